This design comes from an exercise in tuning for small area and a short achievable clock period on the open sky130 flow, not from production work.
At most, simulation tests tie the RTL to the original design; equivalence was not proved.
Order is by start time. A run may have started before the one above it ended, and the first run may already hold edits.
Some runs may be left out. An edit can pass the tests and still lose a function that they never use.
The RTL of runs 7 to 9 and 23 was laid out without a check of its function.
Power figures rest on the tool's default switching activity, not on a simulated workload.

<file path="design/flow/design.v">
`timescale 1ns/1ps
`default_nettype none
package ex_cp0_pkg;
    typedef enum logic [4:0] {
        SYS = 5'd8,
        BP  = 5'd9,
        RI  = 5'd10,
        OV  = 5'd12
    } exc_code_t;
    typedef enum logic [4:0] {
        STATUS = 5'd12,
        CAUSE  = 5'd13,
        EPC    = 5'd14,
        EBASE  = 5'd15
    } cp0_idx_t;
    localparam int STATUS_EXL   = 1;
    localparam int CAUSE_IP_HI  = 15;  
    localparam int CAUSE_IP_LO  = 10;
    localparam int CAUSE_EXC_HI = 6;
    localparam int CAUSE_EXC_LO = 2;
endpackage
`default_nettype wire
`timescale 1ns/1ps
`default_nettype none
package ex_isa_pkg;
    typedef enum logic [5:0] {
        OP_SPECIAL = 6'h00, OP_J     = 6'h02, OP_JAL   = 6'h03, OP_BEQ  = 6'h04,
        OP_BNE     = 6'h05, OP_BLEZ  = 6'h06, OP_BGTZ  = 6'h07, OP_ADDI = 6'h08,
        OP_ADDIU   = 6'h09, OP_SLTI  = 6'h0a, OP_SLTIU = 6'h0b, OP_ANDI = 6'h0c,
        OP_ORI     = 6'h0d, OP_XORI  = 6'h0e, OP_LUI   = 6'h0f, OP_COP0 = 6'h10
    } opcode_t;
    typedef enum logic [5:0] {
        F_SLL     = 6'h00, F_SRL  = 6'h02, F_SRA  = 6'h03, F_SLLV = 6'h04,
        F_SRLV    = 6'h06, F_SRAV = 6'h07, F_JR   = 6'h08, F_JALR = 6'h09,
        F_SYSCALL = 6'h0c, F_BREAK = 6'h0d, F_ADD = 6'h20, F_ADDU = 6'h21,
        F_SUB     = 6'h22, F_SUBU = 6'h23, F_AND  = 6'h24, F_OR   = 6'h25,
        F_XOR     = 6'h26, F_NOR  = 6'h27, F_SLT  = 6'h2a, F_SLTU = 6'h2b
    } funct_t;
    localparam logic [4:0] RS_MF      = 5'b00000;
    localparam logic [4:0] RS_MT      = 5'b00100;
    localparam logic [5:0] ERET_FUNCT = 6'h18;
    typedef enum logic [3:0] {
        ALU, BRANCH, JUMP, JUMP_REG, MFC0, MTC0, ERET, SYSCALL, BREAK, RESERVED
    } instr_class_t;
    typedef enum logic [4:0] {
        ALU_ADD, ALU_ADDU, ALU_SUB, ALU_SUBU, ALU_AND, ALU_OR, ALU_XOR, ALU_NOR,
        ALU_SLL, ALU_SRL, ALU_SRA, ALU_SLLV, ALU_SRLV, ALU_SRAV, ALU_SLT, ALU_SLTU,
        ALU_ADDI, ALU_ADDIU, ALU_ANDI, ALU_ORI, ALU_XORI, ALU_SLTI, ALU_SLTIU, ALU_LUI
    } alu_op_t;
    typedef struct packed {
        logic                reg_write;
        logic [32-1:0] result;
    } wb_t;
    typedef struct packed {
        logic                  redirect;
        logic                  exception;
        logic [32-1:0]   target;
        logic [4:0]            code;
    } redirect_t;
endpackage
`default_nettype wire
`timescale 1ns/1ps
`default_nettype none
module ex_alu (
    input  logic [32-1:0] instr_i,
    input  ex_isa_pkg::alu_op_t alu_op_i,
    input  logic [32-1:0] data_a_i,
    input  logic [32-1:0] data_b_i,
    output logic [32-1:0] result_o,
    output logic                overflow_o
);
    logic [32-1:0] simm;
    logic [32-1:0] zimm;
    logic [32-1:0] b_op;
    logic [4:0]          shamt;
    logic [32:0]   sum;
    logic [32:0]   diff;
    assign simm  = {{(32-16){instr_i[15]}}, instr_i[15:0]};
    assign zimm  = {{(32-16){1'b0}}, instr_i[15:0]};
    assign shamt = instr_i[10:6];
    always_comb begin
        case (alu_op_i)
            ex_isa_pkg::ALU_ADDI, ex_isa_pkg::ALU_ADDIU, ex_isa_pkg::ALU_SLTI, ex_isa_pkg::ALU_SLTIU: b_op = simm;
            ex_isa_pkg::ALU_ANDI, ex_isa_pkg::ALU_ORI, ex_isa_pkg::ALU_XORI, ex_isa_pkg::ALU_LUI:     b_op = zimm;
            default:                                  b_op = data_b_i;
        endcase
    end
    assign sum  = {data_a_i[32-1], data_a_i} + {b_op[32-1], b_op};
    assign diff = {data_a_i[32-1], data_a_i} - {data_b_i[32-1], data_b_i};
    always_comb begin
        case (alu_op_i)
            ex_isa_pkg::ALU_ADD, ex_isa_pkg::ALU_ADDI:   overflow_o = sum[32] ^ sum[32-1];
            ex_isa_pkg::ALU_SUB:             overflow_o = diff[32] ^ diff[32-1];
            default:             overflow_o = 1'b0;
        endcase
    end
    always_comb begin
        case (alu_op_i)
            ex_isa_pkg::ALU_ADD, ex_isa_pkg::ALU_ADDU, ex_isa_pkg::ALU_ADDI, ex_isa_pkg::ALU_ADDIU: result_o = sum[32-1:0];
            ex_isa_pkg::ALU_SUB, ex_isa_pkg::ALU_SUBU:   result_o = diff[32-1:0];
            ex_isa_pkg::ALU_AND, ex_isa_pkg::ALU_ANDI:   result_o = data_a_i & b_op;
            ex_isa_pkg::ALU_OR, ex_isa_pkg::ALU_ORI:     result_o = data_a_i | b_op;
            ex_isa_pkg::ALU_XOR, ex_isa_pkg::ALU_XORI:   result_o = data_a_i ^ b_op;
            ex_isa_pkg::ALU_NOR:             result_o = ~(data_a_i | b_op);
            ex_isa_pkg::ALU_SLL:             result_o = data_b_i << shamt;
            ex_isa_pkg::ALU_SRL:             result_o = data_b_i >> shamt;
            ex_isa_pkg::ALU_SRA:             result_o = $signed(data_b_i) >>> shamt;
            ex_isa_pkg::ALU_SLLV:            result_o = data_b_i << data_a_i[4:0];
            ex_isa_pkg::ALU_SRLV:            result_o = data_b_i >> data_a_i[4:0];
            ex_isa_pkg::ALU_SRAV:            result_o = $signed(data_b_i) >>> data_a_i[4:0];
            ex_isa_pkg::ALU_SLT, ex_isa_pkg::ALU_SLTI:   result_o = 32'($signed(data_a_i) < $signed(b_op));
            ex_isa_pkg::ALU_SLTU, ex_isa_pkg::ALU_SLTIU: result_o = 32'(data_a_i < b_op);
            ex_isa_pkg::ALU_LUI:             result_o = b_op << 16;
            default:             result_o = '0;
        endcase
    end
endmodule
`default_nettype wire
`timescale 1ns/1ps
`default_nettype none
module ex_branch_unit (
    input  logic [32-1:0]      instr_i,
    input  logic [32-1:0]      data_a_i,
    input  logic [32-1:0]      data_b_i,
    input  logic [32-1:0]      npc_i,
    input  ex_isa_pkg::instr_class_t class_i,
    output logic                     taken_o,
    output logic [32-1:0]      target_o,
    output logic [32-1:0]      link_o
);
    ex_isa_pkg::opcode_t             op;
    logic [32-1:0] offset;
    assign op     = ex_isa_pkg::opcode_t'(instr_i[31:26]);
    assign offset = {{(32-18){instr_i[15]}}, instr_i[15:0], 2'b00};
    assign link_o = npc_i + 32'd4;
    always_comb begin
        taken_o  = 1'b0;
        target_o = npc_i;
        case (class_i)
            ex_isa_pkg::BRANCH: begin
                target_o = npc_i + offset;
                case (op)
                    ex_isa_pkg::OP_BEQ:  taken_o = data_a_i == data_b_i;
                    ex_isa_pkg::OP_BNE:  taken_o = data_a_i != data_b_i;
                    ex_isa_pkg::OP_BLEZ: taken_o = $signed(data_a_i) <= $signed(data_b_i);  
                    ex_isa_pkg::OP_BGTZ: taken_o = $signed(data_a_i) > $signed(data_b_i);
                    default: taken_o = 1'b0;
                endcase
            end
            ex_isa_pkg::JUMP: begin
                taken_o  = 1'b1;
                target_o = {npc_i[32-1:28], instr_i[25:0], 2'b00};  
            end
            ex_isa_pkg::JUMP_REG: begin
                taken_o  = 1'b1;
                target_o = data_a_i;
            end
            default: ;
        endcase
    end
endmodule
`default_nettype wire
`timescale 1ns/1ps
`default_nettype none
module ex_flush_counter (
    input  logic clk,
    input  logic rst,
    input  logic load_i,
    input  logic count_i,
    output logic zero_o
);
    localparam int CW = $clog2(2 + 1);
    logic [CW-1:0] cnt;
    always_ff @(posedge clk or negedge rst) begin
        if (!rst) begin
            cnt <= '0;
        end else if (load_i) begin
            cnt <= CW'(2);
        end else if (count_i) begin
            cnt <= cnt - 1'b1;
        end
    end
    assign zero_o = cnt == '0;
endmodule
`default_nettype wire
`timescale 1ns/1ps
`default_nettype none
module ex_cp0_regs (
    input  logic                  clk,
    input  logic                  rst,
    input  logic [5:0]            ip_i,
    input  logic                  exc_enter_i,
    input  ex_cp0_pkg::exc_code_t exc_code_i,
    input  logic                  eret_i,
    input  logic                  mtc0_i,
    input  ex_cp0_pkg::cp0_idx_t  reg_idx_i,
    input  logic [32-1:0]   wdata_i,
    input  logic [32-1:0]   npc_i,
    output logic [32-1:0]   rdata_o,
    output logic [32-1:0]   vector_o,
    output logic [32-1:0]   epc_o
);
    logic [32-1:0] status, cause, epc, ebase;
    always_ff @(posedge clk or negedge rst) begin
        if (!rst) begin
            status <= 32'h0000FA01;
            cause  <= '0;
            epc    <= '0;
            ebase  <= 32'h80001000;
        end else begin
            cause[ex_cp0_pkg::CAUSE_IP_HI:ex_cp0_pkg::CAUSE_IP_LO] <= ip_i;  
            if (exc_enter_i) begin
                cause[ex_cp0_pkg::CAUSE_EXC_HI:ex_cp0_pkg::CAUSE_EXC_LO] <= exc_code_i;
                if (!status[ex_cp0_pkg::STATUS_EXL]) begin  
                    status[ex_cp0_pkg::STATUS_EXL] <= 1'b1;
                    epc <= npc_i - 32'd4;
                end
            end else if (eret_i) begin
                status[ex_cp0_pkg::STATUS_EXL] <= 1'b0;
            end else if (mtc0_i) begin
                case (reg_idx_i)
                    ex_cp0_pkg::STATUS:  status <= wdata_i;
                    ex_cp0_pkg::EPC:     epc <= wdata_i;
                    ex_cp0_pkg::EBASE:   ebase <= wdata_i;
                    default: ;  
                endcase
            end
        end
    end
    always_comb begin
        case (reg_idx_i)
            ex_cp0_pkg::STATUS:  rdata_o = status;
            ex_cp0_pkg::CAUSE:   rdata_o = cause;
            ex_cp0_pkg::EPC:     rdata_o = epc;
            ex_cp0_pkg::EBASE:   rdata_o = ebase;
            default: rdata_o = '0;
        endcase
    end
    assign vector_o = ebase + 32'h00000180;
    assign epc_o    = {epc[32-1:2], 2'b00};
endmodule
`default_nettype wire
`timescale 1ns/1ps
`default_nettype none
module ex_out_reg #(
    parameter int WIDTH = 1
) (
    input  logic     clk,
    input  logic     rst,
    input  logic     load_i,
    input  logic [WIDTH-1:0] d_i,
    output logic [WIDTH-1:0] q_o,
    output logic     valid_o
);
    always_ff @(posedge clk or negedge rst) begin
        if (!rst) begin
            q_o     <= '0;
            valid_o <= 1'b0;
        end else begin
            valid_o <= load_i;  
            if (load_i) begin
                q_o <= d_i;
            end
        end
    end
endmodule
`default_nettype wire
`timescale 1ns/1ps
`default_nettype none
module ex_control_fsm (
    input  logic                     clk,
    input  logic                     rst,
    input  logic                     valid_i,
    input  logic [32-1:0]      instr_i,
    input  logic [32-1:0]      alu_result_i,
    input  logic                     overflow_i,
    input  logic                     taken_i,
    input  logic [32-1:0]      target_i,
    input  logic [32-1:0]      link_i,
    input  logic [32-1:0]      cp0_rdata_i,
    input  logic [32-1:0]      vector_i,
    input  logic [32-1:0]      epc_i,
    input  logic                     zero_i,
    output ex_isa_pkg::alu_op_t      alu_op_o,
    output ex_isa_pkg::instr_class_t class_o,
    output logic                     load_o,
    output logic                     count_o,
    output logic                     exc_enter_o,
    output ex_cp0_pkg::exc_code_t    exc_code_o,
    output logic                     eret_o,
    output logic                     mtc0_o,
    output ex_cp0_pkg::cp0_idx_t     cp0_idx_o,
    output ex_isa_pkg::wb_t          wb_o,
    output ex_isa_pkg::redirect_t    redir_o
);
    typedef enum logic {RUN, FLUSH} state_t;
    state_t  state;
    ex_isa_pkg::opcode_t op;
    ex_isa_pkg::funct_t  fn;
    logic    squash;
    logic    live;
    logic    exc;
    assign op        = ex_isa_pkg::opcode_t'(instr_i[31:26]);
    assign fn        = ex_isa_pkg::funct_t'(instr_i[5:0]);
    assign cp0_idx_o = ex_cp0_pkg::cp0_idx_t'(instr_i[15:11]);
    always_comb begin
        class_o  = ex_isa_pkg::ALU;
        alu_op_o = ex_isa_pkg::ALU_ADDU;
        case (op)
            ex_isa_pkg::OP_SPECIAL: begin
                case (fn)
                    ex_isa_pkg::F_ADD:     alu_op_o = ex_isa_pkg::ALU_ADD;
                    ex_isa_pkg::F_ADDU:    alu_op_o = ex_isa_pkg::ALU_ADDU;
                    ex_isa_pkg::F_SUB:     alu_op_o = ex_isa_pkg::ALU_SUB;
                    ex_isa_pkg::F_SUBU:    alu_op_o = ex_isa_pkg::ALU_SUBU;
                    ex_isa_pkg::F_AND:     alu_op_o = ex_isa_pkg::ALU_AND;
                    ex_isa_pkg::F_OR:      alu_op_o = ex_isa_pkg::ALU_OR;
                    ex_isa_pkg::F_XOR:     alu_op_o = ex_isa_pkg::ALU_XOR;
                    ex_isa_pkg::F_NOR:     alu_op_o = ex_isa_pkg::ALU_NOR;
                    ex_isa_pkg::F_SLL:     alu_op_o = ex_isa_pkg::ALU_SLL;
                    ex_isa_pkg::F_SRL:     alu_op_o = ex_isa_pkg::ALU_SRL;
                    ex_isa_pkg::F_SRA:     alu_op_o = ex_isa_pkg::ALU_SRA;
                    ex_isa_pkg::F_SLLV:    alu_op_o = ex_isa_pkg::ALU_SLLV;
                    ex_isa_pkg::F_SRLV:    alu_op_o = ex_isa_pkg::ALU_SRLV;
                    ex_isa_pkg::F_SRAV:    alu_op_o = ex_isa_pkg::ALU_SRAV;
                    ex_isa_pkg::F_SLT:     alu_op_o = ex_isa_pkg::ALU_SLT;
                    ex_isa_pkg::F_SLTU:    alu_op_o = ex_isa_pkg::ALU_SLTU;
                    ex_isa_pkg::F_JR, ex_isa_pkg::F_JALR: class_o = ex_isa_pkg::JUMP_REG;
                    ex_isa_pkg::F_SYSCALL: class_o = ex_isa_pkg::SYSCALL;
                    ex_isa_pkg::F_BREAK:   class_o = ex_isa_pkg::BREAK;
                    default:   class_o = ex_isa_pkg::RESERVED;
                endcase
            end
            ex_isa_pkg::OP_ADDI:  alu_op_o = ex_isa_pkg::ALU_ADDI;
            ex_isa_pkg::OP_ADDIU: alu_op_o = ex_isa_pkg::ALU_ADDIU;
            ex_isa_pkg::OP_SLTI:  alu_op_o = ex_isa_pkg::ALU_SLTI;
            ex_isa_pkg::OP_SLTIU: alu_op_o = ex_isa_pkg::ALU_SLTIU;
            ex_isa_pkg::OP_ANDI:  alu_op_o = ex_isa_pkg::ALU_ANDI;
            ex_isa_pkg::OP_ORI:   alu_op_o = ex_isa_pkg::ALU_ORI;
            ex_isa_pkg::OP_XORI:  alu_op_o = ex_isa_pkg::ALU_XORI;
            ex_isa_pkg::OP_LUI:   alu_op_o = ex_isa_pkg::ALU_LUI;
            ex_isa_pkg::OP_BEQ, ex_isa_pkg::OP_BNE, ex_isa_pkg::OP_BLEZ, ex_isa_pkg::OP_BGTZ: class_o = ex_isa_pkg::BRANCH;
            ex_isa_pkg::OP_J, ex_isa_pkg::OP_JAL: class_o = ex_isa_pkg::JUMP;
            ex_isa_pkg::OP_COP0: begin
                if (instr_i[25] && instr_i[5:0] == ex_isa_pkg::ERET_FUNCT)
                    class_o = ex_isa_pkg::ERET;
                else if (instr_i[25:21] == ex_isa_pkg::RS_MF)
                    class_o = ex_isa_pkg::MFC0;
                else if (instr_i[25:21] == ex_isa_pkg::RS_MT)
                    class_o = ex_isa_pkg::MTC0;
                else
                    class_o = ex_isa_pkg::RESERVED;
            end
            default: class_o = ex_isa_pkg::RESERVED;
        endcase
    end
    assign squash = state == FLUSH && !zero_i;
    assign live   = valid_i && !squash;
    always_comb begin
        exc        = 1'b0;
        exc_code_o = ex_cp0_pkg::exc_code_t'(5'd0);
        wb_o       = '0;
        redir_o    = '0;
        case (class_o)
            ex_isa_pkg::ALU: begin
                exc            = overflow_i;
                exc_code_o     = ex_cp0_pkg::OV;
                wb_o.reg_write = !overflow_i;
                wb_o.result    = alu_result_i;
            end
            ex_isa_pkg::BRANCH, ex_isa_pkg::JUMP, ex_isa_pkg::JUMP_REG: begin
                redir_o.redirect = taken_i;
                redir_o.target   = target_i;
                wb_o.reg_write   = op == ex_isa_pkg::OP_JAL || (class_o == ex_isa_pkg::JUMP_REG && fn == ex_isa_pkg::F_JALR);
                wb_o.result      = link_i;
            end
            ex_isa_pkg::MFC0: begin
                wb_o.reg_write = 1'b1;
                wb_o.result    = cp0_rdata_i;
            end
            ex_isa_pkg::ERET: begin
                redir_o.redirect = 1'b1;
                redir_o.target   = epc_i;
            end
            ex_isa_pkg::SYSCALL: begin
                exc        = 1'b1;
                exc_code_o = ex_cp0_pkg::SYS;
            end
            ex_isa_pkg::BREAK: begin
                exc        = 1'b1;
                exc_code_o = ex_cp0_pkg::BP;
            end
            ex_isa_pkg::RESERVED: begin
                exc        = 1'b1;
                exc_code_o = ex_cp0_pkg::RI;
            end
            default: ;  
        endcase
        if (exc) begin
            redir_o.redirect  = 1'b1;
            redir_o.exception = 1'b1;
            redir_o.target    = vector_i;
            redir_o.code      = exc_code_o;
        end
        if (!live) begin
            wb_o.reg_write    = 1'b0;
            redir_o.redirect  = 1'b0;
            redir_o.exception = 1'b0;
        end
    end
    assign load_o      = redir_o.redirect;
    assign count_o     = valid_i && squash;
    assign exc_enter_o = live && exc;
    assign eret_o      = live && class_o == ex_isa_pkg::ERET;
    assign mtc0_o      = live && class_o == ex_isa_pkg::MTC0;
    always_ff @(posedge clk or negedge rst) begin
        if (!rst) begin
            state <= RUN;
        end else if (load_o) begin
            state <= FLUSH;
        end else if (state == FLUSH && zero_i) begin
            state <= RUN;
        end
    end
endmodule
`default_nettype wire
`timescale 1ns/1ps
`default_nettype none
module ex_stage (
    input  logic                  clk,
    input  logic                  rst,
    input  logic [32-1:0]   instr_i,
    input  logic [32-1:0]   data_a_i,
    input  logic [32-1:0]   data_b_i,
    input  logic [32-1:0]   npc_i,
    input  logic                  valid_i,
    input  logic [5:0]            ip_i,
    output logic                  out_valid_o,
    output logic                  reg_write_o,
    output logic [32-1:0]   result_o,
    output logic                  redirect_o,
    output logic [32-1:0]   redirect_pc_o,
    output logic                  exception_o,
    output logic [4:0]            exc_code_o
);
    ex_isa_pkg::alu_op_t             alu_op;
    ex_isa_pkg::instr_class_t        cls;
    logic [32-1:0] alu_result, target, link, cp0_rdata, vector, epc;
    logic                overflow, taken;
    logic                load, count, zero;
    logic                exc_enter, eret, mtc0;
    ex_cp0_pkg::exc_code_t           exc_code;
    ex_cp0_pkg::cp0_idx_t            cp0_idx;
    ex_isa_pkg::wb_t                 wb_d, wb_q;
    ex_isa_pkg::redirect_t           redir_d, redir_q;
    ex_alu alu_i (
        .instr_i(instr_i), .alu_op_i(alu_op), .data_a_i(data_a_i), .data_b_i(data_b_i),
        .result_o(alu_result), .overflow_o(overflow)
    );
    ex_branch_unit branch_i (
        .instr_i(instr_i), .data_a_i(data_a_i), .data_b_i(data_b_i), .npc_i(npc_i),
        .class_i(cls), .taken_o(taken), .target_o(target), .link_o(link)
    );
    ex_flush_counter flush_i (
        .clk(clk), .rst(rst), .load_i(load), .count_i(count), .zero_o(zero)
    );
    ex_cp0_regs cp0_i (
        .clk(clk), .rst(rst), .ip_i(ip_i), .exc_enter_i(exc_enter), .exc_code_i(exc_code),
        .eret_i(eret), .mtc0_i(mtc0), .reg_idx_i(cp0_idx), .wdata_i(data_b_i),
        .npc_i(npc_i), .rdata_o(cp0_rdata), .vector_o(vector), .epc_o(epc)
    );
    ex_control_fsm fsm_i (
        .clk(clk), .rst(rst), .valid_i(valid_i), .instr_i(instr_i),
        .alu_result_i(alu_result), .overflow_i(overflow), .taken_i(taken),
        .target_i(target), .link_i(link), .cp0_rdata_i(cp0_rdata), .vector_i(vector),
        .epc_i(epc), .zero_i(zero), .alu_op_o(alu_op), .class_o(cls), .load_o(load),
        .count_o(count), .exc_enter_o(exc_enter), .exc_code_o(exc_code), .eret_o(eret),
        .mtc0_o(mtc0), .cp0_idx_o(cp0_idx), .wb_o(wb_d), .redir_o(redir_d)
    );
    ex_out_reg #(.WIDTH(1 + 32)) wb_reg (
        .clk(clk), .rst(rst), .load_i(valid_i), .d_i(wb_d), .q_o(wb_q),
        .valid_o(out_valid_o)
    );
    ex_out_reg #(.WIDTH(2 + 32 + 5)) redir_reg (
        .clk(clk), .rst(rst), .load_i(valid_i), .d_i(redir_d), .q_o(redir_q),
        .valid_o()
    );
    assign reg_write_o   = wb_q.reg_write;
    assign result_o      = wb_q.result;
    assign redirect_o    = redir_q.redirect;
    assign redirect_pc_o = redir_q.target;
    assign exception_o   = redir_q.exception;
    assign exc_code_o    = redir_q.code;
endmodule
`default_nettype wire
</file>
<file path="design/flow/run.sh">
#!/bin/bash
# synth_recipe.tcl (not shown) runs the flow's synth.tcl, then flattens the netlist and writes it again
# the make line also repeats each setting of config.mk as NAME=value (left out here)
make -C /OpenROAD-flow-scripts/flow DESIGN_CONFIG=/design/flow/config.mk WORK_HOME=/design/flow/orfs CLKGATE_MAP_FILE= SYNTH_SCRIPT=/design/flow/synth_recipe.tcl finish
</file>
<file path="design/flow/constraint.sdc">
create_clock -name core_clock -period 8.0 [get_ports {clk}]
set_input_delay 1.6000 -clock core_clock [delete_from_list [all_inputs] [get_ports {clk}]]
set_output_delay 1.6000 -clock core_clock [all_outputs]
set_load 0.01 [all_outputs]
</file>
<file path="design/flow/config.mk">
export PLATFORM = sky130hd
export DESIGN_NAME = ex_stage
export DESIGN_NICKNAME = ex_stage
export VERILOG_FILES = /design/flow/design.v
export SDC_FILE = /design/flow/constraint.sdc
export NUM_CORES = 4
export LEC_CHECK = 0
export CAP_MARGIN = 20
export CORE_MARGIN = 2
export CORE_UTILIZATION = 40
export SLEW_MARGIN = 20
</file>
==> results.sh, run 1 <==
export IMPL_initial_utilization=0.404
export IMPL_critPathArrivalTime_ps=7630
export IMPL_multiInputGateArea_um2=19800
export IMPL_max_stage_delay_ps=810
export IMPL_cpMostUsedCell="buf_4"
export IMPL_power_total_mw=4.01
export IMPL_ff2ff_path_depth=12
export IMPL_netlist_area_um2=25900
export IMPL_cts_buffers=17
export IMPL_yosys_warnings=7
export IMPL_finClkSkew_ps=9.84
export IMPL_min_path_cells=1
export IMPL_holdWs_ps=475
export IMPL_fin_crit_ps=7300
export IMPL_synthToLayoutAreaGrowth_pct=18.2
export IMPL_fill_cells=6558
export IMPL_worstHoldStart="cp0_i.cause[5]"
export IMPL_ctsHtreeMaxLevel=4
export IMPL_grt_pass1_vias=29100
export IMPL_reg2reg_from="flush_i.cnt[0]"
export IMPL_relSlewSlack=0.160
export IMPL_gp_congestion=1.15
export IMPL_final_common_cell="nand2_1"
export IMPL_syn_inst=3390
export IMPL_hold_violations=0
export IMPL_crit_buf_inv=6
export IMPL_cts_resized=0
export IMPL_cap_violations=0
export IMPL_clockBufferDepth=2
export IMPL_synthFlopType="dfrtp_1"
export IMPL_static_leakage_power_nw=13.0
export IMPL_ioPinCount=210
export IMPL_final_setup_viol_count=0
export IMPL_io_buffers=208
export IMPL_status="finished clean"
export IMPL_grt_max_degree=78
export IMPL_ys_ff_latch=181
export IMPL_rsz0062_at_grt="no"
export IMPL_drt_total_wl_um=164000
export IMPL_die_w_um=259
export IMPL_r2r_end="cp0_i.epc[27]"
export IMPL_antenna_found_initial=18
export IMPL_routedWlPerCell_um=36.8
export IMPL_vias=31400
export IMPL_drtIter0Drc=5379
export IMPL_synthArstFlopShare=1.00
export IMPL_nets=3901
export IMPL_path_clk_slew_ps=80
export IMPL_grt_use_total=0.477
export IMPL_synth_edf_count=0
export IMPL_synthDistinctLibCells=101
export IMPL_clockRootBuffer="clkbuf_16"
export IMPL_cp_max_fo=24
export IMPL_syn_nets=3697
export IMPL_critPathLaunch="instr_i[4]"
export IMPL_power_density_nw_per_um2=131
export IMPL_crit_slowest_cell="clkdlybuf4s50_1"
export IMPL_mostFrequentLayoutCells="nand2_1 (329), nor2_1 (277), buf_4 (253)"
export IMPL_viasPerCell=7.04
export IMPL_antenna_left=0
export IMPL_clock_sinks=181
export IMPL_ys_seq_area_frac=0.175
export IMPL_crit_chain="clkdlybuf4s50_1, buf_4, or3_1, a211o_4, nor4_4, buf_4, nand3_1, and2_1, buf_4, nand3_1, o21ai_0, a221oi_1, nand4_1, buf_4, a2111oi_0, buf_4, o221ai_1"
export IMPL_final_setup_tns_ps=0
export IMPL_clkLatencyLatePin_ps=470
export IMPL_cts_tree="done"
export IMPL_area_sequential_um2=4540
export IMPL_syn_avg_cell_area_um2=7.65
export IMPL_grt_overflow_total=0
export IMPL_required_ps=8330
export IMPL_fmax_mhz=137
export IMPL_report_final_slew_viol_count=0
export IMPL_fp_row_count=93
export IMPL_drc_errors=0
export IMPL_core_area_um2=64200
export IMPL_die_area_um2=66900
export IMPL_path_class="primary input to flip-flop"
export IMPL_hold_class="flip-flop to flip-flop"
export IMPL_drive_gt1_frac=0.132
export IMPL_cp_top_family="buffers and inverters"
export IMPL_hpwlAfterDp_um=132000
export IMPL_tightest_slew_ps=1260
export IMPL_hold_buffers=0
export IMPL_post_route_period_util=0.912
export IMPL_critPathCaptureType="flip-flop"
export IMPL_grt_first_pass_wirelength_um=227000
export IMPL_die_y_um=259
export IMPL_hold_path_end="cp0_i.cause[5]"
export IMPL_rrSetupSlack_ps=4520
export IMPL_critPathLaunchType="primary input"
export IMPL_ir_worst_vdd_mv=0.168
export IMPL_cts_setup_buffers=0
export IMPL_dr_pass1_iters=9
## final cells by class
| type | instances | area share |
|---|---|---|
| sequential | 181 | 0.148 |
| clock buffer | 18 | 0.0143 |
| antenna | 5 | 0.000408 |
| inverter | 147 | 0.0180 |
| multi-input combinational | 2782 | 0.646 |
| timing repair buffer | 465 | 0.132 |
| tap | 855 | 0.0349 |
| clock inverter | 14 | 0.00600 |
## worst max-delay path by stage
stage / endpoint / depth (start not counted)
floorplan: cp0_i.epc[10] / 27
finish: wb_reg.q_o[18] / 17
global placement: cp0_i.epc[30] / 25
global route: cp0_i.epc[23] / 25
CTS: cp0_i.epc[15] / 23
detailed placement: cp0_i.epc[24] / 23
## where the power goes
group          internal [mW]  switching (mW)  total (mW)
clock network          0.485           0.442       0.927
logic                  0.714            1.22        1.93
registers               1.03           0.119        1.15
## cells in the mapped netlist (55+ instances only)
cell type | n | share of area
a211oi_1 | 69 | 0.020
a21oi_1 | 200 | 0.039
a221o_1 | 71 | 0.027
a221oi_1 | 61 | 0.021
clkbuf_1 | 233 | 0.034
dfrtp_1 | 172 | 0.17
ha_1 | 167 | 0.081
inv_1 | 145 | 0.021
mux2_2 | 92 | 0.040
mux2i_1 | 205 | 0.079
nand2_1 | 329 | 0.048
nand3_1 | 81 | 0.016
nor2_1 | 282 | 0.041
nor3_1 | 109 | 0.021
o21a_1 | 55 | 0.016
o21ai_0 | 159 | 0.031
xnor2_1 | 79 | 0.027
xor2_1 | 64 | 0.022
## sequential cells by signal, indices dropped and copies added, names as in the netlist
register,count
cp0_i.cause,10
cp0_i.ebase,32
cp0_i.epc,32
cp0_i.status,32
flush_i.cnt,2
fsm_i.state,1
redir_reg.q_o,38
wb_reg.q_o,33
wb_reg.valid_o,1
## routing by layer
layer / vias up / track usage / wire length, um
met5: - / 0 / 150
met4: 20 / 0.321 / 13900
met3: 618 / 0.147 / 20100
met2: 2319 / 0.705 / 68000
met1: 15300 / 0.595 / 62200
li1: 13200 / - / -
## cell families (layout without fill, tap and decap cells)
| group | after synthesis | in the layout | share of synthesized area |
|---|---|---|---|
| other | 1 | 6 | 0.000145 |
| flip-flops | 181 | 181 | 0.175 |
| AO/OA/AOI/OAI | 1077 | 1077 | 0.299 |
| AND/OR/NAND/NOR | 1080 | 1080 | 0.199 |
| buffers and inverters | 427 | 644 | 0.0656 |
| multiplexers | 311 | 311 | 0.130 |
| XOR/XNOR | 143 | 143 | 0.0483 |
| adder cells (fa/ha/maj) | 170 | 170 | 0.0829 |
## through the flow
| stage | instance area, um2 | utilization | setup WS (ps) | cells |
|---|---|---|---|---|
| 5_1_grt | 30600 | 0.477 | 387 | 4462 |
| 3_3_place_gp | 30000 | 0.467 | 412 | 4429 |
| 2_1_floorplan | 25900 | - | 869 | 3390 |
| 3_5_place_dp | 30000 | 0.467 | 409 | 4429 |
| 4_1_cts | 30600 | 0.477 | 870 | 4461 |
| 6_report | 30700 | 0.477 | 704 | 4467 |
==> run 2, diff against run 1 <==
==> design/flow/design.v (replaced) <==
`timescale 1ns/1ps
`default_nettype none
package ex_cp0_pkg;
    typedef enum logic [4:0] {
        SYS = 5'd8,
        BP  = 5'd9,
        RI  = 5'd10,
        OV  = 5'd12
    } exc_code_t;
    typedef enum logic [4:0] {
        STATUS = 5'd12,
        CAUSE  = 5'd13,
        EPC    = 5'd14,
        EBASE  = 5'd15
    } cp0_idx_t;
    localparam int STATUS_EXL   = 1;
    localparam int CAUSE_IP_HI  = 15;  
    localparam int CAUSE_IP_LO  = 10;
    localparam int CAUSE_EXC_HI = 6;
    localparam int CAUSE_EXC_LO = 2;
endpackage
`default_nettype wire
`timescale 1ns/1ps
`default_nettype none
package ex_isa_pkg;
    typedef enum logic [5:0] {
        OP_SPECIAL = 6'h00, OP_J     = 6'h02, OP_JAL   = 6'h03, OP_BEQ  = 6'h04,
        OP_BNE     = 6'h05, OP_BLEZ  = 6'h06, OP_BGTZ  = 6'h07, OP_ADDI = 6'h08,
        OP_ADDIU   = 6'h09, OP_SLTI  = 6'h0a, OP_SLTIU = 6'h0b, OP_ANDI = 6'h0c,
        OP_ORI     = 6'h0d, OP_XORI  = 6'h0e, OP_LUI   = 6'h0f, OP_COP0 = 6'h10
    } opcode_t;
    typedef enum logic [5:0] {
        F_SLL     = 6'h00, F_SRL  = 6'h02, F_SRA  = 6'h03, F_SLLV = 6'h04,
        F_SRLV    = 6'h06, F_SRAV = 6'h07, F_JR   = 6'h08, F_JALR = 6'h09,
        F_SYSCALL = 6'h0c, F_BREAK = 6'h0d, F_ADD = 6'h20, F_ADDU = 6'h21,
        F_SUB     = 6'h22, F_SUBU = 6'h23, F_AND  = 6'h24, F_OR   = 6'h25,
        F_XOR     = 6'h26, F_NOR  = 6'h27, F_SLT  = 6'h2a, F_SLTU = 6'h2b
    } funct_t;
    localparam logic [4:0] RS_MF      = 5'b00000;
    localparam logic [4:0] RS_MT      = 5'b00100;
    localparam logic [5:0] ERET_FUNCT = 6'h18;
    typedef enum logic [3:0] {
        ALU, BRANCH, JUMP, JUMP_REG, MFC0, MTC0, ERET, SYSCALL, BREAK, RESERVED
    } instr_class_t;
    typedef enum logic [4:0] {
        ALU_ADD, ALU_ADDU, ALU_SUB, ALU_SUBU, ALU_AND, ALU_OR, ALU_XOR, ALU_NOR,
        ALU_SLL, ALU_SRL, ALU_SRA, ALU_SLLV, ALU_SRLV, ALU_SRAV, ALU_SLT, ALU_SLTU,
        ALU_ADDI, ALU_ADDIU, ALU_ANDI, ALU_ORI, ALU_XORI, ALU_SLTI, ALU_SLTIU, ALU_LUI
    } alu_op_t;
    typedef struct packed {
        logic                reg_write;
        logic [32-1:0] result;
    } wb_t;
    typedef struct packed {
        logic                  redirect;
        logic                  exception;
        logic [32-1:0]   target;
        logic [4:0]            code;
    } redirect_t;
endpackage
`default_nettype wire
`timescale 1ns/1ps
`default_nettype none
module ex_stage (
    input  logic                  clk,
    input  logic                  rst,
    input  logic [32-1:0]   instr_i,
    input  logic [32-1:0]   data_a_i,
    input  logic [32-1:0]   data_b_i,
    input  logic [32-1:0]   npc_i,
    input  logic                  valid_i,
    input  logic [5:0]            ip_i,
    output logic                  out_valid_o,
    output logic                  reg_write_o,
    output logic [32-1:0]   result_o,
    output logic                  redirect_o,
    output logic [32-1:0]   redirect_pc_o,
    output logic                  exception_o,
    output logic [4:0]            exc_code_o
);
    logic [5:0]  op, fn;
    logic [4:0]  rs, rd;
    logic [15:0] imm;
    assign op  = instr_i[31:26];
    assign fn  = instr_i[5:0];
    assign rs  = instr_i[25:21];
    assign rd  = instr_i[15:11];
    assign imm = instr_i[15:0];
    logic sp, i_alu, br, jmp, jreg, cop0, eret, mfc0, mtc0;
    logic sp_alu, sys, brk, rsv, ovf_cand;
    assign sp    = op == 6'h00;
    assign i_alu = op[5:3] == 3'b001;
    assign br    = op[5:2] == 4'b0001;
    assign jmp   = op[5:1] == 5'b00001;
    assign cop0  = op == 6'h10;
    assign eret  = cop0 & instr_i[25] & (fn == 6'h18);
    assign mfc0  = cop0 & (rs == 5'd0);
    assign mtc0  = cop0 & (rs == 5'd4);
    assign jreg  = sp & (fn[5:1] == 5'b00100);
    assign sys   = sp & (fn == 6'h0c);
    assign brk   = sp & (fn == 6'h0d);
    assign sp_alu = sp & ((fn[5:3] == 3'b100) | (fn[5:1] == 5'b10101) |
                          ((fn[5:3] == 3'b000) & (fn[1:0] != 2'b01)));
    assign rsv    = sp ? !(sp_alu | jreg | sys | brk)
                       : !(i_alu | br | jmp | eret | mfc0 | mtc0);
    assign ovf_cand = sp ? ((fn[5:3] == 3'b100) & !fn[2] & !fn[0]) : (op == 6'h08);
    logic [31:0] simm, zimm, bop, bx;
    logic        sub, uns;
    logic [33:0] sum_w;
    logic [31:0] sum;
    logic        cout, ovf, lts, lt, eq, le, taken;
    assign simm = {{16{imm[15]}}, imm};
    assign zimm = {16'd0, imm};
    assign bop  = op[3] ? (op[2] ? zimm : simm) : data_b_i;
    assign sub  = sp ? fn[1] : (op[3] ? op[1] : 1'b1);
    assign uns  = sp ? fn[0] : op[0];
    assign bx   = bop ^ {32{sub}};
    assign sum_w = {1'b0, data_a_i, 1'b1} + {1'b0, bx, sub};
    assign sum   = sum_w[32:1];
    assign cout  = sum_w[33];
    assign ovf   = ovf_cand & (data_a_i[31] == bx[31]) & (sum[31] != data_a_i[31]);
    assign lts   = (data_a_i[31] ^ bop[31]) ? data_a_i[31] : sum[31];
    assign lt    = uns ? !cout : lts;
    assign eq    = &(data_a_i ^ bx);
    assign le    = lts | eq;
    assign taken = op[1] ? (le ^ op[0]) : (eq ^ op[0]);
    logic [1:0]  lsel;
    logic [31:0] logic_r;
    assign lsel = sp ? fn[1:0] : op[1:0];
    always_comb begin
        case (lsel)
            2'b00:   logic_r = data_a_i & bop;
            2'b01:   logic_r = data_a_i | bop;
            2'b10:   logic_r = data_a_i ^ bop;
            default: logic_r = sp ? ~(data_a_i | bop) : {imm, 16'd0};
        endcase
    end
    logic [4:0]  s, r;
    logic        right, fill;
    logic [31:0] r0, r1, r2, r3, r4, keep, shift_r;
    assign s     = fn[2] ? data_a_i[4:0] : instr_i[10:6];
    assign right = fn[1];
    assign fill  = right & fn[0] & data_b_i[31];
    assign r     = right ? s : 5'd0 - s;
    assign r0 = r[0] ? {data_b_i[0],    data_b_i[31:1]} : data_b_i;
    assign r1 = r[1] ? {r0[1:0],  r0[31:2]}  : r0;
    assign r2 = r[2] ? {r1[3:0],  r1[31:4]}  : r1;
    assign r3 = r[3] ? {r2[7:0],  r2[31:8]}  : r2;
    assign r4 = r[4] ? {r3[15:0], r3[31:16]} : r3;
    always_comb begin
        for (int i = 0; i < 32; i++)
            keep[i] = right ? ({1'b0, s} <= 6'(31 - i)) : ({1'b0, s} <= 6'(i));
    end
    assign shift_r = (r4 & keep) | ({32{fill}} & ~keep);
    logic [29:0] k2;
    logic [31:0] npc_sum;
    assign k2      = br ? {{14{imm[15]}}, imm} : ((jreg | jmp) ? 30'd1 : {30{1'b1}});
    assign npc_sum = {npc_i[31:2] + k2, npc_i[1:0]};
    logic [31:0] status, epc, ebase, cause, cp0_rdata, vector;
    logic [5:0]  cause_ip;
    logic [3:0]  cause_exc;    
    assign cause  = {16'd0, cause_ip, 3'd0, 1'b0, cause_exc, 2'd0};
    assign vector = ebase + 32'h00000180;
    always_comb begin
        cp0_rdata = '0;
        if (rd[4:2] == 3'b011) begin
            case (rd[1:0])
                2'b00: cp0_rdata = status;
                2'b01: cp0_rdata = cause;
                2'b10: cp0_rdata = epc;
                2'b11: cp0_rdata = ebase;
            endcase
        end
    end
    logic s1, s0, live, exc, exc_enter, wr, redirect_d, exl;
    assign live      = valid_i & !(s1 | s0);
    assign exc       = sys | brk | rsv | ovf;
    assign exc_enter = live & exc;
    assign exl       = status[1];
    assign wr        = ((i_alu | sp_alu) & !ovf) | (jmp & op[0]) | (jreg & fn[0]) | mfc0;
    assign redirect_d = live & (exc | eret | jmp | jreg | (br & taken));
    always_ff @(posedge clk or negedge rst) begin
        if (!rst) begin
            s1 <= 1'b0;
            s0 <= 1'b0;
        end else begin
            s1 <= redirect_d | (!valid_i & s1);
            s0 <= valid_i ? s1 : s0;
        end
    end
    always_ff @(posedge clk or negedge rst) begin
        if (!rst) begin
            status    <= 32'h0000FA01;
            epc       <= '0;
            ebase     <= 32'h80001000;
            cause_ip  <= '0;
            cause_exc <= '0;
        end else begin
            cause_ip <= ip_i;
            if (exc_enter)
                cause_exc <= {1'b1, ovf_cand, rsv, brk};
            if (exc_enter && !exl) begin
                status[1] <= 1'b1;
                epc       <= npc_sum;
            end else if (live && eret) begin
                status[1] <= 1'b0;
            end else if (live && mtc0) begin
                case (rd)
                    5'd12: status <= data_b_i;
                    5'd14: epc    <= data_b_i;
                    5'd15: ebase  <= data_b_i;
                    default: ;
                endcase
            end
        end
    end
    logic sel_slt, sel_sum, sel_log, sel_sh, sel_link, sel_cp0;
    logic [31:0] result_d, target_d;
    assign sel_slt  = sp ? (fn[5] & fn[3])            : (op[3] & !op[2] & op[1]);
    assign sel_sum  = sp ? (fn[5] & !fn[3] & !fn[2])  : (op[3] & !op[2] & !op[1]);
    assign sel_log  = sp ? (fn[5] & !fn[3] & fn[2])   : (op[3] & op[2]);
    assign sel_sh   = sp & !fn[5] & !fn[3];
    assign sel_link = sp ? (!fn[5] & fn[3])           : (!op[3] & !op[4]);
    assign sel_cp0  = !sp & !op[3] & op[4];
    assign result_d = ({32{sel_sum}}  & sum)
                    | ({32{sel_log}}  & logic_r)
                    | ({32{sel_sh}}   & shift_r)
                    | {31'd0, sel_slt & lt}
                    | ({32{sel_link}} & npc_sum)
                    | ({32{sel_cp0}}  & cp0_rdata);
    always_comb begin
        if (br)        target_d = npc_sum;
        else if (jmp)  target_d = {npc_i[31:28], instr_i[25:0], 2'b00};
        else if (jreg) target_d = data_a_i;
        else if (eret) target_d = {epc[31:2], 2'b00};
        else           target_d = vector;
    end
    logic        valid_q, wr_q, redirect_q, exc_q;
    logic [31:0] result_q, target_q;
    always_ff @(posedge clk or negedge rst) begin
        if (!rst) valid_q <= 1'b0;
        else      valid_q <= valid_i;
    end
    always_ff @(posedge clk) begin
        wr_q       <= live & wr;
        redirect_q <= redirect_d;
        exc_q      <= exc_enter;
        result_q   <= result_d;
        target_q   <= target_d;
    end
    assign out_valid_o   = valid_q;
    assign reg_write_o   = wr_q;
    assign result_o      = result_q;
    assign redirect_o    = redirect_q;
    assign redirect_pc_o = target_q;
    assign exception_o   = exc_q;
    assign exc_code_o    = {1'b0, cause_exc};
endmodule
`default_nettype wire
==> run 2 against run 1 <==
Total power is 6.6% lower. Design area is 30% lower. Clock-buffer cell count is 1 higher. Maximum frequency is 9.0% higher. Core utilization is 0.55 points higher. Sequential cell count is 5 lower. First-iteration DRC count is 42% lower. Critical path depth is 2 lower. Sequential share of layout area is 4.3 points higher. Largest cell class unchanged.
==> results.sh, run 2 <==
export IMPL_hpwlAfterDp_um=71500
export IMPL_final_setup_viol_count=0
export IMPL_syn_inst=2138
export IMPL_power_frac_clock=0.236
export IMPL_synth_area_top_cells="dfrtp_1 (14%), ha_1 (9.3%), dfxtp_1 (7.4%)"
export IMPL_tightest_slew_ps=1230
export IMPL_netlist_area_um2=18000
export IMPL_synth_top_area_share=0.139
export IMPL_viasPerCell=6.74
export IMPL_core_area_um2=44300
export IMPL_drive_gt1_frac=0.128
export IMPL_grt_max_degree=76
export IMPL_final_common_cell="clkdlybuf4s50_1"
export IMPL_nets=2554
export IMPL_routedWlPerCell_um=31.9
export IMPL_yosysTopAreaCell="dfrtp_1"
export IMPL_p_sw_mw=1.62
export IMPL_synth_edf_count=0
export IMPL_die_area_um2=46800
export IMPL_ir_worst_vdd_mv=0.214
export IMPL_gp_congestion=1.04
export IMPL_critPathCaptureType="flip-flop"
export IMPL_hold_class="flip-flop to flip-flop"
export IMPL_die_y_um=216
export IMPL_cp_max_fo=42
export IMPL_n_antenna_cell=0
export IMPL_clockRootBuffer="clkbuf_16"
export IMPL_synth_most_common_cell="o21ai_0"
export IMPL_required_ps=8450
export IMPL_syn_nets=2410
export IMPL_synthDistinctLibCells=86
export IMPL_path_class="primary input to flip-flop"
export IMPL_cts_resized=0
export IMPL_grt_use_total=0.388
export IMPL_syn_avg_cell_area_um2=8.43
export IMPL_fmax_mhz=149
export IMPL_synthArstFlopShare=0.619
export IMPL_ys_seq_area_frac=0.226
export IMPL_cts_buffers=17
export IMPL_static_leakage_power_nw=9.05
export IMPL_hold_violations=0
export IMPL_grt_pass1_vias=17900
export IMPL_clock_sinks=176
export IMPL_io_buffers=208
export IMPL_power_total_mw=3.75
export IMPL_clkLatencyLatePin_ps=520
export IMPL_yosys_top_cells_count="o21ai_0 (167), nor2_1 (159), a21oi_1 (154), nand2_1 (152), ha_1 (134)"
export IMPL_die_w_um=216
export IMPL_hold_buffers=0
export IMPL_cts_tree="done"
export IMPL_final_setup_tns_ps=0
export IMPL_fp_row_count=77
export IMPL_cap_violations=0
export IMPL_power_density_nw_per_um2=175
export IMPL_fin_crit_ps=6690
export IMPL_seqPwrFrac=0.295
export IMPL_yosys_warnings=1
export IMPL_switching_share=0.433
export IMPL_finClkSkew_ps=25.4
export IMPL_status="finished clean"
export IMPL_rsz0062_at_grt="no"
export IMPL_clockBufferDepth=2
export IMPL_synthFlopType="dfrtp_1"
export IMPL_initial_utilization=0.406
export IMPL_internal_power_mw=2.12
export IMPL_mostFrequentLayoutCells="clkdlybuf4s50_1 (203), o21ai_0 (167), nor2_1 (158)"
export IMPL_antenna_found_initial=2
export IMPL_dr_pass1_iters=9
export IMPL_ys_ff_latch=176
export IMPL_critPathLaunchType="primary input"
export IMPL_antenna_left=0
export IMPL_drc_errors=0
export IMPL_cts_setup_buffers=0
export IMPL_p_comb_frac=0.469
export IMPL_grt_first_pass_wirelength_um=130000
export IMPL_relSlewSlack=0.183
export IMPL_ctsHtreeMaxLevel=4
export IMPL_drt_total_wl_um=92200
export IMPL_vias=19400
export IMPL_synthToLayoutAreaGrowth_pct=18.8
export IMPL_drtIter0Drc=3098
export IMPL_grt_overflow_total=0
export IMPL_post_route_period_util=0.837
export IMPL_path_clk_slew_ps=80
export IMPL_ioPinCount=210
export IMPL_critPathArrivalTime_ps=7140
export IMPL_report_final_slew_viol_count=0
==> run 2: cell types whose count changed after synthesis, sizes merged, moves of 46 or more <==
cell	previous run	this run
a21oi	202	156
a221o	71	15
clkbuf	233	114
dfrtp	172	100
dfxtp	0	67
mux2i	207	121
nand2	330	153
nor2	282	159
nor3	111	33
o21a	55	4
==> run 2: final cells by class <==
cell class,count,area (um2)
clock inverters,13,119
flip-flops and latches,176,4080
clock buffers,19,453
well taps,592,741
multi-input cells,1702,13000
inverters,104,390
fillers,4361,22900
repair buffers,281,2620
==> run 2: critical path, stage by stage <==
cell and delay [ps]:
buf_2 740, nor2_1 350, a32oi_4 740, buf_12 320, xnor2_1 110, ha_1 390
a21oi_1 310, o21ai_0 150, a41oi_1 360, o221a_2 370, a2bb2oi_2 290, a21oi_4 80
buf_4 230, nor2_1 770, a221o_1 280
==> run 2: kinds of logic (layout without fill, tap and decap cells) <==
family,after synthesis,in the layout,share of synthesized area
compound gates,684,684,0.253
simple gates,517,517,0.134
buf+inv,260,417,0.0579
mux,257,257,0.181
flops,176,176,0.226
fa+ha+maj,135,135,0.0942
xor+xnor,108,108,0.0529
other cells,1,1,0.000208
==> run 2: metrics by stage <==
step | instance area, um2 | hold WS, ps | worst slack (ps) | std cells | utilization
6_report | 21400 | 514 | 1310 | 2887 | 0.483
3_3_place_gp | 20800 | 482 | 1030 | 2855 | 0.470
3_5_place_dp | 20800 | 495 | 961 | 2855 | 0.470
5_1_grt | 21400 | 522 | 1080 | 2887 | 0.483
2_1_floorplan | 18000 | 459 | 2400 | 2138 | -
4_1_cts | 21400 | 512 | 1500 | 2887 | 0.483
==> run 2: path summary, 6_finish.rpt <==
check                       startpoint           end  slack, ps  cells past startpoint
setup / recovery           instr_i[29]        epc[5]       1310                     15
hold / removal               status[2]     status[2]        510                      1
setup reg to reg              ebase[9]  target_q[30]       4830                      9
hold reg to reg              status[2]     status[2]        510                      1
max in group asynchronous          rst  cause_exc[3]       5610                      2
min in group asynchronous          rst       epc[29]       1040                      1
==> run 2: metal layers <==
metal / vias to the layer above / global-route usage / share of wire
met4: 0 / 0.230 / 0.066
met2: 1457 / 0.532 / 0.40
met3: 219 / 0.108 / 0.13
met5: - / 0 / 0
li1: 8304 / - / -
met1: 9468 / 0.538 / 0.41
==> run 2: power by group through the flow <==
stage	Clock, mW	Sequential, mW	Combinational [mW]
after global routing	0.927	1.12	1.84
after CTS	0.891	1.10	1.69
after global placement	0	1.12	1.68
after floorplan	0	1.10	0.996
after detailed placement	0	1.12	1.68
final	0.883	1.10	1.76
==> run 3, diff against run 2 <==
--- a/design/flow/config.mk
+++ b/design/flow/config.mk
@@ -8,4 +8,5 @@
 export CAP_MARGIN = 20
 export CORE_MARGIN = 2
 export CORE_UTILIZATION = 40
+export SETUP_SLACK_MARGIN = 3
 export SLEW_MARGIN = 20
==> run 3 against run 2 <==
Critical path type unchanged. Non-clock buffer count increased by 63. Combinational power increased by 11%. Largest cell class unchanged. Critical endpoint is now result_q[15]. Global-route usage increased by 0.36 points. Still clean on timing, DRC and antenna. Sequential cell count unchanged.
==> results.sh, run 3 <==
export IMPL_die_w_um=216
export IMPL_grt_use_total=0.392
export IMPL_hold_class="flip-flop to flip-flop"
export IMPL_syn_avg_cell_area_um2=8.43
export IMPL_critPathArrivalTime_ps=5370
export IMPL_path_clk_slew_ps=80
export IMPL_die_area_um2=46800
export IMPL_yosys_warnings=1
export IMPL_finClkSkew_ps=15.2
export IMPL_finalNonFillerCells=2956
export IMPL_relSlewSlack=0.288
export IMPL_synthToLayoutAreaGrowth_pct=28.1
export IMPL_synthArstFlopShare=0.619
export IMPL_status="finished clean"
export IMPL_critPathLaunchType="primary input"
export IMPL_cp_max_fo=8
export IMPL_crit_buf_inv=4
export IMPL_synthFlopType="dfrtp_1"
export IMPL_initial_utilization=0.406
export IMPL_gp_congestion=1.07
export IMPL_r2r_end="target_q[30]"
export IMPL_clockRootBuffer="clkbuf_16"
export IMPL_synth_area_top_cells="dfrtp_1 (14%), ha_1 (9.3%), dfxtp_1 (7.4%)"
export IMPL_min_path_cells=1
export IMPL_grt_overflow_total=0
export IMPL_worstHoldStart="status[22]"
export IMPL_crit_slowest_cell="mux4_2"
export IMPL_drtIter0Drc=3036
export IMPL_cpMostUsedCell="mux2i_1"
export IMPL_drt_total_wl_um=94500
export IMPL_ff2ff_path_depth=9
export IMPL_die_y_um=216
export IMPL_drc_errors=0
export IMPL_dpl_instance_area_um2=21000
export IMPL_required_ps=8360
export IMPL_dr_pass1_iters=8
export IMPL_hpwlAfterDp_um=71200
export IMPL_ioPinCount=210
export IMPL_nets=2621
export IMPL_final_common_cell="clkdlybuf4s50_1"
export IMPL_viasPerCell=6.72
export IMPL_syn_inst=2138
export IMPL_fp_row_count=77
export IMPL_ys_seq_area_frac=0.226
export IMPL_io_buffers=208
export IMPL_path_class="primary input to flip-flop"
export IMPL_hold_path_end="status[22]"
export IMPL_tightest_slew_ps=1070
export IMPL_antenna_found_initial=4
export IMPL_routedWlPerCell_um=32.0
export IMPL_reg2reg_from="ebase[9]"
export IMPL_hold_buffers=0
export IMPL_post_route_period_util=0.626
export IMPL_postLayoutCellArea_um2=23100
export IMPL_static_leakage_power_nw=9.62
export IMPL_cp_top_family="multiplexers"
export IMPL_antenna_left=0
export IMPL_cts_buffers=17
export IMPL_cap_violations=0
export IMPL_grt_first_pass_wirelength_um=132000
export IMPL_mostFrequentLayoutCells="clkdlybuf4s50_1 (188), nor2_1 (150), nand2_1 (149)"
export IMPL_final_setup_tns_ps=0
export IMPL_synthDistinctLibCells=86
export IMPL_report_final_slew_viol_count=0
export IMPL_synth_top_area_share=0.139
export IMPL_synth_most_common_cell="o21ai_0"
export IMPL_clkLatencyLatePin_ps=500
export IMPL_syn_nets=2410
export IMPL_power_density_nw_per_um2=173
export IMPL_final_setup_viol_count=0
export IMPL_ir_worst_vdd_mv=0.171
export IMPL_fmax_mhz=200
export IMPL_ctsHtreeMaxLevel=4
export IMPL_clockBufferDepth=2
export IMPL_fin_crit_ps=5000
export IMPL_synth_edf_count=0
export IMPL_grt_pass1_vias=18400
export IMPL_dp_cells=2857
export IMPL_ys_ff_latch=176
export IMPL_grt_max_degree=64
export IMPL_critPathCaptureType="flip-flop"
export IMPL_hold_violations=0
export IMPL_yosys_top_cells_count="o21ai_0 (167), nor2_1 (159), a21oi_1 (154), nand2_1 (152), ha_1 (134)"
export IMPL_yosysTopAreaCell="dfrtp_1"
export IMPL_crit_chain="clkdlybuf4s50_1, buf_6, mux2_4, inv_1, ha_4, nor2_4, xnor2_4, buf_2, mux4_2, mux2i_1, mux2i_1, mux2i_1, mux2i_2, a221oi_2, o21ai_1"
export IMPL_max_stage_delay_ps=520
export IMPL_rsz0062_at_grt="yes"
export IMPL_cts_tree="done"
export IMPL_netlist_area_um2=18000
export IMPL_vias=19900
export IMPL_clock_sinks=176
export IMPL_drive_gt1_frac=0.213
export IMPL_rrSetupSlack_ps=4700
export IMPL_core_area_um2=44300
[run 3: kinds of logic (layout without fill, tap and decap cells)]
kind of cell	count (synthesis)	in the layout	share of synthesized area
flip-flops	176	176	0.226
AND/OR/NAND/NOR	517	518	0.134
XOR/XNOR	108	109	0.0529
multiplexers	257	257	0.181
buffers and inverters	260	480	0.0579
other	1	3	0.000208
AO/OA/AOI/OAI	684	686	0.253
adder cells (fa/ha/maj)	135	135	0.0942
[run 3: worst max-delay path by stage]
stage	startpoint	endpoint	slack, ps	depth (start not counted)
6_report	data_a_i[1]	result_q[15]	3000	15
4_1_cts	data_a_i[0]	result_q[15]	2920	14
5_1_grt	data_a_i[1]	result_q[15]	2900	15
3_5_place_dp	instr_i[27]	epc[17]	1200	16
3_3_place_gp	instr_i[27]	epc[17]	1310	16
2_1_floorplan	instr_i[26]	epc[11]	2880	18
[run 3: power by group]
group | leakage [nW] | total, mW | internal (mW) | switching (mW)
Sequential | 1.95 | 1.11 | 1.01 | 0.0994
Combinational | 7.38 | 1.95 | 0.794 | 1.16
Clock | 0.296 | 0.921 | 0.451 | 0.470
Total | 9.62 | 3.99 | 2.26 | 1.73
[run 3: timing repair]
item / 4_1_cts / 5_1_grt
setup buffers: 31 / 27
cloned: 4 / 3
setup endpoints to repair: 93 / 81
gates resized for setup: 123 / 122
pin swaps: 22 / 28
[run 3: layer usage]
metal | vias up | global-route usage | part of all wire
li1 | 8465 | - | -
met1 | 9786 | 0.547 | 0.41
met2 | 1389 | 0.543 | 0.40
met3 | 227 | 0.114 | 0.13
met4 | 2 | 0.203 | 0.059
met5 | - | 0 | 0.00012
[run 3: through the flow]
step	hold WS, ps	worst slack [ps]	utilization	power (mW)
after CTS	511	2920	0.504	3.83
after detailed placement	494	1200	0.473	2.82
final	512	3000	0.521	3.99
after global routing	531	2900	0.521	4.12
after global placement	486	1310	0.473	2.80
after floorplan	459	2880	-	2.12
[run 3: worst reg2reg max path: stages (launching register included)]
cell and delay [ps]:
dfrtp_1 460, o2111ai_1 330, nor4_1 690, nor2b_1 400, nand4_1 180, xnor2_1 150, mux2i_1 230, nor2_1 110
a211oi_1 430, o22ai_1 180
[run 3: area by class of cell]
type | count | area [um2]
fill | 4154 | 21200
clock inverter | 15 | 185
tap | 592 | 741
sequential | 176 | 4080
clock buffer | 17 | 425
inverter | 104 | 395
antenna | 2 | 5.00
multi-input combinational | 1706 | 14000
timing repair buffer | 344 | 3210
==> run 4, diff against run 3 <==
--- a/design/flow/config.mk
+++ b/design/flow/config.mk
@@ -8,5 +8,5 @@
 export CAP_MARGIN = 20
 export CORE_MARGIN = 2
 export CORE_UTILIZATION = 40
-export SETUP_SLACK_MARGIN = 3
+export SETUP_SLACK_MARGIN = 4
 export SLEW_MARGIN = 20
==> run 4 against run 3 <==
Critical path type unchanged. Register-to-register slack improved by 40 ps. Cell count is 6.6% higher. Still clean on timing, DRC and antenna. Sequential cell count stayed put. Critical path depth rose by 4. Clock power grew 3.4%. Combinational power grew 38%. Clock-buffer cell count rose by 1. Design area rose by 23%. Clock skew increased by 7.9 ps. Synthesized cell count unchanged.
==> results.sh, run 4 <==
export IMPL_status="finished clean"
export IMPL_fin_crit_ps=4760
export IMPL_finClkSkew_ps=23.1
export IMPL_tightest_slew_ps=1110
export IMPL_yosys_warnings=1
export IMPL_synthFlopType="dfrtp_1"
export IMPL_worstHoldStart="status[31]"
export IMPL_gp_congestion=1.05
export IMPL_antenna_found_initial=3
export IMPL_min_path_cells=1
export IMPL_p_sw_mw=2.03
export IMPL_grt_max_degree=64
export IMPL_holdWs_ps=515
export IMPL_die_area_um2=46800
export IMPL_synth_top_area_share=0.139
export IMPL_power_frac_clock=0.200
export IMPL_internal_power_mw=2.73
export IMPL_p_comb_frac=0.568
export IMPL_io_buffers=208
export IMPL_rrSetupSlack_ps=4740
export IMPL_ys_ff_latch=176
export IMPL_synth_most_common_cell="o21ai_0"
export IMPL_relSlewSlack=0.252
export IMPL_ir_worst_vdd_mv=0.166
export IMPL_drc_errors=0
export IMPL_path_clk_slew_ps=80
export IMPL_final_common_cell="buf_4"
export IMPL_clockBufferDepth=2
export IMPL_ys_seq_area_frac=0.226
export IMPL_critPathCaptureType="flip-flop"
export IMPL_wl_met2_um=42300
export IMPL_antenna_left=0
export IMPL_grt_overflow_total=0
export IMPL_rsz0062_at_grt="yes"
export IMPL_final_setup_viol_count=0
export IMPL_grt_first_pass_wirelength_um=142000
export IMPL_hold_violations=0
export IMPL_initial_utilization=0.406
export IMPL_static_leakage_power_nw=11.5
export IMPL_final_setup_tns_ps=0
export IMPL_report_final_slew_viol_count=0
export IMPL_critPathArrivalTime_ps=5110
export IMPL_yosysTopAreaCell="dfrtp_1"
export IMPL_required_ps=8350
export IMPL_path_class="primary input to flip-flop"
export IMPL_clock_sinks=176
export IMPL_wl_met3_um=13700
export IMPL_yosys_top_cells_count="o21ai_0 (167), nor2_1 (159), a21oi_1 (154), nand2_1 (152), ha_1 (134)"
export IMPL_grt_use_total=0.419
export IMPL_cap_violations=0
export IMPL_die_y_um=216
export IMPL_fp_row_count=77
export IMPL_switching_share=0.426
export IMPL_clockRootBuffer="clkbuf_16"
export IMPL_max_stage_delay_ps=350
export IMPL_ioPinCount=210
export IMPL_synthArstFlopShare=0.619
export IMPL_ff2ff_path_depth=9
export IMPL_cts_tree="done"
export IMPL_drive_gt1_frac=0.399
export IMPL_die_w_um=216
export IMPL_fmax_mhz=210
export IMPL_seqPwrFrac=0.232
export IMPL_syn_inst=2138
export IMPL_grt_pass1_vias=20100
export IMPL_reg2reg_from="ebase[9]"
export IMPL_crit_slowest_cell="a211o_1"
export IMPL_nets=2817
export IMPL_viasPerCell=6.82
export IMPL_critPathLaunch="instr_i[30]"
export IMPL_netlist_area_um2=18000
export IMPL_power_density_nw_per_um2=168
export IMPL_routedWlPerCell_um=32.5
export IMPL_mostFrequentLayoutCells="buf_4 (220), clkdlybuf4s50_1 (167), nand2_1 (130)"
export IMPL_critPathLaunchType="primary input"
export IMPL_clkLatencyLatePin_ps=510
export IMPL_utilization=0.639
export IMPL_synth_edf_count=0
export IMPL_cts_buffers=17
export IMPL_dr_pass1_iters=10
export IMPL_hpwlAfterDp_um=70600
export IMPL_drt_total_wl_um=102000
export IMPL_syn_nets=2410
export IMPL_wl_met1_um=38100
export IMPL_ctsHtreeMaxLevel=4
export IMPL_cp_max_fo=8
export IMPL_dpl_instance_area_um2=21300
export IMPL_syn_avg_cell_area_um2=8.43
export IMPL_synth_area_top_cells="dfrtp_1 (14%), ha_1 (9.3%), dfxtp_1 (7.4%)"
export IMPL_hold_class="flip-flop to flip-flop"
export IMPL_synthDistinctLibCells=86
export IMPL_post_route_period_util=0.595
export IMPL_power_total_mw=4.76
export IMPL_vias=21500
export IMPL_crit_chain="buf_12, nor4_4, buf_4, nand2_4, nor2_4, nand2_4, nand2_8, nor2_1, ha_1, o211ai_1, nand2_1, a32oi_2, buf_6, o211ai_1, a211o_1, a31o_4, a21oi_4, xnor2_4, o2111ai_2"
export IMPL_drtIter0Drc=3397
export IMPL_core_area_um2=44300
export IMPL_highest_layer="met5"
export IMPL_postLayoutCellArea_um2=28300
export IMPL_synthToLayoutAreaGrowth_pct=57.2
[run 4: cell counts after synthesis]
Identical to the previous run, type by type.
[run 4: area by class of cell]
class                           instances  area [um2]
Inverter                              104         400
Timing Repair Buffer                  538        5480
Clock inverter                         14         194
Sequential cell                       176        4080
Clock buffer                           18         439
Multi-Input combinational cell       1708       17000
Antenna cell                            1        2.50
Fill cell                            3563       16000
Tap cell                              592         741
[run 4: stage by stage]
step                      std cells  setup WS [ps]
after global routing           3150           3190
after global placement         2851           1230
after CTS                      3089           3390
after floorplan                2138           2890
after detailed placement       2853           1130
final                          3151           3240
[run 4: power by group through the flow]
stage	clock network, mW	logic (mW)	registers [mW]
3_3_place_gp	0	1.73	1.11
4_1_cts	0.962	2.33	1.10
5_1_grt	0.986	2.78	1.11
6_report	0.952	2.70	1.10
2_1_floorplan	0	1.08	1.10
3_5_place_dp	0	1.74	1.12
[run 4: worst max-delay path: cells and delay by family]
family | cells | cell delay, ps
adder cells (fa/ha/maj) | 1 | 310
buffers and inverters | 3 | 440
AO/OA/AOI/OAI | 7 | 1620
AND/OR/NAND/NOR | 7 | 930
XOR/XNOR | 1 | 200
[run 4: worst paths after layout]
kind | end
max | result_q[31]
min | status[31]
max reg2reg | target_q[30]
min reg2reg | status[31]
max in group asynchronous | ebase[25]
min in group asynchronous | status[7]
[run 4: what timing repair did]
| action | in CTS | in global routing |
|---|---|---|
| endpoints found under the setup margin | 168 | 137 |
| setup buffers | 185 | 61 |
| hold buffers | 0 | 0 |
| pin swaps | 187 | 130 |
| gates resized for setup | 672 | 228 |
| cloned | 19 | 0 |
[run 4: kinds of logic (layout without fill, tap and decap cells)]
kind of cell | Yosys count | count (layout) | synth area share
AO/OA/AOI/OAI | 684 | 686 | 0.253
XOR/XNOR | 108 | 110 | 0.0529
adder cells (fa/ha/maj) | 135 | 135 | 0.0942
buffers and inverters | 260 | 674 | 0.0579
flip-flops | 176 | 176 | 0.226
multiplexers | 257 | 257 | 0.181
other | 1 | 2 | 0.000208
AND/OR/NAND/NOR | 517 | 519 | 0.134
[run 4: metal layers]
layer | track usage | vias up
met5 | 0 | -
met4 | 0.269 | 4
met3 | 0.124 | 444
met2 | 0.607 | 1730
met1 | 0.542 | 10400
li1 | - | 8889
==> run 5, diff against run 4 <==
--- a/design/flow/design.v
+++ b/design/flow/design.v
@@ -112,8 +112,8 @@
     assign simm = {{16{imm[15]}}, imm};
     assign zimm = {16'd0, imm};
     assign bop  = op[3] ? (op[2] ? zimm : simm) : data_b_i;
-    assign sub  = sp ? fn[1] : (op[3] ? op[1] : 1'b1);
-    assign uns  = sp ? fn[0] : op[0];
+    assign sub  = op[3] ? op[1] : (op[2] | fn[1]);
+    assign uns  = op[3] ? op[0] : fn[0];
     assign bx   = bop ^ {32{sub}};
     assign sum_w = {1'b0, data_a_i, 1'b1} + {1'b0, bx, sub};
     assign sum   = sum_w[32:1];
@@ -126,32 +126,28 @@
     assign taken = op[1] ? (le ^ op[0]) : (eq ^ op[0]);
     logic [1:0]  lsel;
     logic [31:0] logic_r;
-    assign lsel = sp ? fn[1:0] : op[1:0];
+    assign lsel = op[3] ? op[1:0] : fn[1:0];
     always_comb begin
         case (lsel)
             2'b00:   logic_r = data_a_i & bop;
             2'b01:   logic_r = data_a_i | bop;
             2'b10:   logic_r = data_a_i ^ bop;
-            default: logic_r = sp ? ~(data_a_i | bop) : {imm, 16'd0};
+            default: logic_r = op[3] ? {imm, 16'd0} : ~(data_a_i | bop);
         endcase
     end
-    logic [4:0]  s, r;
+    logic [4:0]  s;
     logic        right, fill;
-    logic [31:0] r0, r1, r2, r3, r4, keep, shift_r;
+    logic [31:0] sx, sz, shift_r;
     assign s     = fn[2] ? data_a_i[4:0] : instr_i[10:6];
     assign right = fn[1];
     assign fill  = right & fn[0] & data_b_i[31];
-    assign r     = right ? s : 5'd0 - s;
-    assign r0 = r[0] ? {data_b_i[0],    data_b_i[31:1]} : data_b_i;
-    assign r1 = r[1] ? {r0[1:0],  r0[31:2]}  : r0;
-    assign r2 = r[2] ? {r1[3:0],  r1[31:4]}  : r1;
-    assign r3 = r[3] ? {r2[7:0],  r2[31:8]}  : r2;
-    assign r4 = r[4] ? {r3[15:0], r3[31:16]} : r3;
-    always_comb begin
-        for (int i = 0; i < 32; i++)
-            keep[i] = right ? ({1'b0, s} <= 6'(31 - i)) : ({1'b0, s} <= 6'(i));
-    end
-    assign shift_r = (r4 & keep) | ({32{fill}} & ~keep);
+    always_comb begin
+        for (int i = 0; i < 32; i++) sx[i] = right ? data_b_i[i] : data_b_i[31 - i];
+    end
+    assign sz = 32'($signed({fill, sx}) >>> s);
+    always_comb begin
+        for (int i = 0; i < 32; i++) shift_r[i] = right ? sz[i] : sz[31 - i];
+    end
     logic [29:0] k2;
     logic [31:0] npc_sum;
     assign k2      = br ? {{14{imm[15]}}, imm} : ((jreg | jmp) ? 30'd1 : {30{1'b1}});
==> design/flow/flow/run.sh (new file) <==
#!/bin/bash
# The standard layout (ORFS, standard synthesis script and steps) with three ORFS
# variables changed: no full-adder extraction (ADDER_MAP_FILE empty), Yosys's default
# carry-lookahead map instead of the Kogge-Stone one (SYNTH_OPERATIONS_ARGS set), and
# port buffers of the plain buffer cell. Registers, names and all later steps are the
# standard flow's. The full make output goes to standard.log in the work folder.
set -euo pipefail
bash standard.sh ADDER_MAP_FILE= SYNTH_OPERATIONS_ARGS=-noshare \
  "BUFFER_PORTS_ARGS=-buffer_cell sky130_fd_sc_hd__buf_2" finish > standard.log 2>&1
==> design/flow/standard.sh (new file) <==
#!/bin/bash
# synth_recipe.tcl (not shown) runs the flow's synth.tcl, then flattens the netlist and writes it again
# the make line also repeats each setting of config.mk as NAME=value (left out here)
make -C /OpenROAD-flow-scripts/flow DESIGN_CONFIG=/design/flow/config.mk WORK_HOME=/design/flow/orfs CLKGATE_MAP_FILE= SYNTH_SCRIPT=/design/flow/synth_recipe.tcl "${@:-finish}"
--- a/design/flow/config.mk
+++ b/design/flow/config.mk
@@ -5,6 +5,7 @@
 export SDC_FILE = /design/flow/constraint.sdc
 export NUM_CORES = 4
 export LEC_CHECK = 0
+export ABC_AREA = 1
 export CAP_MARGIN = 20
 export CORE_MARGIN = 2
 export CORE_UTILIZATION = 40
removed: design/flow/run.sh
==> run 5 against run 4 <==
Critical path type unchanged. First-iteration DRC count fell by 11%. Routed wire length fell by 4.1%. Sequential power fell by 14%. Via count is 4.1% higher. Highest routed layer unchanged. Core utilization is 12 points lower.
==> results.sh, run 5 <==
export IMPL_status="finished clean"
export IMPL_power_density_nw_per_um2=147
export IMPL_die_w_um=207
export IMPL_io_buffers=208
export IMPL_vias=22400
export IMPL_critPathCaptureType="flip-flop"
export IMPL_fmax_mhz=245
export IMPL_synthToLayoutAreaGrowth_pct=27.0
export IMPL_grt_overflow_total=0
export IMPL_fp_row_count=74
export IMPL_drive_gt1_frac=0.223
export IMPL_hold_buffers=0
export IMPL_crit_buf_inv=6
export IMPL_hold_violations=0
export IMPL_crit_slowest_cell="o21ai_0"
export IMPL_crit_chain="buf_2, inv_1, o21ai_4, buf_12, clkinvlp_4, o21ai_1, a21oi_1, inv_1, a21oi_1, inv_1, a21oi_1, o21ai_0, a211oi_2, a211oi_4, nand3_2"
export IMPL_post_route_period_util=0.510
export IMPL_yosysTopAreaCell="nand2_1"
export IMPL_ioPinCount=210
export IMPL_yosys_mux_area_fraction=0.00182
export IMPL_core_area_um2=40800
export IMPL_syn_avg_cell_area_um2=5.72
export IMPL_die_y_um=207
export IMPL_cp_max_fo=23
export IMPL_dp_cells=3513
export IMPL_final_setup_tns_ps=0
export IMPL_holdWs_ps=486
export IMPL_hold_class="flip-flop to flip-flop"
export IMPL_max_stage_delay_ps=530
export IMPL_routedWlPerCell_um=26.8
export IMPL_netlist_area_um2=16500
export IMPL_synth_top_area_share=0.229
export IMPL_finClkSkew_ps=27.6
export IMPL_cap_violations=0
export IMPL_yosys_warnings=1
export IMPL_syn_inst=2890
export IMPL_syn_nets=3027
export IMPL_synth_area_top_cells="nand2_1 (23%), dfrtp_1 (15%), o21ai_0 (11%)"
export IMPL_required_ps=8370
export IMPL_synth_simple_gate_area_share=0.393
export IMPL_nets=3254
export IMPL_synthArstFlopShare=0.619
export IMPL_grt_pass1_vias=19900
export IMPL_cts_buffers=17
export IMPL_report_final_slew_viol_count=0
export IMPL_drc_errors=0
export IMPL_initial_utilization=0.405
export IMPL_antenna_left=0
export IMPL_drt_total_wl_um=98200
export IMPL_dr_pass1_iters=8
export IMPL_clockRootBuffer="clkbuf_16"
export IMPL_yosys_top_cells_count="nand2_1 (1007), o21ai_0 (354), inv_1 (291), nor2_1 (231), nand3_1 (225)"
export IMPL_finalNonFillerCells=3665
export IMPL_static_leakage_power_nw=10.2
export IMPL_grt_max_degree=70
export IMPL_synthFlopType="dfrtp_1"
export IMPL_fin_crit_ps=4080
export IMPL_cts_tree="done"
export IMPL_rsz0062_at_grt="yes"
export IMPL_final_setup_viol_count=0
export IMPL_clockBufferDepth=2
export IMPL_synth_edf_count=0
export IMPL_ys_seq_area_frac=0.247
export IMPL_synth_most_common_cell="nand2_1"
export IMPL_synth_compound_area_frac=0.229
export IMPL_ir_worst_vdd_mv=0.126
export IMPL_grt_first_pass_wirelength_um=135000
export IMPL_clkLatencyLatePin_ps=510
export IMPL_tightest_slew_ps=934
export IMPL_gp_congestion=1.07
export IMPL_drtIter0Drc=3029
export IMPL_relSlewSlack=0.371
export IMPL_critPathLaunchType="primary input"
export IMPL_viasPerCell=6.10
export IMPL_grt_use_total=0.434
export IMPL_die_area_um2=43000
export IMPL_ctsHtreeMaxLevel=4
export IMPL_path_class="primary input to flip-flop"
export IMPL_ys_ff_latch=176
export IMPL_mostFrequentLayoutCells="nand2_1 (918), o21ai_0 (306), inv_1 (275)"
export IMPL_synth_xor_area_share=0.0163
export IMPL_antenna_found_initial=5
export IMPL_critPathArrivalTime_ps=4450
export IMPL_final_common_cell="nand2_1"
export IMPL_clock_sinks=176
export IMPL_yosys_area_share_adder=0
export IMPL_hpwlAfterDp_um=72200
export IMPL_synth_comb_area_leader="simple AND/OR/NAND/NOR gates"
export IMPL_synthDistinctLibCells=62
export IMPL_path_clk_slew_ps=80
export IMPL_cp_top_family="compound AO/OA/AOI/OAI gates"
==> run 5: cell types whose count changed after synthesis, sizes merged, moves of 37 or more <==
cell | before | now
a21oi | 156 | 119
a22oi | 39 | 2
ha | 134 | 0
inv | 104 | 307
mux2 | 90 | 0
mux2i | 121 | 3
mux4 | 46 | 0
nand2 | 153 | 1026
nand3 | 53 | 233
nor2 | 159 | 240
o21ai | 168 | 375
xnor2 | 83 | 9
==> run 5: worst paths after layout <==
kind | start | to | slack [ps] | depth (start not counted)
setup reg to reg | ebase[7] | target_q[29] | 4660 | 15
setup / recovery | instr_i[6] | result_q[31] | 3920 | 15
max in group asynchronous | rst | epc[26] | 5600 | 2
hold reg to reg | s1 | s1 | 490 | 2
hold / removal | s1 | s1 | 490 | 2
min in group asynchronous | rst | epc[16] | 1160 | 1
==> run 5: layout make-up <==
cell class | instances | area (um2)
fillers | 4289 | 19800
well taps | 532 | 666
multi-input cells | 2264 | 11900
clock inverters | 12 | 149
flip-flops and latches | 176 | 4080
clock buffers | 20 | 437
repair buffers | 341 | 2440
diodes | 3 | 7.51
inverters | 309 | 1300
repair inverters | 8 | 68.8
==> run 5: repair_timing <==
item | in CTS | in global routing
setup buffers | 53 | 43
resized for setup | 177 | 241
endpoints found under the setup margin | 104 | 96
pin swaps | 22 | 46
gates cloned | 14 | 7
==> run 5: kinds of logic after synthesis <==
logic type,after synthesis
muxes,3
xor gates and xnor gates,30
AOI/OAI and AO/OA,660
and+or+nand+nor,1564
buffers and inverters,456
DFF,176
other,1
==> run 5: power by group <==
group / switching, mW / total [mW] / internal, mW / leakage, nW
registers: 0.0191 / 0.942 / 0.923 / 1.99
logic: 0.858 / 1.23 / 0.374 / 7.96
clock network: 0.446 / 0.916 / 0.470 / 0.288
total: 1.32 / 3.09 / 1.77 / 10.2
==> run 5: per-layer routing <==
metal | global-route usage | up-vias | share of wire
li1 | - | 9927 | -
met1 | 0.565 | 10500 | 0.39
met2 | 0.631 | 1571 | 0.41
met3 | 0.0985 | 351 | 0.11
met4 | 0.311 | 2 | 0.086
met5 | 0 | - | 0.00013
==> run 5: worst reg2reg max path, delay by kind of cell (launching register included) <==
| kind | cells | cell delay, ps |
|---|---|---|
| AOI/OAI and AO/OA | 2 | 570 |
| xor gates and xnor gates | 1 | 100 |
| buffers and inverters | 1 | 160 |
| DFF | 1 | 420 |
| and+or+nand+nor | 11 | 1980 |
==> run 5: stage by stage <==
stage	worst slack (ps)	area [um2]	power [mW]	utilization
CTS	3980	19700	2.94	0.483
global route	3810	21000	3.19	0.514
finish	3920	21000	3.09	0.514
floorplan	4070	16500	1.55	-
detailed placement	1500	17800	1.94	0.436
global placement	1550	17800	1.94	0.436
==> run 6, diff against run 5 <==
--- a/design/flow/config.mk
+++ b/design/flow/config.mk
@@ -9,5 +9,5 @@
 export CAP_MARGIN = 20
 export CORE_MARGIN = 2
 export CORE_UTILIZATION = 40
-export SETUP_SLACK_MARGIN = 4
+export SETUP_SLACK_MARGIN = 3.5
 export SLEW_MARGIN = 20
==> run 6 against run 5 <==
Design area down 8.8%. Critical path type unchanged. Routed wire length shrank 4.2%. Synthesized cell count unchanged. Critical endpoint is now result_q[19]. Non-clock buffer count shrank 71. Sequential power about the same. Sequential cell count stayed put. Total power is 5.1% lower. Core utilization shrank 4.5 points. Clock-buffer cell count did not move.
==> results.sh, run 6 <==
export IMPL_grt_pass1_vias=19500
export IMPL_postLayoutCellArea_um2=19100
export IMPL_path_clk_slew_ps=80
export IMPL_post_route_period_util=0.558
export IMPL_die_area_um2=43000
export IMPL_drc_errors=0
export IMPL_cts_buffers=17
export IMPL_fmax_mhz=224
export IMPL_cp_max_fo=33
export IMPL_gp_congestion=1.07
export IMPL_io_buffers=208
export IMPL_max_stage_delay_ps=360
export IMPL_yosysTopAreaCell="nand2_1"
export IMPL_hold_class="flip-flop to flip-flop"
export IMPL_critPathLaunch="instr_i[7]"
export IMPL_synth_edf_count=0
export IMPL_critPathLaunchType="primary input"
export IMPL_nets=3176
export IMPL_critPathArrivalTime_ps=4800
export IMPL_synthToLayoutAreaGrowth_pct=15.8
export IMPL_grt_use_total=0.422
export IMPL_finClkSkew_ps=25.4
export IMPL_status="finished clean"
export IMPL_crit_chain="buf_2, inv_1, o21ai_2, buf_4, clkinvlp_4, buf_4, buf_4, nand2_1, nand2_1, o21ai_0, nand2_1, a31oi_1, nand2_1, nand3_1, nand3_1, a21oi_1, o21ai_0"
export IMPL_fp_row_count=74
export IMPL_mostFrequentLayoutCells="nand2_1 (991), o21ai_0 (346), inv_1 (284)"
export IMPL_final_setup_viol_count=0
export IMPL_cap_violations=0
export IMPL_core_area_um2=40800
export IMPL_drt_total_wl_um=94100
export IMPL_fin_ws_ps=3540
export IMPL_hold_buffers=0
export IMPL_routedWlPerCell_um=26.2
export IMPL_viasPerCell=6.02
export IMPL_final_common_cell="nand2_1"
export IMPL_clock_sinks=176
export IMPL_ys_ff_latch=176
export IMPL_ys_seq_area_frac=0.247
export IMPL_synthArstFlopShare=0.619
export IMPL_grt_overflow_total=0
export IMPL_cpMostUsedCell="nand2_1"
export IMPL_ir_worst_vdd_mv=0.126
export IMPL_rsz0062_at_grt="yes"
export IMPL_drtIter0Drc=2786
export IMPL_fin_crit_ps=4460
export IMPL_grt_first_pass_wirelength_um=132000
export IMPL_die_w_um=207
export IMPL_crit_slowest_cell="buf_4"
export IMPL_synthFlopType="dfrtp_1"
export IMPL_relSlewSlack=0.254
export IMPL_cts_tree="done"
export IMPL_report_final_slew_viol_count=0
export IMPL_cp_top_family="buffers and inverters"
export IMPL_yosys_warnings=1
export IMPL_drive_gt1_frac=0.146
export IMPL_syn_nets=3027
export IMPL_initial_utilization=0.405
export IMPL_netlist_area_um2=16500
export IMPL_final_setup_tns_ps=0
export IMPL_syn_inst=2890
export IMPL_antenna_left=0
export IMPL_reg2reg_from="ebase[7]"
export IMPL_tightest_slew_ps=1110
export IMPL_synth_most_common_cell="nand2_1"
export IMPL_synth_area_top_cells="nand2_1 (23%), dfrtp_1 (15%), o21ai_0 (11%)"
export IMPL_synth_top_area_share=0.229
export IMPL_ioPinCount=210
export IMPL_vias=21600
export IMPL_dpl_instance_area_um2=17800
export IMPL_yosys_top_cells_count="nand2_1 (1007), o21ai_0 (354), inv_1 (291), nor2_1 (231), nand3_1 (225)"
export IMPL_ctsHtreeMaxLevel=4
export IMPL_worstHoldStart="s1"
export IMPL_antenna_found_initial=10
export IMPL_clockRootBuffer="clkbuf_16"
export IMPL_critPathCaptureType="flip-flop"
export IMPL_synthDistinctLibCells=62
export IMPL_dr_pass1_iters=9
export IMPL_dp_slack_ps=1500
export IMPL_clockBufferDepth=2
export IMPL_power_density_nw_per_um2=153
export IMPL_crit_buf_inv=6
export IMPL_grt_max_degree=70
export IMPL_syn_avg_cell_area_um2=5.72
export IMPL_path_class="primary input to flip-flop"
export IMPL_hpwlAfterDp_um=72200
export IMPL_static_leakage_power_nw=9.52
export IMPL_die_y_um=207
export IMPL_clkLatencyLatePin_ps=510
export IMPL_required_ps=8340
export IMPL_hold_violations=0
==> run 6: cell counts after synthesis <==
No cell type changed its count.
==> run 6: area by class of cell <==
cell class	count	area, um2
fill	4444	21700
multi-input combinational	2261	10900
sequential	176	4080
timing repair buffer	270	1650
inverter	309	1220
tap	532	666
clock buffer	20	437
clock inverter	12	149
timing repair inverter	4	27.5
antenna	2	5.00
==> run 6: timing repair <==
| action | 4_1_cts | 5_1_grt |
|---|---|---|
| resized for setup | 32 | 73 |
| endpoints found under the setup margin | 101 | 87 |
| cloned | 4 | 5 |
| pin swaps | 4 | 6 |
| setup buffers | 9 | 21 |
==> run 6: power breakdown <==
part | switching [mW] | internal, mW | total, mW
logic | 0.777 | 0.297 | 1.07
registers | 0.0191 | 0.923 | 0.942
clock network | 0.447 | 0.470 | 0.917
==> run 6: per-stage QoR <==
stage          std cells  power (mW)  utilization  hold slack, ps
6_report            3586        2.93        0.469             486
5_1_grt             3584        3.04        0.469             511
4_1_cts             3558        2.86        0.456             486
3_5_place_dp        3513        1.94        0.436             468
3_3_place_gp        3513        1.94        0.436             464
2_1_floorplan       2890        1.55            -             448
==> run 6: path summary, 6_finish.rpt <==
| path | to | slack [ps] | cells past startpoint |
|---|---|---|---|
| max | result_q[19] | 3540 | 17 |
| min | s1 | 490 | 2 |
| max reg2reg | target_q[29] | 4660 | 15 |
| min reg2reg | s1 | 490 | 2 |
| max in group asynchronous | epc[26] | 5580 | 2 |
| min in group asynchronous | epc[16] | 1180 | 1 |
==> run 6: logic make-up (layout without fill, tap and decap cells) <==
logic type,after synthesis,count (layout),synth area share
AO/OA/AOI/OAI,660,660,0.229
other,1,3,0.000227
AND/OR/NAND/NOR,1564,1567,0.393
buffers and inverters,456,615,0.112
multiplexers,3,3,0.00182
flip-flops,176,176,0.247
XOR/XNOR,30,30,0.0163
==> run 6: worst reg2reg max path: stages (launching register included) <==
cell and delay, ps:
dfrtp_1 420, nor2_1 100, nor2_1 290, nand3_1 210, nor2_1 160, nand2_1 120
nor2_1 330, nand3_1 270, inv_1 160, nand2_1 130, nor2_1 190, xor2_1 110
a221oi_1 380, nor2_1 80, a21oi_1 200, nand2_1 80
==> run 6: routing by layer <==
| layer | up-vias | global-route usage | share of wire |
|---|---|---|---|
| met5 | - | 0 | 0.00060 |
| met4 | 8 | 0.308 | 0.084 |
| met3 | 319 | 0.109 | 0.12 |
| met2 | 1473 | 0.617 | 0.41 |
| met1 | 10000 | 0.536 | 0.38 |
| li1 | 9762 | - | - |
==> run 7, diff against run 6 <==
--- a/design/flow/design.v
+++ b/design/flow/design.v
@@ -152,8 +152,11 @@
     logic [31:0] npc_sum;
     assign k2      = br ? {{14{imm[15]}}, imm} : ((jreg | jmp) ? 30'd1 : {30{1'b1}});
     assign npc_sum = {npc_i[31:2] + k2, npc_i[1:0]};
+    logic        valid_q, wr_q, redirect_q, exc_q;
+    logic [31:0] result_q, target_q;
     logic [31:0] status, epc, ebase, cause, cp0_rdata, vector;
     logic [5:0]  cause_ip;
+    logic        epc_pend;
     logic [3:0]  cause_exc;    
     assign cause  = {16'd0, cause_ip, 3'd0, 1'b0, cause_exc, 2'd0};
     assign vector = ebase + 32'h00000180;
@@ -191,13 +194,16 @@
             ebase     <= 32'h80001000;
             cause_ip  <= '0;
             cause_exc <= '0;
+            epc_pend  <= 1'b0;
         end else begin
             cause_ip <= ip_i;
             if (exc_enter)
                 cause_exc <= {1'b1, ovf_cand, rsv, brk};
+            epc_pend <= exc_enter && !exl;
+            if (epc_pend)
+                epc <= target_q;
             if (exc_enter && !exl) begin
                 status[1] <= 1'b1;
-                epc       <= npc_sum;
             end else if (live && eret) begin
                 status[1] <= 1'b0;
             end else if (live && mtc0) begin
@@ -225,14 +231,11 @@
                     | ({32{sel_link}} & npc_sum)
                     | ({32{sel_cp0}}  & cp0_rdata);
     always_comb begin
-        if (br)        target_d = npc_sum;
-        else if (jmp)  target_d = {npc_i[31:28], instr_i[25:0], 2'b00};
+        if (jmp)       target_d = {npc_i[31:28], instr_i[25:0], 2'b00};
         else if (jreg) target_d = data_a_i;
         else if (eret) target_d = {epc[31:2], 2'b00};
-        else           target_d = vector;
-    end
-    logic        valid_q, wr_q, redirect_q, exc_q;
-    logic [31:0] result_q, target_q;
+        else           target_d = npc_sum;
+    end
     always_ff @(posedge clk or negedge rst) begin
         if (!rst) valid_q <= 1'b0;
         else      valid_q <= valid_i;
@@ -248,7 +251,7 @@
     assign reg_write_o   = wr_q;
     assign result_o      = result_q;
     assign redirect_o    = redirect_q;
-    assign redirect_pc_o = target_q;
+    assign redirect_pc_o = exc_q ? vector : target_q;
     assign exception_o   = exc_q;
     assign exc_code_o    = {1'b0, cause_exc};
 endmodule
==> run 7 against run 6 <==
Still clean. Clock skew fell by 6.5 ps. Clock-buffer cell count fell by 2. Register-to-register slack improved by 790 ps. Synthesized area rose by 1.4%. Hold slack improved by 7.5 ps. First-iteration DRC count fell by 4.1%. Critical endpoint is now redirect_pc_o[22]. Highest routed layer unchanged.
==> results.sh, run 7 <==
export IMPL_status="finished clean"
export IMPL_required_ps=6400
export IMPL_post_route_period_util=0.550
export IMPL_hold_class="flip-flop to flip-flop"
export IMPL_hold_violations=0
export IMPL_io_buffers=208
export IMPL_antenna_left=0
export IMPL_cp_depth=14
export IMPL_report_final_slew_viol_count=0
export IMPL_relSlewSlack=0.376
export IMPL_n_antenna_cell=0
export IMPL_grt_max_degree=80
export IMPL_ctsHtreeMaxLevel=4
export IMPL_critPathCaptureType="output port"
export IMPL_syn_nets=3051
export IMPL_yosys_warnings=1
export IMPL_gp_congestion=1.01
export IMPL_synth_top_area_share=0.220
export IMPL_syn_inst=2914
export IMPL_max_stage_delay_ps=510
export IMPL_hold_buffers=0
export IMPL_min_path_cells=2
export IMPL_grt_pass1_vias=19500
export IMPL_crit_chain="nand3_4, nor2_4, nand4_1, nor2_2, nand2_2, nor2_4, nand2_2, nor2_4, nand2_2, nor2_4, xor2_1, nand2_1, o21ai_2, buf_2"
export IMPL_ys_seq_area_frac=0.245
export IMPL_grt_first_pass_wirelength_um=129000
export IMPL_ioPinCount=210
export IMPL_grt_overflow_total=0
export IMPL_yosys_top_cells_count="nand2_1 (982), o21ai_0 (397), inv_1 (289), nand3_1 (214), nor2_1 (198)"
export IMPL_cp_top_family="simple AND/OR/NAND/NOR gates"
export IMPL_cap_violations=0
export IMPL_synth_most_common_cell="nand2_1"
export IMPL_fin_crit_ps=4400
export IMPL_fmax_mhz=227
export IMPL_initial_utilization=0.403
export IMPL_die_area_um2=43600
export IMPL_cts_tree="done"
export IMPL_finClkSkew_ps=18.9
export IMPL_final_common_cell="nand2_1"
export IMPL_antenna_found_initial=3
export IMPL_mostFrequentLayoutCells="nand2_1 (971), o21ai_0 (390), inv_1 (285)"
export IMPL_netlist_area_um2=16800
export IMPL_cts_buffers=17
export IMPL_critPathArrivalTime_ps=2800
export IMPL_fill_cells=4595
export IMPL_ys_ff_latch=177
export IMPL_die_w_um=209
export IMPL_utilization=0.463
export IMPL_hpwlAfterDp_um=70500
export IMPL_critPathLaunchType="flip-flop"
export IMPL_final_setup_tns_ps=0
export IMPL_core_area_um2=41700
export IMPL_syn_avg_cell_area_um2=5.76
export IMPL_static_leakage_power_nw=9.42
export IMPL_tightest_slew_ps=926
export IMPL_yosysTopAreaCell="nand2_1"
export IMPL_viasPerCell=5.97
export IMPL_drc_errors=0
export IMPL_path_class="flip-flop to output port"
export IMPL_clockBufferDepth=2
export IMPL_synth_area_top_cells="nand2_1 (22%), dfrtp_1 (15%), o21ai_0 (12%)"
export IMPL_clock_sinks=177
export IMPL_clockRootBuffer="clkbuf_16"
export IMPL_postLayoutCellArea_um2=19300
export IMPL_drt_total_wl_um=92500
export IMPL_clkLatencyLatePin_ps=530
export IMPL_synthFlopType="dfrtp_1"
export IMPL_ir_worst_vdd_mv=0.148
export IMPL_rrSetupSlack_ps=5450
export IMPL_synthArstFlopShare=0.621
export IMPL_dpl_instance_area_um2=18000
export IMPL_path_clk_slew_ps=80
export IMPL_drtIter0Drc=2673
export IMPL_nets=3185
export IMPL_drive_gt1_frac=0.144
export IMPL_final_setup_viol_count=0
export IMPL_cpMostUsedCell="nor2_4"
export IMPL_power_density_nw_per_um2=175
export IMPL_grt_use_total=0.412
export IMPL_ff2ff_path_depth=7
export IMPL_vias=21500
export IMPL_routedWlPerCell_um=25.7
export IMPL_die_y_um=209
export IMPL_crit_slowest_cell="dfrtp_1"
export IMPL_fp_row_count=75
export IMPL_synthToLayoutAreaGrowth_pct=15.0
export IMPL_cp_max_fo=5
export IMPL_synth_edf_count=0
export IMPL_rsz0062_at_grt="yes"
export IMPL_dr_pass1_iters=6
export IMPL_synthDistinctLibCells=63
export IMPL_crit_buf_inv=1
## run 7: cell count changes after synthesis, moves of 17 or more
cell      change
nor2_1       -33
nand4_1      +19
nand2_1      -25
o21ai_0      +43
o21bai_1     +17
## run 7: cell families after synthesis
family	Yosys count	share of synthesized area
other cells	1	0.000224
buf+inv	472	0.114
simple gates	1516	0.378
flops	177	0.245
compound gates	694	0.234
mux	10	0.00597
xor+xnor	44	0.0230
## run 7: repair_timing
action                     CTS  global route
gates cloned                 3             6
setup buffers               19             6
pin swaps                    8            13
setup endpoints to repair   76            56
resized for setup           35            57
## run 7: worst register-to-register path, cell delays in order, from the launching register on
cell,delay [ps]
dfrtp_1,390
nor2_1,130
nand2_1,120
inv_1,240
nand2_1,230
nor3_4,530
buf_4,550
o21ai_0,220
## run 7: area by class of cell
| type | count | area (um2) | area share |
|---|---|---|---|
| Inverter | 315 | 1210 | 0.0627 |
| Clock inverter | 14 | 176 | 0.00915 |
| Sequential cell | 177 | 4110 | 0.213 |
| Timing Repair Buffer | 264 | 1600 | 0.0830 |
| Tap cell | 539 | 674 | 0.0350 |
| Multi-Input combinational cell | 2270 | 11100 | 0.574 |
| Clock buffer | 18 | 439 | 0.0228 |
| Timing Repair inverter | 3 | 15.0 | 0.000778 |
## run 7: worst paths after layout
kind / start / endpoint
setup / recovery: ebase[9] / redirect_pc_o[22]
hold / removal: status[26] / status[26]
setup reg to reg: s1 / epc[28]
hold reg to reg: status[26] / status[26]
max in group asynchronous: rst / epc[6]
min in group asynchronous: rst / epc[27]
## run 7: report_power, final
part	switching (mW)	internal, mW	leakage (nW)
clock network	0.478	0.459	0.303
registers	0.136	1.03	1.94
logic	0.886	0.381	7.18
total	1.50	1.87	9.42
## run 7: per-layer routing
layer | GRT usage | wire length [um] | vias to the layer above | part of all wire
li1 | - | - | 9846 | -
met2 | 0.651 | 41100 | 1286 | 0.44
met3 | 0.0576 | 7770 | 278 | 0.084
met5 | 0 | 13 | - | 0.00014
met4 | 0.288 | 7200 | 2 | 0.078
met1 | 0.521 | 36400 | 10100 | 0.39
## run 7: metrics by stage
| step | power (mW) | instances | worst slack [ps] | hold WS, ps |
|---|---|---|---|---|
| 2_1_floorplan | 1.86 | 2914 | 4020 | 448 |
| 3_3_place_gp | 2.36 | 3534 | 1870 | 463 |
| 3_5_place_dp | 2.37 | 3534 | 1750 | 469 |
| 4_1_cts | 3.32 | 3588 | 3450 | 487 |
| 5_1_grt | 3.51 | 3600 | 3450 | 515 |
| 6_report | 3.37 | 3600 | 3600 | 493 |
==> run 8, diff against run 7 <==
--- a/design/flow/design.v
+++ b/design/flow/design.v
@@ -137,7 +137,7 @@
     end
     logic [4:0]  s;
     logic        right, fill;
-    logic [31:0] sx, sz, shift_r;
+    logic [31:0] sx, sz, shift_r, result_fix;
     assign s     = fn[2] ? data_a_i[4:0] : instr_i[10:6];
     assign right = fn[1];
     assign fill  = right & fn[0] & data_b_i[31];
@@ -145,18 +145,13 @@
         for (int i = 0; i < 32; i++) sx[i] = right ? data_b_i[i] : data_b_i[31 - i];
     end
     assign sz = 32'($signed({fill, sx}) >>> s);
-    always_comb begin
-        for (int i = 0; i < 32; i++) shift_r[i] = right ? sz[i] : sz[31 - i];
-    end
+    assign shift_r = sz;
     logic [29:0] k2;
     logic [31:0] npc_sum;
     assign k2      = br ? {{14{imm[15]}}, imm} : ((jreg | jmp) ? 30'd1 : {30{1'b1}});
     assign npc_sum = {npc_i[31:2] + k2, npc_i[1:0]};
-    logic        valid_q, wr_q, redirect_q, exc_q;
-    logic [31:0] result_q, target_q;
     logic [31:0] status, epc, ebase, cause, cp0_rdata, vector;
     logic [5:0]  cause_ip;
-    logic        epc_pend;
     logic [3:0]  cause_exc;    
     assign cause  = {16'd0, cause_ip, 3'd0, 1'b0, cause_exc, 2'd0};
     assign vector = ebase + 32'h00000180;
@@ -194,16 +189,13 @@
             ebase     <= 32'h80001000;
             cause_ip  <= '0;
             cause_exc <= '0;
-            epc_pend  <= 1'b0;
         end else begin
             cause_ip <= ip_i;
             if (exc_enter)
                 cause_exc <= {1'b1, ovf_cand, rsv, brk};
-            epc_pend <= exc_enter && !exl;
-            if (epc_pend)
-                epc <= target_q;
             if (exc_enter && !exl) begin
                 status[1] <= 1'b1;
+                epc       <= npc_sum;
             end else if (live && eret) begin
                 status[1] <= 1'b0;
             end else if (live && mtc0) begin
@@ -231,17 +223,21 @@
                     | ({32{sel_link}} & npc_sum)
                     | ({32{sel_cp0}}  & cp0_rdata);
     always_comb begin
-        if (jmp)       target_d = {npc_i[31:28], instr_i[25:0], 2'b00};
+        if (br)        target_d = npc_sum;
+        else if (jmp)  target_d = {npc_i[31:28], instr_i[25:0], 2'b00};
         else if (jreg) target_d = data_a_i;
         else if (eret) target_d = {epc[31:2], 2'b00};
-        else           target_d = npc_sum;
-    end
+        else           target_d = vector;
+    end
+    logic        valid_q, wr_q, redirect_q, exc_q, rev_q;
+    logic [31:0] result_q, target_q;
     always_ff @(posedge clk or negedge rst) begin
         if (!rst) valid_q <= 1'b0;
         else      valid_q <= valid_i;
     end
     always_ff @(posedge clk) begin
         wr_q       <= live & wr;
+        rev_q      <= sel_sh & !right;
         redirect_q <= redirect_d;
         exc_q      <= exc_enter;
         result_q   <= result_d;
@@ -249,9 +245,12 @@
     end
     assign out_valid_o   = valid_q;
     assign reg_write_o   = wr_q;
-    assign result_o      = result_q;
+    always_comb begin
+        for (int i = 0; i < 32; i++) result_fix[i] = rev_q ? result_q[31 - i] : result_q[i];
+    end
+    assign result_o      = result_fix;
     assign redirect_o    = redirect_q;
-    assign redirect_pc_o = exc_q ? vector : target_q;
+    assign redirect_pc_o = target_q;
     assign exception_o   = exc_q;
     assign exc_code_o    = {1'b0, cause_exc};
 endmodule
--- a/design/flow/flow/run.sh
+++ b/design/flow/flow/run.sh
@@ -6,4 +6,4 @@
 # standard flow's. The full make output goes to standard.log in the work folder.
 set -euo pipefail
 bash standard.sh ADDER_MAP_FILE= SYNTH_OPERATIONS_ARGS=-noshare \
-  "BUFFER_PORTS_ARGS=-buffer_cell sky130_fd_sc_hd__buf_2" finish > standard.log 2>&1
+  "BUFFER_PORTS_ARGS=-buffer_cell sky130_fd_sc_hd__buf_1" finish > standard.log 2>&1
==> run 8 against run 7 <==
Setup slack got worse by 210 ps. Sequential share of layout area fell by 0.18 points. Global-route usage rose by 4.1 points. Clock power rose by 2.5%. Critical endpoint is now s1. Largest cell class unchanged. Largest power group unchanged.
==> results.sh, run 8 <==
export IMPL_status="finished clean"
export IMPL_fp_row_count=74
export IMPL_yosys_top_cells_count="nand2_1 (968), o21ai_0 (354), inv_1 (311), nand3_1 (240), nor2_1 (192)"
export IMPL_final_setup_viol_count=0
export IMPL_critPathArrivalTime_ps=5010
export IMPL_ys_ff_latch=177
export IMPL_synthArstFlopShare=0.616
export IMPL_viasPerCell=6.14
export IMPL_finClkSkew_ps=15.5
export IMPL_antenna_found_initial=7
export IMPL_critPathLaunchType="primary input"
export IMPL_drtIter0Drc=3593
export IMPL_yosys_mux_area_fraction=0.00361
export IMPL_clock_sinks=177
export IMPL_final_setup_tns_ps=0
export IMPL_static_leakage_power_nw=9.17
export IMPL_syn_inst=2872
export IMPL_ir_worst_vdd_mv=0.242
export IMPL_die_area_um2=43200
export IMPL_relSlewSlack=0.311
export IMPL_postLayoutCellArea_um2=19400
export IMPL_drive_gt1_frac=0.0893
export IMPL_nets=3169
export IMPL_gp_congestion=1.05
export IMPL_ioPinCount=210
export IMPL_netlist_area_um2=16600
export IMPL_mostFrequentLayoutCells="nand2_1 (956), o21ai_0 (346), inv_1 (310)"
export IMPL_hold_class="flip-flop to flip-flop"
export IMPL_initial_utilization=0.406
export IMPL_synth_compound_area_frac=0.234
export IMPL_antenna_left=0
export IMPL_path_class="primary input to flip-flop"
export IMPL_cp_max_fo=4
export IMPL_drc_errors=0
export IMPL_yosys_area_share_adder=0
export IMPL_rsz0062_at_grt="no"
export IMPL_dp_cells=3498
export IMPL_synth_most_common_cell="nand2_1"
export IMPL_die_w_um=208
export IMPL_grt_use_total=0.453
export IMPL_cap_violations=0
export IMPL_io_buffers=208
export IMPL_path_clk_slew_ps=80
export IMPL_syn_avg_cell_area_um2=5.79
export IMPL_hold_buffers=0
export IMPL_vias=22000
export IMPL_synthToLayoutAreaGrowth_pct=16.7
export IMPL_yosys_warnings=1
export IMPL_report_final_slew_viol_count=0
export IMPL_dr_pass1_iters=6
export IMPL_post_route_period_util=0.576
export IMPL_hpwlAfterDp_um=76300
export IMPL_clockBufferDepth=2
export IMPL_grt_overflow_total=0
export IMPL_final_common_cell="nand2_1"
export IMPL_synth_simple_gate_area_share=0.376
export IMPL_ctsHtreeMaxLevel=4
export IMPL_holdWs_ps=493
export IMPL_dpl_instance_area_um2=17700
export IMPL_synth_top_area_share=0.219
export IMPL_syn_nets=3009
export IMPL_grt_pass1_vias=19200
export IMPL_clockRootBuffer="clkbuf_16"
export IMPL_core_area_um2=40900
export IMPL_grt_max_degree=70
export IMPL_fmax_mhz=217
export IMPL_grt_first_pass_wirelength_um=140000
export IMPL_drt_total_wl_um=102000
export IMPL_yosysTopAreaCell="nand2_1"
export IMPL_required_ps=8400
export IMPL_ys_seq_area_frac=0.247
export IMPL_routedWlPerCell_um=28.4
export IMPL_die_y_um=208
export IMPL_synth_edf_count=0
export IMPL_cts_tree="done"
export IMPL_synth_comb_area_leader="simple AND/OR/NAND/NOR gates"
export IMPL_synthDistinctLibCells=69
export IMPL_synth_area_top_cells="nand2_1 (22%), dfrtp_1 (15%), o21ai_0 (11%)"
export IMPL_critPathCaptureType="flip-flop"
export IMPL_fin_crit_ps=4610
export IMPL_cts_buffers=17
export IMPL_hold_violations=0
export IMPL_power_density_nw_per_um2=155
export IMPL_finalNonFillerCells=3579
export IMPL_tightest_slew_ps=1030
export IMPL_synth_xor_area_share=0.0205
export IMPL_synthFlopType="dfrtp_1"
export IMPL_clkLatencyLatePin_ps=510
## run 8: layout make-up
cell class              instances  area [um2]
well taps                     532         666
clock buffers                  17         425
repair buffers                286        1640
diodes                          2        5.00
inverters                     333        1310
fillers                      4443       21500
multi-input cells            2216       11000
flip-flops and latches        177        4100
clock inverters                15         220
repair inverters                1        5.00
## run 8: kinds of logic after synthesis
kind of cell / Yosys count
simple gates: 1497
compound gates: 666
buf+inv: 486
flops: 177
xor+xnor: 39
mux: 6
other cells: 1
## run 8: power by group
| group | switching (mW) | internal [mW] | leakage [nW] | total (mW) |
|---|---|---|---|---|
| Combinational | 0.798 | 0.287 | 6.86 | 1.08 |
| Clock | 0.520 | 0.439 | 0.309 | 0.960 |
| Sequential | 0.0382 | 0.928 | 2.00 | 0.967 |
| Total | 1.36 | 1.65 | 9.17 | 3.01 |
## run 8: per-stage QoR
stage	utilization	setup slack, ps	power [mW]
2_1_floorplan	-	4060	1.55
3_3_place_gp	0.432	1600	1.95
3_5_place_dp	0.432	1610	1.95
4_1_cts	0.463	3500	2.94
5_1_grt	0.474	3480	3.11
6_report	0.474	3390	3.01
## run 8: final timing paths
| check | startpoint | end | slack, ps | cells after the start |
|---|---|---|---|---|
| max | data_b_i[31] | s1 | 3390 | 17 |
| min | s1 | s1 | 490 | 2 |
| max reg2reg | ebase[8] | target_q[30] | 4380 | 20 |
| min reg2reg | s1 | s1 | 490 | 2 |
| max in group asynchronous | rst | epc[17] | 5550 | 2 |
| min in group asynchronous | rst | status[23] | 1090 | 1 |
## run 8: critical path: stages
cell,delay (ps)
buf_1,370
inv_1,400
a21oi_1,430
xor2_1,230
inv_1,80
nand2_1,100
nand2_1,290
nor4_2,330
nand3_1,230
nor2_1,240
nand2_1,150
nand2_1,100
nand2_1,50
nand3_1,120
nand2_1,80
nand2_1,130
nand2_1,60
## run 8: metal layers
layer,vias up,GRT usage,wire (um)
met2,1651,0.618,39800
met1,10200,0.611,39800
met3,317,0.141,14000
met4,4,0.298,7890
li1,9781,-,-
met5,-,0,26
## run 8: timing repair
action | in CTS | in global routing
cloned | 7 | 6
resized for setup | 59 | 64
setup endpoints to repair | 99 | 73
pin swaps | 11 | 10
setup buffers | 24 | 10
==> run 9, diff against run 8 <==
--- a/design/flow/config.mk
+++ b/design/flow/config.mk
@@ -9,5 +9,6 @@
 export CAP_MARGIN = 20
 export CORE_MARGIN = 2
 export CORE_UTILIZATION = 40
+export PLACE_DENSITY = 0.85
 export SETUP_SLACK_MARGIN = 3.5
 export SLEW_MARGIN = 20
==> run 9 against run 8 <==
Largest power group unchanged. Combinational power decreased by 4%. Global-route usage is 5.3 points lower. Register-to-register slack improved by 110 ps. Synthesized area did not move. Still clean. Clock-buffer cell count is 2 higher. Largest cell class unchanged. Die area is the same. Clock power down 3.9%. Total power down 3.0%. First-iteration DRC count increased by 9.9%. Maximum frequency is 1.6% higher. Sequential power fell by 0.4%.
==> results.sh, run 9 <==
export IMPL_status="finished clean"
export IMPL_grt_max_degree=81
export IMPL_utilization=0.469
export IMPL_final_common_cell="nand2_1"
export IMPL_drt_total_wl_um=91400
export IMPL_syn_inst=2872
export IMPL_cpMostUsedCell="inv_1"
export IMPL_met3_usage=0.131
export IMPL_ir_worst_vdd_mv=0.115
export IMPL_finClkSkew_ps=20.8
export IMPL_synth_most_common_cell="nand2_1"
export IMPL_cts_buffers=17
export IMPL_die_y_um=208
export IMPL_yosysTopAreaCell="nand2_1"
export IMPL_synth_edf_count=0
export IMPL_synthDistinctLibCells=69
export IMPL_fin_ws_ps=3460
export IMPL_cp_max_fo=17
export IMPL_max_stage_delay_ps=670
export IMPL_hold_violations=0
export IMPL_gp_congestion=1.15
export IMPL_rsz0062_at_grt="no"
export IMPL_met2_usage=0.559
export IMPL_power_density_nw_per_um2=152
export IMPL_syn_avg_cell_area_um2=5.79
export IMPL_synthFlopType="dfrtp_1"
export IMPL_syn_nets=3009
export IMPL_dp_slack_ps=1730
export IMPL_switching_share=0.419
export IMPL_yosys_top_cells_count="nand2_1 (968), o21ai_0 (354), inv_1 (311), nand3_1 (240), nor2_1 (192)"
export IMPL_static_leakage_power_nw=9.05
export IMPL_yosys_warnings=1
export IMPL_cap_violations=0
export IMPL_required_ps=8330
export IMPL_p_sw_mw=1.22
export IMPL_holdWs_ps=487
export IMPL_viasPerCell=6.17
export IMPL_drtIter0Drc=3948
export IMPL_cp_top_family="buffers and inverters"
export IMPL_report_final_slew_viol_count=0
export IMPL_critPathLaunchType="primary input"
export IMPL_grt_busiest_layer="met2"
export IMPL_clkLatencyLatePin_ps=470
export IMPL_synth_area_top_cells="nand2_1 (22%), dfrtp_1 (15%), o21ai_0 (11%)"
export IMPL_final_setup_tns_ps=0
export IMPL_vias=22100
export IMPL_die_w_um=208
export IMPL_final_setup_viol_count=0
export IMPL_ctsHtreeMaxLevel=4
export IMPL_seqPwrFrac=0.330
export IMPL_finalNonFillerCells=3580
export IMPL_ys_seq_area_frac=0.247
export IMPL_routedWlPerCell_um=25.5
export IMPL_reg2reg_from="ebase[7]"
export IMPL_hold_class="flip-flop to flip-flop"
export IMPL_cts_tree="done"
export IMPL_clockBufferDepth=2
export IMPL_fmax_mhz=220
export IMPL_drc_errors=0
export IMPL_path_clk_slew_ps=80
export IMPL_power_total_mw=2.92
export IMPL_grt_pass1_vias=19100
export IMPL_synthArstFlopShare=0.616
export IMPL_post_route_period_util=0.567
export IMPL_use_met1=0.510
export IMPL_tightest_slew_ps=1060
export IMPL_critPathCaptureType="flip-flop"
export IMPL_hold_buffers=0
export IMPL_mostFrequentLayoutCells="nand2_1 (958), o21ai_0 (345), inv_1 (306)"
export IMPL_antenna_left=0
export IMPL_crit_buf_inv=5
export IMPL_fp_row_count=74
export IMPL_postLayoutCellArea_um2=19200
export IMPL_hpwlAfterDp_um=68500
export IMPL_critPathArrivalTime_ps=4870
export IMPL_nets=3165
export IMPL_grt_first_pass_wirelength_um=127000
export IMPL_clockRootBuffer="clkbuf_16"
export IMPL_ys_ff_latch=177
export IMPL_dr_pass1_iters=8
export IMPL_dpl_instance_area_um2=17700
export IMPL_clock_sinks=177
export IMPL_p_comb_frac=0.354
export IMPL_relSlewSlack=0.294
export IMPL_fill_cells=4368
export IMPL_dp_cells=3499
export IMPL_grt_overflow_total=0
export IMPL_drive_gt1_frac=0.0898
export IMPL_synth_top_area_share=0.219
export IMPL_synthToLayoutAreaGrowth_pct=15.3
export IMPL_ioPinCount=210
export IMPL_core_area_um2=40900
export IMPL_grt_use_total=0.400
export IMPL_antenna_found_initial=4
export IMPL_initial_utilization=0.406
export IMPL_crit_slowest_cell="a221oi_1"
export IMPL_critPathLaunch="instr_i[12]"
export IMPL_crit_chain="clkbuf_2, inv_1, nor2_1, buf_4, inv_1, o221ai_1, a221oi_1, buf_2, nand3_1"
export IMPL_die_area_um2=43200
export IMPL_io_buffers=208
export IMPL_fin_crit_ps=4540
export IMPL_netlist_area_um2=16600
export IMPL_path_class="primary input to flip-flop"
export IMPL_worstHoldStart="status[22]"
export IMPL_internal_power_mw=1.70
export IMPL_power_frac_clock=0.316
[run 9: what timing repair did]
action                                  4_1_cts  5_1_grt
setup buffers                                14       16
cloned                                        3        8
endpoints found under the setup margin      102       84
pin swaps                                     6       10
gates resized for setup                      40       73
[run 9: cell families (layout without fill, tap and decap cells)]
| logic type | count (synthesis) | in the layout | share of synthesized area |
|---|---|---|---|
| simple gates | 1497 | 1504 | 0.376 |
| compound gates | 666 | 667 | 0.234 |
| buf+inv | 486 | 647 | 0.119 |
| flops | 177 | 177 | 0.247 |
| xor+xnor | 39 | 39 | 0.0205 |
| mux | 6 | 6 | 0.00361 |
| other cells | 1 | 8 | 0.000226 |
[run 9: metal layers]
layer,vias up,wire length (um)
met5,-,38
met4,6,8830
met3,450,14900
met2,1968,35200
met1,9925,32400
li1,9757,-
[run 9: layout make-up]
class / instances / area (um2) / share of cell area
timing repair buffer: 281 / 1520 / 0.0791
clock inverter: 13 / 165 / 0.00861
timing repair inverter: 1 / 5.00 / 0.000261
inverter: 333 / 1290 / 0.0673
sequential: 177 / 4100 / 0.214
tap: 532 / 666 / 0.0347
clock buffer: 19 / 453 / 0.0236
antenna: 7 / 17.5 / 0.000913
multi-input combinational: 2217 / 11000 / 0.572
[run 9: worst min-delay path, stage by stage, from the launching register on]
cell and delay [ps]:
dfrtp_1 340, nand2_1 50, o21ai_0 60
[run 9: power groups by stage]
stage	Clock (mW)	Sequential [mW]	Combinational, mW
finish	0.923	0.963	1.04
global route	0.947	0.964	1.10
CTS	0.914	0.960	0.948
detailed placement	0	0.978	0.924
global placement	0	0.979	0.921
floorplan	0	0.962	0.587
[run 9: worst paths after layout]
path	cells past startpoint	to	slack (ps)
worst max-delay path	9	result_q[25]	3460
max in group asynchronous	2	epc[27]	5810
worst max register to register	20	target_q[30]	4490
min in group asynchronous	1	ebase[28]	1110
worst min-delay path	2	status[22]	490
worst min register to register	2	status[22]	490
==> run 10, diff against run 9 <==
--- a/design/flow/design.v
+++ b/design/flow/design.v
@@ -144,14 +144,18 @@
     always_comb begin
         for (int i = 0; i < 32; i++) sx[i] = right ? data_b_i[i] : data_b_i[31 - i];
     end
-    assign sz = 32'($signed({fill, sx}) >>> s);
+    assign sz = 32'($signed({fill, sx}) >>> s[2:0]);
     assign shift_r = sz;
+    logic [31:0] fix3, fix4;
     logic [29:0] k2;
     logic [31:0] npc_sum;
     assign k2      = br ? {{14{imm[15]}}, imm} : ((jreg | jmp) ? 30'd1 : {30{1'b1}});
     assign npc_sum = {npc_i[31:2] + k2, npc_i[1:0]};
+    logic        valid_q, wr_q, redirect_q, exc_q, rev_q, s3_q, s4_q, fill_q;
+    logic [31:0] result_q, target_q;
     logic [31:0] status, epc, ebase, cause, cp0_rdata, vector;
     logic [5:0]  cause_ip;
+    logic        epc_pend;
     logic [3:0]  cause_exc;    
     assign cause  = {16'd0, cause_ip, 3'd0, 1'b0, cause_exc, 2'd0};
     assign vector = ebase + 32'h00000180;
@@ -189,13 +193,16 @@
             ebase     <= 32'h80001000;
             cause_ip  <= '0;
             cause_exc <= '0;
+            epc_pend  <= 1'b0;
         end else begin
             cause_ip <= ip_i;
             if (exc_enter)
                 cause_exc <= {1'b1, ovf_cand, rsv, brk};
+            epc_pend <= exc_enter && !exl;
+            if (epc_pend)
+                epc <= target_q;
             if (exc_enter && !exl) begin
                 status[1] <= 1'b1;
-                epc       <= npc_sum;
             end else if (live && eret) begin
                 status[1] <= 1'b0;
             end else if (live && mtc0) begin
@@ -223,14 +230,11 @@
                     | ({32{sel_link}} & npc_sum)
                     | ({32{sel_cp0}}  & cp0_rdata);
     always_comb begin
-        if (br)        target_d = npc_sum;
-        else if (jmp)  target_d = {npc_i[31:28], instr_i[25:0], 2'b00};
+        if (jmp)       target_d = {npc_i[31:28], instr_i[25:0], 2'b00};
         else if (jreg) target_d = data_a_i;
         else if (eret) target_d = {epc[31:2], 2'b00};
-        else           target_d = vector;
-    end
-    logic        valid_q, wr_q, redirect_q, exc_q, rev_q;
-    logic [31:0] result_q, target_q;
+        else           target_d = npc_sum;
+    end
     always_ff @(posedge clk or negedge rst) begin
         if (!rst) valid_q <= 1'b0;
         else      valid_q <= valid_i;
@@ -238,6 +242,9 @@
     always_ff @(posedge clk) begin
         wr_q       <= live & wr;
         rev_q      <= sel_sh & !right;
+        s3_q       <= sel_sh & s[3];
+        s4_q       <= sel_sh & s[4];
+        fill_q     <= fill;
         redirect_q <= redirect_d;
         exc_q      <= exc_enter;
         result_q   <= result_d;
@@ -245,12 +252,14 @@
     end
     assign out_valid_o   = valid_q;
     assign reg_write_o   = wr_q;
-    always_comb begin
-        for (int i = 0; i < 32; i++) result_fix[i] = rev_q ? result_q[31 - i] : result_q[i];
+    assign fix3 = s3_q ? {{8{fill_q}}, result_q[31:8]} : result_q;
+    assign fix4 = s4_q ? {{16{fill_q}}, fix3[31:16]} : fix3;
+    always_comb begin
+        for (int i = 0; i < 32; i++) result_fix[i] = rev_q ? fix4[31 - i] : fix4[i];
     end
     assign result_o      = result_fix;
     assign redirect_o    = redirect_q;
-    assign redirect_pc_o = target_q;
+    assign redirect_pc_o = exc_q ? vector : target_q;
     assign exception_o   = exc_q;
     assign exc_code_o    = {1'b0, cause_exc};
 endmodule
--- a/design/flow/config.mk
+++ b/design/flow/config.mk
@@ -10,5 +10,5 @@
 export CORE_MARGIN = 2
 export CORE_UTILIZATION = 40
 export PLACE_DENSITY = 0.85
-export SETUP_SLACK_MARGIN = 3.5
+export SETUP_SLACK_MARGIN = 3.6
 export SLEW_MARGIN = 20
==> run 10 against run 9 <==
Cell count fell by 1.1%. Combinational power rose by 14%. First-iteration DRC count fell by 14%. Critical path type unchanged.
==> results.sh, run 10 <==
export IMPL_netlist_area_um2=16700
export IMPL_synth_compound_area_frac=0.254
export IMPL_status="finished clean"
export IMPL_post_route_period_util=0.568
export IMPL_routedWlPerCell_um=23.2
export IMPL_clockBufferDepth=2
export IMPL_fin_crit_ps=4550
export IMPL_drive_gt1_frac=0.0788
export IMPL_drt_total_wl_um=82300
export IMPL_synth_edf_count=0
export IMPL_cap_violations=0
export IMPL_vias=21500
export IMPL_core_area_um2=41000
export IMPL_drc_errors=0
export IMPL_antenna_found_initial=6
export IMPL_finClkSkew_ps=17.6
export IMPL_final_setup_tns_ps=0
export IMPL_rsz0062_at_grt="yes"
export IMPL_hold_buffers=0
export IMPL_static_leakage_power_nw=8.76
export IMPL_die_w_um=209
export IMPL_ys_ff_latch=181
export IMPL_synth_area_top_cells="nand2_1 (21%), dfrtp_1 (15%), o21ai_0 (13%)"
export IMPL_die_y_um=209
export IMPL_synthToLayoutAreaGrowth_pct=13.5
export IMPL_final_common_cell="nand2_1"
export IMPL_critPathArrivalTime_ps=4930
export IMPL_clock_sinks=181
export IMPL_rrSetupSlack_ps=5610
export IMPL_ctsHtreeMaxLevel=4
export IMPL_synthFlopType="dfrtp_1"
export IMPL_synthDistinctLibCells=68
export IMPL_syn_nets=3005
export IMPL_yosysTopAreaCell="nand2_1"
export IMPL_dp_cells=3472
export IMPL_hold_violations=0
export IMPL_path_clk_slew_ps=70
export IMPL_fp_row_count=74
export IMPL_critPathLaunchType="primary input"
export IMPL_synth_comb_area_leader="simple AND/OR/NAND/NOR gates"
export IMPL_report_final_slew_viol_count=0
export IMPL_grt_pass1_vias=19300
export IMPL_ys_seq_area_frac=0.250
export IMPL_grt_first_pass_wirelength_um=118000
export IMPL_grt_use_total=0.364
export IMPL_synth_simple_gate_area_share=0.350
export IMPL_power_density_nw_per_um2=172
export IMPL_relSlewSlack=0.206
export IMPL_gp_congestion=1.09
export IMPL_grt_overflow_total=0
export IMPL_tightest_slew_ps=1190
export IMPL_final_setup_viol_count=0
export IMPL_crit_slowest_cell="a21oi_1"
export IMPL_ir_worst_vdd_mv=0.167
export IMPL_clkLatencyLatePin_ps=480
export IMPL_synthArstFlopShare=0.608
export IMPL_hold_class="flip-flop to flip-flop"
export IMPL_mostFrequentLayoutCells="nand2_1 (938), o21ai_0 (427), inv_1 (292)"
export IMPL_drtIter0Drc=3415
export IMPL_nets=3131
export IMPL_yosys_warnings=1
export IMPL_synth_xor_area_share=0.0234
export IMPL_path_class="primary input to flip-flop"
export IMPL_crit_chain="buf_1, nand2_1, nor2_1, nand2_1, inv_1, buf_4, o21ai_0, a21oi_1, a31oi_1, o2111ai_1"
export IMPL_required_ps=8390
export IMPL_synth_top_area_share=0.214
export IMPL_cts_tree="done"
export IMPL_fill_cells=4261
export IMPL_yosys_area_share_adder=0
export IMPL_yosys_mux_area_fraction=0.00778
export IMPL_io_buffers=208
export IMPL_dr_pass1_iters=9
export IMPL_holdWs_ps=484
export IMPL_die_area_um2=43500
export IMPL_syn_inst=2868
export IMPL_finalNonFillerCells=3542
export IMPL_viasPerCell=6.08
export IMPL_cpMostUsedCell="nand2_1"
export IMPL_antenna_left=0
export IMPL_critPathCaptureType="flip-flop"
export IMPL_cp_max_fo=17
export IMPL_initial_utilization=0.408
export IMPL_max_stage_delay_ps=890
export IMPL_hpwlAfterDp_um=61100
export IMPL_ioPinCount=210
export IMPL_fmax_mhz=220
export IMPL_grt_max_degree=73
export IMPL_cts_buffers=17
export IMPL_clockRootBuffer="clkbuf_16"
export IMPL_yosys_top_cells_count="nand2_1 (952), o21ai_0 (431), inv_1 (293), nor2_1 (186), nand3_1 (166)"
export IMPL_syn_avg_cell_area_um2=5.83
export IMPL_synth_most_common_cell="nand2_1"
run 10: timing repair:
| action | 4_1_cts | 5_1_grt |
|---|---|---|
| resized for setup | 34 | 61 |
| pin swaps | 4 | 9 |
| setup buffers | 12 | 15 |
| endpoints found under the setup margin | 76 | 68 |
| cloned | 2 | 5 |
run 10: cells by family after synthesis:
logic type	Yosys count
AOI/OAI and AO/OA	748
xor gates and xnor gates	43
buffers and inverters	471
DFF	181
muxes	13
other	1
and+or+nand+nor	1411
run 10: layout make-up:
cell class,instances,area (um2),area share
Antenna cell,3,7.51,0.000395
Clock buffer,21,450,0.0237
Clock inverter,11,146,0.00771
Inverter,311,1220,0.0643
Multi-Input combinational cell,2216,10800,0.571
Sequential cell,181,4190,0.221
Tap cell,532,666,0.0351
Timing Repair Buffer,266,1460,0.0770
Timing Repair inverter,1,7.51,0.000395
run 10: layer usage:
metal	up-vias	track usage	routed length (um)
met5	-	0	53
met4	8	0.287	7880
met1	9755	0.450	29900
li1	9666	-	-
met2	1653	0.538	33700
met3	440	0.0934	10800
run 10: critical path: cells and delay by family:
family          cells  cell delay, ps
compound gates      4            1400
simple gates        3             730
buf+inv             3            1180
run 10: per-stage QoR:
stage	util	cell area (um2)	worst slack [ps]	total power [mW]
final	0.463	19000	3450	3.26
after global routing	0.463	19000	3510	3.40
after CTS	0.451	18500	3610	3.15
after detailed placement	0.431	17700	2300	2.26
after global placement	0.431	17700	2350	2.25
after floorplan	-	16700	4110	1.84
run 10: worst paths after layout:
| kind | start | end | cells past startpoint |
|---|---|---|---|
| min in group asynchronous | rst | ebase[25] | 1 |
| min reg2reg | status[3] | status[3] | 2 |
| min | status[3] | status[3] | 2 |
| max reg2reg | s1 | epc[6] | 8 |
| max in group asynchronous | rst | epc_pend | 2 |
| max | instr_i[13] | result_q[12] | 10 |
run 10: power by group:
group	switching (mW)	leakage, nW	internal (mW)	total (mW)
combinational	0.834	6.49	0.353	1.19
clock	0.424	0.289	0.478	0.903
sequential	0.119	1.97	1.05	1.17
==> run 11, diff against run 10 <==
==> design/flow/flow/run.sh (replaced) <==
#!/bin/bash
# The standard layout (ORFS make targets, the standard flow's synthesis script) with these changes:
#  - synthesis: no full-adder extraction (ADDER_MAP_FILE empty), Yosys's default
#    Brent-Kung carry map instead of the Kogge-Stone one (SYNTH_OPERATIONS_ARGS set), and
#    ABC mapping with flow/abc_area.script (ORFS's area script with a delay relaxation of 0.5 for
#    area recovery, map -B 0.5 instead of 0.9). It runs from a copy of ORFS's scripts folder that differs
#    only in that file; registers, their names and cell types are the standard synthesis's.
#  - port buffers of the plain buffer cell.
# Each step's full output goes to a log of its own in the work folder.
set -euo pipefail
W=$PWD
rm -rf "$W/orfs_scripts"
cp -r "$FLOW_HOME/scripts" "$W/orfs_scripts"
cp "$W/flow/abc_area.script" "$W/orfs_scripts/abc_area.script"
bash standard.sh SCRIPTS_DIR="$W/orfs_scripts" ADDER_MAP_FILE= SYNTH_OPERATIONS_ARGS=-noshare \
  synth > synth.log 2>&1
bash standard.sh ADDER_MAP_FILE= SYNTH_OPERATIONS_ARGS=-noshare \
  "BUFFER_PORTS_ARGS=-buffer_cell sky130_fd_sc_hd__buf_1" finish > standard.log 2>&1
==> design/flow/flow/abc_area.script (new file) <==
strash
dch
map -B 0.5
topo
stime -c
buffer -c
upsize -c
dnsize -c
==> run 11 against run 10 <==
Maximum frequency rose by 2.2%. Still clean on timing, DRC and antenna. Total power rose by 0.12%. Cell count fell by 4.9%.
==> results.sh, run 11 <==
export IMPL_syn_avg_cell_area_um2=6.08
export IMPL_power_frac_clock=0.274
export IMPL_synthFlopType="dfrtp_1"
export IMPL_post_route_period_util=0.556
export IMPL_cts_tree="done"
export IMPL_drive_gt1_frac=0.0864
export IMPL_switching_share=0.428
export IMPL_cp_top_family="buffers and inverters"
export IMPL_ys_seq_area_frac=0.256
export IMPL_finalNonFillerCells=3370
export IMPL_p_comb_frac=0.371
export IMPL_grt_overflow_total=0
export IMPL_synthToLayoutAreaGrowth_pct=13.3
export IMPL_final_common_cell="nand2_1"
export IMPL_initial_utilization=0.403
export IMPL_drtIter0Drc=3253
export IMPL_die_y_um=206
export IMPL_synthDistinctLibCells=68
export IMPL_status="finished clean"
export IMPL_cp_max_fo=39
export IMPL_seqPwrFrac=0.355
export IMPL_synth_edf_count=0
export IMPL_synth_most_common_cell="nand2_1"
export IMPL_die_area_um2=42600
export IMPL_grt_pass1_vias=18600
export IMPL_crit_buf_inv=4
export IMPL_fp_row_count=74
export IMPL_final_setup_tns_ps=0
export IMPL_grt_busiest_layer="met2"
export IMPL_crit_slowest_cell="buf_4"
export IMPL_fin_crit_ps=4450
export IMPL_critPathLaunchType="primary input"
export IMPL_die_w_um=206
export IMPL_gp_congestion=1.08
export IMPL_clockBufferDepth=2
export IMPL_syn_inst=2693
export IMPL_critPathArrivalTime_ps=4770
export IMPL_drc_errors=0
export IMPL_clkLatencyLatePin_ps=470
export IMPL_finClkSkew_ps=14.3
export IMPL_yosysTopAreaCell="nand2_1"
export IMPL_synthArstFlopShare=0.608
export IMPL_path_clk_slew_ps=80
export IMPL_required_ps=8320
export IMPL_tightest_slew_ps=1060
export IMPL_fill_cells=4316
export IMPL_drt_total_wl_um=81900
export IMPL_antenna_left=0
export IMPL_nets=2959
export IMPL_use_met1=0.477
export IMPL_cap_violations=0
export IMPL_internal_power_mw=1.87
export IMPL_core_area_um2=40600
export IMPL_crit_chain="buf_1, inv_2, o21ai_4, inv_1, nor2_2, buf_4, o21ai_0, nand3_1, o31ai_1, a221oi_2, o31ai_1"
export IMPL_netlist_area_um2=16400
export IMPL_met2_usage=0.539
export IMPL_hpwlAfterDp_um=63000
export IMPL_clockRootBuffer="clkbuf_16"
export IMPL_relSlewSlack=0.285
export IMPL_hold_violations=0
export IMPL_hold_class="flip-flop to flip-flop"
export IMPL_met3_usage=0.0904
export IMPL_hold_buffers=0
export IMPL_fmax_mhz=225
export IMPL_syn_nets=2830
export IMPL_ys_ff_latch=181
export IMPL_routedWlPerCell_um=24.3
export IMPL_max_stage_delay_ps=440
export IMPL_mostFrequentLayoutCells="nand2_1 (748), o21ai_0 (398), inv_1 (233)"
export IMPL_ioPinCount=210
export IMPL_viasPerCell=6.23
export IMPL_io_buffers=208
export IMPL_yosys_warnings=1
export IMPL_grt_max_degree=65
export IMPL_cts_buffers=17
export IMPL_static_leakage_power_nw=8.19
export IMPL_vias=21000
export IMPL_ir_worst_vdd_mv=0.129
export IMPL_final_setup_viol_count=0
export IMPL_antenna_found_initial=5
export IMPL_synth_top_area_share=0.174
export IMPL_cpMostUsedCell="o31ai_1"
export IMPL_report_final_slew_viol_count=0
export IMPL_grt_use_total=0.375
export IMPL_clock_sinks=181
export IMPL_critPathCaptureType="flip-flop"
export IMPL_grt_first_pass_wirelength_um=116000
export IMPL_path_class="primary input to flip-flop"
export IMPL_ctsHtreeMaxLevel=4
export IMPL_yosys_top_cells_count="nand2_1 (758), o21ai_0 (402), inv_1 (236), a21oi_1 (190), nand3_1 (163)"
export IMPL_rsz0062_at_grt="yes"
export IMPL_dr_pass1_iters=9
export IMPL_holdWs_ps=489
export IMPL_synth_area_top_cells="nand2_1 (17%), dfrtp_1 (15%), o21ai_0 (12%)"
export IMPL_p_sw_mw=1.39
export IMPL_power_density_nw_per_um2=176
export IMPL_dp_cells=3309
-- run 11: metrics by stage --
stage	cell area [um2]	util	setup slack, ps	power (mW)
global route	18500	0.456	3560	3.40
floorplan	16400	-	4110	1.88
finish	18500	0.456	3550	3.26
detailed placement	17400	0.427	2380	2.30
global placement	17300	0.427	2330	2.29
CTS	18200	0.447	3570	3.19
-- run 11: worst paths after layout --
| check | endpoint | from | depth (start not counted) | slack [ps] |
|---|---|---|---|---|
| worst max-delay path | result_q[14] | instr_i[0] | 11 | 3550 |
| worst min-delay path | status[27] | status[27] | 2 | 490 |
| worst max register to register | epc[19] | s1 | 7 | 5570 |
| worst min register to register | status[27] | status[27] | 2 | 490 |
| max in group asynchronous | s1 | rst | 2 | 5510 |
| min in group asynchronous | ebase[23] | rst | 1 | 1200 |
-- run 11: final cells by class --
| class | count | area, um2 | area share |
|---|---|---|---|
| repair inverters | 1 | 7.51 | 0.000405 |
| multi-input cells | 2110 | 10800 | 0.581 |
| flip-flops and latches | 181 | 4190 | 0.226 |
| inverters | 248 | 955 | 0.0515 |
| diodes | 3 | 7.51 | 0.000405 |
| clock buffers | 18 | 429 | 0.0231 |
| well taps | 532 | 666 | 0.0359 |
| clock inverters | 14 | 181 | 0.00978 |
| repair buffers | 263 | 1340 | 0.0721 |
-- run 11: power groups by stage --
stage,Combinational [mW],Clock (mW),Sequential [mW]
after floorplan,0.758,0,1.12
after global placement,1.12,0,1.17
after detailed placement,1.13,0,1.17
after CTS,1.14,0.893,1.15
after global routing,1.31,0.927,1.16
final,1.21,0.894,1.16
-- run 11: cell families (layout without fill, tap and decap cells) --
| logic type | Yosys count | after routing | share of synthesized area |
|---|---|---|---|
| muxes | 14 | 14 | 0.00856 |
| buffers and inverters | 405 | 544 | 0.102 |
| AOI/OAI and AO/OA | 843 | 845 | 0.298 |
| DFF | 181 | 181 | 0.256 |
| and+or+nand+nor | 1202 | 1203 | 0.310 |
| other | 1 | 4 | 0.000229 |
| xor gates and xnor gates | 47 | 47 | 0.0256 |
-- run 11: what timing repair did --
item                                    in CTS  in global routing
endpoints found under the setup margin      84                124
resized for setup                           30                 68
pin swaps                                    3                 11
cloned                                       1                  4
setup buffers                               11                 10
-- run 11: worst reg2reg max path, stage by stage, from the launching register on --
cell and delay (ps):
dfrtp_1 380, nor2_1 140, nand2_1 250, nor2_1 390
nand3_2 520, buf_12 370, o211ai_1 120, o21ai_0 130
-- run 11: per-layer routing --
layer,wire length [um],vias to the layer above
met5,30,-
met3,10500,365
met1,30500,9641
met2,33400,1598
li1,-,9401
met4,7520,4
==> run 12, diff against run 11 <==
--- a/design/flow/flow/run.sh
+++ b/design/flow/flow/run.sh
@@ -6,6 +6,7 @@
 #    area recovery, map -B 0.5 instead of 0.9). It runs from a copy of ORFS's scripts folder that differs
 #    only in that file; registers, their names and cell types are the standard synthesis's.
 #  - port buffers of the plain buffer cell.
+#  - clock tree: no dummy loads, leaf clusters of up to 30 registers.
 # Each step's full output goes to a log of its own in the work folder.
 set -euo pipefail
 W=$PWD
@@ -15,4 +16,6 @@
 bash standard.sh SCRIPTS_DIR="$W/orfs_scripts" ADDER_MAP_FILE= SYNTH_OPERATIONS_ARGS=-noshare \
   synth > synth.log 2>&1
 bash standard.sh ADDER_MAP_FILE= SYNTH_OPERATIONS_ARGS=-noshare \
-  "BUFFER_PORTS_ARGS=-buffer_cell sky130_fd_sc_hd__buf_1" finish > standard.log 2>&1
+  "BUFFER_PORTS_ARGS=-buffer_cell sky130_fd_sc_hd__buf_1" \
+  "CTS_ARGS=-sink_clustering_enable -repair_clock_nets -dont_use_dummy_load -sink_clustering_size 30" \
+  finish > standard.log 2>&1
==> run 12 against run 11 <==
Largest cell class unchanged. Critical path type unchanged. Sequential cell count unchanged. Maximum frequency decreased by 1.8%. Setup slack worse by 82 ps. Sequential power barely moved. Sequential share of layout area up 0.20 points.
==> results.sh, run 12 <==
export IMPL_status="finished clean"
export IMPL_drt_total_wl_um=82000
export IMPL_ys_seq_area_frac=0.256
export IMPL_crit_chain="buf_1, inv_2, o21ai_4, inv_1, nor2_2, buf_4, o21ai_0, nand3_1, o31ai_1, a221oi_2, o31ai_1"
export IMPL_hold_path_end="status[27]"
export IMPL_ff2ff_path_depth=7
export IMPL_worstHoldStart="status[27]"
export IMPL_antenna_left=0
export IMPL_final_setup_tns_ps=0
export IMPL_yosys_mux_area_fraction=0.00856
export IMPL_yosys_warnings=1
export IMPL_cpMostUsedCell="o31ai_1"
export IMPL_synth_edf_count=0
export IMPL_clkLatencyLatePin_ps=470
export IMPL_synthFlopType="dfrtp_1"
export IMPL_ir_worst_vdd_mv=0.126
export IMPL_viasPerCell=6.21
export IMPL_utilization=0.452
export IMPL_grt_max_degree=65
export IMPL_mostFrequentLayoutCells="nand2_1 (749), o21ai_0 (397), inv_1 (232)"
export IMPL_critPathLaunchType="primary input"
export IMPL_crit_slowest_cell="buf_1"
export IMPL_synthDistinctLibCells=68
export IMPL_power_density_nw_per_um2=168
export IMPL_fmax_mhz=221
export IMPL_ioPinCount=210
export IMPL_grt_use_total=0.376
export IMPL_cts_buffers=17
export IMPL_yosys_area_share_adder=0
export IMPL_routedWlPerCell_um=24.4
export IMPL_clockRootBuffer="clkbuf_16"
export IMPL_rsz0062_at_grt="yes"
export IMPL_reg2reg_from="s1"
export IMPL_report_final_slew_viol_count=0
export IMPL_rrSetupSlack_ps=5550
export IMPL_finClkSkew_ps=34.0
export IMPL_dr_pass1_iters=6
export IMPL_grt_overflow_total=0
export IMPL_synth_most_common_cell="nand2_1"
export IMPL_ctsHtreeMaxLevel=4
export IMPL_r2r_end="epc[23]"
export IMPL_relSlewSlack=0.258
export IMPL_final_common_cell="nand2_1"
export IMPL_syn_inst=2693
export IMPL_die_y_um=206
export IMPL_hold_violations=0
export IMPL_syn_nets=2830
export IMPL_ys_ff_latch=181
export IMPL_path_clk_slew_ps=60
export IMPL_holdWs_ps=488
export IMPL_cp_max_fo=39
export IMPL_drtIter0Drc=3330
export IMPL_initial_utilization=0.403
export IMPL_cap_violations=0
export IMPL_synth_area_top_cells="nand2_1 (17%), dfrtp_1 (15%), o21ai_0 (12%)"
export IMPL_io_buffers=208
export IMPL_yosys_top_cells_count="nand2_1 (758), o21ai_0 (402), inv_1 (236), a21oi_1 (190), nand3_1 (163)"
export IMPL_vias=20800
export IMPL_die_w_um=206
export IMPL_tightest_slew_ps=1100
export IMPL_hold_class="flip-flop to flip-flop"
export IMPL_drc_errors=0
export IMPL_netlist_area_um2=16400
export IMPL_synth_xor_area_share=0.0256
export IMPL_static_leakage_power_nw=8.14
export IMPL_nets=2960
export IMPL_grt_pass1_vias=18600
export IMPL_clock_sinks=181
export IMPL_drive_gt1_frac=0.0798
export IMPL_synth_comb_area_leader="simple AND/OR/NAND/NOR gates"
export IMPL_synthToLayoutAreaGrowth_pct=12.3
export IMPL_critPathCaptureType="flip-flop"
export IMPL_synth_simple_gate_area_share=0.310
export IMPL_gp_congestion=1.08
export IMPL_final_setup_viol_count=0
export IMPL_antenna_found_initial=3
export IMPL_path_class="primary input to flip-flop"
export IMPL_min_path_cells=2
export IMPL_cts_tree="done"
export IMPL_clockBufferDepth=2
export IMPL_required_ps=8290
export IMPL_die_area_um2=42600
export IMPL_fin_crit_ps=4530
export IMPL_critPathArrivalTime_ps=4820
export IMPL_hpwlAfterDp_um=63000
export IMPL_synth_top_area_share=0.174
export IMPL_synth_compound_area_frac=0.298
export IMPL_max_stage_delay_ps=430
export IMPL_yosysTopAreaCell="nand2_1"
export IMPL_fp_row_count=74
export IMPL_post_route_period_util=0.566
export IMPL_syn_avg_cell_area_um2=6.08
export IMPL_grt_first_pass_wirelength_um=116000
export IMPL_core_area_um2=40600
export IMPL_synthArstFlopShare=0.608
==> run 12: cell count changes in the layout (fill, tap and decap cells not counted), sizes merged <==
cell | before | now
inv | 251 | 244
clkbuf | 28 | 25
bufinv | 1 | 0
clkinv | 8 | 2
diode | 3 | 2
a21oi | 197 | 196
buf | 253 | 257
==> run 12: worst max-delay path by stage <==
stage,startpoint,end,slack [ps],cells past startpoint
floorplan,ebase[7],redirect_pc_o[30],4110,14
detailed placement,instr_i[28],result_q[22],2380,20
global route,ebase[8],redirect_pc_o[30],3510,16
global placement,instr_i[28],result_q[22],2330,20
finish,instr_i[0],result_q[14],3470,11
CTS,instr_i[29],result_q[22],3540,21
==> run 12: cell families (layout without fill, tap and decap cells) <==
group / Yosys count / after routing
buf+inv: 405 / 531
xor+xnor: 47 / 47
mux: 14 / 14
simple gates: 1202 / 1203
flops: 181 / 181
compound gates: 843 / 844
other cells: 1 / 3
==> run 12: layer usage <==
layer	wire [um]	GRT usage	vias to the layer above	part of all wire
li1	-	-	9375	-
met1	30700	0.474	9461	0.37
met2	33000	0.538	1628	0.40
met3	10400	0.101	380	0.13
met4	7890	0.302	2	0.096
met5	11	0	-	0.00013
==> run 12: final cells by class <==
| type | instances | area, um2 |
|---|---|---|
| clock buffer | 17 | 425 |
| tap | 532 | 666 |
| multi-input combinational | 2109 | 10800 |
| sequential | 181 | 4190 |
| inverter | 248 | 955 |
| timing repair inverter | 1 | 7.51 |
| timing repair buffer | 265 | 1380 |
| antenna | 2 | 5.00 |
| fill | 4331 | 22300 |
==> run 12: repair_timing <==
item,CTS,global route
pin swaps,4,8
hold buffers,0,0
gates cloned,1,4
setup buffers,13,9
endpoints found under the setup margin,86,128
gates resized for setup,31,64
==> run 12: report_power, final <==
group          switching (mW)  internal (mW)  total (mW)
Sequential              0.107           1.05        1.16
Clock                   0.346          0.369       0.716
Combinational           0.842          0.369        1.21
==> run 12: worst max-delay path, delay by kind of cell <==
family	cells	cell delay [ps]
compound gates	5	1260
simple gates	2	460
buf+inv	4	1470
==> run 12: stage by stage <==
step / setup slack [ps] / instance area [um2] / cells / power (mW)
after floorplan: 4110 / 16400 / 2693 / 1.88
after global placement: 2330 / 17300 / 3308 / 2.29
after detailed placement: 2380 / 17400 / 3309 / 2.30
after CTS: 3540 / 18000 / 3340 / 3.01
after global routing: 3510 / 18400 / 3354 / 3.22
final: 3470 / 18400 / 3355 / 3.08
==> run 13, diff against run 12 <==
--- a/design/flow/flow/run.sh
+++ b/design/flow/flow/run.sh
@@ -6,7 +6,6 @@
 #    area recovery, map -B 0.5 instead of 0.9). It runs from a copy of ORFS's scripts folder that differs
 #    only in that file; registers, their names and cell types are the standard synthesis's.
 #  - port buffers of the plain buffer cell.
-#  - clock tree: no dummy loads, leaf clusters of up to 30 registers.
 # Each step's full output goes to a log of its own in the work folder.
 set -euo pipefail
 W=$PWD
@@ -16,6 +15,4 @@
 bash standard.sh SCRIPTS_DIR="$W/orfs_scripts" ADDER_MAP_FILE= SYNTH_OPERATIONS_ARGS=-noshare \
   synth > synth.log 2>&1
 bash standard.sh ADDER_MAP_FILE= SYNTH_OPERATIONS_ARGS=-noshare \
-  "BUFFER_PORTS_ARGS=-buffer_cell sky130_fd_sc_hd__buf_1" \
-  "CTS_ARGS=-sink_clustering_enable -repair_clock_nets -dont_use_dummy_load -sink_clustering_size 30" \
-  finish > standard.log 2>&1
+  "BUFFER_PORTS_ARGS=-buffer_cell sky130_fd_sc_hd__buf_1" finish > standard.log 2>&1
--- a/design/flow/config.mk
+++ b/design/flow/config.mk
@@ -10,5 +10,5 @@
 export CORE_MARGIN = 2
 export CORE_UTILIZATION = 40
 export PLACE_DENSITY = 0.85
-export SETUP_SLACK_MARGIN = 3.6
+export SETUP_SLACK_MARGIN = 3.3
 export SLEW_MARGIN = 20
==> run 13 against run 12 <==
Sequential share of layout area is 0.11 points higher. First-iteration DRC count is 1.1% lower. Core utilization is 0.24 points lower. Non-clock buffer count is 7 lower. Sequential power hardly changed. Clock-buffer cell count is 1 higher. Register-to-register slack hardly changed. Routed wire length is 1.5% lower. Hold slack better by 3.0 ps. Cell count is 0.21% higher. Die area stayed put. Clock power is 25% higher. Critical path type unchanged.
==> results.sh, run 13 <==
export IMPL_critPathLaunchType="primary input"
export IMPL_path_clk_slew_ps=80
export IMPL_ys_ff_latch=181
export IMPL_drtIter0Drc=3295
export IMPL_postLayoutCellArea_um2=18300
export IMPL_synthFlopType="dfrtp_1"
export IMPL_antenna_found_initial=3
export IMPL_required_ps=8300
export IMPL_vias=20800
export IMPL_synth_top_area_share=0.174
export IMPL_max_stage_delay_ps=570
export IMPL_syn_inst=2693
export IMPL_cap_violations=0
export IMPL_yosysTopAreaCell="nand2_1"
export IMPL_synthDistinctLibCells=68
export IMPL_grt_pass1_vias=18400
export IMPL_clock_sinks=181
export IMPL_relSlewSlack=0.285
export IMPL_syn_avg_cell_area_um2=6.08
export IMPL_synthToLayoutAreaGrowth_pct=11.7
export IMPL_grt_max_degree=65
export IMPL_crit_buf_inv=5
export IMPL_hpwlAfterDp_um=63000
export IMPL_synth_most_common_cell="nand2_1"
export IMPL_gp_congestion=1.08
export IMPL_io_buffers=208
export IMPL_initial_utilization=0.403
export IMPL_synthArstFlopShare=0.608
export IMPL_drc_errors=0
export IMPL_cp_max_fo=39
export IMPL_static_leakage_power_nw=8.08
export IMPL_die_y_um=206
export IMPL_hold_class="flip-flop to flip-flop"
export IMPL_switching_share=0.427
export IMPL_hold_buffers=0
export IMPL_p_sw_mw=1.39
export IMPL_crit_chain="buf_1, inv_1, o21ai_2, clkinvlp_4, buf_4, nor2_2, buf_4, o21ai_0, nand3_1, o31ai_1, a221oi_1, o31ai_1"
export IMPL_fmax_mhz=205
export IMPL_p_comb_frac=0.368
export IMPL_cts_buffers=17
export IMPL_clockRootBuffer="clkbuf_16"
export IMPL_ir_worst_vdd_mv=0.134
export IMPL_cp_top_family="compound AO/OA/AOI/OAI gates"
export IMPL_critPathArrivalTime_ps=5180
export IMPL_ctsHtreeMaxLevel=4
export IMPL_seqPwrFrac=0.356
export IMPL_core_area_um2=40600
export IMPL_fin_crit_ps=4880
export IMPL_antenna_left=0
export IMPL_routedWlPerCell_um=24.0
export IMPL_final_setup_viol_count=0
export IMPL_cts_tree="done"
export IMPL_fp_row_count=74
export IMPL_path_class="primary input to flip-flop"
export IMPL_grt_first_pass_wirelength_um=115000
export IMPL_synth_area_top_cells="nand2_1 (17%), dfrtp_1 (15%), o21ai_0 (12%)"
export IMPL_drive_gt1_frac=0.0715
export IMPL_crit_slowest_cell="a221oi_1"
export IMPL_drt_total_wl_um=80700
export IMPL_clkLatencyLatePin_ps=480
export IMPL_final_common_cell="nand2_1"
export IMPL_netlist_area_um2=16400
export IMPL_clockBufferDepth=2
export IMPL_ioPinCount=210
export IMPL_hold_violations=0
export IMPL_die_w_um=206
export IMPL_viasPerCell=6.17
export IMPL_synth_edf_count=0
export IMPL_status="finished clean"
export IMPL_area_sequential_um2=4190
export IMPL_grt_use_total=0.371
export IMPL_mostFrequentLayoutCells="nand2_1 (753), o21ai_0 (399), inv_1 (235)"
export IMPL_yosys_top_cells_count="nand2_1 (758), o21ai_0 (402), inv_1 (236), a21oi_1 (190), nand3_1 (163)"
export IMPL_syn_nets=2830
export IMPL_ys_seq_area_frac=0.256
export IMPL_die_area_um2=42600
export IMPL_utilization=0.450
export IMPL_report_final_slew_viol_count=0
export IMPL_finClkSkew_ps=15.9
export IMPL_fill_cells=4307
export IMPL_grt_overflow_total=0
export IMPL_dpl_instance_area_um2=17400
export IMPL_critPathCaptureType="flip-flop"
export IMPL_multiInputGateArea_um2=10600
export IMPL_dr_pass1_iters=9
export IMPL_yosys_warnings=1
export IMPL_final_setup_tns_ps=0
export IMPL_rsz0062_at_grt="yes"
export IMPL_tightest_slew_ps=1070
export IMPL_power_total_mw=3.25
export IMPL_post_route_period_util=0.610
export IMPL_power_density_nw_per_um2=178
export IMPL_nets=2951
export IMPL_internal_power_mw=1.86
export IMPL_power_frac_clock=0.276
-- run 13: metrics by stage --
step	hold slack, ps	std cells	setup WS, ps
after floorplan	448	2693	4110
after global placement	461	3308	2330
after detailed placement	469	3309	2380
after CTS	488	3341	3230
after global routing	514	3361	3270
final	491	3362	3120
-- run 13: power by group through the flow --
stage / registers (mW) / logic, mW / clock network (mW)
after CTS: 1.15 / 1.14 / 0.893
after global placement: 1.17 / 1.12 / 0
after global routing: 1.17 / 1.29 / 0.927
final: 1.16 / 1.20 / 0.896
after floorplan: 1.12 / 0.758 / 0
after detailed placement: 1.17 / 1.13 / 0
-- run 13: routing by layer --
layer / routed length, um / part of all wire / GRT usage / vias up
met5: 0 / 0 / 0 / -
met4: 7900 / 0.098 / 0.301 / 0
met3: 10300 / 0.13 / 0.0900 / 375
met2: 32500 / 0.40 / 0.534 / 1588
met1: 30000 / 0.37 / 0.470 / 9428
li1: - / - / - / 9367
-- run 13: logic make-up after synthesis --
group	after synthesis	share of synthesized area
and+or+nand+nor	1202	0.310
AOI/OAI and AO/OA	843	0.298
buffers and inverters	405	0.102
DFF	181	0.256
xor gates and xnor gates	47	0.0256
muxes	14	0.00856
other	1	0.000229
-- run 13: path summary, 6_finish.rpt --
| check | from | end | slack (ps) | depth (start not counted) |
|---|---|---|---|---|
| hold / removal | status[20] | status[20] | 490 | 2 |
| min in group asynchronous | rst | ebase[23] | 1200 | 1 |
| max in group asynchronous | rst | s1 | 5500 | 2 |
| setup reg to reg | s1 | epc[19] | 5560 | 7 |
| hold reg to reg | status[20] | status[20] | 490 | 2 |
| setup / recovery | instr_i[0] | result_q[14] | 3120 | 12 |
-- run 13: repair_timing --
action | 4_1_cts | 5_1_grt
gates cloned | 0 | 1
gates resized for setup | 8 | 32
endpoints found under the setup margin | 44 | 91
setup buffers | 0 | 17
pin swaps | 1 | 4
-- run 13: layout make-up --
class | count | share of cell area
Sequential cell | 181 | 0.229
Tap cell | 532 | 0.0364
Clock buffer | 18 | 0.0235
Antenna cell | 3 | 0.000411
Clock inverter | 14 | 0.00992
Inverter | 248 | 0.0515
Timing Repair Buffer | 258 | 0.0685
Multi-Input combinational cell | 2108 | 0.581
-- run 13: worst reg2reg max path: stages, from the launching register on --
cell,delay (ps)
dfrtp_1,380
nor2_1,140
nand2_1,250
nor2_1,400
nand3_2,520
buf_12,370
o211ai_1,120
o21ai_0,140
==> run 14, diff against run 13 <==
--- a/design/flow/config.mk
+++ b/design/flow/config.mk
@@ -10,5 +10,5 @@
 export CORE_MARGIN = 2
 export CORE_UTILIZATION = 40
 export PLACE_DENSITY = 0.85
-export SETUP_SLACK_MARGIN = 3.3
+export SETUP_SLACK_MARGIN = 3.9
 export SLEW_MARGIN = 20
==> run 14 against run 13 <==
Total power increased by 3.2%. Combinational power rose by 8%. Register-to-register slack improved by 110 ps. Design area rose by 8.5%. First-iteration DRC count increased by 7.1%. Synthesized cell count unchanged. Synthesized area unchanged. Non-clock buffer count up 71. Die area is the same. Cell count rose by 2.3%. Global-route usage increased by 0.91 points. Clock power about the same.
==> results.sh, run 14 <==
export IMPL_clock_sinks=181
export IMPL_ys_ff_latch=181
export IMPL_ctsHtreeMaxLevel=4
export IMPL_syn_nets=2830
export IMPL_yosys_warnings=1
export IMPL_fin_crit_ps=4180
export IMPL_drtIter0Drc=3530
export IMPL_yosysTopAreaCell="nand2_1"
export IMPL_grt_use_total=0.380
export IMPL_met2_usage=0.542
export IMPL_drc_errors=0
export IMPL_hold_class="flip-flop to flip-flop"
export IMPL_die_w_um=206
export IMPL_antenna_found_initial=4
export IMPL_hold_violations=0
export IMPL_grt_pass1_vias=18800
export IMPL_vias=21500
export IMPL_die_y_um=206
export IMPL_netlist_area_um2=16400
export IMPL_dp_cells=3309
export IMPL_rsz0062_at_grt="yes"
export IMPL_core_area_um2=40600
export IMPL_required_ps=8360
export IMPL_synthArstFlopShare=0.608
export IMPL_cts_buffers=17
export IMPL_grt_first_pass_wirelength_um=118000
export IMPL_critPathArrivalTime_ps=4540
export IMPL_cp_max_fo=6
export IMPL_report_final_slew_viol_count=0
export IMPL_final_common_cell="nand2_1"
export IMPL_drive_gt1_frac=0.145
export IMPL_routedWlPerCell_um=24.7
export IMPL_final_setup_viol_count=0
export IMPL_critPathCaptureType="flip-flop"
export IMPL_static_leakage_power_nw=8.77
export IMPL_postLayoutCellArea_um2=19800
export IMPL_hold_buffers=0
export IMPL_finClkSkew_ps=10.9
export IMPL_initial_utilization=0.403
export IMPL_ir_worst_vdd_mv=0.127
export IMPL_grt_busiest_layer="met2"
export IMPL_hpwlAfterDp_um=63000
export IMPL_dr_pass1_iters=7
export IMPL_drt_total_wl_um=85100
export IMPL_status="finished clean"
export IMPL_final_setup_tns_ps=0
export IMPL_die_area_um2=42600
export IMPL_yosys_top_cells_count="nand2_1 (758), o21ai_0 (402), inv_1 (236), a21oi_1 (190), nand3_1 (163)"
export IMPL_grt_overflow_total=0
export IMPL_synth_edf_count=0
export IMPL_area_sequential_um2=4190
export IMPL_synthToLayoutAreaGrowth_pct=21.2
export IMPL_fill_cells=4152
export IMPL_power_density_nw_per_um2=169
export IMPL_ys_seq_area_frac=0.256
export IMPL_met3_usage=0.0944
export IMPL_cts_tree="done"
export IMPL_synthFlopType="dfrtp_1"
export IMPL_tightest_slew_ps=1370
export IMPL_path_clk_slew_ps=80
export IMPL_relSlewSlack=0.0792
export IMPL_dpl_instance_area_um2=17400
export IMPL_synthDistinctLibCells=68
export IMPL_synth_area_top_cells="nand2_1 (17%), dfrtp_1 (15%), o21ai_0 (12%)"
export IMPL_post_route_period_util=0.523
export IMPL_viasPerCell=6.26
export IMPL_syn_inst=2693
export IMPL_multiInputGateArea_um2=11300
export IMPL_fmax_mhz=239
export IMPL_finalNonFillerCells=3440
export IMPL_mostFrequentLayoutCells="nand2_1 (718), o21ai_0 (385), inv_1 (221)"
export IMPL_synth_top_area_share=0.174
export IMPL_clkLatencyLatePin_ps=470
export IMPL_syn_avg_cell_area_um2=6.08
export IMPL_gp_congestion=1.08
export IMPL_grt_max_degree=65
export IMPL_synth_most_common_cell="nand2_1"
export IMPL_antenna_left=0
export IMPL_clockBufferDepth=2
export IMPL_use_met1=0.479
export IMPL_fp_row_count=74
export IMPL_ioPinCount=210
export IMPL_critPathLaunchType="primary input"
export IMPL_path_class="primary input to flip-flop"
export IMPL_nets=3028
export IMPL_io_buffers=208
export IMPL_clockRootBuffer="clkbuf_16"
export IMPL_cap_violations=0
==> run 14: cell count changes in the layout (fill, tap and decap cells not counted), moves of 9 or more <==
cell	change
nand3_2	+19
nor2_1	-14
inv_1	-14
buf_1	-19
buf_2	+13
nand2_1	-35
o21ai_0	-14
buf_4	+56
nand2_2	+25
nor2_4	+12
nand2_4	+9
nand3_1	-23
==> run 14: what timing repair did <==
| action | CTS | global route |
|---|---|---|
| pin swaps | 17 | 55 |
| gates resized for setup | 96 | 179 |
| setup buffers | 25 | 57 |
| setup endpoints to repair | 152 | 124 |
| cloned | 5 | 8 |
==> run 14: routing by layer <==
layer / share of wire / routed length [um]
met1: 0.37 / 31200
met2: 0.40 / 34200
met3: 0.13 / 11200
met4: 0.10 / 8490
met5: 0.0015 / 125
==> run 14: stage by stage <==
| step | worst slack (ps) | total power, mW | hold WS, ps | utilization |
|---|---|---|---|---|
| final | 3820 | 3.35 | 492 | 0.488 |
| after global routing | 3800 | 3.48 | 514 | 0.488 |
| after CTS | 3860 | 3.21 | 488 | 0.458 |
| after detailed placement | 2380 | 2.30 | 469 | 0.427 |
| after global placement | 2330 | 2.29 | 461 | 0.427 |
| after floorplan | 4110 | 1.88 | 448 | - |
==> run 14: where the power goes <==
group / switching (mW) / internal, mW
Combinational: 0.886 / 0.413
Clock: 0.445 / 0.451
Sequential: 0.110 / 1.05
Total: 1.44 / 1.91
==> run 14: layout make-up <==
type	instances	share of cell area
antenna	4	0.000505
clock buffer	18	0.0216
clock inverter	14	0.00915
inverter	248	0.0496
multi-input combinational	2110	0.568
sequential	181	0.211
tap	532	0.0336
timing repair buffer	329	0.105
timing repair inverter	4	0.00139
==> run 14: path summary, 6_finish.rpt <==
kind / startpoint / end / slack (ps) / cells after the start
max in group asynchronous: rst / ebase[1] / 5490 / 2
worst min-delay path: status[4] / status[4] / 490 / 2
worst min register to register: status[4] / status[4] / 490 / 2
min in group asynchronous: rst / ebase[23] / 1210 / 1
worst max register to register: s1 / epc[19] / 5670 / 7
worst max-delay path: instr_i[26] / status[1] / 3820 / 15
==> run 14: critical path, stage by stage <==
cell and delay [ps]:
buf_2 190, nor2_4 190, nand2_2 110, nor2_4 200, buf_4 150, buf_4 110, nand3_1 100, o31ai_1 1100
nand3_4 250, nand3_4 170, nand2_4 100, inv_4 70, nand2_2 50, o2111ai_1 70, nand2_1 70
==> run 14: logic make-up (layout without fill, tap and decap cells) <==
kind of cell | count (synthesis) | after routing | share of synthesized area
flops | 181 | 181 | 0.256
compound gates | 843 | 844 | 0.298
xor+xnor | 47 | 47 | 0.0256
simple gates | 1202 | 1204 | 0.310
buf+inv | 405 | 613 | 0.102
mux | 14 | 14 | 0.00856
other cells | 1 | 5 | 0.000229
==> run 15, diff against run 14 <==
--- a/design/flow/flow/run.sh
+++ b/design/flow/flow/run.sh
@@ -2,8 +2,8 @@
 # The standard layout (ORFS make targets, the standard flow's synthesis script) with these changes:
 #  - synthesis: no full-adder extraction (ADDER_MAP_FILE empty), Yosys's default
 #    Brent-Kung carry map instead of the Kogge-Stone one (SYNTH_OPERATIONS_ARGS set), and
-#    ABC mapping with flow/abc_area.script (ORFS's area script with a delay relaxation of 0.5 for
-#    area recovery, map -B 0.5 instead of 0.9). It runs from a copy of ORFS's scripts folder that differs
+#    ABC mapping with flow/abc_area.script (ORFS's area script with map -B 0.5 and without ABC's own
+#    buffering and sizing, which the layout's repair steps do). It runs from a copy of ORFS's scripts folder that differs
 #    only in that file; registers, their names and cell types are the standard synthesis's.
 #  - port buffers of the plain buffer cell.
 # Each step's full output goes to a log of its own in the work folder.
==> design/flow/flow/abc_area.script (replaced) <==
strash
dch
map -B 0.5
topo
stime -c
--- a/design/flow/config.mk
+++ b/design/flow/config.mk
@@ -10,5 +10,5 @@
 export CORE_MARGIN = 2
 export CORE_UTILIZATION = 40
 export PLACE_DENSITY = 0.85
-export SETUP_SLACK_MARGIN = 3.9
+export SETUP_SLACK_MARGIN = 3.6
 export SLEW_MARGIN = 20
==> run 15 against run 14 <==
Combinational power shrank 7%. Total power shrank 1.8%. Via count shrank 0.20%. Sequential cell count is the same. Highest routed layer unchanged. Critical endpoint is now result_q[18].
==> results.sh, run 15 <==
export IMPL_status="finished clean"
export IMPL_die_w_um=200
export IMPL_p_comb_frac=0.368
export IMPL_hpwlAfterDp_um=55500
export IMPL_power_frac_clock=0.283
export IMPL_cts_buffers=17
export IMPL_grt_overflow_total=0
export IMPL_cts_tree="done"
export IMPL_drc_errors=0
export IMPL_nets=2983
export IMPL_vias=21500
export IMPL_syn_avg_cell_area_um2=6.08
export IMPL_die_y_um=200
export IMPL_clock_sinks=181
export IMPL_synthFlopType="dfrtp_1"
export IMPL_ctsHtreeMaxLevel=4
export IMPL_holdWs_ps=490
export IMPL_critPathArrivalTime_ps=4750
export IMPL_core_area_um2=37800
export IMPL_fin_crit_ps=4440
export IMPL_required_ps=8310
export IMPL_initial_utilization=0.408
export IMPL_min_path_cells=2
export IMPL_path_clk_slew_ps=70
export IMPL_report_final_slew_viol_count=0
export IMPL_max_stage_delay_ps=660
export IMPL_grt_max_degree=65
export IMPL_hold_violations=0
export IMPL_cpMostUsedCell="clkinv_1"
export IMPL_hold_path_end="status[24]"
export IMPL_synthArstFlopShare=0.608
export IMPL_critPathLaunchType="primary input"
export IMPL_antenna_left=0
export IMPL_syn_nets=2678
export IMPL_clockBufferDepth=2
export IMPL_cp_max_fo=12
export IMPL_hold_class="flip-flop to flip-flop"
export IMPL_reg2reg_from="s1"
export IMPL_dpl_instance_area_um2=17200
export IMPL_synth_most_common_cell="nand2_1"
export IMPL_synth_area_top_cells="nand2_1 (19%), dfrtp_1 (16%), o21ai_0 (14%)"
export IMPL_critPathCaptureType="flip-flop"
export IMPL_switching_share=0.406
export IMPL_ir_worst_vdd_mv=0.146
export IMPL_crit_buf_inv=4
export IMPL_r2r_end="ebase[6]"
export IMPL_postLayoutCellArea_um2=18800
export IMPL_dr_pass1_iters=14
export IMPL_final_setup_viol_count=0
export IMPL_dp_slack_ps=1620
export IMPL_relSlewSlack=0.263
export IMPL_clockRootBuffer="clkbuf_16"
export IMPL_viasPerCell=6.37
export IMPL_ys_ff_latch=181
export IMPL_fmax_mhz=225
export IMPL_finalNonFillerCells=3374
export IMPL_cp_top_family="buffers and inverters"
export IMPL_tightest_slew_ps=1100
export IMPL_synth_top_area_share=0.191
export IMPL_grt_use_total=0.368
export IMPL_crit_chain="buf_1, clkinv_1, nor2_1, buf_4, clkinv_1, o21ai_1, a22oi_1, o2111ai_1"
export IMPL_netlist_area_um2=15400
export IMPL_antenna_found_initial=6
export IMPL_fin_ws_ps=3560
export IMPL_synth_edf_count=0
export IMPL_crit_slowest_cell="clkinv_1"
export IMPL_post_route_period_util=0.555
export IMPL_ff2ff_path_depth=7
export IMPL_rrSetupSlack_ps=5550
export IMPL_ys_seq_area_frac=0.271
export IMPL_drive_gt1_frac=0.100
export IMPL_cap_violations=0
export IMPL_dp_cells=3294
export IMPL_path_class="primary input to flip-flop"
export IMPL_seqPwrFrac=0.349
export IMPL_syn_inst=2541
export IMPL_fp_row_count=71
export IMPL_p_sw_mw=1.34
export IMPL_die_area_um2=40200
export IMPL_yosys_top_cells_count="nand2_1 (785), o21ai_0 (440), clkinv_1 (248), a21oi_1 (195), nor2_1 (173)"
export IMPL_final_common_cell="nand2_1"
export IMPL_clkLatencyLatePin_ps=470
export IMPL_mostFrequentLayoutCells="nand2_1 (760), o21ai_0 (407), clkinv_1 (222)"
export IMPL_drtIter0Drc=3417
export IMPL_yosys_warnings=1
export IMPL_power_density_nw_per_um2=175
export IMPL_ioPinCount=210
export IMPL_grt_first_pass_wirelength_um=113000
export IMPL_gp_congestion=1.12
export IMPL_yosysTopAreaCell="nand2_1"
export IMPL_grt_pass1_vias=19000
export IMPL_rsz0062_at_grt="yes"
export IMPL_routedWlPerCell_um=23.3
export IMPL_static_leakage_power_nw=7.55
export IMPL_worstHoldStart="status[24]"
export IMPL_finClkSkew_ps=8.54
export IMPL_drt_total_wl_um=78600
export IMPL_synthDistinctLibCells=46
export IMPL_internal_power_mw=1.96
export IMPL_io_buffers=208
export IMPL_final_setup_tns_ps=0
export IMPL_synthToLayoutAreaGrowth_pct=22.1
==> run 15: changes by cell type after synthesis, sizes merged <==
cell | before | now
clkinv | 2 | 248
inv | 246 | 0
clkbuf | 113 | 0
buf | 44 | 5
==> run 15: worst max-delay path by stage <==
stage,end,cells after the start,slack [ps],start
CTS,result_q[30],21,3510,instr_i[29]
finish,result_q[18],8,3560,instr_i[12]
global placement,result_q[31],22,1650,instr_i[28]
global route,status[1],23,3420,instr_i[29]
floorplan,result_q[30],20,3610,instr_i[28]
detailed placement,result_q[31],22,1620,instr_i[28]
==> run 15: per-layer routing <==
metal	up-vias	global-route usage	share of wire
met5	-	0.00357	0.00032
met4	4	0.262	0.094
met3	541	0.143	0.16
met2	1869	0.522	0.39
met1	9596	0.455	0.35
li1	9472	-	-
==> run 15: worst reg2reg max path: cells and delay by family (launching register included) <==
family | cells | cell delay, ps
flops | 1 | 380
buf+inv | 1 | 440
compound gates | 1 | 80
simple gates | 5 | 1410
==> run 15: logic make-up after synthesis <==
kind of cell | count (synthesis) | share of synthesized area
buffers and inverters | 253 | 0.0627
AND/OR/NAND/NOR | 1202 | 0.317
other | 1 | 0.000243
AO/OA/AOI/OAI | 843 | 0.313
XOR/XNOR | 47 | 0.0267
flip-flops | 181 | 0.271
multiplexers | 14 | 0.00908
==> run 15: per-stage QoR <==
step	utilization	total power [mW]
global placement	0.455	2.24
detailed placement	0.455	2.25
global route	0.498	3.44
CTS	0.483	3.20
finish	0.498	3.29
floorplan	-	1.84
==> run 15: what timing repair did <==
| action | in CTS | in global routing |
|---|---|---|
| gates cloned | 5 | 4 |
| pin swaps | 9 | 18 |
| hold buffers | 0 | 0 |
| setup endpoints to repair | 154 | 143 |
| setup buffers | 13 | 21 |
| resized for setup | 81 | 109 |
==> run 15: area by class of cell <==
| type | instances | area, um2 |
|---|---|---|
| repair buffers | 285 | 1580 |
| clock inverters | 12 | 165 |
| clock buffers | 20 | 467 |
| inverters | 248 | 1000 |
| well taps | 511 | 639 |
| diodes | 4 | 10.0 |
| repair inverters | 2 | 13.8 |
| multi-input cells | 2111 | 10800 |
| fillers | 3909 | 19000 |
| flip-flops and latches | 181 | 4190 |
==> run 15: power by group through the flow <==
stage               clock network (mW)  registers (mW)  logic [mW]
floorplan                            0            1.13       0.703
CTS                              0.931            1.15        1.12
global placement                     0            1.16        1.08
finish                           0.931            1.15        1.21
detailed placement                   0            1.16        1.09
global route                     0.970            1.16        1.31
==> run 16, diff against run 15 <==
--- a/design/flow/design.v
+++ b/design/flow/design.v
@@ -112,7 +112,7 @@
     assign simm = {{16{imm[15]}}, imm};
     assign zimm = {16'd0, imm};
     assign bop  = op[3] ? (op[2] ? zimm : simm) : data_b_i;
-    assign sub  = op[3] ? op[1] : (op[2] | fn[1]);
+    assign sub  = op[3] ? (op[1] & !op[2]) : (op[2] | (fn[1] & !fn[2]));
     assign uns  = op[3] ? op[0] : fn[0];
     assign bx   = bop ^ {32{sub}};
     assign sum_w = {1'b0, data_a_i, 1'b1} + {1'b0, bx, sub};
@@ -127,12 +127,15 @@
     logic [1:0]  lsel;
     logic [31:0] logic_r;
     assign lsel = op[3] ? op[1:0] : fn[1:0];
+    logic [31:0] lp, lg;
+    assign lp = data_a_i ^ bx;
+    assign lg = data_a_i & bx;
     always_comb begin
         case (lsel)
-            2'b00:   logic_r = data_a_i & bop;
-            2'b01:   logic_r = data_a_i | bop;
-            2'b10:   logic_r = data_a_i ^ bop;
-            default: logic_r = op[3] ? {imm, 16'd0} : ~(data_a_i | bop);
+            2'b00:   logic_r = lg;
+            2'b01:   logic_r = lp | lg;
+            2'b10:   logic_r = lp;
+            default: logic_r = op[3] ? {imm, 16'd0} : ~(lp | lg);
         endcase
     end
     logic [4:0]  s;
--- a/design/flow/flow/run.sh
+++ b/design/flow/flow/run.sh
@@ -2,8 +2,8 @@
 # The standard layout (ORFS make targets, the standard flow's synthesis script) with these changes:
 #  - synthesis: no full-adder extraction (ADDER_MAP_FILE empty), Yosys's default
 #    Brent-Kung carry map instead of the Kogge-Stone one (SYNTH_OPERATIONS_ARGS set), and
-#    ABC mapping with flow/abc_area.script (ORFS's area script with map -B 0.5 and without ABC's own
-#    buffering and sizing, which the layout's repair steps do). It runs from a copy of ORFS's scripts folder that differs
+#    ABC mapping with flow/abc_area.script (ORFS's area script with a delay relaxation of 0.5 for
+#    area recovery, map -B 0.5 instead of 0.9). It runs from a copy of ORFS's scripts folder that differs
 #    only in that file; registers, their names and cell types are the standard synthesis's.
 #  - port buffers of the plain buffer cell.
 # Each step's full output goes to a log of its own in the work folder.
==> design/flow/flow/abc_area.script (replaced) <==
strash
dch
map -B 0.5
topo
stime -c
buffer -c
upsize -c
dnsize -c
--- a/design/flow/config.mk
+++ b/design/flow/config.mk
@@ -10,5 +10,5 @@
 export CORE_MARGIN = 2
 export CORE_UTILIZATION = 40
 export PLACE_DENSITY = 0.85
-export SETUP_SLACK_MARGIN = 3.6
+export SETUP_SLACK_MARGIN = 3.7
 export SLEW_MARGIN = 20
==> run 16 against run 15 <==
Setup slack improved by 51 ps. Die area rose by 5.1%. Sequential share of layout area increased by 0.082 points. Synthesized area grew 5.2%. Register-to-register slack improved by 90 ps. First-iteration DRC count decreased by 1.6%. Global-route usage grew 2.3 points. Clock power is 3.2% lower. Via count is 3.0% lower. Core utilization decreased by 2.7 points. Total power grew 1.1%. Largest cell class unchanged.
==> results.sh, run 16 <==
export IMPL_cts_tree="done"
export IMPL_clockBufferDepth=2
export IMPL_synthFlopType="dfrtp_1"
export IMPL_clock_sinks=181
export IMPL_synthToLayoutAreaGrowth_pct=15.6
export IMPL_vias=20800
export IMPL_mostFrequentLayoutCells="nand2_1 (694), o21ai_0 (388), inv_1 (243)"
export IMPL_initial_utilization=0.407
export IMPL_syn_nets=2790
export IMPL_final_setup_viol_count=0
export IMPL_dr_pass1_iters=7
export IMPL_cp_max_fo=15
export IMPL_synth_top_area_share=0.165
export IMPL_holdWs_ps=485
export IMPL_final_common_cell="nand2_1"
export IMPL_antenna_left=0
export IMPL_cap_violations=0
export IMPL_synthArstFlopShare=0.608
export IMPL_fp_row_count=73
export IMPL_io_buffers=208
export IMPL_die_y_um=206
export IMPL_syn_inst=2653
export IMPL_ir_worst_vdd_mv=0.146
export IMPL_clockRootBuffer="clkbuf_16"
export IMPL_relSlewSlack=0.276
export IMPL_synthDistinctLibCells=70
export IMPL_netlist_area_um2=16200
export IMPL_syn_avg_cell_area_um2=6.12
export IMPL_path_class="primary input to flip-flop"
export IMPL_hpwlAfterDp_um=65500
export IMPL_hold_violations=0
export IMPL_finClkSkew_ps=16.8
export IMPL_rsz0062_at_grt="yes"
export IMPL_drc_errors=0
export IMPL_antenna_found_initial=2
export IMPL_synth_edf_count=0
export IMPL_hold_buffers=0
export IMPL_fin_crit_ps=4390
export IMPL_synth_area_top_cells="nand2_1 (16%), dfrtp_1 (16%), o21ai_0 (12%)"
export IMPL_routedWlPerCell_um=25.6
export IMPL_required_ps=8360
export IMPL_static_leakage_power_nw=8.25
export IMPL_critPathCaptureType="flip-flop"
export IMPL_yosys_warnings=1
export IMPL_viasPerCell=6.23
export IMPL_core_area_um2=39900
export IMPL_critPathLaunchType="primary input"
export IMPL_ctsHtreeMaxLevel=4
export IMPL_ioPinCount=210
export IMPL_status="finished clean"
export IMPL_drive_gt1_frac=0.102
export IMPL_critPathArrivalTime_ps=4740
export IMPL_yosysTopAreaCell="nand2_1"
export IMPL_grt_use_total=0.391
export IMPL_ys_ff_latch=181
export IMPL_post_route_period_util=0.548
export IMPL_clkLatencyLatePin_ps=470
export IMPL_nets=2940
export IMPL_path_clk_slew_ps=80
export IMPL_die_w_um=206
export IMPL_grt_overflow_total=0
export IMPL_grt_pass1_vias=18200
export IMPL_drt_total_wl_um=85700
export IMPL_utilization=0.471
export IMPL_tightest_slew_ps=1080
export IMPL_die_area_um2=42200
export IMPL_hold_class="flip-flop to flip-flop"
export IMPL_crit_slowest_cell="buf_2"
export IMPL_yosys_top_cells_count="nand2_1 (713), o21ai_0 (391), inv_1 (246), a21oi_1 (198), nor2_1 (185)"
export IMPL_cts_buffers=17
export IMPL_crit_chain="buf_2, nand2_2, nand2_8, nand2_8, buf_4, xor2_1, nand2_2, nand2_1, nor2_2, nand2_1, nor2_2, a21oi_4, nand2_2, nand2_1, nand3_2, nand3_2, nand2_4, inv_2, nand2_2, o31a_1, nand2_1"
export IMPL_final_setup_tns_ps=0
export IMPL_grt_first_pass_wirelength_um=119000
export IMPL_grt_max_degree=73
export IMPL_ys_seq_area_frac=0.258
export IMPL_power_density_nw_per_um2=177
export IMPL_report_final_slew_viol_count=0
export IMPL_synth_most_common_cell="nand2_1"
export IMPL_max_stage_delay_ps=290
export IMPL_drtIter0Drc=3362
export IMPL_gp_congestion=1.09
export IMPL_fmax_mhz=228
==> run 16: cell families (layout without fill, tap and decap cells) <==
logic type | count (synthesis) | count (layout) | synth area share
buffers and inverters | 416 | 570 | 0.104
flip-flops | 181 | 181 | 0.258
AND/OR/NAND/NOR | 1155 | 1160 | 0.306
multiplexers | 8 | 8 | 0.00493
AO/OA/AOI/OAI | 841 | 845 | 0.299
other | 1 | 2 | 0.000231
XOR/XNOR | 51 | 51 | 0.0280
==> run 16: path summary, 6_finish.rpt <==
| check | startpoint | to | slack [ps] | cells after the start |
|---|---|---|---|---|
| hold reg to reg | s1 | s1 | 480 | 2 |
| setup reg to reg | s1 | epc[13] | 5640 | 7 |
| max in group asynchronous | rst | s0 | 5500 | 2 |
| setup / recovery | instr_i[27] | status[1] | 3610 | 21 |
| hold / removal | s1 | s1 | 480 | 2 |
| min in group asynchronous | rst | ebase[23] | 1130 | 1 |
==> run 16: metal layers <==
metal / wire, um / vias to the layer above / GRT usage
li1: - / 9299 / -
met1: 32000 / 9509 / 0.503
met2: 34900 / 1657 / 0.570
met3: 11200 / 365 / 0.0961
met4: 7490 / 4 / 0.274
met5: 164 / - / 0.0250
==> run 16: per-stage QoR <==
step	cells	instance area [um2]	worst slack (ps)	power, mW
floorplan	2653	16200	4130	1.88
global placement	3259	17200	2210	2.32
detailed placement	3260	17200	2210	2.32
CTS	3309	18200	3700	3.23
global route	3341	18800	3550	3.46
finish	3342	18800	3610	3.33
==> run 16: worst max-delay path: cells and delay by family <==
| kind | cells | cell delay, ps |
|---|---|---|
| xor+xnor | 1 | 160 |
| buf+inv | 3 | 510 |
| simple gates | 15 | 2170 |
| compound gates | 2 | 260 |
==> run 16: cell type report <==
class	count	area, um2
multi-input combinational	2065	10800
antenna	1	2.50
tap	525	657
sequential	181	4190
clock buffer	17	425
fill	4162	21100
inverter	263	1030
timing repair buffer	275	1440
clock inverter	15	190
==> run 16: power by group <==
part           total (mW)  switching (mW)  internal, mW
sequential           1.19           0.136          1.05
combinational        1.24           0.867         0.375
clock               0.901           0.471         0.430
total                3.33            1.47          1.85
==> run 16: what timing repair did <==
| item | 4_1_cts | 5_1_grt |
|---|---|---|
| cloned | 4 | 6 |
| resized for setup | 52 | 79 |
| setup endpoints to repair | 172 | 120 |
| pin swaps | 9 | 17 |
| setup buffers | 13 | 25 |
==> run 17, diff against run 16 <==
--- a/design/flow/config.mk
+++ b/design/flow/config.mk
@@ -9,6 +9,7 @@
 export CAP_MARGIN = 20
 export CORE_MARGIN = 2
 export CORE_UTILIZATION = 40
+export GPL_TIMING_DRIVEN = 0
 export PLACE_DENSITY = 0.85
 export SETUP_SLACK_MARGIN = 3.7
 export SLEW_MARGIN = 20
==> run 17 against run 16 <==
Synthesized area did not move. Non-clock buffer count rose by 151. First-iteration DRC count fell by 5.2%. Combinational power is 12% higher. Global-route usage rose by 5.7 points. Maximum frequency increased by 0.96%. Total power is 2.2% higher. Routed wire length rose by 12%. Design area grew 5.5%. Setup slack improved by 42 ps. Sequential power fell by 3%. Critical path type unchanged. Critical endpoint is now result_q[22]. Largest cell class unchanged. Highest routed layer unchanged.
==> results.sh, run 17 <==
export IMPL_synthFlopType="dfrtp_1"
export IMPL_grt_max_degree=32
export IMPL_fmax_mhz=230
export IMPL_antenna_found_initial=8
export IMPL_ioPinCount=210
export IMPL_fin_crit_ps=4350
export IMPL_io_buffers=204
export IMPL_utilization=0.496
export IMPL_critPathLaunchType="primary input"
export IMPL_synth_simple_gate_area_share=0.306
export IMPL_synthToLayoutAreaGrowth_pct=21.9
export IMPL_routedWlPerCell_um=27.6
export IMPL_report_final_slew_viol_count=0
export IMPL_synth_xor_area_share=0.0280
export IMPL_fp_row_count=73
export IMPL_cap_violations=0
export IMPL_hold_buffers=0
export IMPL_cp_max_fo=7
export IMPL_post_route_period_util=0.543
export IMPL_cts_buffers=17
export IMPL_path_class="primary input to flip-flop"
export IMPL_worstHoldStart="status[12]"
export IMPL_ir_worst_vdd_mv=0.192
export IMPL_nets=3085
export IMPL_core_area_um2=39900
export IMPL_syn_nets=2790
export IMPL_grt_overflow_total=0
export IMPL_yosys_area_share_adder=0
export IMPL_finClkSkew_ps=15.4
export IMPL_drtIter0Drc=3187
export IMPL_netlist_area_um2=16200
export IMPL_synth_most_common_cell="nand2_1"
export IMPL_die_y_um=206
export IMPL_viasPerCell=6.22
export IMPL_clockRootBuffer="clkbuf_16"
export IMPL_tightest_slew_ps=912
export IMPL_gp_congestion=1.04
export IMPL_reg2reg_from="s1"
export IMPL_yosys_warnings=1
export IMPL_status="finished clean"
export IMPL_hold_violations=0
export IMPL_rrSetupSlack_ps=5670
export IMPL_vias=21700
export IMPL_ys_seq_area_frac=0.258
export IMPL_power_density_nw_per_um2=172
export IMPL_required_ps=8210
export IMPL_ctsHtreeMaxLevel=4
export IMPL_grt_first_pass_wirelength_um=133000
export IMPL_synthArstFlopShare=0.608
export IMPL_path_clk_slew_ps=80
export IMPL_grt_use_total=0.448
export IMPL_synth_comb_area_leader="simple AND/OR/NAND/NOR gates"
export IMPL_synth_edf_count=0
export IMPL_critPathCaptureType="flip-flop"
export IMPL_hold_class="flip-flop to flip-flop"
export IMPL_dr_pass1_iters=10
export IMPL_hpwlAfterDp_um=78900
export IMPL_clockBufferDepth=2
export IMPL_static_leakage_power_nw=8.72
export IMPL_syn_avg_cell_area_um2=6.12
export IMPL_synth_top_area_share=0.165
export IMPL_syn_inst=2653
export IMPL_highest_layer="met5"
export IMPL_wl_met2_um=38300
export IMPL_clkLatencyLatePin_ps=480
export IMPL_critPathLaunch="instr_i[2]"
export IMPL_drc_errors=0
export IMPL_initial_utilization=0.407
export IMPL_drt_total_wl_um=96300
export IMPL_synth_compound_area_frac=0.299
export IMPL_fill_cells=4286
export IMPL_final_setup_tns_ps=0
export IMPL_yosysTopAreaCell="nand2_1"
export IMPL_ys_ff_latch=181
export IMPL_die_w_um=206
export IMPL_cts_tree="done"
export IMPL_critPathArrivalTime_ps=4550
export IMPL_grt_pass1_vias=19200
export IMPL_final_common_cell="nand2_1"
export IMPL_wl_met3_um=12700
export IMPL_mostFrequentLayoutCells="nand2_1 (665), o21ai_0 (371), inv_1 (238)"
export IMPL_rsz0062_at_grt="yes"
export IMPL_final_setup_viol_count=0
export IMPL_drive_gt1_frac=0.139
export IMPL_clock_sinks=181
export IMPL_wl_met1_um=37400
export IMPL_synthDistinctLibCells=70
export IMPL_yosys_mux_area_fraction=0.00493
export IMPL_die_area_um2=42200
export IMPL_synth_area_top_cells="nand2_1 (16%), dfrtp_1 (16%), o21ai_0 (12%)"
export IMPL_antenna_left=0
export IMPL_relSlewSlack=0.386
export IMPL_yosys_top_cells_count="nand2_1 (713), o21ai_0 (391), inv_1 (246), a21oi_1 (198), nor2_1 (185)"
## run 17: cell counts after synthesis
Identical to the previous run, type by type.
## run 17: layout make-up
class / instances / area [um2] / area share
Multi-Input combinational cell: 2059 / 11100 / 0.561
Sequential cell: 181 / 4190 / 0.211
Timing Repair Buffer: 273 / 1400 / 0.0709
Inverter: 263 / 1010 / 0.0511
Buffer: 153 / 840 / 0.0424
Tap cell: 525 / 657 / 0.0332
Clock buffer: 17 / 425 / 0.0215
Clock inverter: 15 / 171 / 0.00865
Antenna cell: 3 / 7.51 / 0.000379
## run 17: cells by family (layout without fill, tap and decap cells)
kind of cell    Yosys count  count (layout)
compound gates          841             842
xor+xnor                 51              51
buf+inv                 416             721
flops                   181             181
mux                       8               8
other cells               1               4
simple gates           1155            1157
## run 17: stage by stage
stage	instance area, um2	cells	setup WS, ps	power (mW)	hold slack, ps
finish	19800	3489	3650	3.40	498
global route	19800	3486	3640	3.54	504
CTS	18800	3432	3570	3.27	493
detailed placement	17700	3385	2530	2.39	478
global placement	17700	3382	532	2.38	462
floorplan	16200	2653	4130	1.88	448
## run 17: final timing paths
path | end | cells past startpoint
max | result_q[22] | 18
min | status[12] | 2
max reg2reg | epc[0] | 7
min reg2reg | status[12] | 2
max in group asynchronous | status[9] | 4
min in group asynchronous | ebase[24] | 1
## run 17: power breakdown
part | switching (mW) | internal (mW) | total [mW]
logic | 0.968 | 0.425 | 1.39
registers | 0.101 | 1.05 | 1.15
clock network | 0.436 | 0.422 | 0.858
total | 1.51 | 1.90 | 3.40
## run 17: what timing repair did
action                     4_1_cts  5_1_grt
setup buffers                   15       50
cloned                           0        4
pin swaps                       18       43
resized for setup              111      184
setup endpoints to repair       75       71
## run 17: critical path: stages
cell,delay [ps]
buf_2,230
inv_4,70
buf_4,140
nand3_2,100
nor2_4,80
nor2_8,270
nand3_2,190
nand2_2,120
nor2_1,50
a21oi_2,310
nand2_4,120
nand2_4,100
nand2_4,60
nand2_1,60
nand2_1,110
xnor2_2,220
a221oi_2,310
o211ai_1,370
## run 17: routing by layer
metal	global-route usage	vias to the layer above
met3	0.119	369
met1	0.598	10000
met2	0.637	1689
li1	-	9597
met4	0.282	6
met5	0	-
==> run 18, diff against run 17 <==
--- a/design/flow/config.mk
+++ b/design/flow/config.mk
@@ -6,10 +6,9 @@
 export NUM_CORES = 4
 export LEC_CHECK = 0
 export ABC_AREA = 1
-export CAP_MARGIN = 20
+export CAP_MARGIN = 5
 export CORE_MARGIN = 2
 export CORE_UTILIZATION = 40
-export GPL_TIMING_DRIVEN = 0
 export PLACE_DENSITY = 0.85
 export SETUP_SLACK_MARGIN = 3.7
-export SLEW_MARGIN = 20
+export SLEW_MARGIN = 5
==> run 18 against run 17 <==
Still clean on timing, DRC and antenna. Total power is 3.0% lower. First-iteration DRC count is 5.5% higher. Register-to-register slack better by 40 ps. Sequential share of layout area grew 1.2 points. Synthesized cell count unchanged. Design area shrank 5.5%. Critical path type unchanged. Highest routed layer unchanged.
==> results.sh, run 18 <==
export IMPL_p_comb_frac=0.377
export IMPL_netlist_area_um2=16200
export IMPL_critPathArrivalTime_ps=4660
export IMPL_drive_gt1_frac=0.100
export IMPL_clock_sinks=181
export IMPL_rrSetupSlack_ps=5710
export IMPL_fp_row_count=73
export IMPL_drtIter0Drc=3363
export IMPL_p_sw_mw=1.45
export IMPL_multiInputGateArea_um2=10800
export IMPL_fmax_mhz=233
export IMPL_finClkSkew_ps=16.4
export IMPL_hold_buffers=0
export IMPL_die_area_um2=42200
export IMPL_gp_congestion=1.09
export IMPL_cts_buffers=17
export IMPL_synth_most_common_cell="nand2_1"
export IMPL_mostFrequentLayoutCells="nand2_1 (696), o21ai_0 (387), inv_1 (243)"
export IMPL_fill_cells=4211
export IMPL_synthArstFlopShare=0.608
export IMPL_syn_inst=2653
export IMPL_report_final_slew_viol_count=0
export IMPL_io_buffers=208
export IMPL_static_leakage_power_nw=8.19
export IMPL_hold_class="flip-flop to flip-flop"
export IMPL_viasPerCell=6.23
export IMPL_hpwlAfterDp_um=65500
export IMPL_grt_first_pass_wirelength_um=120000
export IMPL_final_common_cell="nand2_1"
export IMPL_drt_total_wl_um=85400
export IMPL_ys_seq_area_frac=0.258
export IMPL_synthFlopType="dfrtp_1"
export IMPL_relSlewSlack=0.287
export IMPL_required_ps=8370
export IMPL_cap_violations=0
export IMPL_fin_crit_ps=4290
export IMPL_dr_pass1_iters=9
export IMPL_yosysTopAreaCell="nand2_1"
export IMPL_ys_ff_latch=181
export IMPL_syn_avg_cell_area_um2=6.12
export IMPL_status="finished clean"
export IMPL_routedWlPerCell_um=25.5
export IMPL_worstHoldStart="status[2]"
export IMPL_tightest_slew_ps=1070
export IMPL_synthDistinctLibCells=70
export IMPL_clockRootBuffer="clkbuf_16"
export IMPL_antenna_found_initial=3
export IMPL_synth_area_top_cells="nand2_1 (16%), dfrtp_1 (16%), o21ai_0 (12%)"
export IMPL_grt_pass1_vias=18300
export IMPL_grt_use_total=0.392
export IMPL_cts_tree="done"
export IMPL_cp_max_fo=19
export IMPL_min_path_cells=2
export IMPL_path_clk_slew_ps=90
export IMPL_drc_errors=0
export IMPL_synthToLayoutAreaGrowth_pct=15.2
export IMPL_core_area_um2=39900
export IMPL_hold_violations=0
export IMPL_critPathCaptureType="flip-flop"
export IMPL_initial_utilization=0.407
export IMPL_critPathLaunchType="primary input"
export IMPL_power_frac_clock=0.264
export IMPL_ioPinCount=210
export IMPL_clockBufferDepth=2
export IMPL_die_y_um=206
export IMPL_synth_edf_count=0
export IMPL_vias=20800
export IMPL_nets=2940
export IMPL_r2r_end="status[8]"
export IMPL_die_w_um=206
export IMPL_ctsHtreeMaxLevel=4
export IMPL_internal_power_mw=1.85
export IMPL_area_sequential_um2=4190
export IMPL_final_setup_viol_count=0
export IMPL_reg2reg_from="s1"
export IMPL_antenna_left=0
export IMPL_dpl_instance_area_um2=17200
export IMPL_hold_path_end="status[2]"
export IMPL_syn_nets=2790
export IMPL_fin_ws_ps=3710
export IMPL_final_setup_tns_ps=0
export IMPL_switching_share=0.439
export IMPL_postLayoutCellArea_um2=18700
export IMPL_yosys_warnings=1
export IMPL_synth_top_area_share=0.165
export IMPL_utilization=0.469
export IMPL_power_density_nw_per_um2=176
export IMPL_yosys_top_cells_count="nand2_1 (713), o21ai_0 (391), inv_1 (246), a21oi_1 (198), nor2_1 (185)"
export IMPL_grt_max_degree=73
export IMPL_post_route_period_util=0.537
export IMPL_path_class="primary input to flip-flop"
export IMPL_grt_overflow_total=0
export IMPL_ir_worst_vdd_mv=0.153
export IMPL_ff2ff_path_depth=7
export IMPL_clkLatencyLatePin_ps=480
export IMPL_rsz0062_at_grt="yes"
export IMPL_seqPwrFrac=0.359
export IMPL_dp_slack_ps=2250
run 18: logic make-up after synthesis:
family | Yosys count | synth area share
other | 1 | 0.000231
and+or+nand+nor | 1155 | 0.306
DFF | 181 | 0.258
muxes | 8 | 0.00493
xor gates and xnor gates | 51 | 0.0280
buffers and inverters | 416 | 0.104
AOI/OAI and AO/OA | 841 | 0.299
run 18: worst max-delay path by stage:
stage                start           end  depth (start not counted)
4_1_cts        instr_i[26]       epc[18]                          9
5_1_grt         instr_i[2]            s1                         23
6_report       instr_i[26]  result_q[30]                         11
3_3_place_gp   instr_i[29]  result_q[30]                         11
2_1_floorplan  instr_i[29]     status[1]                         21
3_5_place_dp   instr_i[29]  result_q[25]                         21
run 18: through the flow:
| step | power (mW) | cells | hold WS (ps) |
|---|---|---|---|
| after detailed placement | 2.32 | 3259 | 468 |
| after floorplan | 1.88 | 2653 | 448 |
| final | 3.30 | 3343 | 490 |
| after global routing | 3.43 | 3341 | 504 |
| after global placement | 2.32 | 3259 | 461 |
| after CTS | 3.19 | 3307 | 489 |
run 18: metal layers:
metal,vias up,track usage,part of all wire
met3,367,0.0991,0.13
met5,-,0,0.00011
met2,1651,0.568,0.41
met1,9520,0.503,0.37
li1,9303,-,-
met4,2,0.291,0.089
run 18: power by group through the flow:
stage | Combinational [mW] | Clock (mW) | Sequential (mW)
after floorplan | 0.758 | 0 | 1.12
after global placement | 1.13 | 0 | 1.19
after detailed placement | 1.13 | 0 | 1.19
after CTS | 1.16 | 0.862 | 1.17
after global routing | 1.34 | 0.903 | 1.19
final | 1.25 | 0.871 | 1.18
run 18: critical path, stage by stage:
cell and delay [ps]:
buf_1 350, inv_1 110, a21oi_1 310, clkinvlp_4 470, nor2_4 220, nand2_1 330
inv_1 540, a221oi_1 160, o211ai_1 210, o211a_1 270, o21ai_1 80
run 18: repair_timing:
| item | 4_1_cts | 5_1_grt |
|---|---|---|
| gates resized for setup | 54 | 75 |
| setup endpoints to repair | 177 | 148 |
| setup buffers | 12 | 29 |
| pin swaps | 9 | 18 |
| gates cloned | 4 | 5 |
run 18: layout make-up:
| type | instances | share of cell area |
|---|---|---|
| diodes | 2 | 0.000267 |
| clock buffers | 19 | 0.0237 |
| clock inverters | 13 | 0.00729 |
| inverters | 263 | 0.0550 |
| multi-input cells | 2065 | 0.579 |
| flip-flops and latches | 181 | 0.224 |
| well taps | 525 | 0.0351 |
| repair buffers | 275 | 0.0761 |
==> run 19, diff against run 18 <==
--- a/design/flow/config.mk
+++ b/design/flow/config.mk
@@ -6,9 +6,9 @@
 export NUM_CORES = 4
 export LEC_CHECK = 0
 export ABC_AREA = 1
-export CAP_MARGIN = 5
+export CAP_MARGIN = 0
 export CORE_MARGIN = 2
 export CORE_UTILIZATION = 40
 export PLACE_DENSITY = 0.85
 export SETUP_SLACK_MARGIN = 3.7
-export SLEW_MARGIN = 5
+export SLEW_MARGIN = 0
==> run 19 against run 18 <==
Sequential power about the same. Routed wire length unchanged. Via count unchanged. Clock power about the same. Critical endpoint unchanged. Critical path depth unchanged.
==> results.sh, run 19 <==
export IMPL_viasPerCell=6.23
export IMPL_hpwlAfterDp_um=65500
export IMPL_final_common_cell="nand2_1"
export IMPL_initial_utilization=0.407
export IMPL_gp_congestion=1.09
export IMPL_path_clk_slew_ps=90
export IMPL_ys_ff_latch=181
export IMPL_drc_errors=0
export IMPL_critPathLaunchType="primary input"
export IMPL_fp_row_count=73
export IMPL_mostFrequentLayoutCells="nand2_1 (696), o21ai_0 (387), inv_1 (243)"
export IMPL_ir_worst_vdd_mv=0.153
export IMPL_endpoint="result_q[30]"
export IMPL_required_ps=8370
export IMPL_clockRootBuffer="clkbuf_16"
export IMPL_dr_pass1_iters=9
export IMPL_power_density_nw_per_um2=176
export IMPL_ys_seq_area_frac=0.258
export IMPL_grt_overflow_total=0
export IMPL_power_frac_clock=0.264
export IMPL_max_stage_delay_ps=540
export IMPL_cts_tree="done"
export IMPL_seqPwrFrac=0.359
export IMPL_crit_slowest_cell="inv_1"
export IMPL_syn_avg_cell_area_um2=6.12
export IMPL_final_setup_viol_count=0
export IMPL_die_area_um2=42200
export IMPL_report_final_slew_viol_count=0
export IMPL_hold_class="flip-flop to flip-flop"
export IMPL_drt_total_wl_um=85400
export IMPL_grt_max_degree=73
export IMPL_vias=20800
export IMPL_drtIter0Drc=3363
export IMPL_internal_power_mw=1.85
export IMPL_hold_violations=0
export IMPL_syn_nets=2790
export IMPL_status="finished clean"
export IMPL_nets=2940
export IMPL_netlist_area_um2=16200
export IMPL_clock_sinks=181
export IMPL_drive_gt1_frac=0.100
export IMPL_r2r_end="status[8]"
export IMPL_core_area_um2=39900
export IMPL_critPathCaptureType="flip-flop"
export IMPL_critPathArrivalTime_ps=4660
export IMPL_die_y_um=206
export IMPL_rrSetupSlack_ps=5710
export IMPL_reg2reg_from="s1"
export IMPL_ctsHtreeMaxLevel=4
export IMPL_antenna_left=0
export IMPL_fmax_mhz=233
export IMPL_synth_edf_count=0
export IMPL_grt_pass1_vias=18300
export IMPL_finClkSkew_ps=16.4
export IMPL_cpMostUsedCell="inv_1"
export IMPL_path_class="primary input to flip-flop"
export IMPL_synthFlopType="dfrtp_1"
export IMPL_tightest_slew_ps=1070
export IMPL_final_setup_tns_ps=0
export IMPL_grt_first_pass_wirelength_um=120000
export IMPL_antenna_found_initial=3
export IMPL_syn_inst=2653
export IMPL_die_w_um=206
export IMPL_crit_chain="buf_1, inv_1, a21oi_1, clkinvlp_4, nor2_4, nand2_1, inv_1, a221oi_1, o211ai_1, o211a_1, o21ai_1"
export IMPL_synthArstFlopShare=0.608
export IMPL_io_buffers=208
export IMPL_synth_top_area_share=0.165
export IMPL_yosys_top_cells_count="nand2_1 (713), o21ai_0 (391), inv_1 (246), a21oi_1 (198), nor2_1 (185)"
export IMPL_p_sw_mw=1.45
export IMPL_fin_crit_ps=4290
export IMPL_yosys_warnings=1
export IMPL_utilization=0.469
export IMPL_cts_buffers=17
export IMPL_switching_share=0.439
export IMPL_ioPinCount=210
export IMPL_clkLatencyLatePin_ps=480
export IMPL_synth_area_top_cells="nand2_1 (16%), dfrtp_1 (16%), o21ai_0 (12%)"
export IMPL_ff2ff_path_depth=7
export IMPL_yosysTopAreaCell="nand2_1"
export IMPL_rsz0062_at_grt="yes"
export IMPL_synthToLayoutAreaGrowth_pct=15.2
export IMPL_static_leakage_power_nw=8.19
export IMPL_post_route_period_util=0.537
export IMPL_critPathLaunch="instr_i[26]"
export IMPL_synthDistinctLibCells=70
export IMPL_p_comb_frac=0.377
export IMPL_synth_most_common_cell="nand2_1"
export IMPL_relSlewSlack=0.287
export IMPL_grt_use_total=0.392
export IMPL_routedWlPerCell_um=25.5
export IMPL_cp_max_fo=19
export IMPL_clockBufferDepth=2
export IMPL_cap_violations=0
-- run 19: worst min path at each step --
stage               slack (ps)    endpoint  cells past startpoint       start
finish                     490   status[2]                      2   status[2]
global route               500   status[4]                      2   status[4]
CTS                        490  status[10]                      2  status[10]
detailed placement         470  status[10]                      2  status[10]
global placement           460   status[4]                      2   status[4]
floorplan                  450  status[10]                      2  status[10]
-- run 19: what timing repair did --
item | 4_1_cts | 5_1_grt
hold buffers | 0 | 0
setup endpoints to repair | 177 | 148
gates cloned | 4 | 5
resized for setup | 54 | 75
pin swaps | 9 | 18
setup buffers | 12 | 29
-- run 19: logic make-up after synthesis --
group           synth area share
other cells             0.000231
mux                      0.00493
compound gates             0.299
flops                      0.258
buf+inv                    0.104
simple gates               0.306
xor+xnor                  0.0280
-- run 19: power groups by stage --
stage | clock [mW] | combinational (mW) | sequential, mW
2_1_floorplan | 0 | 0.758 | 1.12
3_3_place_gp | 0 | 1.13 | 1.19
3_5_place_dp | 0 | 1.13 | 1.19
4_1_cts | 0.862 | 1.16 | 1.17
5_1_grt | 0.903 | 1.34 | 1.19
6_report | 0.871 | 1.25 | 1.18
-- run 19: layout make-up --
type,instances,area (um2)
Timing Repair Buffer,275,1420
Clock buffer,19,443
Multi-Input combinational cell,2065,10800
Fill cell,4211,21200
Antenna cell,2,5.00
Tap cell,525,657
Clock inverter,13,136
Inverter,263,1030
Sequential cell,181,4190
-- run 19: critical path, delay by kind of cell --
family | cells | cell delay [ps]
AOI/OAI and AO/OA | 5 | 1030
and+or+nand+nor | 2 | 550
buffers and inverters | 4 | 1470
-- run 19: per-layer routing --
layer	vias up	track usage	routed length (um)
li1	9303	-	-
met1	9520	0.503	31600
met2	1651	0.568	34800
met3	367	0.0991	11300
met4	2	0.291	7590
met5	-	0	9
-- run 19: through the flow --
| stage | std cells | hold slack (ps) | total power, mW | worst slack (ps) | cell area (um2) |
|---|---|---|---|---|---|
| 6_report | 3343 | 490 | 3.30 | 3710 | 18700 |
| 5_1_grt | 3341 | 504 | 3.43 | 3660 | 18700 |
| 4_1_cts | 3307 | 489 | 3.19 | 3680 | 18100 |
| 3_5_place_dp | 3259 | 468 | 2.32 | 2250 | 17200 |
| 3_3_place_gp | 3259 | 461 | 2.32 | 2210 | 17200 |
| 2_1_floorplan | 2653 | 448 | 1.88 | 4130 | 16200 |
==> run 20, diff against run 19 <==
--- a/design/flow/config.mk
+++ b/design/flow/config.mk
@@ -6,9 +6,9 @@
 export NUM_CORES = 4
 export LEC_CHECK = 0
 export ABC_AREA = 1
-export CAP_MARGIN = 0
+export CAP_MARGIN = 5
 export CORE_MARGIN = 2
 export CORE_UTILIZATION = 40
 export PLACE_DENSITY = 0.85
-export SETUP_SLACK_MARGIN = 3.7
-export SLEW_MARGIN = 0
+export SETUP_SLACK_MARGIN = 3.9
+export SLEW_MARGIN = 5
==> run 20 against run 19 <==
Still clean on timing, DRC and antenna. Combinational power rose by 7%. Synthesized area is the same. Via count rose by 2.6%. Sequential share of layout area down 1.3 points. Non-clock buffer count rose by 46. Sequential power about the same. Clock power is essentially flat. Synthesized cell count unchanged. Global-route usage rose by 0.37 points. Highest routed layer unchanged.
==> results.sh, run 20 <==
export IMPL_grt_overflow_total=0
export IMPL_drt_total_wl_um=87700
export IMPL_path_class="flip-flop to output port"
export IMPL_die_w_um=206
export IMPL_dp_cells=3259
export IMPL_final_setup_viol_count=0
export IMPL_ctsHtreeMaxLevel=4
export IMPL_hpwlAfterDp_um=65500
export IMPL_critPathArrivalTime_ps=2580
export IMPL_fp_row_count=73
export IMPL_crit_chain="or2_4, nand2_4, nor2_4, nand2_2, nor2_4, nand2_4, nor2_4, nand2_4, buf_4, nor4_4, nand2_1, a31oi_2, buf_2"
export IMPL_finClkSkew_ps=15.3
export IMPL_dr_pass1_iters=7
export IMPL_synthToLayoutAreaGrowth_pct=22.1
export IMPL_die_y_um=206
export IMPL_ff2ff_path_depth=7
export IMPL_relSlewSlack=0.297
export IMPL_report_final_slew_viol_count=0
export IMPL_final_setup_tns_ps=0
export IMPL_rsz0062_at_grt="yes"
export IMPL_yosysTopAreaCell="nand2_1"
export IMPL_clockRootBuffer="clkbuf_16"
export IMPL_netlist_area_um2=16200
export IMPL_die_area_um2=42200
export IMPL_postLayoutCellArea_um2=19800
export IMPL_ir_worst_vdd_mv=0.154
export IMPL_antenna_left=0
export IMPL_io_buffers=208
export IMPL_static_leakage_power_nw=8.66
export IMPL_hold_path_end="status[10]"
export IMPL_core_area_um2=39900
export IMPL_path_clk_slew_ps=80
export IMPL_clkLatencyLatePin_ps=480
export IMPL_yosys_warnings=1
export IMPL_finalNonFillerCells=3393
export IMPL_routedWlPerCell_um=25.9
export IMPL_grt_first_pass_wirelength_um=121000
export IMPL_hold_violations=0
export IMPL_cts_buffers=17
export IMPL_drc_errors=0
export IMPL_power_density_nw_per_um2=171
export IMPL_cts_tree="done"
export IMPL_viasPerCell=6.30
export IMPL_initial_utilization=0.407
export IMPL_fill_cells=4085
export IMPL_final_common_cell="nand2_1"
export IMPL_p_comb_frac=0.396
export IMPL_synth_edf_count=0
export IMPL_clock_sinks=181
export IMPL_cp_max_fo=3
export IMPL_internal_power_mw=1.90
export IMPL_synthArstFlopShare=0.608
export IMPL_syn_inst=2653
export IMPL_synth_area_top_cells="nand2_1 (16%), dfrtp_1 (16%), o21ai_0 (12%)"
export IMPL_hold_buffers=0
export IMPL_synthFlopType="dfrtp_1"
export IMPL_grt_max_degree=73
export IMPL_fmax_mhz=239
export IMPL_syn_avg_cell_area_um2=6.12
export IMPL_syn_nets=2790
export IMPL_switching_share=0.440
export IMPL_grt_use_total=0.396
export IMPL_required_ps=6400
export IMPL_mostFrequentLayoutCells="nand2_1 (653), o21ai_0 (373), inv_1 (235)"
export IMPL_status="finished clean"
export IMPL_seqPwrFrac=0.349
export IMPL_cap_violations=0
export IMPL_drive_gt1_frac=0.158
export IMPL_min_path_cells=2
export IMPL_power_total_mw=3.39
export IMPL_vias=21400
export IMPL_rrSetupSlack_ps=5700
export IMPL_gp_congestion=1.09
export IMPL_synthDistinctLibCells=70
export IMPL_critPathLaunchType="flip-flop"
export IMPL_worstHoldStart="status[10]"
export IMPL_tightest_slew_ps=1050
export IMPL_reg2reg_from="s1"
export IMPL_crit_slowest_cell="dfrtp_1"
export IMPL_yosys_top_cells_count="nand2_1 (713), o21ai_0 (391), inv_1 (246), a21oi_1 (198), nor2_1 (185)"
export IMPL_max_stage_delay_ps=380
export IMPL_fin_crit_ps=4180
export IMPL_ys_ff_latch=181
export IMPL_ys_seq_area_frac=0.258
export IMPL_hold_class="flip-flop to flip-flop"
export IMPL_ioPinCount=210
export IMPL_critPathCaptureType="output port"
export IMPL_synth_most_common_cell="nand2_1"
export IMPL_antenna_found_initial=6
export IMPL_nets=2987
export IMPL_clockBufferDepth=2
export IMPL_r2r_end="status[8]"
export IMPL_p_sw_mw=1.49
export IMPL_post_route_period_util=0.522
export IMPL_grt_pass1_vias=18600
export IMPL_drtIter0Drc=3313
export IMPL_power_frac_clock=0.256
export IMPL_synth_top_area_share=0.165
export IMPL_dpl_instance_area_um2=17200
[run 20: cell counts after synthesis]
Identical to the previous run, type by type.
[run 20: metrics by stage]
step            util  hold WS [ps]  setup slack, ps
2_1_floorplan      -           448             4130
3_3_place_gp   0.431           461             2210
3_5_place_dp   0.431           468             2250
4_1_cts        0.462           489             3810
5_1_grt        0.497           504             3710
6_report       0.497           487             3820
[run 20: worst max-delay path by stage]
stage / endpoint / cells past startpoint / start / slack (ps)
finish: redirect_pc_o[31] / 13 / ebase[8] / 3820
floorplan: status[1] / 21 / instr_i[29] / 4130
global route: redirect_pc_o[30] / 15 / ebase[8] / 3710
CTS: redirect_pc_o[30] / 15 / ebase[8] / 3810
detailed placement: result_q[25] / 21 / instr_i[29] / 2250
global placement: result_q[30] / 11 / instr_i[29] / 2210
[run 20: power groups by stage]
stage / clock network, mW / registers, mW / logic (mW)
finish: 0.868 / 1.18 / 1.34
global route: 0.905 / 1.19 / 1.43
CTS: 0.862 / 1.17 / 1.18
detailed placement: 0 / 1.19 / 1.13
global placement: 0 / 1.19 / 1.13
floorplan: 0 / 1.12 / 0.758
[run 20: layer usage]
metal | track usage | vias to the layer above | part of all wire | wire [um]
li1 | - | 9429 | - | -
met1 | 0.498 | 9827 | 0.37 | 32000
met2 | 0.571 | 1687 | 0.40 | 35400
met3 | 0.111 | 429 | 0.13 | 11700
met4 | 0.306 | 6 | 0.097 | 8550
met5 | 0 | - | 0.00051 | 45
[run 20: area by class of cell]
| class | instances | area, um2 | area share |
|---|---|---|---|
| diodes | 5 | 12.5 | 0.000631 |
| inverters | 263 | 1050 | 0.0528 |
| clock inverters | 13 | 136 | 0.00687 |
| clock buffers | 19 | 443 | 0.0223 |
| well taps | 525 | 657 | 0.0331 |
| repair buffers | 321 | 1920 | 0.0969 |
| flip-flops and latches | 181 | 4190 | 0.211 |
| multi-input cells | 2066 | 11400 | 0.576 |
[run 20: cells by family after synthesis]
family / Yosys count / share of synthesized area
muxes: 8 / 0.00493
DFF: 181 / 0.258
other: 1 / 0.000231
xor gates and xnor gates: 51 / 0.0280
and+or+nand+nor: 1155 / 0.306
AOI/OAI and AO/OA: 841 / 0.299
buffers and inverters: 416 / 0.104
[run 20: worst max-delay path, delay by kind of cell, from the launching register on]
family	cells	cell delay, ps
simple gates	10	1230
buf+inv	2	320
compound gates	1	180
flops	1	380
[run 20: timing repair]
action	in CTS	in global routing
pin swaps	17	70
gates cloned	5	7
setup buffers	28	57
setup endpoints to repair	209	186
gates resized for setup	105	225
==> run 21, diff against run 20 <==
--- a/design/flow/config.mk
+++ b/design/flow/config.mk
@@ -8,7 +8,7 @@
 export ABC_AREA = 1
 export CAP_MARGIN = 5
 export CORE_MARGIN = 2
-export CORE_UTILIZATION = 40
+export CORE_UTILIZATION = 55
 export PLACE_DENSITY = 0.85
-export SETUP_SLACK_MARGIN = 3.9
+export SETUP_SLACK_MARGIN = 3.7
 export SLEW_MARGIN = 5
==> run 21 against run 20 <==
Synthesized cell count did not move. Maximum frequency is 6.4% lower. Design area is 6.5% lower. Routed wire length is 5.5% lower. Synthesized area did not move. Via count up 0.45%. Die area is 27% lower. Combinational power decreased by 9%. Largest cell class unchanged.
==> results.sh, run 21 <==
export IMPL_path_class="primary input to flip-flop"
export IMPL_antenna_found_initial=4
export IMPL_clockBufferDepth=2
export IMPL_die_area_um2=30900
export IMPL_static_leakage_power_nw=8.23
export IMPL_report_final_slew_viol_count=0
export IMPL_finClkSkew_ps=18.1
export IMPL_ff2ff_path_depth=6
export IMPL_synth_top_area_share=0.165
export IMPL_grt_max_degree=67
export IMPL_crit_chain="clkbuf_2, buf_6, a21oi_1, buf_4, nor2_2, nand2_1, inv_1, o221ai_1, o211ai_1, a21oi_1, nand2_1"
export IMPL_final_setup_viol_count=0
export IMPL_utilization=0.643
export IMPL_fp_row_count=62
export IMPL_hold_class="flip-flop to flip-flop"
export IMPL_critPathCaptureType="flip-flop"
export IMPL_area_sequential_um2=4190
export IMPL_clockRootBuffer="clkbuf_16"
export IMPL_ys_ff_latch=181
export IMPL_relSlewSlack=0.335
export IMPL_yosys_warnings=1
export IMPL_grt_pass1_vias=19100
export IMPL_fmax_mhz=224
export IMPL_cp_max_fo=66
export IMPL_drtIter0Drc=3574
export IMPL_synthToLayoutAreaGrowth_pct=14.2
export IMPL_required_ps=8330
export IMPL_die_y_um=176
export IMPL_antenna_left=0
export IMPL_final_setup_tns_ps=0
export IMPL_dp_slack_ps=2060
export IMPL_drc_errors=0
export IMPL_grt_overflow_total=0
export IMPL_post_route_period_util=0.558
export IMPL_path_clk_slew_ps=90
export IMPL_power_density_nw_per_um2=179
export IMPL_fin_ws_ps=3540
export IMPL_cts_buffers=17
export IMPL_clkLatencyLatePin_ps=470
export IMPL_reg2reg_from="s1"
export IMPL_critPathArrivalTime_ps=4790
export IMPL_yosys_top_cells_count="nand2_1 (713), o21ai_0 (391), inv_1 (246), a21oi_1 (198), nor2_1 (185)"
export IMPL_io_buffers=208
export IMPL_critPathLaunchType="primary input"
export IMPL_endpoint="result_q[11]"
export IMPL_critPathLaunch="instr_i[1]"
export IMPL_initial_utilization=0.563
export IMPL_netlist_area_um2=16200
export IMPL_drt_total_wl_um=82900
export IMPL_yosysTopAreaCell="nand2_1"
export IMPL_multiInputGateArea_um2=10800
export IMPL_dr_pass1_iters=7
export IMPL_viasPerCell=6.69
export IMPL_hpwlAfterDp_um=61400
export IMPL_mostFrequentLayoutCells="nand2_1 (693), o21ai_0 (388), inv_1 (242)"
export IMPL_crit_slowest_cell="o221ai_1"
export IMPL_gp_congestion=1.16
export IMPL_holdWs_ps=493
export IMPL_die_w_um=176
export IMPL_rsz0062_at_grt="yes"
export IMPL_clock_sinks=181
export IMPL_ioPinCount=210
export IMPL_grt_first_pass_wirelength_um=118000
export IMPL_synth_most_common_cell="nand2_1"
export IMPL_syn_nets=2790
export IMPL_tightest_slew_ps=997
export IMPL_vias=21500
export IMPL_hold_violations=0
export IMPL_ys_seq_area_frac=0.258
export IMPL_max_stage_delay_ps=530
export IMPL_fill_cells=2747
export IMPL_core_area_um2=28900
export IMPL_drive_gt1_frac=0.101
export IMPL_grt_use_total=0.515
export IMPL_ir_worst_vdd_mv=0.151
export IMPL_ctsHtreeMaxLevel=4
export IMPL_synthArstFlopShare=0.608
export IMPL_synthFlopType="dfrtp_1"
export IMPL_nets=2945
export IMPL_syn_avg_cell_area_um2=6.12
export IMPL_synth_area_top_cells="nand2_1 (16%), dfrtp_1 (16%), o21ai_0 (12%)"
export IMPL_cts_tree="done"
export IMPL_status="finished clean"
export IMPL_r2r_end="epc[27]"
export IMPL_synthDistinctLibCells=70
export IMPL_final_common_cell="nand2_1"
export IMPL_cap_violations=0
export IMPL_syn_inst=2653
export IMPL_routedWlPerCell_um=25.8
export IMPL_fin_crit_ps=4460
export IMPL_rrSetupSlack_ps=5610
export IMPL_synth_edf_count=0
==> run 21: per-stage QoR <==
stage,power (mW),instances,cell area [um2]
floorplan,1.88,2653,16200
global placement,2.26,3122,17100
detailed placement,2.29,3122,17100
global route,3.43,3205,18500
finish,3.33,3209,18600
CTS,3.21,3170,18000
==> run 21: final cells by class <==
type,count,share of cell area
diodes,4,0.000540
flip-flops and latches,181,0.226
clock buffers,17,0.0229
inverters,263,0.0551
clock inverters,15,0.0109
well taps,384,0.0259
multi-input cells,2065,0.584
repair buffers,280,0.0751
==> run 21: cells by family after synthesis <==
kind of cell,count (synthesis),share of synthesized area
AO/OA/AOI/OAI,841,0.299
AND/OR/NAND/NOR,1155,0.306
other,1,0.000231
buffers and inverters,416,0.104
flip-flops,181,0.258
XOR/XNOR,51,0.0280
multiplexers,8,0.00493
==> run 21: worst min-delay path by stage <==
stage / slack, ps / cells after the start / endpoint / start
after global placement: 460 / 2 / status[10] / status[10]
final: 490 / 2 / status[15] / status[15]
after global routing: 510 / 2 / status[15] / status[15]
after CTS: 490 / 2 / s1 / s1
after floorplan: 450 / 2 / status[10] / status[10]
after detailed placement: 470 / 2 / s1 / s1
==> run 21: metal layers <==
metal	routed length, um	part of all wire	global-route usage	vias up
li1	-	-	-	9326
met1	27600	0.33	0.622	9625
met2	32800	0.40	0.747	1977
met3	13400	0.16	0.162	542
met4	9110	0.11	0.430	4
met5	27	0.00033	0	-
==> run 21: power breakdown <==
group	internal, mW	switching (mW)
sequential	1.05	0.127
clock	0.458	0.467
combinational	0.375	0.849
total	1.88	1.44
==> run 21: repair_timing <==
item / 4_1_cts / 5_1_grt
hold buffers: 0 / 0
pin swaps: 5 / 22
setup buffers: 12 / 30
endpoints found under the setup margin: 143 / 95
resized for setup: 46 / 78
gates cloned: 4 / 5
==> run 21: critical path, delay by kind of cell <==
| family | cells | cell delay, ps |
|---|---|---|
| compound gates | 4 | 1200 |
| buf+inv | 4 | 1240 |
| simple gates | 3 | 710 |
==> run 22, diff against run 21 <==
--- a/design/flow/config.mk
+++ b/design/flow/config.mk
@@ -8,7 +8,7 @@
 export ABC_AREA = 1
 export CAP_MARGIN = 5
 export CORE_MARGIN = 2
-export CORE_UTILIZATION = 55
+export CORE_UTILIZATION = 40
 export PLACE_DENSITY = 0.85
-export SETUP_SLACK_MARGIN = 3.7
+export SETUP_SLACK_MARGIN = 3.6
 export SLEW_MARGIN = 5
==> run 22 against run 21 <==
Still clean on timing, DRC and antenna. Combinational power is essentially flat. Hold slack lost 3.4 ps. Maximum frequency grew 0.61%. Non-clock buffer count shrank 14. Die area grew 37%. Cell count grew 3.8%. Critical endpoint is now status[8].
==> results.sh, run 22 <==
export IMPL_die_area_um2=42200
export IMPL_p_sw_mw=1.43
export IMPL_switching_share=0.437
export IMPL_core_area_um2=39900
export IMPL_final_setup_tns_ps=0
export IMPL_routedWlPerCell_um=25.4
export IMPL_post_route_period_util=0.555
export IMPL_mostFrequentLayoutCells="nand2_1 (702), o21ai_0 (389), inv_1 (244)"
export IMPL_dp_slack_ps=2250
export IMPL_ir_worst_vdd_mv=0.152
export IMPL_power_density_nw_per_um2=177
export IMPL_multiInputGateArea_um2=10700
export IMPL_cp_max_fo=56
export IMPL_ctsHtreeMaxLevel=4
export IMPL_grt_max_degree=73
export IMPL_reg2reg_from="s1"
export IMPL_grt_overflow_total=0
export IMPL_clkLatencyLatePin_ps=480
export IMPL_utilization=0.464
export IMPL_drc_errors=0
export IMPL_syn_avg_cell_area_um2=6.12
export IMPL_fmax_mhz=225
export IMPL_synth_most_common_cell="nand2_1"
export IMPL_crit_slowest_cell="nor2_1"
export IMPL_synthDistinctLibCells=70
export IMPL_drive_gt1_frac=0.0884
export IMPL_cap_violations=0
export IMPL_finalNonFillerCells=3331
export IMPL_synth_top_area_share=0.165
export IMPL_hpwlAfterDp_um=65500
export IMPL_yosys_top_cells_count="nand2_1 (713), o21ai_0 (391), inv_1 (246), a21oi_1 (198), nor2_1 (185)"
export IMPL_critPathCaptureType="flip-flop"
export IMPL_min_path_cells=2
export IMPL_clockBufferDepth=2
export IMPL_drt_total_wl_um=84600
export IMPL_synth_edf_count=0
export IMPL_yosys_warnings=1
export IMPL_syn_inst=2653
export IMPL_nets=2928
export IMPL_cts_tree="done"
export IMPL_gp_congestion=1.09
export IMPL_ff2ff_path_depth=7
export IMPL_crit_buf_inv=2
export IMPL_antenna_found_initial=2
export IMPL_internal_power_mw=1.84
export IMPL_hold_violations=0
export IMPL_status="finished clean"
export IMPL_fin_ws_ps=3560
export IMPL_report_final_slew_viol_count=0
export IMPL_dp_cells=3259
export IMPL_fill_cells=4236
export IMPL_area_sequential_um2=4190
export IMPL_clockRootBuffer="clkbuf_16"
export IMPL_clock_sinks=181
export IMPL_rsz0062_at_grt="yes"
export IMPL_ys_seq_area_frac=0.258
export IMPL_finClkSkew_ps=16.8
export IMPL_ys_ff_latch=181
export IMPL_drtIter0Drc=3343
export IMPL_tightest_slew_ps=1070
export IMPL_synthToLayoutAreaGrowth_pct=13.9
export IMPL_syn_nets=2790
export IMPL_critPathLaunchType="primary input"
export IMPL_viasPerCell=6.16
export IMPL_critPathLaunch="instr_i[27]"
export IMPL_max_stage_delay_ps=660
export IMPL_initial_utilization=0.407
export IMPL_hold_class="flip-flop to flip-flop"
export IMPL_antenna_left=0
export IMPL_synth_area_top_cells="nand2_1 (16%), dfrtp_1 (16%), o21ai_0 (12%)"
export IMPL_fp_row_count=73
export IMPL_grt_pass1_vias=18300
export IMPL_yosysTopAreaCell="nand2_1"
export IMPL_p_comb_frac=0.374
export IMPL_postLayoutCellArea_um2=18500
export IMPL_synthArstFlopShare=0.608
export IMPL_cpMostUsedCell="nand2_1"
export IMPL_required_ps=8320
export IMPL_dr_pass1_iters=7
export IMPL_critPathArrivalTime_ps=4760
export IMPL_grt_use_total=0.391
export IMPL_crit_chain="buf_2, nor2_2, nand2_2, nor3_1, nand4_1, nor2_1, nand2_1, buf_4, nand2_1, o21ai_0"
export IMPL_die_y_um=206
export IMPL_hold_buffers=0
export IMPL_netlist_area_um2=16200
export IMPL_seqPwrFrac=0.361
export IMPL_cp_depth=10
export IMPL_relSlewSlack=0.283
export IMPL_path_class="primary input to flip-flop"
export IMPL_endpoint="status[8]"
export IMPL_cp_top_family="simple AND/OR/NAND/NOR gates"
export IMPL_io_buffers=208
export IMPL_static_leakage_power_nw=8.12
export IMPL_path_clk_slew_ps=90
export IMPL_final_common_cell="nand2_1"
export IMPL_cts_buffers=17
export IMPL_vias=20500
export IMPL_final_setup_viol_count=0
export IMPL_rrSetupSlack_ps=5430
export IMPL_ioPinCount=210
export IMPL_power_frac_clock=0.265
export IMPL_fin_crit_ps=4440
export IMPL_die_w_um=206
export IMPL_synthFlopType="dfrtp_1"
export IMPL_dpl_instance_area_um2=17200
export IMPL_r2r_end="status[8]"
export IMPL_grt_first_pass_wirelength_um=120000
==> run 22: layout make-up <==
cell class,instances,share of cell area
multi-input cells,2062,0.580
flip-flops and latches,181,0.226
repair buffers,266,0.0722
inverters,263,0.0548
well taps,525,0.0355
clock buffers,19,0.0239
clock inverters,13,0.00737
diodes,2,0.000270
==> run 22: repair_timing <==
item,4_1_cts,5_1_grt
setup buffers,9,23
gates cloned,4,2
pin swaps,8,12
setup endpoints to repair,177,148
resized for setup,41,51
==> run 22: per-layer routing <==
layer  global-route usage  routed length [um]  vias to the layer above
met2                0.566               34200                     1576
met3                0.106               11200                      393
met1                0.497               31300                     9297
met5                    0                   0                        -
met4                0.290                7810                        0
li1                     -                   -                     9262
==> run 22: worst register-to-register path, cell delays in order, from the launching register on <==
cell and delay (ps):
dfrtp_1 380, nor2_1 140, nand2_1 230, nor2_1 660, nand2_1 370, buf_4 400, nand2_1 160, o21ai_0 100
==> run 22: cell families (layout without fill, tap and decap cells) <==
kind of cell / count (synthesis) / in the layout / synth area share
AND/OR/NAND/NOR: 1155 / 1159 / 0.306
other: 1 / 3 / 0.000231
AO/OA/AOI/OAI: 841 / 843 / 0.299
flip-flops: 181 / 181 / 0.258
multiplexers: 8 / 8 / 0.00493
XOR/XNOR: 51 / 51 / 0.0280
buffers and inverters: 416 / 561 / 0.104
==> run 22: worst min path at each step <==
| stage | end | from | slack, ps |
|---|---|---|---|
| finish | status[2] | status[2] | 490 |
| global route | status[4] | status[4] | 500 |
| CTS | status[10] | status[10] | 490 |
| detailed placement | status[10] | status[10] | 470 |
| global placement | status[4] | status[4] | 460 |
| floorplan | status[10] | status[10] | 450 |
==> run 22: power groups by stage <==
stage,sequential (mW),combinational (mW),clock (mW)
2_1_floorplan,1.12,0.758,0
3_3_place_gp,1.19,1.13,0
3_5_place_dp,1.19,1.13,0
4_1_cts,1.17,1.16,0.862
5_1_grt,1.19,1.32,0.903
6_report,1.18,1.23,0.868
==> run 22: stage by stage <==
step	hold WS, ps	power, mW
floorplan	448	1.88
global placement	461	2.32
detailed placement	468	2.32
CTS	489	3.19
global route	504	3.41
finish	489	3.28
==> run 23, diff against run 22 <==
--- a/design/flow/design.v
+++ b/design/flow/design.v
@@ -220,12 +220,14 @@
     end
     logic sel_slt, sel_sum, sel_log, sel_sh, sel_link, sel_cp0;
     logic [31:0] result_d, target_d;
-    assign sel_slt  = sp ? (fn[5] & fn[3])            : (op[3] & !op[2] & op[1]);
-    assign sel_sum  = sp ? (fn[5] & !fn[3] & !fn[2])  : (op[3] & !op[2] & !op[1]);
-    assign sel_log  = sp ? (fn[5] & !fn[3] & fn[2])   : (op[3] & op[2]);
-    assign sel_sh   = sp & !fn[5] & !fn[3];
-    assign sel_link = sp ? (!fn[5] & fn[3])           : (!op[3] & !op[4]);
-    assign sel_cp0  = !sp & !op[3] & op[4];
+    logic sp_wb;
+    assign sp_wb    = !op[4] & !op[3] & !op[0];
+    assign sel_slt  = op[3] ? (!op[2] & op[1])  : (sp_wb & fn[5] & fn[3]);
+    assign sel_sum  = op[3] ? (!op[2] & !op[1]) : (sp_wb & fn[5] & !fn[3] & !fn[2]);
+    assign sel_log  = op[3] ? op[2]             : (sp_wb & fn[5] & !fn[3] & fn[2]);
+    assign sel_sh   = sp_wb & !fn[5] & !fn[3];
+    assign sel_link = !op[4] & !op[3] & (op[0] | (!fn[5] & fn[3]));
+    assign sel_cp0  = !op[3] & op[4];
     assign result_d = ({32{sel_sum}}  & sum)
                     | ({32{sel_log}}  & logic_r)
                     | ({32{sel_sh}}   & shift_r)
--- a/design/flow/config.mk
+++ b/design/flow/config.mk
@@ -10,5 +10,5 @@
 export CORE_MARGIN = 2
 export CORE_UTILIZATION = 40
 export PLACE_DENSITY = 0.85
-export SETUP_SLACK_MARGIN = 3.6
+export SETUP_SLACK_MARGIN = 3.7
 export SLEW_MARGIN = 5
==> run 23 against run 22 <==
Still clean on timing, DRC and antenna. Clock-buffer cell count grew 2. Design area rose by 1.9%. Cell count grew 2.4%. Die area is essentially flat. Maximum frequency rose by 3.9%. Sequential share of layout area is 0.42 points lower. Total power fell by 11%. Critical path depth grew 3. Combinational power decreased by 15%. Global-route usage shrank 3.5 points. Sequential cell count unchanged. Sequential power down 14%.
==> results.sh, run 23 <==
export IMPL_grt_max_degree=75
export IMPL_synth_area_top_cells="nand2_1 (18%), dfrtp_1 (16%), o21ai_0 (12%)"
export IMPL_status="finished clean"
export IMPL_fmax_mhz=234
export IMPL_hold_buffers=0
export IMPL_synth_top_area_share=0.176
export IMPL_clock_sinks=181
export IMPL_internal_power_mw=1.70
export IMPL_fp_row_count=73
export IMPL_io_buffers=208
export IMPL_antenna_left=0
export IMPL_critPathArrivalTime_ps=4490
export IMPL_cp_max_fo=4
export IMPL_yosys_top_cells_count="nand2_1 (762), o21ai_0 (404), inv_1 (260), a21oi_1 (201), nor2_1 (194)"
export IMPL_post_route_period_util=0.534
export IMPL_path_class="primary input to flip-flop"
export IMPL_p_comb_frac=0.361
export IMPL_die_w_um=206
export IMPL_synthToLayoutAreaGrowth_pct=16.1
export IMPL_synthDistinctLibCells=64
export IMPL_grt_pass1_vias=18600
export IMPL_synth_edf_count=0
export IMPL_switching_share=0.417
export IMPL_ir_worst_vdd_mv=0.137
export IMPL_p_sw_mw=1.22
export IMPL_dr_pass1_iters=12
export IMPL_syn_inst=2708
export IMPL_gp_congestion=1.08
export IMPL_report_final_slew_viol_count=0
export IMPL_grt_overflow_total=0
export IMPL_nets=3005
export IMPL_relSlewSlack=0.186
export IMPL_core_area_um2=39900
export IMPL_fin_crit_ps=4270
export IMPL_yosys_warnings=1
export IMPL_vias=21000
export IMPL_grt_use_total=0.356
export IMPL_synthArstFlopShare=0.608
export IMPL_power_density_nw_per_um2=155
export IMPL_final_setup_viol_count=0
export IMPL_tightest_slew_ps=1220
export IMPL_drtIter0Drc=3414
export IMPL_ys_seq_area_frac=0.258
export IMPL_clockBufferDepth=2
export IMPL_antenna_found_initial=4
export IMPL_drive_gt1_frac=0.0955
export IMPL_grt_first_pass_wirelength_um=111000
export IMPL_synthFlopType="dfrtp_1"
export IMPL_clkLatencyLatePin_ps=480
export IMPL_hpwlAfterDp_um=58300
export IMPL_power_frac_clock=0.291
export IMPL_finalNonFillerCells=3410
export IMPL_viasPerCell=6.16
export IMPL_yosysTopAreaCell="nand2_1"
export IMPL_dp_cells=3314
export IMPL_drc_errors=0
export IMPL_die_area_um2=42300
export IMPL_final_common_cell="nand2_1"
export IMPL_synth_most_common_cell="nand2_1"
export IMPL_routedWlPerCell_um=23.0
export IMPL_cts_buffers=17
export IMPL_drt_total_wl_um=78300
export IMPL_hold_violations=0
export IMPL_netlist_area_um2=16200
export IMPL_ys_ff_latch=181
export IMPL_seqPwrFrac=0.348
export IMPL_ctsHtreeMaxLevel=4
export IMPL_critPathLaunchType="primary input"
export IMPL_required_ps=8220
export IMPL_static_leakage_power_nw=8.43
export IMPL_ioPinCount=210
export IMPL_die_y_um=206
export IMPL_final_setup_tns_ps=0
export IMPL_cts_tree="done"
export IMPL_initial_utilization=0.407
export IMPL_critPathCaptureType="flip-flop"
export IMPL_syn_nets=2845
export IMPL_path_clk_slew_ps=70
export IMPL_finClkSkew_ps=17.6
export IMPL_hold_class="flip-flop to flip-flop"
export IMPL_rsz0062_at_grt="yes"
export IMPL_cap_violations=0
export IMPL_clockRootBuffer="clkbuf_16"
export IMPL_syn_avg_cell_area_um2=6.00
export IMPL_mostFrequentLayoutCells="nand2_1 (746), o21ai_0 (393), inv_1 (255)"
## run 23: changes by cell type after synthesis, sizes merged, moves of 5 or more
cell    delta
nand2     +43
a22oi      -6
nand4      -5
inv        +9
nand3     +41
nor3       +6
nor2       +5
mux2i     +12
xnor2      -7
o21a       -7
o211ai    -42
clkbuf     +6
or2        -5
## run 23: final cells by class
| class | count | area, um2 |
|---|---|---|
| flip-flops and latches | 181 | 4190 |
| well taps | 525 | 657 |
| inverters | 272 | 1050 |
| repair buffers | 291 | 1580 |
| multi-input cells | 2105 | 10800 |
| diodes | 4 | 10.0 |
| clock buffers | 21 | 460 |
| clock inverters | 11 | 92.6 |
| fillers | 4229 | 21100 |
## run 23: through the flow
step           instance area [um2]   util  hold slack, ps  power (mW)  setup slack [ps]
6_report                     18900  0.472             491        2.91              3730
5_1_grt                      18800  0.472             517        3.03              3660
4_1_cts                      18100  0.455             489        2.81              3670
3_5_place_dp                 17200  0.432             470        1.98              2100
3_3_place_gp                 17200  0.432             461        1.98              2250
2_1_floorplan                16200      -             448        1.62              4100
## run 23: metal layers
| metal | track usage | vias up | wire [um] |
|---|---|---|---|
| met4 | 0.280 | 2 | 7150 |
| met3 | 0.0936 | 394 | 10400 |
| li1 | - | 9429 | - |
| met2 | 0.522 | 1616 | 32100 |
| met5 | 0 | - | 16 |
| met1 | 0.443 | 9552 | 28700 |
## run 23: path summary, 6_finish.rpt
path | start | end | slack [ps] | cells after the start
min | s1 | s1 | 490 | 2
min reg2reg | s1 | s1 | 490 | 2
max in group asynchronous | rst | ebase[23] | 5500 | 2
max reg2reg | epc_pend | epc[17] | 5820 | 4
min in group asynchronous | rst | cause_ip[5] | 1120 | 1
max | data_b_i[0] | result_q[5] | 3730 | 13
## run 23: power by group through the flow
| stage | combinational (mW) | clock [mW] | sequential (mW) |
|---|---|---|---|
| floorplan | 0.618 | 0 | 1.01 |
| global placement | 0.946 | 0 | 1.03 |
| detailed placement | 0.946 | 0 | 1.03 |
| CTS | 0.965 | 0.839 | 1.01 |
| global route | 1.13 | 0.883 | 1.02 |
| finish | 1.05 | 0.847 | 1.01 |
## run 23: critical path, stage by stage
cell and delay (ps):
buf_1 290, inv_1 300, o21a_1 330, a21oi_1 330, nand4_1 130, nand2_1 120
inv_1 80, o21bai_1 240, a21oi_1 90, o21ai_0 80, nand2_1 200, a221oi_1 310
o21ai_0 390
## run 23: cell families after synthesis
kind of cell / Yosys count / synth area share
compound gates: 792 / 0.275
xor+xnor: 41 / 0.0221
buf+inv: 428 / 0.108
flops: 181 / 0.258
mux: 21 / 0.0130
other cells: 1 / 0.000231
simple gates: 1244 / 0.324
## run 23: repair_timing
| action | 4_1_cts | 5_1_grt |
|---|---|---|
| cloned | 3 | 5 |
| setup buffers | 19 | 33 |
| setup endpoints to repair | 110 | 113 |
| resized for setup | 56 | 92 |
| pin swaps | 14 | 26 |
==> run 24, diff against run 23 <==
--- a/design/flow/design.v
+++ b/design/flow/design.v
@@ -125,9 +125,8 @@
     assign le    = lts | eq;
     assign taken = op[1] ? (le ^ op[0]) : (eq ^ op[0]);
     logic [1:0]  lsel;
-    logic [31:0] logic_r;
+    logic [31:0] logic_r, lp, lg;
     assign lsel = op[3] ? op[1:0] : fn[1:0];
-    logic [31:0] lp, lg;
     assign lp = data_a_i ^ bx;
     assign lg = data_a_i & bx;
     always_comb begin
@@ -140,7 +139,7 @@
     end
     logic [4:0]  s;
     logic        right, fill;
-    logic [31:0] sx, sz, shift_r, result_fix;
+    logic [31:0] sx, sz, shift_r, fix3, fix4, result_fix;
     assign s     = fn[2] ? data_a_i[4:0] : instr_i[10:6];
     assign right = fn[1];
     assign fill  = right & fn[0] & data_b_i[31];
@@ -149,7 +148,6 @@
     end
     assign sz = 32'($signed({fill, sx}) >>> s[2:0]);
     assign shift_r = sz;
-    logic [31:0] fix3, fix4;
     logic [29:0] k2;
     logic [31:0] npc_sum;
     assign k2      = br ? {{14{imm[15]}}, imm} : ((jreg | jmp) ? 30'd1 : {30{1'b1}});
@@ -255,13 +253,13 @@
         result_q   <= result_d;
         target_q   <= target_d;
     end
+    assign fix3 = s3_q ? {{8{fill_q}}, result_q[31:8]} : result_q;
+    assign fix4 = s4_q ? {{16{fill_q}}, fix3[31:16]} : fix3;
+    always_comb begin
+        for (int i = 0; i < 32; i++) result_fix[i] = rev_q ? fix4[31 - i] : fix4[i];
+    end
     assign out_valid_o   = valid_q;
     assign reg_write_o   = wr_q;
-    assign fix3 = s3_q ? {{8{fill_q}}, result_q[31:8]} : result_q;
-    assign fix4 = s4_q ? {{16{fill_q}}, fix3[31:16]} : fix3;
-    always_comb begin
-        for (int i = 0; i < 32; i++) result_fix[i] = rev_q ? fix4[31 - i] : fix4[i];
-    end
     assign result_o      = result_fix;
     assign redirect_o    = redirect_q;
     assign redirect_pc_o = exc_q ? vector : target_q;
==> run 24 against run 23 <==
Die area unchanged. Hold slack stayed put. Design area is the same. Maximum frequency did not move. Combinational power about the same. Sequential power hardly changed. Largest cell class unchanged.
==> results.sh, run 24 <==
export IMPL_status="finished clean"
export IMPL_final_common_cell="nand2_1"
export IMPL_die_w_um=206
export IMPL_rsz0062_at_grt="yes"
export IMPL_mostFrequentLayoutCells="nand2_1 (746), o21ai_0 (393), inv_1 (255)"
export IMPL_synth_most_common_cell="nand2_1"
export IMPL_ctsHtreeMaxLevel=4
export IMPL_hold_violations=0
export IMPL_core_area_um2=39900
export IMPL_vias=21000
export IMPL_ys_ff_latch=181
export IMPL_fmax_mhz=234
export IMPL_drive_gt1_frac=0.0955
export IMPL_crit_slowest_cell="o21ai_0"
export IMPL_synth_simple_gate_area_share=0.324
export IMPL_critPathCaptureType="flip-flop"
export IMPL_fin_ws_ps=3730
export IMPL_crit_chain="buf_1, inv_1, o21a_1, a21oi_1, nand4_1, nand2_1, inv_1, o21bai_1, a21oi_1, o21ai_0, nand2_1, a221oi_1, o21ai_0"
export IMPL_nets=3005
export IMPL_finalNonFillerCells=3410
export IMPL_report_final_slew_viol_count=0
export IMPL_utilization=0.472
export IMPL_cap_violations=0
export IMPL_synth_compound_area_frac=0.275
export IMPL_die_y_um=206
export IMPL_path_class="primary input to flip-flop"
export IMPL_die_area_um2=42300
export IMPL_yosys_mux_area_fraction=0.0130
export IMPL_fill_cells=4229
export IMPL_grt_overflow_total=0
export IMPL_yosys_area_share_adder=0
export IMPL_post_route_period_util=0.534
export IMPL_holdWs_ps=491
export IMPL_final_setup_tns_ps=0
export IMPL_grt_use_total=0.356
export IMPL_drtIter0Drc=3414
export IMPL_gp_congestion=1.08
export IMPL_initial_utilization=0.407
export IMPL_syn_nets=2845
export IMPL_drt_total_wl_um=78300
export IMPL_syn_inst=2708
export IMPL_hpwlAfterDp_um=58300
export IMPL_yosysTopAreaCell="nand2_1"
export IMPL_dpl_instance_area_um2=17200
export IMPL_dp_cells=3314
export IMPL_clkLatencyLatePin_ps=480
export IMPL_ioPinCount=210
export IMPL_routedWlPerCell_um=23.0
export IMPL_synth_edf_count=0
export IMPL_rrSetupSlack_ps=5820
export IMPL_cts_buffers=17
export IMPL_dp_slack_ps=2100
export IMPL_antenna_left=0
export IMPL_fin_crit_ps=4270
export IMPL_final_setup_viol_count=0
export IMPL_synthToLayoutAreaGrowth_pct=16.1
export IMPL_yosys_top_cells_count="nand2_1 (762), o21ai_0 (404), inv_1 (260), a21oi_1 (201), nor2_1 (194)"
export IMPL_static_leakage_power_nw=8.43
export IMPL_cts_tree="done"
export IMPL_synth_xor_area_share=0.0221
export IMPL_required_ps=8220
export IMPL_synthFlopType="dfrtp_1"
export IMPL_clockBufferDepth=2
export IMPL_area_sequential_um2=4190
export IMPL_critPathArrivalTime_ps=4490
export IMPL_grt_pass1_vias=18600
export IMPL_antenna_found_initial=4
export IMPL_netlist_area_um2=16200
export IMPL_power_density_nw_per_um2=155
export IMPL_power_total_mw=2.91
export IMPL_grt_max_degree=75
export IMPL_synth_top_area_share=0.176
export IMPL_cp_max_fo=4
export IMPL_max_stage_delay_ps=390
export IMPL_clock_sinks=181
export IMPL_synth_comb_area_leader="simple AND/OR/NAND/NOR gates"
export IMPL_ys_seq_area_frac=0.258
export IMPL_ir_worst_vdd_mv=0.137
export IMPL_synth_area_top_cells="nand2_1 (18%), dfrtp_1 (16%), o21ai_0 (12%)"
export IMPL_drc_errors=0
export IMPL_hold_buffers=0
export IMPL_hold_class="flip-flop to flip-flop"
export IMPL_syn_avg_cell_area_um2=6.00
export IMPL_io_buffers=208
export IMPL_multiInputGateArea_um2=10800
export IMPL_finClkSkew_ps=17.6
export IMPL_synthDistinctLibCells=64
export IMPL_synthArstFlopShare=0.608
export IMPL_fp_row_count=73
export IMPL_path_clk_slew_ps=70
export IMPL_dr_pass1_iters=12
export IMPL_relSlewSlack=0.186
export IMPL_yosys_warnings=1
export IMPL_tightest_slew_ps=1220
export IMPL_postLayoutCellArea_um2=18900
export IMPL_critPathLaunchType="primary input"
export IMPL_grt_first_pass_wirelength_um=111000
export IMPL_clockRootBuffer="clkbuf_16"
export IMPL_viasPerCell=6.16
run 24: cell counts in the layout (fill, tap and decap cells not counted):
Identical to the previous run, type by type.
run 24: kinds of logic after synthesis:
group | Yosys count
AOI/OAI and AO/OA | 792
xor gates and xnor gates | 41
buffers and inverters | 428
DFF | 181
muxes | 21
other | 1
and+or+nand+nor | 1244
run 24: final cells by class:
type	instances	share of cell area
inverters	272	0.0557
repair buffers	291	0.0839
diodes	4	0.000531
clock inverters	11	0.00491
clock buffers	21	0.0244
multi-input cells	2105	0.574
well taps	525	0.0348
flip-flops and latches	181	0.222
run 24: worst max-delay path: cells and delay by family:
family | cells | cell delay [ps]
simple gates | 3 | 450
buf+inv | 3 | 670
compound gates | 7 | 1770
run 24: report_power, final:
| group | internal, mW | leakage (nW) | total (mW) | switching, mW |
|---|---|---|---|---|
| combinational | 0.308 | 6.25 | 1.05 | 0.746 |
| sequential | 0.969 | 1.90 | 1.01 | 0.0454 |
| clock | 0.422 | 0.272 | 0.847 | 0.425 |
| total | 1.70 | 8.43 | 2.91 | 1.22 |
run 24: metal layers:
metal / vias to the layer above / track usage / wire (um)
met4: 2 / 0.280 / 7150
met3: 394 / 0.0936 / 10400
met1: 9552 / 0.443 / 28700
li1: 9429 / - / -
met5: - / 0 / 16
met2: 1616 / 0.522 / 32100
run 24: final timing paths:
| check | start | endpoint | cells after the start |
|---|---|---|---|
| max in group asynchronous | rst | ebase[23] | 2 |
| worst min-delay path | s1 | s1 | 2 |
| worst max-delay path | data_b_i[0] | result_q[5] | 13 |
| worst min register to register | s1 | s1 | 2 |
| worst max register to register | epc_pend | epc[17] | 4 |
| min in group asynchronous | rst | cause_ip[5] | 1 |
run 24: repair_timing:
action	CTS	global route
setup endpoints to repair	110	113
pin swaps	14	26
cloned	3	5
setup buffers	19	33
resized for setup	56	92
==> run 25, diff against run 24 <==
--- a/design/flow/config.mk
+++ b/design/flow/config.mk
@@ -10,5 +10,5 @@
 export CORE_MARGIN = 2
 export CORE_UTILIZATION = 40
 export PLACE_DENSITY = 0.85
-export SETUP_SLACK_MARGIN = 3.7
+export SETUP_SLACK_MARGIN = 3.8
 export SLEW_MARGIN = 5
==> run 25 against run 24 <==
Sequential power barely moved. Critical endpoint is now result_q[17]. Hold slack gained 2.1 ps. Cell count grew 0.21%. Critical path depth increased by 7. Core utilization is 0.71 points higher. Sequential share of layout area shrank 0.33 points. Global-route usage up 0.42 points. Still clean. Total power grew 0.69%.
==> results.sh, run 25 <==
export IMPL_status="finished clean"
export IMPL_antenna_found_initial=2
export IMPL_dr_pass1_iters=9
export IMPL_gp_congestion=1.08
export IMPL_cap_violations=0
export IMPL_hold_buffers=0
export IMPL_final_setup_tns_ps=0
export IMPL_dp_cells=3314
export IMPL_hold_violations=0
export IMPL_grt_first_pass_wirelength_um=113000
export IMPL_rsz0062_at_grt="yes"
export IMPL_path_class="primary input to flip-flop"
export IMPL_switching_share=0.419
export IMPL_n_antenna_cell=0
export IMPL_p_sw_mw=1.23
export IMPL_clockBufferDepth=2
export IMPL_syn_avg_cell_area_um2=6.00
export IMPL_synth_most_common_cell="nand2_1"
export IMPL_static_leakage_power_nw=8.53
export IMPL_yosysTopAreaCell="nand2_1"
export IMPL_fin_crit_ps=4210
export IMPL_vias=21100
export IMPL_final_setup_viol_count=0
export IMPL_holdWs_ps=493
export IMPL_synthArstFlopShare=0.608
export IMPL_die_area_um2=42300
export IMPL_finalNonFillerCells=3417
export IMPL_seqPwrFrac=0.346
export IMPL_min_path_cells=2
export IMPL_ys_ff_latch=181
export IMPL_ir_worst_vdd_mv=0.138
export IMPL_clock_sinks=181
export IMPL_tightest_slew_ps=1240
export IMPL_ys_seq_area_frac=0.258
export IMPL_final_common_cell="nand2_1"
export IMPL_post_route_period_util=0.526
export IMPL_power_frac_clock=0.288
export IMPL_clockRootBuffer="clkbuf_16"
export IMPL_drt_total_wl_um=79400
export IMPL_hold_class="flip-flop to flip-flop"
export IMPL_grt_overflow_total=0
export IMPL_critPathLaunchType="primary input"
export IMPL_drc_errors=0
export IMPL_die_w_um=206
export IMPL_finClkSkew_ps=15.3
export IMPL_io_buffers=208
export IMPL_drive_gt1_frac=0.109
export IMPL_required_ps=8330
export IMPL_antenna_left=0
export IMPL_synth_top_area_share=0.176
export IMPL_cts_tree="done"
export IMPL_hpwlAfterDp_um=58300
export IMPL_report_final_slew_viol_count=0
export IMPL_grt_max_degree=75
export IMPL_netlist_area_um2=16200
export IMPL_routedWlPerCell_um=23.2
export IMPL_utilization=0.480
export IMPL_cts_buffers=17
export IMPL_path_clk_slew_ps=80
export IMPL_fill_cells=4208
export IMPL_ioPinCount=210
export IMPL_cp_max_fo=6
export IMPL_core_area_um2=39900
export IMPL_die_y_um=206
export IMPL_yosys_warnings=1
export IMPL_nets=3016
export IMPL_synthToLayoutAreaGrowth_pct=17.8
export IMPL_critPathArrivalTime_ps=4540
export IMPL_drtIter0Drc=3483
export IMPL_synth_edf_count=0
export IMPL_clkLatencyLatePin_ps=480
export IMPL_grt_use_total=0.360
export IMPL_synthDistinctLibCells=64
export IMPL_synth_area_top_cells="nand2_1 (18%), dfrtp_1 (16%), o21ai_0 (12%)"
export IMPL_initial_utilization=0.407
export IMPL_synthFlopType="dfrtp_1"
export IMPL_relSlewSlack=0.172
export IMPL_internal_power_mw=1.71
export IMPL_power_density_nw_per_um2=153
export IMPL_ff2ff_path_depth=4
export IMPL_syn_inst=2708
export IMPL_mostFrequentLayoutCells="nand2_1 (729), o21ai_0 (385), inv_1 (255)"
export IMPL_fmax_mhz=237
export IMPL_viasPerCell=6.17
export IMPL_ctsHtreeMaxLevel=4
export IMPL_critPathCaptureType="flip-flop"
export IMPL_p_comb_frac=0.366
export IMPL_yosys_top_cells_count="nand2_1 (762), o21ai_0 (404), inv_1 (260), a21oi_1 (201), nor2_1 (194)"
export IMPL_grt_pass1_vias=18800
export IMPL_syn_nets=2845
export IMPL_fp_row_count=73
-- run 25: area by class of cell --
class                           count  area, um2  share of cell area
Inverter                          272       1060              0.0552
Tap cell                          525        657              0.0343
Clock inverter                     11       92.6             0.00484
Clock buffer                       21        460              0.0241
Timing Repair Buffer              297       1680              0.0878
Sequential cell                   181       4190               0.219
Multi-Input combinational cell   2109      11000               0.575
Timing Repair inverter              1       8.76            0.000458
-- run 25: through the flow --
step,area (um2),power (mW),setup slack [ps]
2_1_floorplan,16200,1.62,4100
3_3_place_gp,17200,1.98,2250
3_5_place_dp,17200,1.98,2100
4_1_cts,18300,2.83,3730
5_1_grt,19100,3.05,3680
6_report,19100,2.93,3790
-- run 25: worst paths after layout --
check	slack, ps	endpoint	startpoint
max in group asynchronous	5520	ebase[28]	rst
worst min register to register	490	status[6]	status[6]
min in group asynchronous	1110	cause_ip[5]	rst
worst max-delay path	3790	result_q[17]	instr_i[31]
worst min-delay path	490	status[6]	status[6]
worst max register to register	5810	epc[17]	epc_pend
-- run 25: layer usage --
metal | wire (um) | share of wire | global-route usage | vias to the layer above
met2 | 32300 | 0.41 | 0.521 | 1575
met5 | 12 | 0.00015 | 0 | -
met3 | 10400 | 0.13 | 0.0961 | 396
met4 | 7610 | 0.096 | 0.292 | 2
met1 | 29100 | 0.37 | 0.450 | 9656
li1 | - | - | - | 9439
-- run 25: kinds of logic after synthesis --
family | synth area share
AO/OA/AOI/OAI | 0.275
XOR/XNOR | 0.0221
buffers and inverters | 0.108
flip-flops | 0.258
multiplexers | 0.0130
other | 0.000231
AND/OR/NAND/NOR | 0.324
-- run 25: power groups by stage --
stage | combinational, mW | clock [mW] | sequential (mW)
final | 1.07 | 0.846 | 1.01
after global routing | 1.15 | 0.884 | 1.02
after CTS | 0.975 | 0.839 | 1.01
after detailed placement | 0.946 | 0 | 1.03
after global placement | 0.946 | 0 | 1.03
after floorplan | 0.618 | 0 | 1.01
-- run 25: what timing repair did --
| item | 4_1_cts | 5_1_grt |
|---|---|---|
| pin swaps | 18 | 34 |
| setup endpoints to repair | 112 | 102 |
| gates resized for setup | 80 | 119 |
| setup buffers | 23 | 34 |
| cloned | 6 | 8 |
| hold endpoints to repair | 0 | 0 |
-- run 25: critical path, stage by stage --
cell and delay (ps):
clkbuf_2 150, nor2_4 180, nand4_1 220, buf_12 210, inv_1 100, nor2_4 50, buf_4 160, nand3_2 90
nand2_2 100, nor2_1 120, nand4_1 90, buf_4 180, a21oi_2 220, nor2_1 140, o21ai_1 220, nand2_1 100
nand3_1 80, nand2_1 90, a21oi_1 290, o21ai_0 160
==> run 26, diff against run 25 <==
--- a/design/flow/config.mk
+++ b/design/flow/config.mk
@@ -9,6 +9,6 @@
 export CAP_MARGIN = 5
 export CORE_MARGIN = 2
 export CORE_UTILIZATION = 40
-export PLACE_DENSITY = 0.85
-export SETUP_SLACK_MARGIN = 3.8
+export PLACE_DENSITY = 0.9
+export SETUP_SLACK_MARGIN = 3.7
 export SLEW_MARGIN = 5
==> run 26 against run 25 <==
Combinational power about the same. Maximum frequency decreased by 1.3%. Via count increased by 0.11%. Sequential share of layout area increased by 0.33 points. Critical path type unchanged. Synthesized area unchanged. Setup slack got worse by 57 ps. Still clean. Hold slack got worse by 3.9 ps. Non-clock buffer count decreased by 2. Clock power increased by 7.0%. Clock-buffer cell count decreased by 1. Core utilization decreased by 0.72 points.
==> results.sh, run 26 <==
export IMPL_status="finished clean"
export IMPL_die_w_um=206
export IMPL_min_path_cells=2
export IMPL_drive_gt1_frac=0.0921
export IMPL_relSlewSlack=0.326
export IMPL_ctsHtreeMaxLevel=4
export IMPL_dp_cells=3316
export IMPL_syn_inst=2708
export IMPL_syn_nets=2845
export IMPL_critPathCaptureType="flip-flop"
export IMPL_drtIter0Drc=3460
export IMPL_dr_pass1_iters=10
export IMPL_mostFrequentLayoutCells="nand2_1 (750), o21ai_0 (396), inv_1 (254)"
export IMPL_required_ps=8350
export IMPL_drt_total_wl_um=81600
export IMPL_syn_avg_cell_area_um2=6.00
export IMPL_ff2ff_path_depth=6
export IMPL_seqPwrFrac=0.341
export IMPL_cts_tree="done"
export IMPL_static_leakage_power_nw=8.42
export IMPL_cp_top_family="simple AND/OR/NAND/NOR gates"
export IMPL_cp_max_fo=21
export IMPL_ys_ff_latch=181
export IMPL_yosys_top_cells_count="nand2_1 (762), o21ai_0 (404), inv_1 (260), a21oi_1 (201), nor2_1 (194)"
export IMPL_final_setup_tns_ps=0
export IMPL_grt_overflow_total=0
export IMPL_switching_share=0.412
export IMPL_path_class="primary input to flip-flop"
export IMPL_crit_chain="buf_12, inv_8, nand4_1, buf_4, buf_12, nand2_8, nor2_4, nand2_1, nand4_1, o21ai_0, a21oi_1, nand2_4, nand2_1, nand2_1, xnor2_1, o21ai_0, a21oi_1"
export IMPL_cap_violations=0
export IMPL_core_area_um2=39900
export IMPL_fin_crit_ps=4270
export IMPL_ioPinCount=210
export IMPL_fill_cells=4207
export IMPL_hold_buffers=0
export IMPL_yosys_warnings=1
export IMPL_grt_pass1_vias=18900
export IMPL_netlist_area_um2=16200
export IMPL_yosysTopAreaCell="nand2_1"
export IMPL_nets=3013
export IMPL_fmax_mhz=234
export IMPL_ir_worst_vdd_mv=0.112
export IMPL_synth_area_top_cells="nand2_1 (18%), dfrtp_1 (16%), o21ai_0 (12%)"
export IMPL_die_y_um=206
export IMPL_rrSetupSlack_ps=5980
export IMPL_antenna_found_initial=2
export IMPL_final_setup_viol_count=0
export IMPL_r2r_end="result_q[10]"
export IMPL_synth_most_common_cell="nand2_1"
export IMPL_clkLatencyLatePin_ps=470
export IMPL_crit_buf_inv=4
export IMPL_gp_congestion=1.08
export IMPL_cts_buffers=17
export IMPL_routedWlPerCell_um=23.9
export IMPL_rsz0062_at_grt="no"
export IMPL_worstHoldStart="status[3]"
export IMPL_max_stage_delay_ps=370
export IMPL_drc_errors=0
export IMPL_internal_power_mw=1.75
export IMPL_grt_max_degree=66
export IMPL_hpwlAfterDp_um=60000
export IMPL_synth_edf_count=0
export IMPL_cpMostUsedCell="nand2_1"
export IMPL_fp_row_count=73
export IMPL_synthArstFlopShare=0.608
export IMPL_hold_class="flip-flop to flip-flop"
export IMPL_io_buffers=208
export IMPL_reg2reg_from="ebase[10]"
export IMPL_hold_violations=0
export IMPL_report_final_slew_viol_count=0
export IMPL_finalNonFillerCells=3415
export IMPL_crit_slowest_cell="xnor2_1"
export IMPL_synthToLayoutAreaGrowth_pct=16.0
export IMPL_critPathArrivalTime_ps=4610
export IMPL_vias=21100
export IMPL_viasPerCell=6.18
export IMPL_hold_path_end="status[3]"
export IMPL_antenna_left=0
export IMPL_synthFlopType="dfrtp_1"
export IMPL_tightest_slew_ps=1000
export IMPL_clockBufferDepth=2
export IMPL_clock_sinks=181
export IMPL_final_common_cell="nand2_1"
export IMPL_p_sw_mw=1.23
export IMPL_grt_first_pass_wirelength_um=116000
export IMPL_synthDistinctLibCells=64
export IMPL_power_density_nw_per_um2=158
export IMPL_finClkSkew_ps=10.8
export IMPL_ys_seq_area_frac=0.258
export IMPL_initial_utilization=0.407
export IMPL_grt_use_total=0.371
export IMPL_die_area_um2=42300
export IMPL_path_clk_slew_ps=70
export IMPL_power_frac_clock=0.303
export IMPL_p_comb_frac=0.355
export IMPL_clockRootBuffer="clkbuf_16"
export IMPL_synth_top_area_share=0.176
export IMPL_critPathLaunchType="primary input"
export IMPL_post_route_period_util=0.534
==> run 26: worst register-to-register path, stage by stage (launching register included) <==
cell	delay (ps)
dfrtp_1	380
inv_1	140
nor2_1	90
a221oi_1	220
a21oi_1	100
a21oi_1	700
o2111ai_1	220
==> run 26: area by class of cell <==
type / count / area, um2 / share of cell area
clock buffers: 20 / 447 / 0.0237
multi-input cells: 2109 / 10800 / 0.572
clock inverters: 12 / 144 / 0.00763
well taps: 525 / 657 / 0.0348
diodes: 1 / 2.50 / 0.000133
flip-flops and latches: 181 / 4190 / 0.222
inverters: 272 / 1040 / 0.0550
repair buffers: 295 / 1600 / 0.0846
==> run 26: power groups by stage <==
stage | Combinational, mW | Clock (mW) | Sequential (mW)
finish | 1.06 | 0.905 | 1.02
global route | 1.13 | 0.930 | 1.02
CTS | 0.971 | 0.903 | 1.01
detailed placement | 0.955 | 0 | 1.03
global placement | 0.957 | 0 | 1.03
floorplan | 0.618 | 0 | 1.01
==> run 26: how the worst max path moves through the flow <==
stage           startpoint                 to  slack [ps]  depth (start not counted)
4_1_cts        instr_i[29]                 s1        3660                         20
3_3_place_gp    instr_i[2]                 s1        2120                         21
3_5_place_dp    instr_i[2]                 s1        2050                         21
6_report       instr_i[29]       target_q[19]        3730                         17
2_1_floorplan     ebase[7]  redirect_pc_o[30]        4100                         14
5_1_grt           ebase[8]  redirect_pc_o[30]        3650                         15
==> run 26: cells by family after synthesis <==
group / Yosys count / share of synthesized area
simple gates: 1244 / 0.324
compound gates: 792 / 0.275
buf+inv: 428 / 0.108
flops: 181 / 0.258
xor+xnor: 41 / 0.0221
mux: 21 / 0.0130
other cells: 1 / 0.000231
==> run 26: repair_timing <==
action,in CTS,in global routing
resized for setup,47,82
gates cloned,3,9
endpoints found under the setup margin,111,68
setup buffers,17,37
pin swaps,10,23
==> run 26: metal layers <==
metal  share of wire  GRT usage
met1            0.36      0.471
met2            0.40      0.542
met3            0.14     0.0901
met4           0.092      0.280
met5         0.00015          0
==> run 26: metrics by stage <==
stage          hold WS, ps  area [um2]  total power, mW  worst slack, ps   util
2_1_floorplan          448       16200             1.62             4100      -
3_3_place_gp           465       17200             1.99             2120  0.432
3_5_place_dp           474       17200             1.99             2050  0.432
4_1_cts                492       18200             2.89             3660  0.455
5_1_grt                510       18900             3.08             3650  0.472
6_report               489       18900             2.98             3730  0.472
==> run 27, diff against run 26 <==
--- a/design/flow/flow/run.sh
+++ b/design/flow/flow/run.sh
@@ -2,8 +2,8 @@
 # The standard layout (ORFS make targets, the standard flow's synthesis script) with these changes:
 #  - synthesis: no full-adder extraction (ADDER_MAP_FILE empty), Yosys's default
 #    Brent-Kung carry map instead of the Kogge-Stone one (SYNTH_OPERATIONS_ARGS set), and
-#    ABC mapping with flow/abc_area.script (ORFS's area script with a delay relaxation of 0.5 for
-#    area recovery, map -B 0.5 instead of 0.9). It runs from a copy of ORFS's scripts folder that differs
+#    ABC mapping with flow/abc_area.script (ORFS's area script with area-only mapping, map -a, in place of
+#    map -B 0.9). It runs from a copy of ORFS's scripts folder that differs
 #    only in that file; registers, their names and cell types are the standard synthesis's.
 #  - port buffers of the plain buffer cell.
 # Each step's full output goes to a log of its own in the work folder.
==> design/flow/flow/abc_area.script (replaced) <==
strash
dch
map -a
topo
stime -c
buffer -c
upsize -c
dnsize -c
--- a/design/flow/config.mk
+++ b/design/flow/config.mk
@@ -9,6 +9,6 @@
 export CAP_MARGIN = 5
 export CORE_MARGIN = 2
 export CORE_UTILIZATION = 40
-export PLACE_DENSITY = 0.9
+export PLACE_DENSITY = 0.85
 export SETUP_SLACK_MARGIN = 3.7
 export SLEW_MARGIN = 5
==> run 27 against run 26 <==
Still clean on timing, DRC and antenna. Global-route usage shrank 0.14 points. Sequential share of layout area shrank 2.5 points. Clock power grew 0.4%. Via count shrank 3.5%. Synthesized cell count shrank 9.0%. Combinational power grew 46%. Cell count shrank 2.2%. Core utilization grew 8.1 points. First-iteration DRC count shrank 19%. Non-clock buffer count grew 171. Critical endpoint is now redirect_pc_o[15]. Largest power group unchanged. Highest routed layer unchanged.
==> results.sh, run 27 <==
export IMPL_status="finished clean"
export IMPL_r2r_end="ebase[22]"
export IMPL_synth_edf_count=0
export IMPL_use_met1=0.460
export IMPL_finalNonFillerCells=3341
export IMPL_synth_top_area_share=0.163
export IMPL_grt_overflow_total=0
export IMPL_reg2reg_from="s1"
export IMPL_viasPerCell=6.09
export IMPL_fin_crit_ps=5420
export IMPL_hold_violations=0
export IMPL_yosys_top_cells_count="nand2_1 (400), nor2_1 (351), o21ai_0 (327), inv_1 (284), a21oi_1 (273)"
export IMPL_cp_max_fo=2
export IMPL_required_ps=6400
export IMPL_relSlewSlack=0.195
export IMPL_final_setup_viol_count=0
export IMPL_tightest_slew_ps=1210
export IMPL_antenna_left=0
export IMPL_core_area_um2=38500
export IMPL_rsz0062_at_grt="yes"
export IMPL_grt_use_total=0.370
export IMPL_synth_area_top_cells="dfrtp_1 (16%), o21ai_0 (11%), nand2_1 (9.7%)"
export IMPL_vias=20400
export IMPL_drtIter0Drc=2795
export IMPL_hpwlAfterDp_um=55100
export IMPL_netlist_area_um2=15500
export IMPL_initial_utilization=0.403
export IMPL_rrSetupSlack_ps=5290
export IMPL_met2_usage=0.547
export IMPL_mostFrequentLayoutCells="nand2_1 (358), o21ai_0 (288), nor2_1 (286)"
export IMPL_clock_sinks=181
export IMPL_ioPinCount=210
export IMPL_crit_slowest_cell="dfrtp_1"
export IMPL_max_stage_delay_ps=410
export IMPL_synthDistinctLibCells=69
export IMPL_synthArstFlopShare=0.608
export IMPL_power_density_nw_per_um2=170
export IMPL_worstHoldStart="status[29]"
export IMPL_cts_tree="done"
export IMPL_utilization=0.553
export IMPL_gp_congestion=1.06
export IMPL_synthToLayoutAreaGrowth_pct=37.4
export IMPL_drt_total_wl_um=78900
export IMPL_ys_ff_latch=181
export IMPL_hold_path_end="status[29]"
export IMPL_clockBufferDepth=2
export IMPL_fp_row_count=72
export IMPL_hold_buffers=0
export IMPL_ir_worst_vdd_mv=0.178
export IMPL_grt_pass1_vias=18700
export IMPL_yosysTopAreaCell="dfrtp_1"
export IMPL_cap_violations=0
export IMPL_critPathCaptureType="output port"
export IMPL_antenna_found_initial=1
export IMPL_clockRootBuffer="clkbuf_16"
export IMPL_yosys_warnings=1
export IMPL_dr_pass1_iters=9
export IMPL_dp_cells=3077
export IMPL_synth_most_common_cell="nand2_1"
export IMPL_die_w_um=201
export IMPL_critPathLaunchType="flip-flop"
export IMPL_cpMostUsedCell="buf_6"
export IMPL_n_antenna_cell=0
export IMPL_io_buffers=208
export IMPL_power_total_mw=3.61
export IMPL_syn_nets=2600
export IMPL_grt_busiest_layer="met2"
export IMPL_min_path_cells=2
export IMPL_fmax_mhz=184
export IMPL_routedWlPerCell_um=23.6
export IMPL_critPathArrivalTime_ps=3820
export IMPL_met3_usage=0.0844
export IMPL_cts_buffers=17
export IMPL_syn_inst=2463
export IMPL_ys_seq_area_frac=0.270
export IMPL_clkLatencyLatePin_ps=480
export IMPL_path_class="flip-flop to output port"
export IMPL_nets=2947
export IMPL_syn_avg_cell_area_um2=6.29
export IMPL_static_leakage_power_nw=9.44
export IMPL_path_clk_slew_ps=80
export IMPL_finClkSkew_ps=10.9
export IMPL_post_route_period_util=0.678
export IMPL_hold_class="flip-flop to flip-flop"
export IMPL_die_area_um2=40300
export IMPL_final_setup_tns_ps=0
export IMPL_holdWs_ps=491
export IMPL_ff2ff_path_depth=6
export IMPL_grt_max_degree=69
export IMPL_drive_gt1_frac=0.240
export IMPL_final_common_cell="nand2_1"
export IMPL_report_final_slew_viol_count=0
export IMPL_synthFlopType="dfrtp_1"
export IMPL_die_y_um=201
export IMPL_grt_first_pass_wirelength_um=112000
export IMPL_drc_errors=0
export IMPL_ctsHtreeMaxLevel=4
-- run 27: changes by cell type after synthesis, moves of 14 or more --
| cell | before | now |
|---|---|---|
| nand2_1 | 762 | 400 |
| nor2_1 | 194 | 351 |
| nand3_1 | 162 | 52 |
| o21ai_0 | 404 | 327 |
| a21oi_1 | 201 | 273 |
| xor2_1 | 25 | 55 |
| inv_1 | 260 | 284 |
| nand4_1 | 33 | 12 |
| nand3b_1 | 21 | 1 |
| mux2i_1 | 20 | 38 |
| a22oi_1 | 35 | 50 |
| inv_2 | 6 | 20 |
-- run 27: cell families (layout without fill, tap and decap cells) --
family / Yosys count / after routing / synth area share
adders and majority gates: 1 / 1 / 0.000646
DFF: 181 / 181 / 0.270
AOI/OAI and AO/OA: 832 / 832 / 0.311
and+or+nand+nor: 880 / 880 / 0.236
muxes: 38 / 38 / 0.0246
buffers and inverters: 454 / 814 / 0.115
xor gates and xnor gates: 76 / 76 / 0.0430
other: 1 / 1 / 0.000242
-- run 27: final cells by class --
class	count	area, um2
clock inverters	15	184
clock buffers	17	425
fillers	3653	17200
inverters	313	1240
repair buffers	466	3390
repair inverters	3	22.5
multi-input cells	1828	11200
well taps	518	648
flip-flops and latches	181	4190
-- run 27: what timing repair did --
item	in CTS	in global routing
gates cloned	8	1
gates resized for setup	242	272
setup buffers	159	64
pin swaps	79	124
setup endpoints to repair	114	102
-- run 27: stage by stage --
step | setup slack (ps) | instance area, um2
2_1_floorplan | 3140 | 15700
3_3_place_gp | 1780 | 16700
3_5_place_dp | 1720 | 16700
4_1_cts | 2480 | 19700
5_1_grt | 2460 | 21300
6_report | 2580 | 21300
-- run 27: critical path: cells and delay by family, from the launching register on --
kind / cells / cell delay, ps
flip-flops: 1 / 410
buffers and inverters: 20 / 2010
AND/OR/NAND/NOR: 9 / 900
-- run 27: metal layers --
layer | share of wire | routed length (um)
met3 | 0.12 | 9750
met5 | 0.00013 | 10
met1 | 0.36 | 28200
met4 | 0.098 | 7750
met2 | 0.42 | 33300
-- run 27: worst max-delay path by stage --
stage | startpoint | endpoint | slack (ps) | depth (start not counted)
4_1_cts | ebase[7] | redirect_pc_o[15] | 2480 | 28
3_5_place_dp | instr_i[2] | s1 | 1720 | 26
2_1_floorplan | ebase[7] | redirect_pc_o[31] | 3140 | 23
3_3_place_gp | instr_i[2] | s1 | 1780 | 26
6_report | ebase[7] | redirect_pc_o[15] | 2580 | 29
5_1_grt | ebase[7] | redirect_pc_o[15] | 2460 | 29
-- run 27: power breakdown --
part           switching, mW  leakage, nW  internal (mW)
Clock                  0.458        0.295          0.450
Sequential             0.105         2.00           1.05
Combinational          0.991         7.14          0.556

==> static timing again, ports no longer ideal <==
No port has a modelled driver above. Below, the same layouts with a new extraction and two added sets of constraints.
Step 1 (the two cells are an assumption about what drives the block):
set clk [get_ports {clk}]
set_driving_cell -lib_cell sky130_fd_sc_hd__clkbuf_16 $clk
set_driving_cell -lib_cell sky130_fd_sc_hd__buf_2 [delete_from_list [all_inputs] $clk]
Step 2 moves the port delays by t, midway between the first and last clock arrival at a register: inputs arrive t later, outputs are due t later. That takes back most of the time a late clock gives input paths.
Three values: no drivers, after step 1, after step 2; two values: the first two.
| run | shift t [ns] | slack for setup (ns) | worst data-port slew with drivers (ns) |
|---|---|---|---|
| run 1 | 0.518 | 0.704 / 0.736 / 0.219 | 0.11 |
| run 2 | 0.565 | 1.307 / 1.301 / 0.736 | 0.08 |
| run 3 | 0.554 | 2.995 / 3.031 / 2.476 | 0.08 |
| run 4 | 0.554 | 3.238 / 3.239 / 2.685 | 0.10 |
| run 5 | 0.560 | 3.916 / 3.824 / 3.264 | 0.16 |
| run 6 | 0.555 | 3.537 / 3.531 / 2.976 | 0.16 |
| run 7 | 0.574 | 3.601 / 3.542 / 3.038 | 0.09 |
| run 8 | 0.565 | 3.390 / 3.424 / 2.859 | 0.10 |
| run 9 | 0.512 | 3.462 / 3.493 / 2.980 | 0.18 |
| run 10 | 0.528 | 3.454 / 3.483 / 2.956 | 0.08 |
| run 11 | 0.523 | 3.552 / 3.586 / 3.063 | 0.08 |
| run 12 | 0.512 | 3.470 / 3.505 / 2.993 | 0.07 |
| run 13 | 0.520 | 3.123 / 3.152 / 2.632 | 0.08 |
| run 14 | 0.522 | 3.819 / 3.841 / 3.336 | 0.08 |
| run 15 | 0.516 | 3.561 / 3.545 / 3.030 | 0.09 |
| run 16 | 0.515 | 3.612 / 3.641 / 3.126 | 0.06 |
| run 17 | 0.528 | 3.654 / 3.677 / 3.149 | 0.10 |
| run 18 | 0.522 | 3.708 / 3.735 / 3.214 | 0.07 |
| run 19 | 0.522 | 3.708 / 3.735 / 3.214 | 0.07 |
| run 20 | 0.519 | 3.825 / 3.773 / 3.343 | 0.14 |
| run 21 | 0.516 | 3.537 / 3.523 / 3.006 | 0.09 |
| run 22 | 0.518 | 3.564 / 3.592 / 3.075 | 0.07 |
| run 23 | 0.518 | 3.729 / 3.754 / 3.236 | 0.06 |
| run 24 | 0.518 | 3.729 / 3.754 / 3.236 | 0.06 |
| run 25 | 0.528 | 3.788 / 3.745 / 3.241 | 0.09 |
| run 26 | 0.514 | 3.731 / 3.711 / 3.197 | 0.07 |
| run 27 | 0.526 | 2.577 / 2.524 / 2.465 | 0.08 |
After both steps setup and hold are still met in every run listed. For run 5, which loses most, drivers alone change the setup slack by -0.092 ns; drivers and shift together by -0.652 ns.
